Context: an optimization exercise on an open-source flow, tuned for small area. The choices shown serve that exercise and are no tape-out recipe. Only simulation tests tie the RTL to the original design; equivalence was not proved. Runs are listed by start time; runs that overlapped did not see each other's results, and the first one shown may already differ from the original design. Some runs may be left out. An edit can pass the tests and still lose a function that they never use. The clock cells of runs 10 to 18 come from the design's own scripts or RTL, not from TritonCTS. No driver is modelled on the clock port, so clock power and skew are understated where the tree is cut down; a real chip needs a root buffer or a tree. Power is estimated from default activity; no workload was simulated.

==> design/flow/config.mk <==
export PLATFORM = sky130hd
export DESIGN_NAME = tone_to_dac
export DESIGN_NICKNAME = tone_to_dac
export VERILOG_FILES = /design/flow/design.v
export SDC_FILE = /design/flow/constraint.sdc
export NUM_CORES = 4
export LEC_CHECK = 0
export CAP_MARGIN = 20
export CORE_MARGIN = 2
export CORE_UTILIZATION = 40
export SLEW_MARGIN = 20
==> design/flow/constraint.sdc <==
create_clock -name core_clock -period 90.0 [get_ports {clk}]
set_input_delay 18.0000 -clock core_clock [delete_from_list [all_inputs] [get_ports {clk}]]
set_output_delay 18.0000 -clock core_clock [all_outputs]
set_load 0.01 [all_outputs]
==> design/flow/design.v <==
`default_nettype none
package audio_pkg;
  localparam int unsigned CLK_HZ   = 100_000_000;
  localparam int unsigned SIL      = 100_000_000;
  localparam int unsigned MAX_TONE = 20_000;
  localparam int unsigned lc   = 131;
  localparam int unsigned ld   = 147;
  localparam int unsigned le   = 165;
  localparam int unsigned lf   = 174;
  localparam int unsigned lg   = 196;
  localparam int unsigned la   = 220;
  localparam int unsigned lb   = 247;
  localparam int unsigned c    = 262;
  localparam int unsigned d    = 294;
  localparam int unsigned e    = 330;
  localparam int unsigned f    = 349;
  localparam int unsigned g    = 392;
  localparam int unsigned a    = 440;
  localparam int unsigned b    = 494;
  localparam int unsigned hc   = 524;
  localparam int unsigned hd   = 588;
  localparam int unsigned he   = 660;
  localparam int unsigned hf   = 698;
  localparam int unsigned hg   = 784;
  localparam int unsigned ha   = 880;
  localparam int unsigned hb   = 988;
  localparam int unsigned up_d = 1176;
  localparam logic [127:0] VOL_AMP = {
    16'h4000, 16'h4000, 16'h4000, 16'h2000,
    16'h1000, 16'h0800, 16'h0400, 16'h0000
  };
  function automatic logic [15:0] sample_of(input logic sq, input logic silent,
                                            input logic mute_v, input logic [15:0] amp);
    logic [15:0] s;
    if (mute_v || silent || (amp == 16'h0000)) s = 16'h0000;
    else if (sq) s = amp;
    else s = 16'h0000 - amp;
    sample_of = s;
  endfunction
endpackage
`default_nettype wire
`default_nettype none
module square_gen #(
  parameter int unsigned CLK_HZ = audio_pkg::CLK_HZ,
  parameter int unsigned SIL    = audio_pkg::SIL
) (
  input  logic        clk,
  input  logic        rst,
  input  logic [31:0] tone_i,
  output logic        sq_o,
  output logic        silent_o
);
  localparam logic [32:0] CLK_W = 33'(CLK_HZ);
  logic [31:0] tone_q;
  logic [26:0] cnt_q, cnt_d;
  logic        sq_q, sq_d;
  logic [32:0] div_w, limit_w;
  logic        wrap_w;
  assign silent_o = (tone_q == 32'd0) || (tone_q == 32'(SIL)) || (tone_q > 32'(audio_pkg::MAX_TONE));
  assign div_w    = (tone_q == 32'd0) ? 33'd1 : {tone_q, 1'b0};
  assign limit_w  = CLK_W / div_w;
  assign wrap_w   = ({6'd0, cnt_q} == (limit_w - 33'd1));
  assign sq_o     = sq_q;
  always_comb begin
    cnt_d = cnt_q + 27'd1;
    sq_d  = sq_q;
    if (silent_o) begin
      cnt_d = 27'd0;
      sq_d  = 1'b0;
    end else if (wrap_w) begin
      cnt_d = 27'd0;
      sq_d  = ~sq_q;
    end
  end
  always_ff @(posedge clk or negedge rst) begin
    if (!rst) begin
      tone_q <= 32'd0;
      cnt_q  <= 27'd0;
      sq_q   <= 1'b0;
    end else if (tone_i != tone_q) begin
      tone_q <= tone_i;
      cnt_q  <= 27'd0;
      sq_q   <= 1'b0;
    end else begin
      cnt_q  <= cnt_d;
      sq_q   <= sq_d;
    end
  end
endmodule
`default_nettype wire
`default_nettype none
module tone_to_dac #(
  parameter int unsigned CLK_HZ = audio_pkg::CLK_HZ,
  parameter int unsigned SIL    = audio_pkg::SIL
) (
  input  logic        clk,
  input  logic        rst,
  input  logic [31:0] toneL,
  input  logic [31:0] toneR,
  input  logic [2:0]  volume,
  input  logic        mute,
  output logic        audio_mclk,
  output logic        audio_lrck,
  output logic        audio_sck,
  output logic        audio_sdin
);
  logic [8:0]  cnt_q, cnt_d;
  logic        mclk_q, sck_q, lrck_q;
  logic [31:0] shift_q, shift_d;
  logic        sq_l, sil_l, sq_r, sil_r;
  logic [15:0] amp_w, samp_l, samp_r;
  square_gen #(.CLK_HZ(CLK_HZ), .SIL(SIL)) u_sq_l (
    .clk      (clk),
    .rst      (rst),
    .tone_i   (toneL),
    .sq_o     (sq_l),
    .silent_o (sil_l)
  );
  square_gen #(.CLK_HZ(CLK_HZ), .SIL(SIL)) u_sq_r (
    .clk      (clk),
    .rst      (rst),
    .tone_i   (toneR),
    .sq_o     (sq_r),
    .silent_o (sil_r)
  );
  assign amp_w  = audio_pkg::VOL_AMP[{volume, 4'd0} +: 16];
  assign samp_l = audio_pkg::sample_of(sq_l, sil_l, mute, amp_w);
  assign samp_r = audio_pkg::sample_of(sq_r, sil_r, mute, amp_w);
  always_comb begin
    cnt_d   = cnt_q + 9'd1;
    shift_d = shift_q;
    if (cnt_q == 9'd511) shift_d = {samp_l, samp_r};
    else if (cnt_q[3:0] == 4'hF) shift_d = {shift_q[30:0], 1'b0};
  end
  always_ff @(posedge clk or negedge rst) begin
    if (!rst) begin
      cnt_q   <= 9'd0;
      mclk_q  <= 1'b0;
      sck_q   <= 1'b0;
      lrck_q  <= 1'b0;
      shift_q <= 32'd0;
    end else begin
      cnt_q   <= cnt_d;
      mclk_q  <= cnt_d[1];
      sck_q   <= cnt_d[3];
      lrck_q  <= cnt_d[8];
      shift_q <= shift_d;
    end
  end
  assign audio_mclk = mclk_q;
  assign audio_sck  = sck_q;
  assign audio_lrck = lrck_q;
  assign audio_sdin = shift_q[31];
endmodule
`default_nettype wire
==> design/flow/run.sh <==
#!/bin/bash
# synth_recipe.tcl (not shown) runs the flow's synth.tcl, then flattens the netlist and writes it again
# the make line also repeats each setting of config.mk as NAME=value (left out here)
make -C /OpenROAD-flow-scripts/flow DESIGN_CONFIG=/design/flow/config.mk WORK_HOME=/design/flow/orfs CLKGATE_MAP_FILE= SYNTH_SCRIPT=/design/flow/synth_recipe.tcl finish
==> results of run 1 <==
-- how the worst min path moves through the flow --
stage	slack, ps	end	startpoint
final	460	cnt_q[0]	cnt_q[0]
after global routing	480	cnt_q[0]	cnt_q[0]
after CTS	460	cnt_q[0]	cnt_q[0]
after detailed placement	450	cnt_q[0]	cnt_q[0]
after global placement	430	cnt_q[0]	cnt_q[0]
after floorplan	420	cnt_q[0]	cnt_q[0]
-- routing by layer --
metal / GRT usage [%] / up-vias
li1: - / 40164
met1: 42.5 / 40581
met2: 57.2 / 4027
met3: 3.93 / 1072
met4: 21.9 / 4
met5: 0 / -
-- sequential cells by signal, summed over array words and instances (netlist names) --
signal and cells:
u_sq_r.tone_q 32, shift_q 22, u_sq_l.tone_q 32, u_sq_l.sq_q 1, u_sq_r.sq_q 1, u_sq_r.cnt_q 27
cnt_q 9, u_sq_l.cnt_q 27
-- cell usage after synthesis (all sizes together), types with 46 or more instances --
| library cell | number | area share, % |
|---|---|---|
| a211oi | 119 | 1.2 |
| and3 | 101 | 0.86 |
| nor2b | 104 | 0.88 |
| o21a | 250 | 2.5 |
| nor2 | 1107 | 5.7 |
| and2 | 110 | 0.93 |
| buf | 67 | 0.40 |
| clkbuf | 381 | 1.9 |
| inv | 375 | 1.9 |
| or3 | 109 | 0.93 |
| a31o | 47 | 0.56 |
| xnor2 | 522 | 6.2 |
| nand2 | 1090 | 5.6 |
| a22oi | 46 | 0.47 |
| o21bai | 115 | 1.2 |
| o211ai | 116 | 1.2 |
| nand4 | 173 | 1.5 |
| nand2b | 133 | 1.1 |
| o31ai | 132 | 1.4 |
| xor2 | 387 | 4.6 |
| mux2i | 75 | 1.0 |
| a21boi | 52 | 0.53 |
| nor4 | 105 | 1.0 |
| nor3 | 314 | 2.2 |
| o22ai | 54 | 0.46 |
| a221oi | 54 | 0.64 |
| a21o | 480 | 4.9 |
| dfrtp | 151 | 5.1 |
| or2 | 80 | 0.68 |
| nand3 | 323 | 2.2 |
| a31oi | 155 | 1.3 |
| a21oi | 932 | 6.3 |
| ha | 1011 | 17 |
| o21ai | 683 | 4.7 |
| mux2 | 145 | 2.2 |
-- area by class of cell --
cell class	count	area, sq um	share of cell area, %
antenna	1	2.50	0.00320
clock buffer	18	439	0.561
clock inverter	14	118	0.150
inverter	377	1420	1.81
multi-input combinational	9815	67100	85.7
sequential	151	3780	4.83
tap	2464	3080	3.94
timing repair buffer	285	2340	2.99
-- logic make-up after synthesis --
logic type / after synthesis
AO/OA/AOI/OAI: 3783
XOR/XNOR: 910
adder cells (fa/ha/maj): 1011
buffers and inverters: 825
flip-flops: 151
multiplexers: 220
other: 1
AND/OR/NAND/NOR: 3889
-- stage by stage --
step | utilization, % | cells
5_1_grt | 42.8 | 13125
4_1_cts | 42.7 | 13124
3_3_place_gp | 42.4 | 13092
3_5_place_dp | 42.4 | 13092
6_report | 42.8 | 13125
2_1_floorplan | - | 10791
-- worst max-delay path, delay by kind of cell (launching register included) --
kind | cells | cell delay, ps
multiplexers | 4 | 1310
flip-flops | 1 | 380
AND/OR/NAND/NOR | 83 | 21300
adder cells (fa/ha/maj) | 30 | 10290
AO/OA/AOI/OAI | 142 | 45000
buffers and inverters | 29 | 6790
-- power by group --
group / internal, mW / switching, mW / leakage (nW)
clock network: 0.0368 / 0.0379 / 0.282
registers: 0.0693 / 0.00357 / 1.91
logic: 0.0768 / 0.133 / 32.6
total: 0.183 / 0.174 / 34.8
-- timing repair --
action	CTS	global route
hold endpoints to repair	0	0
setup endpoints to repair	0	56
gates resized for setup	0	35
==> reports/qor.yml, run 1 <==
timing:
  fin_tns_setup_ps: 0
  fin_crit_ps: 85470
  worst_pin_slew_ps: 1170
  fin_worst_skew_ps: 47.7
  hold_viol: 0
  max_freq_mhz: 11.7
  hold_ws_ps: 459
  maxSlewViolCount: 0
  relSlewSlack_pct: 21.1
  finalWorstSetupSlack_ps: 4530
  finalCritPeriodShare_pct: 95.0
  finalSetupViolCount: 0
  rsz0062_at_grt: "no"
floorplan:
  die_w_microns: 433
  die_h_microns: 433
  initial_core_util_pct: 40.2
  rows: 157
  num_io_pins: 74
  coreArea_sq_um: 183000
  die_area_sq_um: 188000
layout:
  n_fill_cell: 19339
  num-nets-final: 11728
  layout_commonest_cell: "nor2_1"
  final_layout_size_suffix_gt1_share_pct: 6.11
  postLayoutCellArea_sq_um: 78300
  area_growth_pct: 6.30
  final_cell_mix: "nor2_1, nand2_1, ha_1"
synth:
  async_flop_share_pct: 100
  ys.warnings.count: 2
  netlist_instances: 10790
  syn_area_sq_um: 73700
  netlist-cell-type-count: 107
  ys_ff_latch: 151
  ys_seq_area_share_pct: 5.13
  synthSimpleGateAreaFrac_pct: 25.0
  synth_adder_area_share_pct: 17.2
  synth_edf_count: 0
  synth_comb_area_leader: "compound AO/OA/AOI/OAI gates"
  synthFlopType: "dfrtp_1"
  synth-xor-area-share_pct: 10.8
  synth.mux.area_fraction_pct: 3.24
  synth_compound_area_share_pct: 34.3
  avgSynthCellArea_sq_um: 6.83
clock_network:
  postCtsHoldBufs: 0
  cts_root_buf: "clkbuf_16"
  cts.clk_slew.worst_paths_ps: 70
  cts_tree: "done"
  numCtsBuffers: 17
  post_cts_buffers: 0
  cts_buffer_depth: 2
  cts.sinks: 151
  htreeDepth: 4
  clock_latency_ps: 540
critical_path:
  crit_top_cell: "ha_1"
  crit_end: "u_sq_l.cnt_q[16]"
  startpoint_type: "flop"
  reg2reg_to: "u_sq_l.cnt_q[16]"
  rrSetupSlack_ps: 4530
  startpoint: "u_sq_l.tone_q[14]"
  cp_max_fo: 40
  critPathMaxStageDelay_ps: 850
  slowest_stage: "a2111oi_0"
  crit_type: "flop to flop"
  cp.arrival_ps: 85860
  r2r_start: "u_sq_l.tone_q[14]"
  r2r_cells: 288
  cp-end-kind: "flop"
  cp.required_ps: 90390
global_route:
  grt_pass1_wl_mm: 503
  grt_max_degree: 88
  grt_pass1_vias: 81743
  grt.overflow.total: 0
  antenna_found_initial: 4
  track_usage_pct: 34.5
detailed_routing:
  routed_wirelength_mm: 338
  wl_per_cell_microns: 25.8
  vias: 85848
  first_iter_violations: 9063
  route.met3.wl_mm: 24.4
  wl_met2_mm: 152
  dr.pass1.iters: 9
  m1WireLength_mm: 136
  vias_per_cell: 6.54
  remaining_drc_errors: 0
  dr.max_layer_used: "met5"
  ant_nets: 0
place:
  port_buffers: 73
  dp_slack_ps: 3040
  gp_congestion: 1.04
  placed_area_sq_um: 77600
  hpwl_mm: 269
run_status:
  status: "finished clean"
worst_hold_path:
  hp-class: "flop to flop"
  whs_path_depth: 1
job:
  maxCapViolations: 0
pwr:
  powerDensity_nw_per_um2: 4.56
  peakVddDrop_mv: 0.0118
  power_uw: 357
  leakage_nw: 34.8
==> run 2: changes to the inputs <==
==> design/flow/design.v (replaced) <==
`default_nettype none
package audio_pkg;
  localparam int unsigned CLK_HZ   = 100_000_000;
  localparam int unsigned SIL      = 100_000_000;
  localparam int unsigned MAX_TONE = 20_000;
endpackage
`default_nettype wire
`default_nettype none
module square_gen #(
  parameter int unsigned CLK_HZ = audio_pkg::CLK_HZ,
  parameter int unsigned SIL    = audio_pkg::SIL
) (
  input  logic        clk,
  input  logic        rst,
  input  logic [31:0] tone_i,
  output logic        sq_o,
  output logic        silent_o
);
  localparam int unsigned HALF = CLK_HZ / 2;
  logic [14:0] tone_q;    
  logic        act_q;     
  logic [25:0] acc_q;     
  logic        sq_q;
  logic        audible_w, change_w, wrap_w;
  logic [25:0] sum_w;
  assign audible_w = (tone_i[31:15] == 17'd0) && (tone_i[14:0] != 15'd0) &&
                     (tone_i[14:0] <= 15'(audio_pkg::MAX_TONE));
  assign change_w  = !act_q || (tone_i[14:0] != tone_q);
  assign sum_w     = acc_q + {11'd0, tone_q};
  assign wrap_w    = (sum_w > 26'(HALF));
  always_ff @(posedge clk) begin
    tone_q <= tone_i[14:0];
    acc_q  <= (change_w || wrap_w) ? {11'd0, tone_i[14:0]} : sum_w;
    sq_q   <= change_w ? 1'b0 : (sq_q ^ wrap_w);
  end
  always_ff @(posedge clk or negedge rst) begin
    if (!rst) act_q <= 1'b0;
    else      act_q <= audible_w;
  end
  assign sq_o     = sq_q;
  assign silent_o = !act_q;
endmodule
`default_nettype wire
`default_nettype none
module tone_to_dac #(
  parameter int unsigned CLK_HZ = audio_pkg::CLK_HZ,
  parameter int unsigned SIL    = audio_pkg::SIL
) (
  input  logic        clk,
  input  logic        rst,
  input  logic [31:0] toneL,
  input  logic [31:0] toneR,
  input  logic [2:0]  volume,
  input  logic        mute,
  output logic        audio_mclk,
  output logic        audio_lrck,
  output logic        audio_sck,
  output logic        audio_sdin
);
  logic [8:0] cnt_q;
  logic       nz_l_q, nz_r_q;       
  logic       pos_l_q, pos_r_q;     
  logic [2:0] vol_q;
  logic       sq_l, sil_l, sq_r, sil_r;
  logic       load_w, live_w;
  square_gen #(.CLK_HZ(CLK_HZ), .SIL(SIL)) u_sq_l (
    .clk      (clk),
    .rst      (rst),
    .tone_i   (toneL),
    .sq_o     (sq_l),
    .silent_o (sil_l)
  );
  square_gen #(.CLK_HZ(CLK_HZ), .SIL(SIL)) u_sq_r (
    .clk      (clk),
    .rst      (rst),
    .tone_i   (toneR),
    .sq_o     (sq_r),
    .silent_o (sil_r)
  );
  assign load_w = (cnt_q == 9'd511);
  assign live_w = !mute && (volume != 3'd0);
  always_ff @(posedge clk or negedge rst) begin
    if (!rst) begin
      cnt_q  <= 9'd0;
      nz_l_q <= 1'b0;
      nz_r_q <= 1'b0;
    end else begin
      cnt_q <= cnt_q + 9'd1;
      if (load_w) begin
        nz_l_q <= live_w && !sil_l;
        nz_r_q <= live_w && !sil_r;
      end
    end
  end
  always_ff @(posedge clk) begin
    if (load_w) begin
      pos_l_q <= sq_l;
      pos_r_q <= sq_r;
      vol_q   <= volume;
    end
  end
  logic [3:0] j_w, m_w;
  logic       nz_w, pos_w;
  assign j_w   = cnt_q[7:4];
  assign m_w   = (vol_q >= 3'd5) ? 4'd1 : (4'd6 - {1'b0, vol_q});
  assign nz_w  = cnt_q[8] ? nz_r_q : nz_l_q;
  assign pos_w = cnt_q[8] ? pos_r_q : pos_l_q;
  assign audio_mclk = cnt_q[1];
  assign audio_sck  = cnt_q[3];
  assign audio_lrck = cnt_q[8];
  assign audio_sdin = nz_w && (pos_w ? (j_w == m_w) : (j_w <= m_w));
endmodule
`default_nettype wire
==> run 2 against run 1 <==
Sequential power down 34%. Global-route usage down 14 points. Clock power down 51%. Critical endpoint is now u_sq_r.acc_q[5]. Largest power group is now registers.
==> reports/qor.yml, run 2 <==
synth:
  ys_seq_area_share_pct: 34.5  # was 5.13%
  yosys.area.top_type_share_pct: 26.9  # was 17.2%
  syn_area_sq_um: 6260  # was 73700 sq um
  synth.area.top_cells: "dfxtp_1, xnor2_1, ha_1"  # was ha_1, a21oi_1, xnor2_1
  synth_most_common_cell: "dfxtp_1"  # was nor2_1
  synthFlopType: "dfxtp_1"  # was dfrtp_1
  netlist-cell-type-count: 79  # was 107
  yosys.area.top_type: "dfxtp_1"  # was ha_1
  ys_ff_latch: 102  # was 151
  async_flop_share_pct: 12.7  # was 100%
  netlist_top_cells_count: "dfxtp_1, xnor2_1, nor2_1, nand2_1, ha_1"  # was nor2_1, nand2_1, ha_1, a21oi_1, o21ai_0
  netlist_instances: 687  # was 10790
  synth_edf_count: 5  # was 0
  ys.warnings.count: 2  # unchanged
  avgSynthCellArea_sq_um: 9.11  # was 6.83 sq um
pwr:
  peakVddDrop_mv: 0.00963  # was 0.0118 mV
  powerDensity_nw_per_um2: 14.4  # was 4.56 nW/um^2
  leakage_nw: 2.88  # was 34.8 nW
critical_path:
  startpoint_type: "input pin"  # was flop
  cp.depth: 8  # was 288
  r2r_cells: 12  # was 288
  cp.required_ps: 90240  # was 90390 ps
  cp-end-kind: "flop"  # unchanged
  cpLargestDelayFamily: "simple AND/OR/NAND/NOR gates"  # was compound AO/OA/AOI/OAI gates
  cp_cell_sequence: "clkdlybuf4s50_1 > xnor2_1 > nand4_1 > nor4_1 > o21ai_0 > a21oi_1 > and2_1 > mux2_2"
  startpoint: "toneR[14]"  # was u_sq_l.tone_q[14]
  critPathBufInv: 1  # was 29
  slowest_stage: "and2_1"  # was a2111oi_0
  critPathMaxStageDelay_ps: 830  # was 850 ps
  cp.arrival_ps: 21160  # was 85860 ps
  r2r_start: "u_sq_r.tone_q[0]"  # was u_sq_l.tone_q[14]
  cp_max_fo: 19  # was 40
  crit_type: "input pin to flop"  # was flop to flop
clock_network:
  cts_resized: 0  # unchanged
  numCtsBuffers: 9  # was 17
  cts_root_buf: "clkbuf_16"  # unchanged
  clock_latency_ps: 350  # was 540 ps
  cts_tree: "done"  # unchanged
  cts.sinks: 102  # was 151
  postCtsHoldBufs: 0  # unchanged
  cts_buffer_depth: 2  # unchanged
  htreeDepth: 3  # was 4
  cts.clk_slew.worst_paths_ps: 70  # about the same
  post_cts_buffers: 0  # unchanged
run_status:
  status: "finished clean"  # unchanged
place:
  port_buffers: 73  # unchanged
  gp_congestion: 0.911  # was 1.04
  dp_slack_ps: 68720  # was 3040 ps
  hpwl_mm: 13.0  # was 269 mm
floorplan:
  die_h_microns: 129  # was 433 microns
  coreArea_sq_um: 15300  # was 183000 sq um
  initial_core_util_pct: 41.0  # was 40.2%
  rows: 45  # was 157
  die_area_sq_um: 16700  # was 188000 sq um
  die_w_microns: 129  # was 433 microns
  num_io_pins: 74  # unchanged
timing:
  fin_tns_setup_ps: 0  # unchanged
  relSlewSlack_pct: 35.8  # was 21.1%
  finalWorstSetupSlack_ps: 69080  # was 4530 ps
  max_freq_mhz: 47.8  # was 11.7 MHz
  fin_worst_skew_ps: 13.0  # was 47.7 ps
  maxSlewViolCount: 0  # unchanged
  rsz0062_at_grt: "no"  # unchanged
  worst_pin_slew_ps: 963  # was 1170 ps
  finalSetupViolCount: 0  # unchanged
  finalCritPeriodShare_pct: 23.2  # was 95.0%
  hold_viol: 0  # unchanged
  fin_crit_ps: 20920  # was 85470 ps
layout:
  top_regs: "u_sq_l.acc_q: 26 flops, u_sq_r.acc_q: 26 flops"  # was u_sq_l.tone_q: 32 flops, u_sq_r.tone_q: 32 flops
  num-nets-final: 867  # was 11728
  layout_commonest_cell: "dfxtp_1"  # was nor2_1
  area_growth_pct: 18.8  # was 6.30%
  final_cell_mix: "dfxtp_1, clkdlybuf4s50_1, xnor2_1"  # was nor2_1, nand2_1, ha_1
  final_layout_size_suffix_gt1_share_pct: 6.58  # was 6.11%
  final_core_util_pct: 48.7  # was 42.8%
  diodes: 0  # was 1
global_route:
  grt_max_degree: 27  # was 88
  grt_pass1_wl_mm: 26.8  # was 503 mm
  grt_pass1_vias: 5219  # was 81743
  antenna_found_initial: 0  # was 4
  track_usage_pct: 20.2  # was 34.5%
  grt.overflow.total: 0  # unchanged
detailed_routing:
  first_iter_violations: 376  # was 9063
  remaining_drc_errors: 0  # unchanged
  ant_nets: 0  # unchanged
  vias_per_cell: 5.56  # was 6.54
  routed_wirelength_mm: 16.3  # was 338 mm
  wl_per_cell_microns: 16.8  # was 25.8 microns
  dr.pass1.iters: 5  # was 9
  vias: 5401  # was 85848
worst_hold_path:
  hp-start: "u_sq_l.sq_q"  # was cnt_q[0]
  whs_path_depth: 0  # was 1
  hp-class: "flop to flop"  # unchanged
job:
  maxCapViolations: 0  # unchanged
==> run 2: cell count changes in the layout (fill, tap and decap cells not counted), sizes merged, moves of 340 or more <==
cell / before / now
a21oi: 932 / 38
inv: 375 / 35
nand2: 1090 / 42
a21o: 480 / 7
xor2: 387 / 13
ha: 1011 / 38
nor2: 1107 / 46
xnor2: 522 / 60
o21ai: 683 / 27
==> run 2: final timing paths <==
path / end / slack (ps)
worst max-delay path: u_sq_r.acc_q[5] / 69080
worst min-delay path: pos_l_q / 460
worst max register to register: u_sq_r.acc_q[5] / 85370
worst min register to register: pos_l_q / 460
max in group asynchronous: nz_r_q / 71490
min in group asynchronous: cnt_q[4] / 18070
==> run 2: per-stage QoR <==
step	cell area (sq um)	cells	power [mW]	hold WS, ps
after CTS	7430	971	0.108	458
final	7430	971	0.107	462
after global placement	7170	957	0.0708	429
after floorplan	6260	687	0.0630	417
after global routing	7430	971	0.112	473
after detailed placement	7170	957	0.0710	436
==> run 2: cell families after synthesis <==
logic type	share of synthesized area (%)
buffers and inverters	3.34
XOR/XNOR	10.3
AND/OR/NAND/NOR	20.9
adder cells (fa/ha/maj)	8.24
multiplexers	5.74
other	0.0599
flip-flops	34.5
AO/OA/AOI/OAI	16.9
==> run 2: area by class of cell <==
cell class | count | area, sq um
clock buffers | 9 | 225
multi-input cells | 539 | 3890
inverters | 31 | 116
clock inverters | 5 | 42.5
flip-flops and latches | 102 | 2160
repair buffers | 74 | 738
fillers | 1463 | 7830
well taps | 211 | 264
==> run 2: routing by layer <==
metal  global-route usage (%)  up-vias  wire length, microns
li1                         -     2682                     -
met1                     28.7     2575                  8090
met2                     31.7      134                  7350
met3                     4.58       10                   756
met4                     3.71        0                   103
met5                        0        -                     0
==> run 2: report_power, final <==
group	leakage (nW)	internal [mW]	total (mW)	switching, mW
Combinational	1.86	0.0102	0.0226	0.0123
Sequential	0.897	0.0470	0.0478	0.000838
Clock	0.131	0.0189	0.0365	0.0176
==> run 3: changes to the inputs <==
--- a/design/flow/design.v
+++ b/design/flow/design.v
@@ -26,7 +26,17 @@
   assign audible_w = (tone_i[31:15] == 17'd0) && (tone_i[14:0] != 15'd0) &&
                      (tone_i[14:0] <= 15'(audio_pkg::MAX_TONE));
   assign change_w  = !act_q || (tone_i[14:0] != tone_q);
-  assign sum_w     = acc_q + {11'd0, tone_q};
+  logic [26:0] cy_w;
+  assign cy_w[0] = 1'b0;
+  for (genvar i = 0; i < 26; i++) begin : g_add
+    if (i < 15) begin : g_fa
+      assign sum_w[i]   = acc_q[i] ^ tone_q[i] ^ cy_w[i];
+      assign cy_w[i+1]  = (acc_q[i] & tone_q[i]) | (acc_q[i] & cy_w[i]) | (tone_q[i] & cy_w[i]);
+    end else begin : g_ha
+      assign sum_w[i]   = acc_q[i] ^ cy_w[i];
+      assign cy_w[i+1]  = acc_q[i] & cy_w[i];
+    end
+  end
   assign wrap_w    = (sum_w > 26'(HALF));
   always_ff @(posedge clk) begin
     tone_q <= tone_i[14:0];
==> design/flow/flow/run.sh (new file) <==
#!/bin/bash
# Standard layout, but with the smallest buffer on the ports and no CTS dummy loads.
export BUFFER_PORTS_ARGS="-buffer_cell sky130_fd_sc_hd__buf_1"
export CTS_ARGS="-sink_clustering_enable -repair_clock_nets -dont_use_dummy_load -buf_list sky130_fd_sc_hd__clkbuf_8"
bash standard.sh > standard.log 2>&1
==> design/flow/standard.sh (new file) <==
#!/bin/bash
# synth_recipe.tcl (not shown) runs the flow's synth.tcl, then flattens the netlist and writes it again
# the make line also repeats each setting of config.mk as NAME=value (left out here)
make -C /OpenROAD-flow-scripts/flow DESIGN_CONFIG=/design/flow/config.mk WORK_HOME=/design/flow/orfs CLKGATE_MAP_FILE= SYNTH_SCRIPT=/design/flow/synth_recipe.tcl "${@:-finish}"
--- a/design/flow/config.mk
+++ b/design/flow/config.mk
@@ -8,4 +8,5 @@
 export CAP_MARGIN = 20
 export CORE_MARGIN = 2
 export CORE_UTILIZATION = 40
+export CTS_BUF_LIST = sky130_fd_sc_hd__clkbuf_2
 export SLEW_MARGIN = 20
removed: design/flow/run.sh
==> run 3 against run 2 <==
Synthesized cell count shrank 39%. Sequential share of layout area grew 11 points. Sequential power is essentially flat. Clock skew grew 21 ps. Critical path type is now flop to primary output.
==> reports/qor.yml, run 3 <==
layout:
  diodes: 0  # unchanged
  area_growth_pct: 10.8  # was 18.8%
  top_regs: "u_sq_l.acc_q: 26 flops, u_sq_r.acc_q: 26 flops"  # unchanged
  n_fill_cell: 1137  # was 1463
  seqCellArea_sq_um: 2160  # unchanged
  num-nets-final: 626  # was 867
  layout_commonest_cell: "dfxtp_1"  # unchanged
  final_cell_mix: "dfxtp_1, buf_1, inv_1"  # was dfxtp_1, clkdlybuf4s50_1, xnor2_1
  final_layout_size_suffix_gt1_share_pct: 7.06  # was 6.58%
  multiInputGateArea_sq_um: 2410  # was 3890 sq um
global_route:
  track_usage_pct: 14.6  # was 20.2%
  grt_max_degree: 27  # unchanged
  grt_pass1_vias: 3247  # was 5219
  grt.overflow.total: 0  # unchanged
  antenna_found_initial: 0  # unchanged
  grt_pass1_wl_mm: 14.9  # was 26.8 mm
clock_network:
  cts_buffer_depth: 2  # unchanged
  cts_resized: 0  # unchanged
  htreeDepth: 3  # unchanged
  numCtsBuffers: 9  # unchanged
  clock_latency_ps: 370  # was 350 ps
  cts.clk_slew.worst_paths_ps: 90  # was 70 ps
  postCtsHoldBufs: 0  # unchanged
  cts.sinks: 102  # unchanged
  post_cts_buffers: 0  # unchanged
  cts_tree: "done"  # unchanged
  cts_root_buf: "clkbuf_8"  # was clkbuf_16
detailed_routing:
  dr.pass1.iters: 4  # was 5
  routed_wirelength_mm: 8.69  # was 16.3 mm
  remaining_drc_errors: 0  # unchanged
  vias: 3126  # was 5401
  first_iter_violations: 80  # was 376
  vias_per_cell: 4.86  # was 5.56
  wl_per_cell_microns: 13.5  # was 16.8 microns
  ant_nets: 0  # unchanged
place:
  dp_slack_ps: 69410  # was 68720 ps
  hpwl_mm: 7.02  # was 13.0 mm
  port_buffers: 73  # unchanged
  gp_congestion: 0.800  # was 0.911
timing:
  finalCritPeriodShare_pct: 22.8  # was 23.2%
  relSlewSlack_pct: 49.7  # was 35.8%
  worst_pin_slew_ps: 754  # was 963 ps
  fin_tns_setup_ps: 0  # unchanged
  max_freq_mhz: 48.7  # was 47.8 MHz
  fin_worst_skew_ps: 33.8  # was 13.0 ps
  hold_viol: 0  # unchanged
  fin_crit_ps: 20550  # was 20920 ps
  maxSlewViolCount: 0  # unchanged
  finalWorstSetupSlack_ps: 69450  # was 69080 ps
  hold_ws_ps: 437  # was 462 ps
  rsz0062_at_grt: "no"  # unchanged
  finalSetupViolCount: 0  # unchanged
critical_path:
  cp.arrival_ps: 2550  # was 21160 ps
  crit_type: "flop to primary output"  # was input pin to flop
  crit_top_cell: "ha_1"
  cp-end-kind: "primary output"  # was flop
  crit_end: "audio_sdin"  # was u_sq_r.acc_q[5]
  critPathBufInv: 1  # unchanged
  cpLargestDelayFamily: "compound AO/OA/AOI/OAI gates"  # was simple AND/OR/NAND/NOR gates
  slowest_stage: "edfxtp_1"  # was and2_1
  cp.depth: 9  # was 8
  critPathMaxStageDelay_ps: 440  # was 830 ps
  startpoint: "vol_q[0]"  # was toneR[14]
  cp_cell_sequence: "ha_1 > nor3_1 > o21ai_0 > ha_1 > nor2b_1 > o211ai_1 > nand3_1 > a221oi_1 > buf_1"  # was clkdlybuf4s50_1 > xnor2_1 > nand4_1 > nor4_1 > o21ai_0 > a21oi_1 > and2_1 > mux2_2
  rrSetupSlack_ps: 81220  # was 85370 ps
  cp_max_fo: 4  # was 19
  startpoint_type: "flop"  # was input pin
  r2r_start: "u_sq_r.tone_q[0]"  # unchanged
  r2r_cells: 35  # was 12
  cp.required_ps: 72000  # was 90240 ps
  reg2reg_to: "u_sq_r.acc_q[4]"  # was u_sq_r.acc_q[5]
synth:
  netlist_top_cells_count: "dfxtp_1, inv_1, xnor2_1, ha_1, fa_1"  # was dfxtp_1, xnor2_1, nor2_1, nand2_1, ha_1
  netlist-cell-type-count: 50  # was 79
  ys_seq_area_share_pct: 44.6  # was 34.5%
  yosys.area.top_type: "dfxtp_1"  # unchanged
  avgSynthCellArea_sq_um: 11.5  # was 9.11 sq um
  syn_area_sq_um: 4830  # was 6260 sq um
  async_flop_share_pct: 12.7  # unchanged
  synth_most_common_cell: "dfxtp_1"  # unchanged
  netlist_instances: 420  # was 687
  synth_edf_count: 5  # unchanged
  synthFlopType: "dfxtp_1"  # unchanged
  ys.warnings.count: 2  # unchanged
  yosys.area.top_type_share_pct: 34.8  # was 26.9%
  synth.area.top_cells: "dfxtp_1, fa_1, ha_1"  # was dfxtp_1, xnor2_1, ha_1
  ys_ff_latch: 102  # unchanged
floorplan:
  coreArea_sq_um: 11900  # was 15300 sq um
  initial_core_util_pct: 40.6  # was 41.0%
  die_area_sq_um: 13000  # was 16700 sq um
  num_io_pins: 74  # unchanged
  die_h_microns: 114  # was 129 microns
  rows: 40  # was 45
  die_w_microns: 114  # was 129 microns
worst_hold_path:
  hp-class: "flop to flop"  # unchanged
  hp-start: "cnt_q[0]"  # was u_sq_l.sq_q
job:
  maxCapViolations: 0  # unchanged
pwr:
  peakVddDrop_mv: 0.00668  # was 0.00963 mV
  leakage_nw: 2.28  # was 2.88 nW
  powerDensity_nw_per_um2: 15.0  # was 14.4 nW/um^2
run_status:
  status: "finished clean"  # unchanged
run 3: worst min-delay path by stage:
| stage | end | cells after the start | slack (ps) |
|---|---|---|---|
| 3_5_place_dp | cnt_q[0] | 1 | 430 |
| 3_3_place_gp | cnt_q[0] | 1 | 430 |
| 6_report | cnt_q[0] | 1 | 440 |
| 4_1_cts | cnt_q[0] | 1 | 450 |
| 5_1_grt | cnt_q[0] | 1 | 480 |
| 2_1_floorplan | cnt_q[0] | 1 | 410 |
run 3: through the flow:
| step | power, mW | cell area, sq um | utilization [%] | instances |
|---|---|---|---|---|
| 6_report | 0.0805 | 5360 | 45.0 | 643 |
| 5_1_grt | 0.0852 | 5360 | 45.0 | 643 |
| 4_1_cts | 0.0818 | 5360 | 45.0 | 643 |
| 3_5_place_dp | 0.0589 | 5230 | 43.9 | 634 |
| 3_3_place_gp | 0.0587 | 5230 | 43.9 | 634 |
| 2_1_floorplan | 0.0549 | 4830 | - | 420 |
run 3: cells by family after synthesis:
logic type	synth area share, %
AOI/OAI and AO/OA	3.68
adders and majority gates	19.4
and+or+nand+nor	12.8
other	0.0776
xor gates and xnor gates	6.89
muxes	7.12
buffers and inverters	5.46
DFF	44.6
run 3: area by class of cell:
type                       instances  share of cell area, %
clock buffer                       9                   2.31
sequential                       102                   40.3
timing repair buffer              73                   5.11
inverter                          55                   3.85
tap                              147                   3.43
multi-input combinational        257                   45.0
run 3: power breakdown:
group | total [mW] | switching (mW) | internal, mW
sequential | 0.0479 | 0.000923 | 0.0470
combinational | 0.00987 | 0.00512 | 0.00475
clock | 0.0227 | 0.0137 | 0.00901
run 3: layer usage:
| layer | wire length (microns) | global-route usage, % |
|---|---|---|
| met5 | 0 | 0 |
| met4 | 167 | 5.37 |
| met1 | 4230 | 19.6 |
| met3 | 389 | 3.45 |
| met2 | 3900 | 23.2 |
run 3: worst register-to-register path: cells and delay by family, from the launching register on:
family | cells | cell delay, ps
adder cells (fa/ha/maj) | 24 | 6040
AO/OA/AOI/OAI | 2 | 840
AND/OR/NAND/NOR | 2 | 660
multiplexers | 1 | 410
buffers and inverters | 6 | 370
flip-flops | 1 | 340
==> run 4: changes to the inputs <==
==> design/flow/flow/run.sh (replaced) <==
#!/bin/bash
# Standard layout with: smallest buffer on the ports, no CTS dummy loads,
# no ABC pre-mapping before full-adder extraction, and power recovery (downsizing).
export BUFFER_PORTS_ARGS="-buffer_cell sky130_fd_sc_hd__buf_1"
export CTS_ARGS="-sink_clustering_enable -repair_clock_nets -dont_use_dummy_load -buf_list sky130_fd_sc_hd__clkbuf_8"
export SYNTH_ARGS="-noabc"
export RECOVER_POWER=100
bash standard.sh > standard.log 2>&1
==> run 4 against run 3 <==
The layout now fails its checks (capacitance limit, slew limit). Fmax fell by 6.4%. Critical endpoint is now u_sq_l.acc_q[2]. Core utilization up 0.92 points. Sequential share of layout area grew 0.54 points. Register-to-register slack got worse by 4400 ps. Total power fell by 0.44%. Critical path depth decreased by 3. Sequential power about the same. Synthesized cell count shrank 7.4%. Clock skew down 17 ps. Final area is 1.3% lower. Clock-buffer cell count did not move.
==> reports/qor.yml, run 4 <==
global_route:
  grt_pass1_vias: 3250  # was 3247
  track_usage_pct: 15.2  # was 14.6%
  antenna_found_initial: 0  # unchanged
  grt_max_degree: 27  # unchanged
  grt.overflow.total: 0  # unchanged
  grt_pass1_wl_mm: 15.4  # was 14.9 mm
place:
  placed_area_sq_um: 5180  # was 5230 sq um
  port_buffers: 73  # unchanged
  gp_congestion: 0.765  # was 0.800
  hpwl_mm: 7.11  # was 7.02 mm
floorplan:
  initial_core_util_pct: 41.3  # was 40.6%
  die_area_sq_um: 12800  # was 13000 sq um
  num_io_pins: 74  # unchanged
  die_h_microns: 113  # was 114 microns
  rows: 39  # was 40
  die_w_microns: 113  # was 114 microns
  coreArea_sq_um: 11500  # was 11900 sq um
layout:
  seqCellArea_sq_um: 2160  # unchanged
  final_layout_size_suffix_gt1_share_pct: 10.9  # was 7.06%
  multiInputGateArea_sq_um: 2480  # was 2410 sq um
  postLayoutCellArea_sq_um: 5290  # was 5360 sq um
  layout_commonest_cell: "dfxtp_1"  # unchanged
  final_cell_mix: "dfxtp_1, buf_1, xnor2_1"  # was dfxtp_1, buf_1, inv_1
  diodes: 0  # unchanged
  n_fill_cell: 1110  # was 1137
  top_regs: "u_sq_l.acc_q: 26 flops, u_sq_r.acc_q: 26 flops"  # unchanged
  num-nets-final: 599  # was 626
  area_growth_pct: 11.2  # was 10.8%
timing:
  rsz0062_at_grt: "no"  # unchanged
  maxSlewViolCount: 27  # was 0
  max_freq_mhz: 45.5  # was 48.7 MHz
  worst_pin_slew_ps: 3500  # was 754 ps
  hold_viol: 0  # unchanged
  finalSetupViolCount: 0  # unchanged
  fin_tns_setup_ps: 0  # unchanged
  fin_worst_skew_ps: 16.8  # was 33.8 ps
  relSlewSlack_pct: -136  # was 49.7%
  finalCritPeriodShare_pct: 24.4  # was 22.8%
  fin_crit_ps: 21960  # was 20550 ps
synth:
  synthFlopType: "dfxtp_1"  # unchanged
  synth_most_common_cell: "dfxtp_1"  # unchanged
  netlist_instances: 389  # was 420
  netlist-cell-type-count: 48  # was 50
  synth.area.top_cells: "dfxtp_1, fa_1, ha_1"  # unchanged
  yosys.area.top_type_share_pct: 35.4  # was 34.8%
  yosys.area.top_type: "dfxtp_1"  # unchanged
  synth_edf_count: 5  # unchanged
  ys_seq_area_share_pct: 45.4  # was 44.6%
  syn_area_sq_um: 4750  # was 4830 sq um
  ys.warnings.count: 2  # unchanged
  netlist_top_cells_count: "dfxtp_1, xnor2_1, ha_1, fa_1, mux2_2"  # was dfxtp_1, inv_1, xnor2_1, ha_1, fa_1
  avgSynthCellArea_sq_um: 12.2  # was 11.5 sq um
  ys_ff_latch: 102  # unchanged
  async_flop_share_pct: 12.7  # unchanged
detailed_routing:
  vias_per_cell: 4.99  # was 4.86
  vias: 3048  # was 3126
  first_iter_violations: 99  # was 80
  wl_per_cell_microns: 14.6  # was 13.5 microns
  ant_nets: 0  # unchanged
  routed_wirelength_mm: 8.91  # was 8.69 mm
  remaining_drc_errors: 0  # unchanged
  dr.pass1.iters: 15  # was 4
pwr:
  leakage_nw: 2.12  # was 2.28 nW
  peakVddDrop_mv: 0.00761  # was 0.00668 mV
  powerDensity_nw_per_um2: 15.2  # was 15.0 nW/um^2
clock_network:
  cts_tree: "done"  # unchanged
  cts_resized: 0  # unchanged
  postCtsHoldBufs: 0  # unchanged
  cts.sinks: 102  # unchanged
  cts_buffer_depth: 2  # unchanged
  cts_root_buf: "clkbuf_8"  # unchanged
  numCtsBuffers: 9  # unchanged
  htreeDepth: 3  # unchanged
  cts.clk_slew.worst_paths_ps: 90  # about the same
  post_cts_buffers: 0  # unchanged
  clock_latency_ps: 360  # was 370 ps
run_status:
  status: "finished with violations"  # was finished clean
  so_faults: "capacitance limit, slew limit"
worst_hold_path:
  hp-class: "flop to flop"  # unchanged
job:
  maxCapViolations: 1  # was 0
critical_path:
  crit_type: "input pin to flop"  # was flop to primary output
  startpoint_type: "input pin"  # was flop
  cp.required_ps: 90250  # was 72000 ps
  cp.arrival_ps: 22200  # was 2550 ps
  cp-end-kind: "flop"  # was primary output
  cp_max_fo: 26  # was 4
-- run 4: cell count changes after synthesis, moves of 3 or more --
cell	previous run	this run
o21ai_0	6	3
mux2_4	3	7
mux2_2	15	21
nor2_1	7	20
and2_1	19	4
xor2_1	3	6
inv_1	55	19
and3_1	7	3
mux2i_1	13	3
and2_2	1	9
-- run 4: layout make-up --
cell class	instances	share of cell area, %
inverters	19	1.35
well taps	143	3.38
flip-flops and latches	102	40.8
multi-input cells	264	46.9
repair buffers	74	5.25
clock buffers	9	2.34
-- run 4: final timing paths --
kind	from	to	slack, ps	cells past startpoint
worst min-delay path	u_sq_l.sq_q	pos_l_q	490	0
worst max-delay path	toneL[2]	u_sq_l.acc_q[2]	68040	6
worst max register to register	u_sq_l.tone_q[0]	u_sq_l.acc_q[2]	76830	30
max in group asynchronous	rst	cnt_q[8]	71780	1
min in group asynchronous	rst	u_sq_l.act_q	17710	1
worst min register to register	u_sq_l.sq_q	pos_l_q	490	0
-- run 4: worst max-delay path, cell delays in order --
cell and delay (ps):
buf_1 120, xnor2_1 250, nand4_1 120, nor4_1 540
a21boi_0 2660, mux2_2 490
-- run 4: where the power goes --
part           switching (mW)  leakage (nW)  internal (mW)
sequential           0.000994         0.907         0.0470
clock                  0.0133        0.0647        0.00900
combinational         0.00490          1.14        0.00489
total                  0.0192          2.12         0.0609
-- run 4: per-stage QoR --
stage / power [mW] / instances / setup slack, ps / utilization (%) / hold slack [ps]
4_1_cts: 0.0814 / 611 / 69640 / 46.1 / 497
2_1_floorplan: 0.0548 / 389 / 70260 / - / 417
5_1_grt: 0.0844 / 611 / 67630 / 45.9 / 519
3_5_place_dp: 0.0589 / 602 / 69640 / 45.0 / 476
6_report: 0.0801 / 611 / 68040 / 45.9 / 488
3_3_place_gp: 0.0587 / 602 / 69690 / 45.0 / 471
-- run 4: cells by family after synthesis --
logic type	count (synthesis)	share of synthesized area, %
AOI/OAI and AO/OA	27	4.37
xor gates and xnor gates	39	7.18
adders and majority gates	59	19.9
buffers and inverters	23	2.21
DFF	102	45.4
muxes	31	7.82
other	1	0.0789
and+or+nand+nor	107	13.0
-- run 4: routing by layer --
metal | track usage, % | wire [microns]
met5 | 0 | 0
met4 | 6.18 | 149
met3 | 2.68 | 326
met2 | 24.5 | 4200
met1 | 20.6 | 4240
==> run 5: changes to the inputs <==
==> design/flow/flow/run.sh (replaced) <==
#!/bin/bash
# Standard layout with: the smallest buffer on the ports, no CTS dummy loads,
# no ABC pre-mapping before full-adder extraction, and every combinational
# cell downsized before the placement repair_design.
export BUFFER_PORTS_ARGS="-buffer_cell sky130_fd_sc_hd__buf_1"
export CTS_ARGS="-sink_clustering_enable -repair_clock_nets -dont_use_dummy_load -buf_list sky130_fd_sc_hd__clkbuf_8"
export SYNTH_ARGS="-noabc"
export PRE_RESIZE_TCL="$(pwd)/flow/downsize.tcl"
bash standard.sh > standard.log 2>&1
==> design/flow/flow/downsize.tcl (new file) <==
# Before the placement-stage repair_design: give every combinational cell its
# smallest drive strength (same function and pins); repair_design then fixes
# any slew or capacitance limit this breaks. Timing has tens of ns of slack.
set dont_use_list $::env(DONT_USE_CELLS)
proc ds_dont_use {name} {
  foreach pat $::dont_use_list { if {[string match $pat $name]} { return 1 } }
  return 0
}
set ds_best [dict create]
foreach lc [get_lib_cells *] {
  set n [get_name $lc]
  if {![regexp {^(sky130_fd_sc_hd__[a-z0-9]+)_([0-9]+)$} $n -> base sz]} { continue }
  if {[ds_dont_use $n]} { continue }
  set a [get_property $lc area]
  if {![dict exists $ds_best $base] || $a < [lindex [dict get $ds_best $base] 1]} {
    dict set ds_best $base [list $n $a]
  }
}
set ds_count 0
set ds_saved 0.0
foreach inst [get_cells *] {
  set ref [get_property $inst ref_name]
  if {![regexp {^(sky130_fd_sc_hd__[a-z0-9]+)_([0-9]+)$} $ref -> base sz]} { continue }
  # keep registers, clock cells, taps, ties and fillers as they are
  if {[regexp {^sky130_fd_sc_hd__(s?e?df|dl|clk|tap|conb|fill|decap|diode)} $ref]} { continue }
  if {![dict exists $ds_best $base]} { continue }
  lassign [dict get $ds_best $base] best barea
  if {$best eq $ref} { continue }
  set old [get_property [get_lib_cells $ref] area]
  if {$barea >= $old} { continue }
  replace_cell $inst [get_lib_cells $best]
  incr ds_count
  set ds_saved [expr {$ds_saved + $old - $barea}]
}
puts "downsize: replaced $ds_count cells, saved $ds_saved um2"
==> run 5 against run 4 <==
The run now fails in placement repair (3_4_place_resized). Synthesized area is the same. Synthesized cell count stayed put.
==> reports/qor.yml, run 5 <==
run_status:
  status: "stopped before the end"  # was finished with violations
  failing_step: "placement repair (3_4_place_resized)"
  stop_error: "Error: resize.tcl, 5 can't read \"::dont_use_list\": no such variable"
synth:
  synthFlopType: "dfxtp_1"  # unchanged
  synth_adder_area_share_pct: 19.9  # unchanged
  yosys.area.top_type: "dfxtp_1"  # unchanged
  ys_ff_latch: 102  # unchanged
  synth.mux.area_fraction_pct: 7.82  # unchanged
  syn_area_sq_um: 4750  # unchanged
  synth-xor-area-share_pct: 7.18  # unchanged
  synth_most_common_cell: "dfxtp_1"  # unchanged
  synth_compound_area_share_pct: 4.37  # unchanged
  synth_comb_area_leader: "adder cells"  # unchanged
  netlist_instances: 389  # unchanged
  ys_seq_area_share_pct: 45.4  # unchanged
  ys.warnings.count: 2  # unchanged
  netlist-cell-type-count: 48  # unchanged
  yosys.area.top_type_share_pct: 35.4  # unchanged
  async_flop_share_pct: 12.7  # unchanged
  synthSimpleGateAreaFrac_pct: 13.0  # unchanged
  netlist_top_cells_count: "dfxtp_1, xnor2_1, ha_1, fa_1, mux2_2"  # unchanged
  avgSynthCellArea_sq_um: 12.2  # unchanged
  synth_edf_count: 5  # unchanged
  synth.area.top_cells: "dfxtp_1, fa_1, ha_1"  # unchanged
floorplan:
  die_w_microns: 113  # unchanged
  num_io_pins: 74  # unchanged
  rows: 39  # unchanged
  initial_core_util_pct: 41.3  # unchanged
  die_h_microns: 113  # unchanged
place:
  gp_congestion: 0.765  # unchanged
  port_buffers: 73  # unchanged
run 5: logic make-up after synthesis:
group           Yosys count
simple gates            107
xor+xnor                 39
other cells               1
compound gates           27
buf+inv                  23
flops                   102
fa+ha+maj                59
mux                      31
run 5: worst max path at each step:
stage / from / end / slack, ps / cells past startpoint
after floorplan: vol_q[0] / audio_sdin / 70260 / 8
after global placement: toneL[2] / u_sq_l.acc_q[14] / 69690 / 6
run 5: power groups by stage:
| stage | Clock (mW) | Sequential, mW | Combinational (mW) |
|---|---|---|---|
| 3_3_place_gp | 0 | 0.0490 | 0.00971 |
| 2_1_floorplan | 0 | 0.0488 | 0.00599 |
run 5: through the flow:
step / area, sq um / hold WS [ps]
after floorplan: 4750 / 417
after global placement: 5180 / 471
==> run 6: changes to the inputs <==
==> design/flow/flow/downsize.tcl (replaced) <==
# Before the placement-stage repair_design: give every combinational cell its
# smallest drive strength (same function and pins); repair_design then fixes
# any slew or capacitance limit this breaks. Timing has tens of ns of slack.
set ::dont_use_list $::env(DONT_USE_CELLS)
proc ds_dont_use {name} {
  foreach pat $::dont_use_list { if {[string match $pat $name]} { return 1 } }
  return 0
}
set ::ds_best [dict create]
foreach lc [get_lib_cells *] {
  set n [get_name $lc]
  if {![regexp {^(sky130_fd_sc_hd__[a-z0-9]+)_([0-9]+)$} $n -> base sz]} { continue }
  if {[ds_dont_use $n]} { continue }
  set a [get_property $lc area]
  if {![dict exists $::ds_best $base] || $a < [lindex [dict get $::ds_best $base] 1]} {
    dict set ::ds_best $base [list $n $a]
  }
}
set ds_count 0
set ds_saved 0.0
foreach inst [get_cells *] {
  set ref [get_property $inst ref_name]
  if {![regexp {^(sky130_fd_sc_hd__[a-z0-9]+)_([0-9]+)$} $ref -> base sz]} { continue }
  # keep registers, clock cells, taps, ties and fillers as they are
  if {[regexp {^sky130_fd_sc_hd__(s?e?df|dl|clk|tap|conb|fill|decap|diode)} $ref]} { continue }
  if {![dict exists $::ds_best $base]} { continue }
  lassign [dict get $::ds_best $base] best barea
  if {$best eq $ref} { continue }
  set old [get_property [get_lib_cells $ref] area]
  if {$barea >= $old} { continue }
  replace_cell $inst [get_lib_cells $best]
  incr ds_count
  set ds_saved [expr {$ds_saved + $old - $barea}]
}
puts "downsize: replaced $ds_count cells, saved $ds_saved um2"
==> run 6 against run 5 <==
Now clean on timing, DRC and antenna. Synthesized area unchanged. Synthesized cell count did not move.
==> reports/qor.yml, run 6 <==
synth:
  avgSynthCellArea_sq_um: 12.2  # unchanged
  yosys.area.top_type: "dfxtp_1"  # unchanged
  syn_area_sq_um: 4750  # unchanged
  yosys.area.top_type_share_pct: 35.4  # unchanged
  ys_seq_area_share_pct: 45.4  # unchanged
  netlist_instances: 389  # unchanged
  synth_edf_count: 5  # unchanged
  async_flop_share_pct: 12.7  # unchanged
  synthFlopType: "dfxtp_1"  # unchanged
  ys_ff_latch: 102  # unchanged
  synth_most_common_cell: "dfxtp_1"  # unchanged
  synth.area.top_cells: "dfxtp_1, fa_1, ha_1"  # unchanged
  netlist_top_cells_count: "dfxtp_1, xnor2_1, ha_1, fa_1, mux2_2"  # unchanged
  ys.warnings.count: 2  # unchanged
  netlist-cell-type-count: 48  # unchanged
layout:
  final_cell_mix: "dfxtp_1, buf_1, xnor2_1"
  area_growth_pct: 10.4
  num-nets-final: 599
  top_regs: "u_sq_l.acc_q: 26 flops, u_sq_r.acc_q: 26 flops"
  fin_cells: 611
  layout_commonest_cell: "dfxtp_1"
  diodes: 0
  final_layout_size_suffix_gt1_share_pct: 7.05
  postLayoutCellArea_sq_um: 5250
timing:
  finalWorstSetupSlack_ps: 69640
  worst_pin_slew_ps: 984
  rsz0062_at_grt: "no"
  finalSetupViolCount: 0
  fin_worst_skew_ps: 27.9
  fin_tns_setup_ps: 0
  finalCritPeriodShare_pct: 22.6
  fin_crit_ps: 20360
  hold_viol: 0
  max_freq_mhz: 49.1
  maxSlewViolCount: 0
  relSlewSlack_pct: 34.4
global_route:
  track_usage_pct: 15.2
  grt_max_degree: 27
  antenna_found_initial: 0
  grt_pass1_vias: 3214
  grt.overflow.total: 0
  grt_pass1_wl_mm: 15.2
pwr:
  peakVddDrop_mv: 0.00628
  p_clk_share_pct: 28.3
  leakage_nw: 2.08
  p_switching_uw: 19.5
  power_frac_seq_pct: 59.9
  pwr-share-comb_pct: 11.9
  swShare_pct: 24.3
  powerDensity_nw_per_um2: 15.3
  p_int_uw: 60.6
place:
  placed_area_sq_um: 5130
  gp_congestion: 0.765  # unchanged
  hpwl_mm: 7.14
  port_buffers: 73  # unchanged
  dp_slack_ps: 69510
  placedCellCount: 602
floorplan:
  die_area_sq_um: 12800
  die_h_microns: 113  # unchanged
  initial_core_util_pct: 41.3  # unchanged
  rows: 39  # unchanged
  die_w_microns: 113  # unchanged
  coreArea_sq_um: 11500
  num_io_pins: 74  # unchanged
detailed_routing:
  vias: 3080
  dr.pass1.iters: 15
  vias_per_cell: 5.04
  routed_wirelength_mm: 8.91
  ant_nets: 0
  first_iter_violations: 60
  wl_per_cell_microns: 14.6
  remaining_drc_errors: 0
job:
  maxCapViolations: 0
worst_hold_path:
  hp-class: "flop to flop"
critical_path:
  cpLargestDelayFamily: "adder cells"
  critPathMaxStageDelay_ps: 440
  cp_cell_sequence: "ha_1 > nor3_1 > o21ai_0 > ha_1 > nor2b_1 > o211ai_1 > nand3_1 > a21oi_1 > buf_1"
  cp_max_fo: 4
  startpoint_type: "flop"
  cp-end-kind: "primary output"
  cp.required_ps: 72000
  cp.arrival_ps: 2360
  slowest_stage: "edfxtp_1"
  critPathBufInv: 1
  crit_type: "flop to primary output"
  crit_top_cell: "ha_1"
run_status:
  status: "finished clean"  # was stopped before the end
clock_network:
  cts_resized: 0
  post_cts_buffers: 0
  cts_buffer_depth: 2
  cts.sinks: 102
  postCtsHoldBufs: 0
  cts.clk_slew.worst_paths_ps: 80
  cts_root_buf: "clkbuf_8"
  htreeDepth: 3
  numCtsBuffers: 9
  clock_latency_ps: 380
  cts_tree: "done"
-- run 6: cell counts after synthesis --
No cell type changed its count.
-- run 6: layer usage --
metal  GRT usage [%]  vias to the layer above  share of wire (%)
li1                -                     1529                  -
met1            20.6                     1475                 48
met2            24.0                       65                 47
met3            2.68                       11                3.4
met4            6.83                        0                2.0
met5               0                        -                  0
-- run 6: path summary, 6_finish.rpt --
check | depth (start not counted) | start | slack [ps] | to
worst max-delay path | 9 | vol_q[0] | 69640 | audio_sdin
worst min-delay path | 0 | u_sq_r.sq_q | 480 | pos_r_q
worst max register to register | 31 | u_sq_r.tone_q[0] | 78230 | u_sq_r.acc_q[13]
worst min register to register | 0 | u_sq_r.sq_q | 480 | pos_r_q
max in group asynchronous | 1 | rst | 71810 | cnt_q[2]
min in group asynchronous | 1 | rst | 17670 | u_sq_r.act_q
-- run 6: final cells by class --
cell class                      count  area [sq um]
Multi-Input combinational cell    264          2440
Timing Repair Buffer               74           278
Fill cell                        1089          6260
Sequential cell                   102          2160
Tap cell                          143           179
Inverter                           19          71.3
Clock buffer                        9           124
-- run 6: cells by family after synthesis --
family / after synthesis / synth area share (%)
simple gates: 107 / 13.0
flops: 102 / 45.4
fa+ha+maj: 59 / 19.9
xor+xnor: 39 / 7.18
mux: 31 / 7.82
compound gates: 27 / 4.37
buf+inv: 23 / 2.21
other cells: 1 / 0.0789
-- run 6: metrics by stage --
step                      power (mW)  utilization, %  hold slack, ps
after floorplan               0.0548               -             417
after global placement        0.0587            45.0             471
after detailed placement      0.0586            44.5             467
after CTS                     0.0813            45.6             486
after global routing          0.0842            45.6             513
final                         0.0801            45.6             476
-- run 6: power groups by stage --
stage	registers, mW	clock network (mW)	logic, mW
after CTS	0.0480	0.0236	0.00968
after global placement	0.0490	0	0.00971
final	0.0480	0.0226	0.00952
after detailed placement	0.0490	0	0.00957
after global routing	0.0482	0.0252	0.0108
after floorplan	0.0488	0	0.00599
==> run 7: changes to the inputs <==
--- a/design/flow/design.v
+++ b/design/flow/design.v
@@ -37,7 +37,10 @@
       assign cy_w[i+1]  = acc_q[i] & cy_w[i];
     end
   end
-  assign wrap_w    = (sum_w > 26'(HALF));
+  logic hi_top_w;
+  assign hi_top_w  = sum_w[25] & sum_w[23] & sum_w[22] & sum_w[21] & sum_w[20] &
+                     sum_w[19] & sum_w[17];
+  assign wrap_w    = hi_top_w & (sum_w[16] | (sum_w[15] & (sum_w[14:0] > 15'd28800)));
   always_ff @(posedge clk) begin
     tone_q <= tone_i[14:0];
     acc_q  <= (change_w || wrap_w) ? {11'd0, tone_i[14:0]} : sum_w;
==> design/flow/flow/run.sh (replaced) <==
#!/bin/bash
# Standard layout with: the smallest buffer on the ports, no CTS dummy loads,
# no ABC pre-mapping before full-adder extraction, and every combinational
# cell downsized before the placement repair_design.
export BUFFER_PORTS_ARGS="-buffer_cell sky130_fd_sc_hd__buf_1"
export CTS_ARGS="-sink_clustering_enable -repair_clock_nets -dont_use_dummy_load -buf_list sky130_fd_sc_hd__clkbuf_16"
export SYNTH_ARGS="-noabc"
export PRE_RESIZE_TCL="$(pwd)/flow/downsize.tcl"
bash standard.sh > standard.log 2>&1
==> run 7 against run 6 <==
Still clean. Wire length is 7.0% lower. Sequential share of layout area shrank 0.23 points. Total power is 12% higher. Die area fell by 0.11%. Clock-buffer cell count did not move. Largest cell class unchanged. Highest routed layer unchanged.
==> reports/qor.yml, run 7 <==
worst_hold_path:
  hp-class: "flop to flop"  # unchanged
  holdPathEnd: "pos_r_q"  # unchanged
  whs_path_depth: 0  # unchanged
  hp-start: "u_sq_r.sq_q"  # unchanged
layout:
  multiInputGateArea_sq_um: 2330  # was 2440 sq um
  seqCellArea_sq_um: 2160  # unchanged
  top_regs: "u_sq_l.acc_q: 26 flops, u_sq_r.acc_q: 26 flops"  # unchanged
  layout_commonest_cell: "dfxtp_1"  # unchanged
  diodes: 0  # unchanged
  final_cell_mix: "dfxtp_1, buf_1, nor2_1"  # was dfxtp_1, buf_1, xnor2_1
  area_growth_pct: 11.2  # was 10.4%
  num-nets-final: 604  # was 599
  final_layout_size_suffix_gt1_share_pct: 4.86  # was 7.05%
  n_fill_cell: 1103  # was 1089
  postLayoutCellArea_sq_um: 5280  # was 5250 sq um
timing:
  hold_viol: 0  # unchanged
  worst_pin_slew_ps: 851  # was 984 ps
  max_freq_mhz: 48.8  # was 49.1 MHz
  finalCritPeriodShare_pct: 22.8  # was 22.6%
  hold_ws_ps: 481  # was 476 ps
  maxSlewViolCount: 0  # unchanged
  finalWorstSetupSlack_ps: 69500  # was 69640 ps
  fin_crit_ps: 20500  # was 20360 ps
  finalSetupViolCount: 0  # unchanged
  relSlewSlack_pct: 43.3  # was 34.4%
  fin_tns_setup_ps: 0  # unchanged
  rsz0062_at_grt: "no"  # unchanged
  fin_worst_skew_ps: 15.3  # was 27.9 ps
detailed_routing:
  wl_met2_mm: 3.97  # was 4.16 mm
  m1WireLength_mm: 3.85  # was 4.25 mm
  first_iter_violations: 119  # was 60
  wl_per_cell_microns: 13.4  # was 14.6 microns
  ant_nets: 0  # unchanged
  route.met3.wl_microns: 343  # was 304 microns
  remaining_drc_errors: 0  # unchanged
  vias: 3029  # was 3080
  dr.pass1.iters: 25  # was 15
  dr.max_layer_used: "met4"  # unchanged
  vias_per_cell: 4.92  # was 5.04
  routed_wirelength_mm: 8.29  # was 8.91 mm
pwr:
  p_clk_share_pct: 35.9  # was 28.3%
  p_switching_uw: 20.3  # was 19.5 uW
  swShare_pct: 22.7  # was 24.3%
  power_frac_seq_pct: 53.7  # was 59.9%
  peakVddDrop_mv: 0.00989  # was 0.00628 mV
  p_int_uw: 69.2  # was 60.6 uW
  powerDensity_nw_per_um2: 16.9  # was 15.3 nW/um^2
  leakage_nw: 2.07  # was 2.08 nW
  power_uw: 89.5  # was 80.1 uW
  pwr-share-comb_pct: 10.4  # was 11.9%
floorplan:
  die_w_microns: 113  # about the same
  initial_core_util_pct: 41.2  # was 41.3%
  coreArea_sq_um: 11500  # unchanged
  rows: 39  # unchanged
  die_area_sq_um: 12800  # about the same
  num_io_pins: 74  # unchanged
  die_h_microns: 113  # about the same
synth:
  avgSynthCellArea_sq_um: 12.0  # was 12.2 sq um
  synth.area.top_cells: "dfxtp_1, fa_1, ha_1"  # unchanged
  ys_seq_area_share_pct: 45.4  # about the same
  synth_most_common_cell: "dfxtp_1"  # unchanged
  yosys.area.top_type_share_pct: 35.4  # about the same
  synthFlopType: "dfxtp_1"  # unchanged
  yosys.area.top_type: "dfxtp_1"  # unchanged
  syn_area_sq_um: 4750  # about the same
  netlist_instances: 395  # was 389
  ys_ff_latch: 102  # unchanged
  netlist-cell-type-count: 34  # was 48
  netlist_top_cells_count: "dfxtp_1, nor2_1, xnor2_1, ha_1"  # was dfxtp_1, xnor2_1, ha_1, fa_1, mux2_2
  ys.warnings.count: 2  # unchanged
  async_flop_share_pct: 12.7  # unchanged
  synth_edf_count: 5  # unchanged
critical_path:
  r2r_cells: 31  # unchanged
  rrSetupSlack_ps: 78750  # was 78230 ps
  r2r_start: "u_sq_l.tone_q[0]"  # was u_sq_r.tone_q[0]
  crit_type: "flop to primary output"  # unchanged
  cp.arrival_ps: 2500  # was 2360 ps
  reg2reg_to: "u_sq_l.acc_q[14]"  # was u_sq_r.acc_q[13]
  cp_max_fo: 4  # unchanged
  cp-end-kind: "primary output"  # unchanged
  cp.required_ps: 72000  # about the same
  startpoint_type: "flop"  # unchanged
clock_network:
  cts.sinks: 102  # unchanged
  htreeDepth: 3  # unchanged
  cts.clk_slew.worst_paths_ps: 60  # was 80 ps
  cts_resized: 0  # unchanged
  post_cts_buffers: 0  # unchanged
  cts_tree: "done"  # unchanged
  postCtsHoldBufs: 0  # unchanged
  clock_latency_ps: 340  # was 380 ps
  cts_buffer_depth: 2  # unchanged
  numCtsBuffers: 9  # unchanged
  cts_root_buf: "clkbuf_16"  # was clkbuf_8
place:
  port_buffers: 73  # unchanged
  dp_slack_ps: 69500  # was 69510 ps
  gp_congestion: 0.804  # was 0.765
  hpwl_mm: 6.74  # was 7.14 mm
  placed_area_sq_um: 5060  # was 5130 sq um
run_status:
  status: "finished clean"  # unchanged
global_route:
  grt_pass1_wl_mm: 14.6  # was 15.2 mm
  grt_pass1_vias: 3143  # was 3214
  grt_max_degree: 19  # was 27
  grt.overflow.total: 0  # unchanged
  track_usage_pct: 14.5  # was 15.2%
  antenna_found_initial: 0  # unchanged
job:
  maxCapViolations: 0  # unchanged
[run 7: power by group through the flow]
stage	Clock [mW]	Combinational [mW]	Sequential, mW
after detailed placement	0	0.00944	0.0490
final	0.0321	0.00931	0.0480
after floorplan	0	0.00631	0.0488
after global placement	0	0.00981	0.0490
after CTS	0.0334	0.00950	0.0481
after global routing	0.0352	0.0108	0.0482
[run 7: worst max-delay path by stage]
stage	slack, ps	from	to
6_report	69500	vol_q[0]	audio_sdin
3_3_place_gp	69680	toneR[9]	u_sq_r.acc_q[6]
4_1_cts	69450	vol_q[1]	audio_sdin
2_1_floorplan	70060	vol_q[0]	audio_sdin
3_5_place_dp	69500	toneL[0]	u_sq_l.acc_q[10]
5_1_grt	69290	vol_q[1]	audio_sdin
[run 7: cells by family (layout without fill, tap and decap cells)]
family	after synthesis	after routing	synth area share, %
other	1	1	0.0790
AOI/OAI and AO/OA	19	19	2.66
adders and majority gates	59	59	20.0
buffers and inverters	34	112	3.87
and+or+nand+nor	108	108	11.7
xor gates and xnor gates	41	41	7.56
muxes	31	31	8.75
DFF	102	102	45.4
[run 7: critical path: stages (launching register included)]
cell	delay [ps]
edfxtp_1	430
ha_1	240
nor3_1	230
o21ai_0	130
ha_1	290
nor2b_1	140
o211ai_1	150
nand3_1	90
a221oi_1	280
buf_1	200
[run 7: cell type report]
cell class	instances	share of cell area [%]
multi-input cells	259	44.2
inverters	28	1.99
well taps	143	3.39
repair buffers	75	5.33
clock buffers	9	4.26
flip-flops and latches	102	40.8
[run 7: per-stage QoR]
| stage | util [%] | instances |
|---|---|---|
| floorplan | - | 395 |
| global route | 45.9 | 616 |
| finish | 45.9 | 616 |
| CTS | 45.9 | 616 |
| global placement | 44.6 | 607 |
| detailed placement | 43.9 | 607 |
[run 7: per-layer routing]
layer | GRT usage, % | vias up
li1 | - | 1520
met1 | 18.4 | 1443
met2 | 23.6 | 59
met3 | 4.18 | 7
met4 | 5.37 | 0
met5 | 0 | -
==> run 8: changes to the inputs <==
==> design/flow/flow/run.sh (replaced) <==
#!/bin/bash
# Standard layout with: the smallest buffer on the ports, no CTS dummy loads,
# no ABC pre-mapping before full-adder extraction, and every combinational
# cell downsized before the placement repair_design.
export BUFFER_PORTS_ARGS="-buffer_cell sky130_fd_sc_hd__buf_1"
export CTS_ARGS="-sink_clustering_enable -repair_clock_nets -dont_use_dummy_load -buf_list sky130_fd_sc_hd__clkbuf_16 -sink_clustering_size 50 -sink_clustering_max_diameter 500"
export SYNTH_ARGS="-noabc"
export PRE_RESIZE_TCL="$(pwd)/flow/downsize.tcl"
bash standard.sh > standard.log 2>&1
==> run 8 against run 7 <==
Critical path depth unchanged. Synthesized cell count unchanged. First-iteration DRC count unchanged. Final cell count unchanged. Total power unchanged. Flip-flop and latch count unchanged. Clock skew unchanged. Critical endpoint unchanged. Critical path type unchanged. Clock-buffer cell count unchanged. Global-route usage unchanged. Via count unchanged. Sequential power about the same.
==> reports/qor.yml, run 8 <==
floorplan:
  num_io_pins: 74  # unchanged
  coreArea_sq_um: 11500  # unchanged
  die_area_sq_um: 12800  # unchanged
  rows: 39  # unchanged
  die_w_microns: 113  # unchanged
  die_h_microns: 113  # unchanged
  initial_core_util_pct: 41.2  # unchanged
synth:
  synth_adder_area_share_pct: 20.0  # unchanged
  avgSynthCellArea_sq_um: 12.0  # unchanged
  ys_ff_latch: 102  # unchanged
  yosys.area.top_type_share_pct: 35.4  # unchanged
  syn_area_sq_um: 4750  # unchanged
  synth_most_common_cell: "dfxtp_1"  # unchanged
  synth_edf_count: 5  # unchanged
  netlist-cell-type-count: 34  # unchanged
  synth_compound_area_share_pct: 2.66  # unchanged
  ys_seq_area_share_pct: 45.4  # unchanged
  netlist_top_cells_count: "dfxtp_1, nor2_1, xnor2_1, ha_1"  # unchanged
  netlist_instances: 395  # unchanged
  synthSimpleGateAreaFrac_pct: 11.7  # unchanged
  synth-xor-area-share_pct: 7.56  # unchanged
  yosys.area.top_type: "dfxtp_1"  # unchanged
  ys.warnings.count: 2  # unchanged
  synthFlopType: "dfxtp_1"  # unchanged
  synth_comb_area_leader: "adder cells"  # unchanged
  async_flop_share_pct: 12.7  # unchanged
  synth.mux.area_fraction_pct: 8.75  # unchanged
  synth.area.top_cells: "dfxtp_1, fa_1, ha_1"  # unchanged
layout:
  final_cell_mix: "dfxtp_1, buf_1, nor2_1"  # unchanged
  final_layout_size_suffix_gt1_share_pct: 4.86  # unchanged
  top_regs: "u_sq_l.acc_q: 26 flops, u_sq_r.acc_q: 26 flops"  # unchanged
  seqCellArea_sq_um: 2160  # unchanged
  n_fill_cell: 1103  # unchanged
  area_growth_pct: 11.2  # unchanged
  layout_commonest_cell: "dfxtp_1"  # unchanged
  fin_cells: 616  # unchanged
  num-nets-final: 604  # unchanged
  final_core_util_pct: 45.9  # unchanged
  postLayoutCellArea_sq_um: 5280  # unchanged
  multiInputGateArea_sq_um: 2330  # unchanged
  diodes: 0  # unchanged
clock_network:
  numCtsBuffers: 9  # unchanged
  post_cts_buffers: 0  # unchanged
  cts.clk_slew.worst_paths_ps: 60  # about the same
  cts_tree: "done"  # unchanged
  clock_latency_ps: 340  # about the same
  cts_root_buf: "clkbuf_16"  # unchanged
  htreeDepth: 3  # unchanged
  cts_resized: 0  # unchanged
  cts.sinks: 102  # unchanged
  cts_buffer_depth: 2  # unchanged
  postCtsHoldBufs: 0  # unchanged
critical_path:
  startpoint_type: "flop"  # unchanged
  crit_type: "flop to primary output"  # unchanged
  cp.required_ps: 72000  # about the same
  cp-end-kind: "primary output"  # unchanged
  cp.arrival_ps: 2500  # about the same
  cp_max_fo: 4  # unchanged
place:
  gp_congestion: 0.804  # unchanged
  placedCellCount: 607  # unchanged
  port_buffers: 73  # unchanged
  placed_area_sq_um: 5060  # unchanged
  hpwl_mm: 6.74  # unchanged
worst_hold_path:
  hp-class: "flop to flop"  # unchanged
timing:
  finalCritPeriodShare_pct: 22.8  # unchanged
  fin_crit_ps: 20500  # unchanged
  maxSlewViolCount: 0  # unchanged
  max_freq_mhz: 48.8  # unchanged
  hold_viol: 0  # unchanged
  worst_pin_slew_ps: 851  # unchanged
  rsz0062_at_grt: "no"  # unchanged
  finalSetupViolCount: 0  # unchanged
  fin_tns_setup_ps: 0  # unchanged
  fin_worst_skew_ps: 15.3  # unchanged
  relSlewSlack_pct: 43.3  # unchanged
detailed_routing:
  vias: 3029  # unchanged
  remaining_drc_errors: 0  # unchanged
  vias_per_cell: 4.92  # unchanged
  routed_wirelength_mm: 8.29  # unchanged
  wl_per_cell_microns: 13.4  # unchanged
  ant_nets: 0  # unchanged
  first_iter_violations: 119  # unchanged
  dr.pass1.iters: 25  # unchanged
global_route:
  antenna_found_initial: 0  # unchanged
  grt_pass1_wl_mm: 14.6  # unchanged
  grt_max_degree: 19  # unchanged
  grt.overflow.total: 0  # unchanged
  track_usage_pct: 14.5  # unchanged
  grt_pass1_vias: 3143  # unchanged
job:
  maxCapViolations: 0  # unchanged
run_status:
  status: "finished clean"  # unchanged
pwr:
  peakVddDrop_mv: 0.00989  # unchanged
  power_uw: 89.5  # unchanged
  leakage_nw: 2.07  # unchanged
  powerDensity_nw_per_um2: 16.9  # unchanged
==> run 8: logic make-up (layout without fill, tap and decap cells) <==
family                     after synthesis  after routing
AOI/OAI and AO/OA                       19             19
xor gates and xnor gates                41             41
muxes                                   31             31
and+or+nand+nor                        108            108
buffers and inverters                   34            112
DFF                                    102            102
adders and majority gates               59             59
other                                    1              1
==> run 8: path summary, 6_finish.rpt <==
kind	from	end	slack (ps)	cells past startpoint
setup / recovery	vol_q[0]	audio_sdin	69500	9
min in group asynchronous	rst	cnt_q[1]	17670	1
hold reg to reg	u_sq_r.sq_q	pos_r_q	480	0
hold / removal	u_sq_r.sq_q	pos_r_q	480	0
max in group asynchronous	rst	nz_r_q	71890	1
setup reg to reg	u_sq_l.tone_q[0]	u_sq_l.acc_q[14]	78750	31
==> run 8: layout make-up <==
cell class	count	share of cell area, %
Multi-Input combinational cell	259	44.2
Tap cell	143	3.39
Inverter	28	1.99
Clock buffer	9	4.26
Sequential cell	102	40.8
Timing Repair Buffer	75	5.33
==> run 8: report_power, final <==
part	switching, mW	internal (mW)	total, mW
sequential	0.00100	0.0470	0.0480
clock	0.0145	0.0176	0.0321
combinational	0.00477	0.00454	0.00931
==> run 8: metal layers <==
metal  up-vias  global-route usage (%)  share of wire, %
met5         -                       0                 0
met4         0                    5.37               1.4
met3         7                    4.18               4.1
met2        59                    23.6                48
met1      1443                    18.4                47
li1       1520                       -                 -
==> run 8: per-stage QoR <==
stage | setup WS (ps) | hold slack, ps
floorplan | 70060 | 428
global placement | 69680 | 467
detailed placement | 69500 | 468
CTS | 69450 | 483
global route | 69290 | 495
finish | 69500 | 481
==> run 8: worst max-delay path, cell delays in order, from the launching register on <==
cell	delay [ps]
edfxtp_1	430
ha_1	240
nor3_1	230
o21ai_0	130
ha_1	290
nor2b_1	140
o211ai_1	150
nand3_1	90
a221oi_1	280
buf_1	200
==> run 9: changes to the inputs <==
==> design/flow/flow/run.sh (replaced) <==
#!/bin/bash
# Standard layout with: the smallest buffer on the ports, no CTS dummy loads,
# no ABC pre-mapping before full-adder extraction, and every combinational
# cell downsized before the placement repair_design.
export BUFFER_PORTS_ARGS="-buffer_cell sky130_fd_sc_hd__buf_1"
export CTS_ARGS="-sink_clustering_enable -repair_clock_nets -dont_use_dummy_load -buf_list sky130_fd_sc_hd__clkbuf_8"
export SYNTH_ARGS="-noabc"
export PRE_RESIZE_TCL="$(pwd)/flow/downsize.tcl"
bash standard.sh > standard.log 2>&1
==> run 9 against run 8 <==
Still clean on timing, DRC and antenna. Register-to-register slack lost 30 ps. Flip-flop and latch count unchanged. Clock skew rose by 12 ps. Total power is 11% lower. Wire length about the same. Sequential power is essentially flat. Core utilization shrank 0.88 points. Via count did not move. Sequential share of layout area rose by 0.80 points. Critical path type unchanged.
==> reports/qor.yml, run 9 <==
floorplan:
  die_w_microns: 113  # unchanged
  initial_core_util_pct: 41.2  # unchanged
  rows: 39  # unchanged
  coreArea_sq_um: 11500  # unchanged
  die_area_sq_um: 12800  # unchanged
  num_io_pins: 74  # unchanged
  die_h_microns: 113  # unchanged
layout:
  final_layout_size_suffix_gt1_share_pct: 4.86  # unchanged
  diodes: 0  # unchanged
  postLayoutCellArea_sq_um: 5180  # was 5280 sq um
  num-nets-final: 604  # unchanged
  final_cell_mix: "dfxtp_1, buf_1, nor2_1"  # unchanged
  final_core_util_pct: 45.0  # was 45.9%
  area_growth_pct: 9.06  # was 11.2%
  layout_commonest_cell: "dfxtp_1"  # unchanged
  top_regs: "u_sq_l.acc_q: 26 flops, u_sq_r.acc_q: 26 flops"  # unchanged
  fin_cells: 616  # unchanged
timing:
  fin_crit_ps: 20510  # was 20500 ps
  finalWorstSetupSlack_ps: 69490  # was 69500 ps
  finalCritPeriodShare_pct: 22.8  # about the same
  hold_ws_ps: 484  # was 481 ps
  finalSetupViolCount: 0  # unchanged
  max_freq_mhz: 48.8  # about the same
  fin_worst_skew_ps: 27.7  # was 15.3 ps
  maxSlewViolCount: 0  # unchanged
  hold_viol: 0  # unchanged
  worst_pin_slew_ps: 850  # was 851 ps
  fin_tns_setup_ps: 0  # unchanged
  rsz0062_at_grt: "no"  # unchanged
  relSlewSlack_pct: 43.3  # about the same
global_route:
  track_usage_pct: 14.4  # was 14.5%
  antenna_found_initial: 0  # unchanged
  grt_pass1_wl_mm: 14.5  # was 14.6 mm
  grt.overflow.total: 0  # unchanged
  grt_pass1_vias: 3136  # was 3143
  grt_max_degree: 19  # unchanged
detailed_routing:
  m1WireLength_mm: 3.85  # about the same
  vias: 3029  # unchanged
  routed_wirelength_mm: 8.28  # was 8.29 mm
  ant_nets: 0  # unchanged
  dr.max_layer_used: "met4"  # unchanged
  dr.pass1.iters: 25  # unchanged
  wl_per_cell_microns: 13.4  # about the same
  route.met3.wl_microns: 361  # was 343 microns
  remaining_drc_errors: 0  # unchanged
  vias_per_cell: 4.92  # unchanged
  wl_met2_mm: 4.01  # was 3.97 mm
  first_iter_violations: 100  # was 119
synth:
  synth_edf_count: 5  # unchanged
  yosys.area.top_type: "dfxtp_1"  # unchanged
  netlist_top_cells_count: "dfxtp_1, nor2_1, xnor2_1, ha_1"  # unchanged
  synth.area.top_cells: "dfxtp_1, fa_1, ha_1"  # unchanged
  ys_seq_area_share_pct: 45.4  # unchanged
  syn_area_sq_um: 4750  # unchanged
  ys_ff_latch: 102  # unchanged
  netlist_instances: 395  # unchanged
  yosys.area.top_type_share_pct: 35.4  # unchanged
  async_flop_share_pct: 12.7  # unchanged
  synth_most_common_cell: "dfxtp_1"  # unchanged
  ys.warnings.count: 2  # unchanged
  synthFlopType: "dfxtp_1"  # unchanged
  netlist-cell-type-count: 34  # unchanged
  avgSynthCellArea_sq_um: 12.0  # unchanged
clock_network:
  post_cts_buffers: 0  # unchanged
  cts.sinks: 102  # unchanged
  cts.clk_slew.worst_paths_ps: 90  # was 60 ps
  numCtsBuffers: 9  # unchanged
  cts_tree: "done"  # unchanged
  postCtsHoldBufs: 0  # unchanged
  cts_resized: 0  # unchanged
  cts_root_buf: "clkbuf_8"  # was clkbuf_16
  cts_buffer_depth: 2  # unchanged
  htreeDepth: 3  # unchanged
  clock_latency_ps: 370  # was 340 ps
place:
  hpwl_mm: 6.74  # unchanged
  placedCellCount: 607  # unchanged
  dp_slack_ps: 69500  # unchanged
  port_buffers: 73  # unchanged
  gp_congestion: 0.804  # unchanged
  placed_area_sq_um: 5060  # unchanged
pwr:
  powerDensity_nw_per_um2: 15.4  # was 16.9 nW/um^2
  leakage_nw: 2.02  # was 2.07 nW
  power_uw: 79.9  # was 89.5 uW
  peakVddDrop_mv: 0.00740  # was 0.00989 mV
critical_path:
  cp.arrival_ps: 2510  # was 2500 ps
  startpoint_type: "flop"  # unchanged
  cp_max_fo: 4  # unchanged
  cp.required_ps: 72000  # about the same
  cp-end-kind: "primary output"  # unchanged
  crit_type: "flop to primary output"  # unchanged
  rrSetupSlack_ps: 78720  # was 78750 ps
run_status:
  status: "finished clean"  # unchanged
job:
  maxCapViolations: 0  # unchanged
worst_hold_path:
  hp-class: "flop to flop"  # unchanged
## run 9: path summary, 6_finish.rpt
kind / from / to / cells after the start
max in group asynchronous: rst / nz_r_q / 1
min: u_sq_r.sq_q / pos_r_q / 0
min reg2reg: u_sq_r.sq_q / pos_r_q / 0
max: vol_q[0] / audio_sdin / 9
max reg2reg: u_sq_l.tone_q[0] / u_sq_l.acc_q[14] / 31
min in group asynchronous: rst / cnt_q[1] / 1
## run 9: cells by family after synthesis
kind of cell    count (synthesis)  share of synthesized area (%)
xor+xnor                       41                           7.56
fa+ha+maj                      59                           20.0
other cells                     1                         0.0790
mux                            31                           8.75
flops                         102                           45.4
simple gates                  108                           11.7
compound gates                 19                           2.66
buf+inv                        34                           3.87
## run 9: layer usage
metal	global-route usage, %	vias up
met3	4.34	6
met5	0	-
met4	5.12	0
li1	-	1517
met1	18.2	1448
met2	23.5	58
## run 9: power breakdown
part | internal [mW] | switching [mW] | leakage (nW)
sequential | 0.0470 | 0.00101 | 0.897
clock | 0.00899 | 0.0136 | 0.0647
combinational | 0.00455 | 0.00478 | 1.06
## run 9: critical path: stages (launching register included)
cell,delay [ps]
edfxtp_1,440
ha_1,240
nor3_1,230
o21ai_0,130
ha_1,290
nor2b_1,140
o211ai_1,150
nand3_1,90
a221oi_1,250
buf_1,190
## run 9: cell type report
type,count,area (sq um)
Tap cell,143,179
Inverter,28,105
Multi-Input combinational cell,259,2330
Timing Repair Buffer,75,282
Fill cell,1116,6340
Clock buffer,9,124
Sequential cell,102,2160
==> run 10: changes to the inputs <==
==> design/flow/flow/run.sh (replaced) <==
#!/bin/bash
# Standard layout with: the smallest buffer on the ports, no ABC pre-mapping
# before full-adder extraction, every combinational cell downsized before the
# placement repair_design, and the clock tree rebuilt after CTS as one level
# of four buf_12 (balanced, each driving a quarter of the flip-flops).
export BUFFER_PORTS_ARGS="-buffer_cell sky130_fd_sc_hd__buf_1"
export CTS_ARGS="-sink_clustering_enable -repair_clock_nets -dont_use_dummy_load -buf_list sky130_fd_sc_hd__clkbuf_8"
export SYNTH_ARGS="-noabc"
export PRE_RESIZE_TCL="$(pwd)/flow/downsize.tcl"
export POST_CTS_TCL="$(pwd)/flow/clocktree.tcl"
export CT_GROUPS=4
export CT_BUF=sky130_fd_sc_hd__buf_12
bash standard.sh > standard.log 2>&1
==> design/flow/flow/clocktree.tcl (new file) <==
# Replace the clock tree that CTS built with a single level of large clock
# buffers fed straight from the clock port: the flip-flops are split by
# position into CT_GROUPS groups of about the same size, each driven by one
# CT_BUF placed at its group's centre. All flip-flops see the same structure
# (port -> one buffer -> clock pin), so the tree stays balanced.
set ct_groups [expr {[info exists ::env(CT_GROUPS)] ? $::env(CT_GROUPS) : 2}]
set ct_buf [expr {[info exists ::env(CT_BUF)] ? $::env(CT_BUF) : "sky130_fd_sc_hd__clkbuf_16"}]
set block [ord::get_db_block]
set db [ord::get_db]
set clk_net [$block findNet clk]
set master [$db findMaster $ct_buf]

# Walk the existing tree from the clock port: collect buffers/inverters of the
# tree and the sink pins (flip-flop clock pins).
set sinks {}
set tree_insts {}
set todo [list $clk_net]
while {[llength $todo]} {
  set net [lindex $todo 0]
  set todo [lrange $todo 1 end]
  foreach it [$net getITerms] {
    if {![$it isInputSignal] && [$it getIoType] ne "INPUT"} { continue }
    set inst [$it getInst]
    set m [[$inst getMaster] getName]
    if {[regexp {__(clkbuf|buf|clkinv|inv)_} $m]} {
      lappend tree_insts $inst
      foreach ot [$inst getITerms] {
        if {[$ot isOutputSignal] && [$ot getNet] ne "NULL"} { lappend todo [$ot getNet] }
      }
    } else {
      lappend sinks $it
    }
  }
}
puts "clocktree: [llength $tree_insts] tree cells, [llength $sinks] sinks"
foreach it $sinks {
  set m [[[$it getInst] getMaster] getName]
  if {![regexp {__(s?e?df)} $m]} { error "clocktree: unexpected clock sink $m" }
}
# Remove the old tree.
set old_nets {}
foreach inst $tree_insts {
  foreach ot [$inst getITerms] {
    if {[$ot isOutputSignal] && [$ot getNet] ne "NULL"} { lappend old_nets [$ot getNet] }
  }
}
foreach it $sinks { $it disconnect }
foreach inst $tree_insts { odb::dbInst_destroy $inst }
foreach net $old_nets { if {[llength [$net getITerms]] == 0} { odb::dbNet_destroy $net } }

# Sort sinks by position and cut into groups (x then y halves).
set pts {}
foreach it $sinks {
  set inst [$it getInst]
  set loc [$inst getLocation]
  lappend pts [list [lindex $loc 0] [lindex $loc 1] $it]
}
proc ct_split {pts n} {
  if {$n <= 1} { return [list $pts] }
  set xs [lmap p $pts {lindex $p 0}]; set ys [lmap p $pts {lindex $p 1}]
  set dx [expr {[tcl::mathfunc::max {*}$xs] - [tcl::mathfunc::min {*}$xs]}]
  set dy [expr {[tcl::mathfunc::max {*}$ys] - [tcl::mathfunc::min {*}$ys]}]
  set k [expr {$dx >= $dy ? 0 : 1}]
  set s [lsort -integer -index $k $pts]
  set n1 [expr {$n / 2}]
  set cut [expr {int(round([llength $s] * double($n1) / $n))}]
  return [concat [ct_split [lrange $s 0 [expr {$cut - 1}]] $n1] [ct_split [lrange $s $cut end] [expr {$n - $n1}]]]
}
set i 0
foreach grp [ct_split $pts $ct_groups] {
  set sx 0; set sy 0
  foreach p $grp { incr sx [lindex $p 0]; incr sy [lindex $p 1] }
  set cx [expr {$sx / [llength $grp]}]; set cy [expr {$sy / [llength $grp]}]
  set buf [odb::dbInst_create $block $master "clkbuf_ct_$i"]
  set net [odb::dbNet_create $block "clknet_ct_$i"]
  $net setSigType CLOCK
  $buf setLocation $cx $cy
  $buf setPlacementStatus PLACED
  foreach mt [$buf getITerms] {
    set mn [[$mt getMTerm] getName]
    if {$mn eq "A"} { $mt connect $clk_net }
    if {$mn eq "X"} { $mt connect $net }
  }
  foreach p $grp { [lindex $p 2] connect $net }
  puts "clocktree: buffer $i drives [llength $grp] sinks at ($cx, $cy)"
  incr i
}
detailed_placement
check_placement -verbose
estimate_parasitics -placement
report_clock_skew
==> run 10 against run 9 <==
Fmax is 1.1% higher. Flip-flop and latch count stayed put. Sequential power hardly changed. Setup slack better by 210 ps. First-iteration DRC count is 23% lower. Synthesized area stayed put. Critical path depth is 2 lower. Final cell count is 0.81% lower. Die area stayed put. Critical path type is now input pin to flop. Combinational power hardly changed. Still clean on timing, DRC and antenna. Hold slack better by 8.1 ps. Register-to-register slack better by 20 ps.
==> reports/qor.yml, run 10 <==
detailed_routing:
  vias_per_cell: 4.90  # was 4.92
  dr.pass1.iters: 25  # unchanged
  first_iter_violations: 77  # was 100
  wl_per_cell_microns: 13.3  # was 13.4 microns
  remaining_drc_errors: 0  # unchanged
  ant_nets: 0  # unchanged
  vias: 2992  # was 3029
  routed_wirelength_mm: 8.13  # was 8.28 mm
critical_path:
  cp.arrival_ps: 20320  # was 2510 ps
  cp_max_fo: 17  # was 4
  cp-end-kind: "flop"  # was primary output
  startpoint_type: "input pin"  # was flop
  crit_type: "input pin to flop"  # was flop to primary output
  cp_cell_sequence: "buf_1 > xnor2_1 > nand4_1 > or4_1 > nand2b_1 > buf_1 > mux2_1"  # was ha_1 > nor3_1 > o21ai_0 > ha_1 > nor2b_1 > o211ai_1 > nand3_1 > a221oi_1 > buf_1
  crit_top_cell: "buf_1"  # was ha_1
  critPathMaxStageDelay_ps: 560  # was 440 ps
  cp.required_ps: 90030  # was 72000 ps
  slowest_stage: "or4_1"  # was edfxtp_1
layout:
  num-nets-final: 599  # was 604
  final_cell_mix: "dfxtp_1, buf_1, nor2_1"  # unchanged
  layout_commonest_cell: "dfxtp_1"  # unchanged
  area_growth_pct: 8.14  # was 9.06%
  top_regs: "u_sq_l.acc_q: 26 flops, u_sq_r.acc_q: 26 flops"  # unchanged
  diodes: 0  # unchanged
  n_fill_cell: 1119  # was 1116
  final_layout_size_suffix_gt1_share_pct: 3.85  # was 4.86%
worst_hold_path:
  hp-class: "flop to flop"  # unchanged
timing:
  fin_tns_setup_ps: 0  # unchanged
  finalWorstSetupSlack_ps: 69710  # was 69490 ps
  fin_worst_skew_ps: 9.79  # was 27.7 ps
  rsz0062_at_grt: "no"  # unchanged
  hold_viol: 0  # unchanged
  maxSlewViolCount: 0  # unchanged
  relSlewSlack_pct: 44.4  # was 43.3%
  fin_crit_ps: 20290  # was 20510 ps
  finalSetupViolCount: 0  # unchanged
  finalCritPeriodShare_pct: 22.5  # was 22.8%
  max_freq_mhz: 49.3  # was 48.8 MHz
  worst_pin_slew_ps: 833  # was 850 ps
floorplan:
  num_io_pins: 74  # unchanged
  die_h_microns: 113  # unchanged
  coreArea_sq_um: 11500  # unchanged
  initial_core_util_pct: 41.2  # unchanged
  die_w_microns: 113  # unchanged
  rows: 39  # unchanged
  die_area_sq_um: 12800  # unchanged
run_status:
  status: "finished clean"  # unchanged
clock_network:
  clock_latency_ps: 140  # was 370 ps
  cts.clk_slew.worst_paths_ps: 100  # was 90 ps
  cts.sinks: 102  # unchanged
place:
  dp_slack_ps: 69500  # unchanged
  port_buffers: 73  # unchanged
  gp_congestion: 0.804  # unchanged
  hpwl_mm: 6.74  # unchanged
synth:
  synth.mux.area_fraction_pct: 8.75  # unchanged
  avgSynthCellArea_sq_um: 12.0  # unchanged
  netlist_top_cells_count: "dfxtp_1, nor2_1, xnor2_1, ha_1"  # unchanged
  ys.warnings.count: 2  # unchanged
  synth_most_common_cell: "dfxtp_1"  # unchanged
  synth_adder_area_share_pct: 20.0  # unchanged
  synth_comb_area_leader: "adder cells"  # unchanged
  synth_edf_count: 5  # unchanged
  synthSimpleGateAreaFrac_pct: 11.7  # unchanged
  synth-xor-area-share_pct: 7.56  # unchanged
  ys_ff_latch: 102  # unchanged
  syn_area_sq_um: 4750  # unchanged
  async_flop_share_pct: 12.7  # unchanged
  netlist_instances: 395  # unchanged
  netlist-cell-type-count: 34  # unchanged
  yosys.area.top_type_share_pct: 35.4  # unchanged
  synthFlopType: "dfxtp_1"  # unchanged
  yosys.area.top_type: "dfxtp_1"  # unchanged
  ys_seq_area_share_pct: 45.4  # unchanged
  synth_compound_area_share_pct: 2.66  # unchanged
  synth.area.top_cells: "dfxtp_1, fa_1, ha_1"  # unchanged
job:
  maxCapViolations: 0  # unchanged
pwr:
  leakage_nw: 1.99  # was 2.02 nW
  peakVddDrop_mv: 0.00887  # was 0.00740 mV
  power_uw: 75.5  # was 79.9 uW
  powerDensity_nw_per_um2: 14.7  # was 15.4 nW/um^2
global_route:
  track_usage_pct: 13.9  # was 14.4%
  grt.overflow.total: 0  # unchanged
  grt_max_degree: 27  # was 19
  grt_pass1_vias: 3085  # was 3136
  antenna_found_initial: 0  # unchanged
  grt_pass1_wl_mm: 14.3  # was 14.5 mm
## run 10: cell type report
class,count,area [sq um],area share [%]
Buffer,4,80.1,1.56
Multi-Input combinational cell,259,2330,45.4
Inverter,28,105,2.05
Tap cell,143,179,3.48
Sequential cell,102,2160,42.0
Timing Repair Buffer,75,282,5.48
## run 10: cells by family (layout without fill, tap and decap cells)
kind of cell,after synthesis,after routing
simple gates,108,108
flops,102,102
fa+ha+maj,59,59
xor+xnor,41,41
buf+inv,34,107
mux,31,31
compound gates,19,19
other cells,1,1
## run 10: metal layers
| layer | track usage, % | wire length [microns] | vias to the layer above | share of wire, % |
|---|---|---|---|---|
| met3 | 2.36 | 263 | 6 | 3.2 |
| met4 | 4.88 | 129 | 0 | 1.6 |
| met5 | 0 | 0 | - | 0 |
| met2 | 23.1 | 3900 | 46 | 48 |
| met1 | 18.4 | 3840 | 1430 | 47 |
| li1 | - | - | 1510 | - |
## run 10: critical path, delay by kind of cell
kind                   cells  cell delay [ps]
multiplexers               1              440
AND/OR/NAND/NOR            3             1040
XOR/XNOR                   1              170
buffers and inverters      2              670
## run 10: stage by stage
| step | std cells | hold slack [ps] | cell area [sq um] | utilization (%) |
|---|---|---|---|---|
| after global placement | 607 | 467 | 5140 | 44.6 |
| after global routing | 611 | 506 | 5140 | 44.6 |
| after floorplan | 395 | 428 | 4750 | - |
| final | 611 | 493 | 5140 | 44.6 |
| after detailed placement | 607 | 468 | 5060 | 43.9 |
## run 10: where the power goes
| group | leakage (nW) | internal, mW | switching, mW |
|---|---|---|---|
| sequential | 0.897 | 0.0470 | 0.00100 |
| combinational | 1.06 | 0.00455 | 0.00476 |
| clock | 0.0376 | 0.00725 | 0.0110 |
| total | 1.99 | 0.0588 | 0.0168 |
## run 10: path summary, 6_finish.rpt
| kind | from | endpoint | slack (ps) | cells after the start |
|---|---|---|---|---|
| max in group asynchronous | rst | nz_r_q | 71690 | 1 |
| hold reg to reg | u_sq_r.sq_q | pos_r_q | 490 | 0 |
| hold / removal | u_sq_r.sq_q | pos_r_q | 490 | 0 |
| min in group asynchronous | rst | cnt_q[5] | 17870 | 1 |
| setup / recovery | toneL[0] | u_sq_l.acc_q[8] | 69710 | 7 |
| setup reg to reg | u_sq_l.tone_q[0] | u_sq_l.acc_q[14] | 78740 | 31 |
==> run 11: changes to the inputs <==
--- a/design/flow/design.v
+++ b/design/flow/design.v
@@ -90,7 +90,14 @@
     .sq_o     (sq_r),
     .silent_o (sil_r)
   );
-  assign load_w = (cnt_q == 9'd511);
+  logic [9:0] cnt_cy_w;
+  logic [8:0] cnt_d;
+  assign cnt_cy_w[0] = 1'b1;
+  for (genvar i = 0; i < 9; i++) begin : g_cnt
+    assign cnt_d[i]      = cnt_q[i] ^ cnt_cy_w[i];
+    assign cnt_cy_w[i+1] = cnt_q[i] & cnt_cy_w[i];
+  end
+  assign load_w = cnt_cy_w[9];
   assign live_w = !mute && (volume != 3'd0);
   always_ff @(posedge clk or negedge rst) begin
     if (!rst) begin
@@ -98,7 +105,7 @@
       nz_l_q <= 1'b0;
       nz_r_q <= 1'b0;
     end else begin
-      cnt_q <= cnt_q + 9'd1;
+      cnt_q <= cnt_d;
       if (load_w) begin
         nz_l_q <= live_w && !sil_l;
         nz_r_q <= live_w && !sil_r;
@@ -112,15 +119,26 @@
       vol_q   <= volume;
     end
   end
-  logic [3:0] j_w, m_w;
-  logic       nz_w, pos_w;
-  assign j_w   = cnt_q[7:4];
-  assign m_w   = (vol_q >= 3'd5) ? 4'd1 : (4'd6 - {1'b0, vol_q});
+  logic [15:0] amp_w, samp_w;
+  logic        nz_w, pos_w;
+  always_comb begin
+    amp_w = 16'h0000;
+    case (vol_q)
+      3'd1:    amp_w[10] = 1'b1;
+      3'd2:    amp_w[11] = 1'b1;
+      3'd3:    amp_w[12] = 1'b1;
+      3'd4:    amp_w[13] = 1'b1;
+      default: amp_w[14] = 1'b1;    
+    endcase
+  end
   assign nz_w  = cnt_q[8] ? nz_r_q : nz_l_q;
   assign pos_w = cnt_q[8] ? pos_r_q : pos_l_q;
+  for (genvar i = 0; i < 16; i++) begin : g_samp
+    assign samp_w[i] = pos_w ? amp_w[i] : (|amp_w[i:0]);
+  end
   assign audio_mclk = cnt_q[1];
   assign audio_sck  = cnt_q[3];
   assign audio_lrck = cnt_q[8];
-  assign audio_sdin = nz_w && (pos_w ? (j_w == m_w) : (j_w <= m_w));
+  assign audio_sdin = nz_w && samp_w[~cnt_q[7:4]];
 endmodule
 `default_nettype wire
==> run 11 against run 10 <==
Via count shrank 3.8%. Core utilization shrank 0.35 points. Register-to-register slack gained 140 ps. Total power grew 0.63%. Setup slack lost 53 ps. Synthesized cell count shrank 5.1%. Critical path type unchanged. Critical endpoint is now u_sq_r.acc_q[3]. Highest routed layer unchanged.
==> reports/qor.yml, run 11 <==
layout:
  final_core_util_pct: 44.3  # was 44.6%
  diodes: 0  # unchanged
  fin_cells: 591  # was 611
  top_regs: "u_sq_l.acc_q: 26 flops, u_sq_r.acc_q: 26 flops"  # unchanged
  layout_commonest_cell: "dfxtp_1"  # unchanged
  n_fill_cell: 1121  # was 1119
  final_cell_mix: "dfxtp_1, buf_1, xnor2_1, nor2_1, ha_1"  # was dfxtp_1, buf_1, nor2_1
  area_growth_pct: 8.47  # was 8.14%
  num-nets-final: 578  # was 599
  final_layout_size_suffix_gt1_share_pct: 4.02  # was 3.85%
  postLayoutCellArea_sq_um: 5030  # was 5140 sq um
floorplan:
  initial_core_util_pct: 40.8  # was 41.2%
  rows: 39  # unchanged
  die_area_sq_um: 12500  # was 12800 sq um
  num_io_pins: 74  # unchanged
  die_w_microns: 112  # was 113 microns
  die_h_microns: 112  # was 113 microns
  coreArea_sq_um: 11400  # was 11500 sq um
synth:
  yosys.area.top_type: "dfxtp_1"  # unchanged
  netlist-cell-type-count: 33  # was 34
  avgSynthCellArea_sq_um: 12.4  # was 12.0 sq um
  synth.area.top_cells: "dfxtp_1, fa_1, ha_1"  # unchanged
  synth_edf_count: 5  # unchanged
  ys_seq_area_share_pct: 46.5  # was 45.4%
  async_flop_share_pct: 12.7  # unchanged
  ys_ff_latch: 102  # unchanged
  synth_most_common_cell: "dfxtp_1"  # unchanged
  netlist_instances: 375  # was 395
  ys.warnings.count: 2  # unchanged
  yosys.area.top_type_share_pct: 36.3  # was 35.4%
  synthFlopType: "dfxtp_1"  # unchanged
  netlist_top_cells_count: "dfxtp_1, nor2_1, xnor2_1, ha_1, fa_1"  # was dfxtp_1, nor2_1, xnor2_1, ha_1
  syn_area_sq_um: 4640  # was 4750 sq um
timing:
  max_freq_mhz: 49.1  # was 49.3 MHz
  hold_viol: 0  # unchanged
  rsz0062_at_grt: "no"  # unchanged
  relSlewSlack_pct: 32.2  # was 44.4%
  fin_worst_skew_ps: 8.42  # was 9.79 ps
  maxSlewViolCount: 0  # unchanged
  worst_pin_slew_ps: 1020  # was 833 ps
  fin_tns_setup_ps: 0  # unchanged
  finalSetupViolCount: 0  # unchanged
  finalCritPeriodShare_pct: 22.6  # was 22.5%
  fin_crit_ps: 20350  # was 20290 ps
detailed_routing:
  dr.pass1.iters: 5  # was 25
  routed_wirelength_mm: 8.53  # was 8.13 mm
  ant_nets: 0  # unchanged
  vias: 2878  # was 2992
  vias_per_cell: 4.87  # was 4.90
  first_iter_violations: 80  # was 77
  wl_per_cell_microns: 14.4  # was 13.3 microns
  remaining_drc_errors: 0  # unchanged
global_route:
  antenna_found_initial: 0  # unchanged
  grt_max_degree: 27  # unchanged
  grt_pass1_vias: 3006  # was 3085
  grt.overflow.total: 0  # unchanged
  track_usage_pct: 14.5  # was 13.9%
  grt_pass1_wl_mm: 14.6  # was 14.3 mm
critical_path:
  cp.required_ps: 90030  # about the same
  crit_top_cell: "buf_1"  # unchanged
  cp.arrival_ps: 20370  # was 20320 ps
  cp_cell_sequence: "buf_1 > xnor2_1 > nand4_1 > or4_1 > nand2b_1 > buf_1 > mux2_1"  # unchanged
  slowest_stage: "or4_1"  # unchanged
  crit_type: "input pin to flop"  # unchanged
  critPathMaxStageDelay_ps: 590  # was 560 ps
  rrSetupSlack_ps: 78880  # was 78740 ps
  startpoint_type: "input pin"  # unchanged
  cp-end-kind: "flop"  # unchanged
  cp_max_fo: 17  # unchanged
run_status:
  status: "finished clean"  # unchanged
clock_network:
  cts.sinks: 102  # unchanged
  cts.clk_slew.worst_paths_ps: 100  # about the same
  clock_latency_ps: 140  # about the same
place:
  placedCellCount: 587  # was 607
  placed_area_sq_um: 4950  # was 5060 sq um
  port_buffers: 73  # unchanged
  hpwl_mm: 7.02  # was 6.74 mm
  gp_congestion: 0.747  # was 0.804
job:
  maxCapViolations: 0  # unchanged
worst_hold_path:
  hp-class: "flop to flop"  # unchanged
pwr:
  leakage_nw: 1.96  # was 1.99 nW
  power_uw: 76.0  # was 75.5 uW
  powerDensity_nw_per_um2: 15.1  # was 14.7 nW/um^2
  peakVddDrop_mv: 0.00885  # was 0.00887 mV
run 11: cell types whose count changed after synthesis, moves of 3 or more:
cell     before  now
nand3_1       9    3
xor2_1        7    2
inv_1        28   25
nand4_1      19   16
nor2_1       35   32
run 11: cell families (layout without fill, tap and decap cells):
| family | Yosys count | after routing | synth area share (%) |
|---|---|---|---|
| DFF | 102 | 102 | 46.5 |
| xor gates and xnor gates | 34 | 34 | 6.42 |
| and+or+nand+nor | 99 | 99 | 11.3 |
| muxes | 33 | 33 | 9.39 |
| buffers and inverters | 31 | 104 | 3.59 |
| adders and majority gates | 58 | 58 | 20.2 |
| AOI/OAI and AO/OA | 18 | 18 | 2.64 |
run 11: power by group:
part | switching [mW] | internal [mW]
Clock | 0.0113 | 0.00725
Combinational | 0.00492 | 0.00458
Sequential | 0.000997 | 0.0470
Total | 0.0172 | 0.0588
run 11: area by class of cell:
type | instances | area (sq um) | area share, %
flip-flops and latches | 102 | 2160 | 42.9
repair buffers | 75 | 282 | 5.60
well taps | 143 | 179 | 3.56
inverters | 25 | 93.8 | 1.87
plain buffers | 4 | 80.1 | 1.59
multi-input cells | 242 | 2240 | 44.5
run 11: critical path, delay by kind of cell:
family	cells	cell delay, ps
xor gates and xnor gates	1	180
buffers and inverters	2	690
muxes	1	460
and+or+nand+nor	3	1020
run 11: path summary, 6_finish.rpt:
check / from / to / depth (start not counted)
max: toneR[10] / u_sq_r.acc_q[3] / 7
min: cnt_q[0] / cnt_q[0] / 1
max reg2reg: u_sq_r.tone_q[0] / u_sq_r.acc_q[0] / 31
min reg2reg: cnt_q[0] / cnt_q[0] / 1
max in group asynchronous: rst / cnt_q[4] / 1
min in group asynchronous: rst / u_sq_l.act_q / 1
run 11: through the flow:
| step | setup WS (ps) | hold WS, ps |
|---|---|---|
| after floorplan | 70390 | 398 |
| final | 69650 | 432 |
| after detailed placement | 69430 | 417 |
| after global placement | 69840 | 422 |
| after global routing | 69440 | 475 |
run 11: metal layers:
layer | vias up | wire (microns) | track usage [%]
met5 | - | 0 | 0
met2 | 46 | 4000 | 23.9
met1 | 1383 | 4080 | 19.6
met3 | 5 | 365 | 3.38
li1 | 1444 | - | -
met4 | 0 | 78 | 2.96
==> run 12: changes to the inputs <==
==> design/flow/flow/run.sh (replaced) <==
#!/bin/bash
# Standard layout with: the smallest buffer on the ports, no ABC pre-mapping
# before full-adder extraction, an area-oriented ABC script for the final
# mapping, every combinational cell downsized before the placement
# repair_design, and the clock tree rebuilt after CTS as one level of four
# buf_12 (balanced, each driving a quarter of the flip-flops).
export BUFFER_PORTS_ARGS="-buffer_cell sky130_fd_sc_hd__buf_1"
export CTS_ARGS="-sink_clustering_enable -repair_clock_nets -dont_use_dummy_load -buf_list sky130_fd_sc_hd__clkbuf_8"
export SYNTH_ARGS="-noabc"
export FLOW_ABC_SCRIPT="$(pwd)/flow/abc_area.script"
export PRE_RESIZE_TCL="$(pwd)/flow/downsize.tcl"
export POST_CTS_TCL="$(pwd)/flow/clocktree.tcl"
export CT_GROUPS=4
export CT_BUF=sky130_fd_sc_hd__buf_12
bash standard.sh SYNTH_SCRIPT="$(pwd)/flow/synth.tcl" finish > standard.log 2>&1
==> design/flow/flow/abc_area.script (new file) <==
strash
&get -n
&st
&dch -f
&nf -a -R 1000
&put
topo
==> design/flow/flow/synth.tcl (new file) <==
# The standard synthesis script, with ABC's final mapping run with an
# area-oriented script (flow/abc_area.script) in place of ORFS's speed script.
proc synth {args} { yosys synth -nofsm -noshare {*}$args }
proc abc {args} {
  set i [lsearch -exact $args -script]
  if {$i >= 0} { lset args [expr {$i + 1}] $::env(FLOW_ABC_SCRIPT) }
  yosys abc {*}$args
}
source $::env(SCRIPTS_DIR)/synth.tcl
# left out here: clear keep_hierarchy, flatten, clean up, hide names made inside functions, write 1_2_yosys.v
==> run 12 against run 11 <==
Still clean. First-iteration DRC count rose by 100%. Clock skew rose by 3.5 ps. Synthesized area fell by 3.8%. Core utilization rose by 1.8 points. Clock power barely moved. Final cell count rose by 2.0%. Critical path depth rose by 3. Combinational power fell by 2.7%. Sequential share of layout area rose by 0.29 points. Total power fell by 0.57%. Synthesized cell count rose by 2.4%. Critical path type unchanged.
==> reports/qor.yml, run 12 <==
timing:
  relSlewSlack_pct: 46.3  # was 32.2%
  worst_pin_slew_ps: 805  # was 1020 ps
  fin_tns_setup_ps: 0  # unchanged
  maxSlewViolCount: 0  # unchanged
  fin_crit_ps: 20300  # was 20350 ps
  hold_viol: 0  # unchanged
  hold_ws_ps: 454  # was 432 ps
  finalWorstSetupSlack_ps: 69700  # was 69650 ps
  finalCritPeriodShare_pct: 22.6  # about the same
  max_freq_mhz: 49.3  # was 49.1 MHz
  rsz0062_at_grt: "no"  # unchanged
  fin_worst_skew_ps: 11.9  # was 8.42 ps
  finalSetupViolCount: 0  # unchanged
run_status:
  status: "finished clean"  # unchanged
clock_network:
  cts.sinks: 102  # unchanged
  clock_latency_ps: 140  # about the same
  cts.clk_slew.worst_paths_ps: 100  # about the same
floorplan:
  die_area_sq_um: 12000  # was 12500 sq um
  die_w_microns: 110  # was 112 microns
  coreArea_sq_um: 10800  # was 11400 sq um
  die_h_microns: 110  # was 112 microns
  initial_core_util_pct: 41.1  # was 40.8%
  rows: 38  # was 39
  num_io_pins: 74  # unchanged
critical_path:
  critPathBufInv: 3  # was 2
  startpoint: "toneR[7]"  # was toneR[10]
  rrSetupSlack_ps: 78710  # was 78880 ps
  slowest_stage: "nand2b_1"  # was or4_1
  crit_type: "input pin to flop"  # unchanged
  cp.depth: 10  # was 7
  reg2reg_to: "u_sq_l.acc_q[0]"  # was u_sq_r.acc_q[0]
  startpoint_type: "input pin"  # unchanged
  cp.required_ps: 90030  # about the same
  crit_end: "u_sq_r.acc_q[5]"  # was u_sq_r.acc_q[3]
  r2r_start: "u_sq_l.tone_q[0]"  # was u_sq_r.tone_q[0]
  cpLargestDelayFamily: "simple AND/OR/NAND/NOR gates"  # unchanged
  cp-end-kind: "flop"  # unchanged
  r2r_cells: 31  # unchanged
  cp_cell_sequence: "buf_1 > clkinv_1 > a22o_1 > a221oi_1 > nand4_1 > nor2_1 > nand4_1 > nand2b_1 > buf_1 > mux2_1"  # was buf_1 > xnor2_1 > nand4_1 > or4_1 > nand2b_1 > buf_1 > mux2_1
  critPathMaxStageDelay_ps: 450  # was 590 ps
  cp.arrival_ps: 20330  # was 20370 ps
  cp_max_fo: 16  # was 17
place:
  dp_slack_ps: 69520  # was 69430 ps
  port_buffers: 73  # unchanged
  placed_area_sq_um: 4920  # was 4950 sq um
  gp_congestion: 0.830  # was 0.747
  placedCellCount: 599  # was 587
  hpwl_mm: 6.92  # was 7.02 mm
synth:
  yosys.area.top_type: "dfxtp_1"  # unchanged
  ys_seq_area_share_pct: 48.4  # was 46.5%
  ys_ff_latch: 102  # unchanged
  avgSynthCellArea_sq_um: 11.6  # was 12.4 sq um
  synthFlopType: "dfxtp_1"  # unchanged
  netlist-cell-type-count: 36  # was 33
  synth_edf_count: 5  # unchanged
  yosys.area.top_type_share_pct: 37.7  # was 36.3%
  synth_most_common_cell: "dfxtp_1"  # unchanged
  syn_area_sq_um: 4460  # was 4640 sq um
  ys.warnings.count: 2  # unchanged
  synth.area.top_cells: "dfxtp_1, fa_1, ha_1"  # unchanged
  netlist_top_cells_count: "dfxtp_1, clkinv_1, nor2_1, ha_1, fa_1"  # was dfxtp_1, nor2_1, xnor2_1, ha_1, fa_1
  netlist_instances: 384  # was 375
  async_flop_share_pct: 12.7  # unchanged
layout:
  fin_cells: 603  # was 591
  area_growth_pct: 12.0  # was 8.47%
  top_regs: "u_sq_l.acc_q: 26 flops, u_sq_r.acc_q: 26 flops"  # unchanged
  final_core_util_pct: 46.1  # was 44.3%
  num-nets-final: 593  # was 578
  diodes: 0  # unchanged
  final_cell_mix: "dfxtp_1, buf_1, clkinv_1"  # was dfxtp_1, buf_1, xnor2_1, nor2_1, ha_1
  postLayoutCellArea_sq_um: 5000  # was 5030 sq um
  layout_commonest_cell: "dfxtp_1"  # unchanged
  final_layout_size_suffix_gt1_share_pct: 0.864  # was 4.02%
job:
  maxCapViolations: 0  # unchanged
pwr:
  powerDensity_nw_per_um2: 15.1  # about the same
  peakVddDrop_mv: 0.00842  # was 0.00885 mV
  power_uw: 75.6  # was 76.0 uW
  leakage_nw: 1.90  # was 1.96 nW
detailed_routing:
  route.met3.wl_microns: 343  # was 365 microns
  dr.max_layer_used: "met4"  # unchanged
  vias: 3008  # was 2878
  remaining_drc_errors: 0  # unchanged
  dr.pass1.iters: 4  # was 5
  wl_met2_mm: 4.07  # was 4.00 mm
  routed_wirelength_mm: 8.45  # was 8.53 mm
  vias_per_cell: 4.99  # was 4.87
  wl_per_cell_microns: 14.0  # was 14.4 microns
  first_iter_violations: 160  # was 80
  m1WireLength_mm: 3.96  # was 4.08 mm
  ant_nets: 0  # unchanged
global_route:
  grt.overflow.total: 0  # unchanged
  antenna_found_initial: 0  # unchanged
  grt_pass1_vias: 3011  # was 3006
  grt_max_degree: 27  # unchanged
  grt_pass1_wl_mm: 14.0  # was 14.6 mm
  track_usage_pct: 15.0  # was 14.5%
worst_hold_path:
  hp-class: "flop to flop"  # unchanged
==> run 12: worst min path at each step <==
| stage | startpoint | to | slack, ps | depth (start not counted) |
|---|---|---|---|---|
| 3_5_place_dp | cnt_q[0] | cnt_q[0] | 450 | 1 |
| 2_1_floorplan | cnt_q[0] | cnt_q[0] | 420 | 1 |
| 3_3_place_gp | cnt_q[0] | cnt_q[0] | 440 | 1 |
| 6_report | cnt_q[0] | cnt_q[0] | 450 | 1 |
| 5_1_grt | cnt_q[0] | cnt_q[0] | 500 | 1 |
==> run 12: cell type report <==
class	instances	area (sq um)
plain buffers	4	80.1
fillers	1026	5840
inverters	42	158
multi-input cells	240	2150
flip-flops and latches	102	2160
well taps	140	175
repair buffers	75	282
==> run 12: logic make-up after synthesis <==
group                      synth area share [%]
and+or+nand+nor                            10.4
xor gates and xnor gates                   3.14
adders and majority gates                  21.0
DFF                                        48.4
AOI/OAI and AO/OA                          7.12
buffers and inverters                      3.53
muxes                                      6.48
==> run 12: layer usage <==
| layer | vias up | global-route usage, % |
|---|---|---|
| met1 | 1426 | 20.9 |
| met5 | - | 0 |
| li1 | 1513 | - |
| met4 | 0 | 2.98 |
| met3 | 5 | 2.73 |
| met2 | 64 | 24.5 |
==> run 12: where the power goes <==
part	leakage, nW	switching (mW)	internal, mW
registers	0.897	0.000973	0.0470
clock network	0.0376	0.0112	0.00725
logic	0.965	0.00500	0.00423
total	1.90	0.0171	0.0585
==> run 12: worst register-to-register path: cells and delay by family (launching register included) <==
| kind | cells | cell delay, ps |
|---|---|---|
| adder cells (fa/ha/maj) | 25 | 8750 |
| AND/OR/NAND/NOR | 2 | 700 |
| buffers and inverters | 1 | 670 |
| multiplexers | 1 | 390 |
| flip-flops | 1 | 340 |
| AO/OA/AOI/OAI | 1 | 190 |
| XOR/XNOR | 1 | 140 |
==> run 13: changes to the inputs <==
==> design/flow/flow/run.sh (replaced) <==
#!/bin/bash
# Standard layout with: the smallest buffer on the ports, no ABC pre-mapping
# before full-adder extraction, an area-oriented ABC script for the final
# mapping, inverters folded into NOR2/NAND2 gates and every combinational
# cell downsized before the placement
# repair_design, and the clock tree rebuilt after CTS as one level of four
# buf_12 (balanced, each driving a quarter of the flip-flops).
export BUFFER_PORTS_ARGS="-buffer_cell sky130_fd_sc_hd__buf_1"
export CTS_ARGS="-sink_clustering_enable -repair_clock_nets -dont_use_dummy_load -buf_list sky130_fd_sc_hd__clkbuf_8"
export SYNTH_ARGS="-noabc"
export FLOW_ABC_SCRIPT="$(pwd)/flow/abc_area.script"
export PRE_RESIZE_TCL="$(pwd)/flow/pre_resize.tcl"
export POST_CTS_TCL="$(pwd)/flow/clocktree.tcl"
export CT_GROUPS=4
export CT_BUF=sky130_fd_sc_hd__buf_12
bash standard.sh SYNTH_SCRIPT="$(pwd)/flow/synth.tcl" finish > standard.log 2>&1
==> design/flow/flow/peephole.tcl (new file) <==
# Fold an inverter that feeds only one input of a 2-input NOR or NAND into
# that gate: nor2(~x, y) -> nor2b(A=y, B_N=x), nand2(~x, y) -> nand2b(A_N=x, B=y).
# Saves 1.25 um2 per pair; the logic is unchanged.
proc pp_pin {inst name} {
  foreach it [$inst getITerms] { if {[[$it getMTerm] getName] eq $name} { return $it } }
  return ""
}
set pp_block [ord::get_db_block]
set pp_db [ord::get_db]
set pp_nor2b [$pp_db findMaster sky130_fd_sc_hd__nor2b_1]
set pp_nand2b [$pp_db findMaster sky130_fd_sc_hd__nand2b_1]
set pp_count 0
foreach inv [$pp_block getInsts] {
  set m [[$inv getMaster] getName]
  if {![regexp {^sky130_fd_sc_hd__(clk)?inv_[0-9]+$} $m]} { continue }
  set a [pp_pin $inv A]; set y [pp_pin $inv Y]
  set xn [$a getNet]; set yn [$y getNet]
  if {$xn eq "NULL" || $yn eq "NULL"} { continue }
  if {[llength [$yn getBTerms]] != 0} { continue }
  set loads {}
  foreach it [$yn getITerms] { if {[$it getInst] ne $inv} { lappend loads $it } }
  if {[llength $loads] != 1} { continue }
  set lt [lindex $loads 0]
  set g [$lt getInst]
  set gm [[$g getMaster] getName]
  if {[regexp {^sky130_fd_sc_hd__nor2_[0-9]+$} $gm]} { set nm $pp_nor2b; set kind nor } \
  elseif {[regexp {^sky130_fd_sc_hd__nand2_[0-9]+$} $gm]} { set nm $pp_nand2b; set kind nand } \
  else { continue }
  set pin [[$lt getMTerm] getName]
  set other [expr {$pin eq "A" ? "B" : "A"}]
  set on [[pp_pin $g $other] getNet]
  set gy [[pp_pin $g Y] getNet]
  if {$on eq "NULL" || $gy eq "NULL" || $on eq $yn} { continue }
  set loc [$g getLocation]
  set name "[$g getName]_pp"
  set new [odb::dbInst_create $pp_block $nm $name]
  $new setLocation [lindex $loc 0] [lindex $loc 1]
  $new setPlacementStatus [$g getPlacementStatus]
  foreach it [$g getITerms] { $it disconnect }
  foreach it [$inv getITerms] { $it disconnect }
  odb::dbInst_destroy $g
  odb::dbInst_destroy $inv
  odb::dbNet_destroy $yn
  if {$kind eq "nor"} {
    [pp_pin $new A] connect $on; [pp_pin $new B_N] connect $xn
  } else {
    [pp_pin $new B] connect $on; [pp_pin $new A_N] connect $xn
  }
  [pp_pin $new Y] connect $gy
  incr pp_count
}
puts "peephole: folded $pp_count inverters"
==> design/flow/flow/pre_resize.tcl (new file) <==
# Before the placement-stage repair_design: fold inverters into NOR2/NAND2
# gates, then downsize every combinational cell.
source [file join [file dirname [info script]] peephole.tcl]
source [file join [file dirname [info script]] downsize.tcl]
==> run 13 against run 12 <==
Register-to-register slack better by 30 ps. Combinational power is 1% lower. Synthesized area stayed put. Sequential share of layout area is 0.20 points higher. Critical path depth stayed put. Via count is 1.1% lower. Total power is 0.12% lower. Clock power hardly changed. Wire length is 0.54% lower. Core utilization is 0.21 points lower. Hold slack better by 3.1 ps. Global-route usage hardly changed. Critical endpoint is now u_sq_r.acc_q[1].
==> reports/qor.yml, run 13 <==
run_status:
  status: "finished clean"  # unchanged
timing:
  fin_worst_skew_ps: 10.8  # was 11.9 ps
  fin_crit_ps: 20310  # was 20300 ps
  finalSetupViolCount: 0  # unchanged
  worst_pin_slew_ps: 773  # was 805 ps
  fin_tns_setup_ps: 0  # unchanged
  rsz0062_at_grt: "no"  # unchanged
  max_freq_mhz: 49.2  # was 49.3 MHz
  relSlewSlack_pct: 48.5  # was 46.3%
  maxSlewViolCount: 0  # unchanged
  hold_viol: 0  # unchanged
  finalCritPeriodShare_pct: 22.6  # about the same
synth:
  synth.area.top_cells: "dfxtp_1, fa_1, ha_1"  # unchanged
  netlist_top_cells_count: "dfxtp_1, clkinv_1, nor2_1, ha_1, fa_1"  # unchanged
  netlist-cell-type-count: 36  # unchanged
  yosys.area.top_type: "dfxtp_1"  # unchanged
  syn_area_sq_um: 4460  # unchanged
  ys_ff_latch: 102  # unchanged
  yosys.area.top_type_share_pct: 37.7  # unchanged
  ys_seq_area_share_pct: 48.4  # unchanged
  synthFlopType: "dfxtp_1"  # unchanged
  avgSynthCellArea_sq_um: 11.6  # unchanged
  ys.warnings.count: 2  # unchanged
  synth_most_common_cell: "dfxtp_1"  # unchanged
  netlist_instances: 384  # unchanged
  async_flop_share_pct: 12.7  # unchanged
  synth_edf_count: 5  # unchanged
global_route:
  grt_pass1_wl_mm: 14.0  # about the same
  grt_pass1_vias: 2970  # was 3011
  track_usage_pct: 14.9  # was 15.0%
  grt.overflow.total: 0  # unchanged
  antenna_found_initial: 0  # unchanged
  grt_max_degree: 27  # unchanged
pwr:
  peakVddDrop_mv: 0.00959  # was 0.00842 mV
  powerDensity_nw_per_um2: 15.2  # was 15.1 nW/um^2
  p_clk_share_pct: 24.4  # was 24.3%
  pwr-share-comb_pct: 12.1  # was 12.2%
  swShare_pct: 22.6  # was 22.7%
  p_switching_uw: 17.1  # about the same
  leakage_nw: 1.90  # about the same
  p_int_uw: 58.4  # was 58.5 uW
  power_frac_seq_pct: 63.5  # was 63.4%
critical_path:
  rrSetupSlack_ps: 78740  # was 78710 ps
  cp-end-kind: "flop"  # unchanged
  cp.required_ps: 90020  # was 90030 ps
  cp_max_fo: 16  # unchanged
  crit_end: "u_sq_r.acc_q[1]"  # was u_sq_r.acc_q[5]
  slowest_stage: "buf_1"  # was nand2b_1
  r2r_cells: 31  # unchanged
  cp.arrival_ps: 20330  # about the same
  cp_cell_sequence: "buf_1 > clkinv_1 > a22o_1 > a221oi_1 > nand4_1 > nor2_1 > nand4_1 > nand2b_1 > buf_1 > mux2_1"  # unchanged
  reg2reg_to: "u_sq_l.acc_q[0]"  # unchanged
  crit_type: "input pin to flop"  # unchanged
  critPathMaxStageDelay_ps: 460  # was 450 ps
  startpoint: "toneR[7]"  # unchanged
  r2r_start: "u_sq_l.tone_q[0]"  # unchanged
  startpoint_type: "input pin"  # unchanged
place:
  port_buffers: 73  # unchanged
  hpwl_mm: 6.93  # was 6.92 mm
  placed_area_sq_um: 4890  # was 4920 sq um
  gp_congestion: 0.830  # unchanged
worst_hold_path:
  hp-class: "flop to flop"  # unchanged
  hp-start: "cnt_q[0]"  # unchanged
  whs_path_depth: 1  # unchanged
detailed_routing:
  wl_per_cell_microns: 14.4  # was 14.0 microns
  ant_nets: 0  # unchanged
  vias_per_cell: 5.09  # was 4.99
  vias: 2976  # was 3008
  first_iter_violations: 121  # was 160
  dr.pass1.iters: 4  # unchanged
  remaining_drc_errors: 0  # unchanged
  routed_wirelength_mm: 8.40  # was 8.45 mm
floorplan:
  die_h_microns: 110  # unchanged
  coreArea_sq_um: 10800  # unchanged
  initial_core_util_pct: 41.1  # unchanged
  rows: 38  # unchanged
  die_w_microns: 110  # unchanged
  num_io_pins: 74  # unchanged
  die_area_sq_um: 12000  # unchanged
layout:
  top_regs: "u_sq_l.acc_q: 26 flops, u_sq_r.acc_q: 26 flops"  # unchanged
  seqCellArea_sq_um: 2160  # unchanged
  postLayoutCellArea_sq_um: 4970  # was 5000 sq um
  multiInputGateArea_sq_um: 2190  # was 2150 sq um
  num-nets-final: 575  # was 593
  final_layout_size_suffix_gt1_share_pct: 0.899  # was 0.864%
  diodes: 0  # unchanged
  final_cell_mix: "dfxtp_1, buf_1, ha_1"  # was dfxtp_1, buf_1, clkinv_1
  n_fill_cell: 1024  # was 1026
  layout_commonest_cell: "dfxtp_1"  # unchanged
  area_growth_pct: 11.5  # was 12.0%
clock_network:
  clock_latency_ps: 140  # about the same
  cts.clk_slew.worst_paths_ps: 90  # was 100 ps
  cts.sinks: 102  # unchanged
job:
  maxCapViolations: 0  # unchanged
[run 13: changes by cell type in the layout (fill, tap and decap cells not counted), sizes merged]
cell / before / now
nor2b: 0 / 18
clkinv: 42 / 24
nor2: 40 / 22
[run 13: worst min-delay path by stage]
stage,endpoint,slack (ps)
6_report,cnt_q[0],460
5_1_grt,cnt_q[0],490
3_5_place_dp,cnt_q[0],450
3_3_place_gp,cnt_q[0],440
2_1_floorplan,cnt_q[0],420
[run 13: cell type report]
class	instances	share of cell area, %
inverters	24	1.81
flip-flops and latches	102	43.4
repair buffers	75	5.66
multi-input cells	240	44.0
well taps	140	3.52
plain buffers	4	1.61
[run 13: cell families (layout without fill, tap and decap cells)]
kind of cell | count (synthesis) | after routing | share of synthesized area (%)
xor+xnor | 16 | 16 | 3.14
flops | 102 | 102 | 48.4
fa+ha+maj | 58 | 58 | 21.0
simple gates | 92 | 92 | 10.4
compound gates | 48 | 48 | 7.12
buf+inv | 42 | 103 | 3.53
mux | 26 | 26 | 6.48
[run 13: critical path, delay by kind of cell]
kind	cells	cell delay, ps
AOI/OAI and AO/OA	2	400
buffers and inverters	3	700
muxes	1	420
and+or+nand+nor	4	800
[run 13: per-stage QoR]
stage	util (%)	std cells	hold slack, ps	power [mW]	setup slack [ps]
2_1_floorplan	-	384	425	0.0542	70100
3_3_place_gp	45.4	599	437	0.0579	69780
3_5_place_dp	45.2	581	452	0.0582	69510
5_1_grt	45.9	585	493	0.0789	69470
6_report	45.9	585	457	0.0755	69690
[run 13: metal layers]
metal	part of all wire, %	routed length, microns	GRT usage [%]
met5	0	0	0
met4	0.89	75	3.44
met3	3.5	293	2.73
met2	48	4060	24.8
met1	47	3980	20.3
[run 13: power groups by stage]
stage,logic (mW),registers [mW],clock network [mW]
after floorplan,0.00537,0.0488,0
after global placement,0.00898,0.0490,0
after detailed placement,0.00921,0.0490,0
after global routing,0.0105,0.0481,0.0202
final,0.00912,0.0480,0.0184
==> run 14: changes to the inputs <==
==> design/flow/flow/abc_area.script (replaced) <==
strash
&get -n
&st
&if -K 6 -a
&st
&dch -f -x
&nf -a -R 1000
&put
topo
==> run 14 against run 13 <==
Core utilization shrank 0.064 points. Fmax shrank 1.8%. Final cell count shrank 3.9%. Via count shrank 6.5%. Total power is essentially flat. Critical path depth shrank 2. Clock skew shrank 3.4 ps. Final area shrank 0.58%. Die area shrank 1.1%. Sequential power is essentially flat. Clock power grew 2%. Largest cell class unchanged.
==> reports/qor.yml, run 14 <==
run_status:
  status: "finished clean"  # unchanged
place:
  placed_area_sq_um: 4870  # was 4890 sq um
  port_buffers: 73  # unchanged
  dp_slack_ps: 69050  # was 69510 ps
  hpwl_mm: 6.25  # was 6.93 mm
  gp_congestion: 0.732  # was 0.830
global_route:
  grt_max_degree: 27  # unchanged
  grt_pass1_wl_mm: 13.9  # was 14.0 mm
  antenna_found_initial: 0  # unchanged
  grt.overflow.total: 0  # unchanged
  grt_pass1_vias: 2960  # was 2970
  track_usage_pct: 14.8  # was 14.9%
critical_path:
  cp.required_ps: 90030  # was 90020 ps
  startpoint_type: "input pin"  # unchanged
  r2r_start: "u_sq_r.tone_q[0]"  # was u_sq_l.tone_q[0]
  crit_type: "input pin to flop"  # unchanged
  cp.arrival_ps: 20710  # was 20330 ps
  startpoint: "toneL[10]"  # was toneR[7]
  cp_max_fo: 18  # was 16
  cp-end-kind: "flop"  # unchanged
timing:
  relSlewSlack_pct: 43.2  # was 48.5%
  max_freq_mhz: 48.3  # was 49.2 MHz
  fin_worst_skew_ps: 7.35  # was 10.8 ps
  hold_viol: 0  # unchanged
  maxSlewViolCount: 0  # unchanged
  finalWorstSetupSlack_ps: 69320  # was 69690 ps
  rsz0062_at_grt: "no"  # unchanged
  fin_crit_ps: 20680  # was 20310 ps
  finalCritPeriodShare_pct: 23.0  # was 22.6%
  fin_tns_setup_ps: 0  # unchanged
  finalSetupViolCount: 0  # unchanged
  worst_pin_slew_ps: 848  # was 773 ps
layout:
  final_layout_size_suffix_gt1_share_pct: 0.948  # was 0.899%
  top_regs: "u_sq_l.acc_q: 26 flops, u_sq_r.acc_q: 26 flops"  # unchanged
  num-nets-final: 552  # was 575
  diodes: 0  # unchanged
  area_growth_pct: 12.2  # was 11.5%
  final_cell_mix: "dfxtp_1, buf_1, mux2_1, ha_1, fa_1"  # was dfxtp_1, buf_1, ha_1
  postLayoutCellArea_sq_um: 4950  # was 4970 sq um
  n_fill_cell: 993  # was 1024
  layout_commonest_cell: "dfxtp_1"  # unchanged
synth:
  netlist_top_cells_count: "dfxtp_1, ha_1, mux2_1, fa_1, xor2_1"  # was dfxtp_1, clkinv_1, nor2_1, ha_1, fa_1
  netlist-cell-type-count: 31  # was 36
  synth_edf_count: 5  # unchanged
  yosys.area.top_type_share_pct: 38.1  # was 37.7%
  synth_most_common_cell: "dfxtp_1"  # unchanged
  avgSynthCellArea_sq_um: 12.9  # was 11.6 sq um
  ys.warnings.count: 2  # unchanged
  async_flop_share_pct: 12.7  # unchanged
  netlist_instances: 343  # was 384
  ys_seq_area_share_pct: 48.9  # was 48.4%
  syn_area_sq_um: 4410  # was 4460 sq um
  yosys.area.top_type: "dfxtp_1"  # unchanged
  synthFlopType: "dfxtp_1"  # unchanged
  synth.area.top_cells: "dfxtp_1, fa_1, ha_1"  # unchanged
  ys_ff_latch: 102  # unchanged
detailed_routing:
  wl_per_cell_microns: 13.9  # was 14.4 microns
  vias_per_cell: 4.95  # was 5.09
  ant_nets: 0  # unchanged
  routed_wirelength_mm: 7.81  # was 8.40 mm
  dr.pass1.iters: 4  # unchanged
  vias: 2783  # was 2976
  first_iter_violations: 62  # was 121
  remaining_drc_errors: 0  # unchanged
floorplan:
  num_io_pins: 74  # unchanged
  die_area_sq_um: 11900  # was 12000 sq um
  initial_core_util_pct: 40.9  # was 41.1%
  die_h_microns: 109  # was 110 microns
  die_w_microns: 109  # was 110 microns
  coreArea_sq_um: 10800  # about the same
  rows: 38  # unchanged
clock_network:
  cts.sinks: 102  # unchanged
  cts.clk_slew.worst_paths_ps: 100  # was 90 ps
  clock_latency_ps: 140  # about the same
pwr:
  powerDensity_nw_per_um2: 15.3  # was 15.2 nW/um^2
  peakVddDrop_mv: 0.00934  # was 0.00959 mV
  leakage_nw: 1.92  # was 1.90 nW
worst_hold_path:
  hp-start: "cnt_q[0]"  # unchanged
  hp-class: "flop to flop"  # unchanged
job:
  maxCapViolations: 0  # unchanged
run 14: report_power, final:
group          internal, mW  total (mW)  switching [mW]  leakage, nW
clock network       0.00725      0.0188          0.0115       0.0376
logic               0.00421     0.00883         0.00462        0.982
registers            0.0470      0.0479        0.000972        0.897
total                0.0584      0.0756          0.0171         1.92
run 14: routing by layer:
metal  track usage [%]  share of wire [%]  routed length (microns)
met2              24.1                 46                     3620
met1              20.6                 50                     3890
met5                 0                  0                        0
met3              2.69                2.9                      226
met4              3.30               0.97                       76
run 14: path summary, 6_finish.rpt:
kind / to / cells past startpoint / slack [ps]
setup reg to reg: u_sq_r.acc_q[12] / 30 / 78810
max in group asynchronous: u_sq_l.act_q / 1 / 71620
min in group asynchronous: u_sq_r.act_q / 1 / 17900
setup / recovery: u_sq_l.acc_q[12] / 8 / 69320
hold reg to reg: cnt_q[0] / 1 / 470
hold / removal: cnt_q[0] / 1 / 470
run 14: cell families after synthesis:
logic type      synth area share (%)
compound gates                  2.50
xor+xnor                        6.75
fa+ha+maj                       21.2
buf+inv                       0.0850
flops                           48.9
mux                             8.12
simple gates                    12.4
run 14: critical path, stage by stage:
cell and delay (ps):
buf_1 220, xnor2_1 160, nand4_1 130, nor4_1 310
nand4_1 220, nor2_1 580, buf_1 700, mux2_1 380
run 14: final cells by class:
class / count / area (sq um) / share of cell area (%)
Multi-Input combinational cell: 240 / 2250 / 45.5
Sequential cell: 102 / 2160 / 43.6
Timing Repair Buffer: 75 / 282 / 5.69
Tap cell: 140 / 175 / 3.54
Buffer: 4 / 80.1 / 1.62
Inverter: 1 / 3.75 / 0.0759
run 14: per-stage QoR:
stage	util [%]	total power, mW	cells	hold slack, ps
after floorplan	-	0.0542	343	425
after global placement	45.2	0.0576	558	440
after detailed placement	45.1	0.0579	558	456
after global routing	45.8	0.0791	562	501
final	45.8	0.0756	562	467
==> run 15: changes to the inputs <==
==> design/flow/flow/abc_area.script (replaced) <==
strash
&get -n
&st
&jf -K 6
&st
&dch -f -x
&nf -a -R 1000
&put
topo
==> run 15 against run 14 <==
Final area is essentially flat. Sequential power is essentially flat. Largest cell class unchanged. Global-route usage shrank 0.37 points. Die area shrank 0.14%. Sequential share of layout area is essentially flat. Setup slack gained 640 ps. Total power is essentially flat. Largest power group unchanged. Final cell count shrank 0.53%. First-iteration DRC count grew 26%. Core utilization is essentially flat. Critical path depth is the same.
==> reports/qor.yml, run 15 <==
synth:
  synth_edf_count: 5  # unchanged
  yosys.area.top_type: "dfxtp_1"  # unchanged
  ys_seq_area_share_pct: 49.0  # was 48.9%
  syn_area_sq_um: 4400  # was 4410 sq um
  avgSynthCellArea_sq_um: 12.9  # about the same
  ys.warnings.count: 2  # unchanged
  ys_ff_latch: 102  # unchanged
  netlist_top_cells_count: "dfxtp_1, ha_1, mux2_1, fa_1, nor4_1"  # was dfxtp_1, ha_1, mux2_1, fa_1, xor2_1
  netlist-cell-type-count: 29  # was 31
  netlist_instances: 340  # was 343
  synth.area.top_cells: "dfxtp_1, fa_1, ha_1"  # unchanged
  synth_most_common_cell: "dfxtp_1"  # unchanged
  async_flop_share_pct: 12.7  # unchanged
  synthFlopType: "dfxtp_1"  # unchanged
  yosys.area.top_type_share_pct: 38.2  # was 38.1%
layout:
  fin_cells: 559  # was 562
  layout_commonest_cell: "dfxtp_1"  # unchanged
  final_cell_mix: "dfxtp_1, buf_1, mux2_1, ha_1, fa_1"  # unchanged
  final_layout_size_suffix_gt1_share_pct: 1.43  # was 0.948%
  seqCellArea_sq_um: 2160  # unchanged
  top_regs: "u_sq_l.acc_q: 26 flops, u_sq_r.acc_q: 26 flops"  # unchanged
  area_growth_pct: 12.2  # about the same
  diodes: 0  # unchanged
  n_fill_cell: 1007  # was 993
  num-nets-final: 549  # was 552
  multiInputGateArea_sq_um: 2240  # was 2250 sq um
  final_core_util_pct: 45.8  # about the same
place:
  gp_congestion: 0.768  # was 0.732
  port_buffers: 73  # unchanged
  hpwl_mm: 6.39  # was 6.25 mm
  placedCellCount: 555  # was 558
floorplan:
  rows: 38  # unchanged
  initial_core_util_pct: 40.8  # was 40.9%
  coreArea_sq_um: 10800  # unchanged
  die_area_sq_um: 11900  # about the same
  die_h_microns: 109  # about the same
  num_io_pins: 74  # unchanged
  die_w_microns: 109  # about the same
timing:
  maxSlewViolCount: 0  # unchanged
  hold_ws_ps: 456  # was 467 ps
  fin_worst_skew_ps: 11.4  # was 7.35 ps
  worst_pin_slew_ps: 766  # was 848 ps
  relSlewSlack_pct: 48.9  # was 43.2%
  finalSetupViolCount: 0  # unchanged
  max_freq_mhz: 49.9  # was 48.3 MHz
  hold_viol: 0  # unchanged
  finalCritPeriodShare_pct: 22.3  # was 23.0%
  fin_crit_ps: 20050  # was 20680 ps
  fin_tns_setup_ps: 0  # unchanged
  rsz0062_at_grt: "no"  # unchanged
clock_network:
  clock_latency_ps: 140  # about the same
  cts.sinks: 102  # unchanged
  cts.clk_slew.worst_paths_ps: 100  # about the same
pwr:
  powerDensity_nw_per_um2: 15.3  # about the same
  peakVddDrop_mv: 0.00842  # was 0.00934 mV
  leakage_nw: 1.93  # was 1.92 nW
run_status:
  status: "finished clean"  # unchanged
detailed_routing:
  route.met3.wl_microns: 342  # was 226 microns
  vias_per_cell: 4.99  # was 4.95
  wl_per_cell_microns: 14.1  # was 13.9 microns
  wl_met2_mm: 3.64  # was 3.62 mm
  routed_wirelength_mm: 7.89  # was 7.81 mm
  dr.max_layer_used: "met4"  # unchanged
  first_iter_violations: 78  # was 62
  vias: 2790  # was 2783
  m1WireLength_mm: 3.78  # was 3.89 mm
  ant_nets: 0  # unchanged
  remaining_drc_errors: 0  # unchanged
  dr.pass1.iters: 4  # unchanged
global_route:
  grt.overflow.total: 0  # unchanged
  grt_max_degree: 27  # unchanged
  track_usage_pct: 14.5  # was 14.8%
  grt_pass1_wl_mm: 13.3  # was 13.9 mm
  grt_pass1_vias: 2875  # was 2960
  antenna_found_initial: 0  # unchanged
critical_path:
  cp.required_ps: 90030  # about the same
  rrSetupSlack_ps: 79180  # was 78810 ps
  cp-end-kind: "flop"  # unchanged
  cp_max_fo: 22  # was 18
  startpoint_type: "input pin"  # unchanged
  cp.arrival_ps: 20080  # was 20710 ps
  crit_type: "input pin to flop"  # unchanged
worst_hold_path:
  hp-class: "flop to flop"  # unchanged
job:
  maxCapViolations: 0  # unchanged
-- run 15: cell count changes after synthesis, sizes merged, moves of 2 or more --
cell	delta
nor2	-3
a2111oi	-2
nand4	-2
nor3	-2
nand3	+3
nand2b	-2
o31a	+2
nor4	+5
-- run 15: final cells by class --
cell class / count / area share (%)
multi-input combinational: 237 / 45.4
sequential: 102 / 43.6
timing repair buffer: 75 / 5.75
tap: 140 / 3.54
buffer: 4 / 1.62
inverter: 1 / 0.0759
-- run 15: routing by layer --
| metal | vias to the layer above | global-route usage, % |
|---|---|---|
| met5 | - | 0 |
| met3 | 10 | 2.93 |
| met2 | 74 | 23.6 |
| met4 | 0 | 3.85 |
| met1 | 1328 | 19.7 |
| li1 | 1378 | - |
-- run 15: path summary, 6_finish.rpt --
path                       cells after the start         endpoint        startpoint
min in group asynchronous                      1     u_sq_r.act_q               rst
min                                            1         cnt_q[0]          cnt_q[0]
max in group asynchronous                      1           nz_l_q               rst
max reg2reg                                   30  u_sq_r.acc_q[6]  u_sq_r.tone_q[0]
min reg2reg                                    1         cnt_q[0]          cnt_q[0]
max                                            8  u_sq_l.acc_q[5]         toneL[11]
-- run 15: critical path, cell delays in order --
cell	delay (ps)
buf_1	200
xnor2_1	150
nand4_1	130
nor4_1	310
nand4_1	210
nor2_1	240
clkbuf_2	470
mux2_1	380
-- run 15: power breakdown --
part           switching (mW)  internal, mW  total [mW]
combinational         0.00476       0.00429     0.00905
clock                  0.0113       0.00724      0.0185
sequential           0.000977        0.0470      0.0480
total                  0.0170        0.0585      0.0755
-- run 15: cell families (layout without fill, tap and decap cells) --
logic type	after synthesis	count (layout)	share of synthesized area [%]
buffers and inverters	1	80	0.0852
xor gates and xnor gates	34	34	6.76
DFF	102	102	49.0
muxes	33	33	8.35
AOI/OAI and AO/OA	18	18	2.44
adders and majority gates	58	58	21.3
and+or+nand+nor	94	94	12.1
-- run 15: metrics by stage --
step                power (mW)  area, sq um  setup slack, ps
global placement        0.0578         4870            69910
floorplan               0.0542         4400            70020
global route            0.0792         4940            69690
finish                  0.0755         4940            69950
detailed placement      0.0581         4860            69340
==> run 16: changes to the inputs <==
--- a/design/flow/design.v
+++ b/design/flow/design.v
@@ -70,7 +70,8 @@
   output logic        audio_sck,
   output logic        audio_sdin
 );
-  logic [8:0] cnt_q;
+  logic [8:2] cnt_q;                
+  logic [1:0] gray_q;               
   logic       nz_l_q, nz_r_q;       
   logic       pos_l_q, pos_r_q;     
   logic [2:0] vol_q;
@@ -90,10 +91,10 @@
     .sq_o     (sq_r),
     .silent_o (sil_r)
   );
-  logic [9:0] cnt_cy_w;
-  logic [8:0] cnt_d;
-  assign cnt_cy_w[0] = 1'b1;
-  for (genvar i = 0; i < 9; i++) begin : g_cnt
+  logic [9:2] cnt_cy_w;
+  logic [8:2] cnt_d;
+  assign cnt_cy_w[2] = gray_q[1] & ~gray_q[0];
+  for (genvar i = 2; i < 9; i++) begin : g_cnt
     assign cnt_d[i]      = cnt_q[i] ^ cnt_cy_w[i];
     assign cnt_cy_w[i+1] = cnt_q[i] & cnt_cy_w[i];
   end
@@ -101,11 +102,13 @@
   assign live_w = !mute && (volume != 3'd0);
   always_ff @(posedge clk or negedge rst) begin
     if (!rst) begin
-      cnt_q  <= 9'd0;
+      cnt_q  <= 7'd0;
+      gray_q <= 2'd0;
       nz_l_q <= 1'b0;
       nz_r_q <= 1'b0;
     end else begin
-      cnt_q <= cnt_d;
+      cnt_q  <= cnt_d;
+      gray_q <= {gray_q[0], ~gray_q[1]};
       if (load_w) begin
         nz_l_q <= live_w && !sil_l;
         nz_r_q <= live_w && !sil_r;
@@ -136,7 +139,7 @@
   for (genvar i = 0; i < 16; i++) begin : g_samp
     assign samp_w[i] = pos_w ? amp_w[i] : (|amp_w[i:0]);
   end
-  assign audio_mclk = cnt_q[1];
+  assign audio_mclk = gray_q[1];
   assign audio_sck  = cnt_q[3];
   assign audio_lrck = cnt_q[8];
   assign audio_sdin = nz_w && samp_w[~cnt_q[7:4]];
==> run 16 against run 15 <==
Clock power hardly changed. Total power is 0.24% lower. Flip-flop and latch count stayed put.
==> reports/qor.yml, run 16 <==
worst_hold_path:
  hp-class: "flop to flop"  # unchanged
  whs_path_depth: 0  # was 1
clock_network:
  cts.sinks: 102  # unchanged
  clock_latency_ps: 140  # about the same
  cts.clk_slew.worst_paths_ps: 100  # about the same
detailed_routing:
  routed_wirelength_mm: 7.84  # was 7.89 mm
  vias_per_cell: 4.95  # was 4.99
  dr.pass1.iters: 4  # unchanged
  wl_per_cell_microns: 14.0  # was 14.1 microns
  ant_nets: 0  # unchanged
  vias: 2777  # was 2790
  remaining_drc_errors: 0  # unchanged
  first_iter_violations: 89  # was 78
global_route:
  grt_max_degree: 27  # unchanged
  antenna_found_initial: 0  # unchanged
  grt_pass1_vias: 2918  # was 2875
  grt_pass1_wl_mm: 13.6  # was 13.3 mm
  grt.overflow.total: 0  # unchanged
  track_usage_pct: 14.5  # about the same
floorplan:
  coreArea_sq_um: 10800  # unchanged
  rows: 38  # unchanged
  num_io_pins: 74  # unchanged
  die_w_microns: 109  # about the same
  initial_core_util_pct: 40.8  # about the same
  die_h_microns: 109  # about the same
  die_area_sq_um: 11900  # about the same
place:
  gp_congestion: 0.774  # was 0.768
  port_buffers: 73  # unchanged
  placed_area_sq_um: 4860  # about the same
  placedCellCount: 557  # was 555
  hpwl_mm: 6.29  # was 6.39 mm
timing:
  fin_crit_ps: 20630  # was 20050 ps
  maxSlewViolCount: 0  # unchanged
  fin_tns_setup_ps: 0  # unchanged
  finalCritPeriodShare_pct: 22.9  # was 22.3%
  fin_worst_skew_ps: 7.61  # was 11.4 ps
  hold_viol: 0  # unchanged
  rsz0062_at_grt: "no"  # unchanged
  finalSetupViolCount: 0  # unchanged
  relSlewSlack_pct: 41.0  # was 48.9%
  hold_ws_ps: 383  # was 456 ps
  max_freq_mhz: 48.5  # was 49.9 MHz
  worst_pin_slew_ps: 881  # was 766 ps
critical_path:
  r2r_cells: 30  # unchanged
  crit_type: "input pin to flop"  # unchanged
  startpoint_type: "input pin"  # unchanged
  cp.required_ps: 90030  # about the same
  crit_top_cell: "buf_1"  # was nand4_1
  cp-end-kind: "flop"  # unchanged
  cp_cell_sequence: "buf_1 > xor2_1 > nor4_1 > nand4_1 > nor2_1 > buf_1 > mux2_1"  # was buf_1 > xnor2_1 > nand4_1 > nor4_1 > nand4_1 > nor2_1 > clkbuf_2 > mux2_1
  cp_max_fo: 15  # was 22
  cp.arrival_ps: 20660  # was 20080 ps
  slowest_stage: "buf_1"  # was clkbuf_2
  critPathMaxStageDelay_ps: 670  # was 470 ps
synth:
  yosys.area.top_type_share_pct: 38.2  # about the same
  netlist_top_cells_count: "dfxtp_1, mux2_1, ha_1, fa_1, xor2_1"  # was dfxtp_1, ha_1, mux2_1, fa_1, nor4_1
  synth.area.top_cells: "dfxtp_1, fa_1, ha_1"  # unchanged
  ys.warnings.count: 2  # unchanged
  yosys.area.top_type: "dfxtp_1"  # unchanged
  avgSynthCellArea_sq_um: 12.9  # about the same
  netlist-cell-type-count: 30  # was 29
  synth_most_common_cell: "dfxtp_1"  # unchanged
  syn_area_sq_um: 4400  # about the same
  ys_ff_latch: 102  # unchanged
  ys_seq_area_share_pct: 49.0  # about the same
  async_flop_share_pct: 12.7  # unchanged
  synthFlopType: "dfxtp_1"  # unchanged
  netlist_instances: 342  # was 340
  synth_edf_count: 5  # unchanged
layout:
  top_regs: "u_sq_l.acc_q: 26 flops, u_sq_r.acc_q: 26 flops"  # unchanged
  diodes: 0  # unchanged
  final_cell_mix: "dfxtp_1, buf_1, mux2_1"  # was dfxtp_1, buf_1, mux2_1, ha_1, fa_1
  fin_cells: 561  # was 559
  layout_commonest_cell: "dfxtp_1"  # unchanged
  final_layout_size_suffix_gt1_share_pct: 0.950  # was 1.43%
  final_core_util_pct: 45.7  # was 45.8%
  area_growth_pct: 12.2  # about the same
  postLayoutCellArea_sq_um: 4940  # about the same
  num-nets-final: 550  # was 549
pwr:
  swShare_pct: 22.4  # was 22.5%
  powerDensity_nw_per_um2: 15.3  # about the same
  pwr-share-comb_pct: 11.9  # was 12.0%
  p_switching_uw: 16.8  # was 17.0 uW
  peakVddDrop_mv: 0.00823  # was 0.00842 mV
  p_clk_share_pct: 24.4  # was 24.5%
  power_frac_seq_pct: 63.7  # was 63.5%
  p_int_uw: 58.5  # about the same
  leakage_nw: 1.91  # was 1.93 nW
job:
  maxCapViolations: 0  # unchanged
run_status:
  status: "finished clean"  # unchanged
-- run 16: path summary, 6_finish.rpt --
kind / slack, ps / endpoint / start
worst max-delay path: 69370 / u_sq_l.acc_q[7] / toneL[4]
worst min-delay path: 380 / gray_q[1] / gray_q[0]
worst max register to register: 78760 / u_sq_r.acc_q[0] / u_sq_r.tone_q[0]
worst min register to register: 380 / gray_q[1] / gray_q[0]
max in group asynchronous: 71600 / u_sq_l.act_q / rst
min in group asynchronous: 17910 / cnt_q[3] / rst
-- run 16: metrics by stage --
| stage | power, mW | setup slack, ps |
|---|---|---|
| after detailed placement | 0.0580 | 69150 |
| final | 0.0753 | 69370 |
| after global routing | 0.0795 | 69080 |
| after global placement | 0.0578 | 69570 |
| after floorplan | 0.0542 | 70020 |
-- run 16: power by group through the flow --
stage	sequential [mW]	combinational, mW	clock [mW]
after floorplan	0.0488	0.00534	0
after global routing	0.0482	0.0104	0.0209
after global placement	0.0490	0.00879	0
after detailed placement	0.0490	0.00897	0
final	0.0480	0.00896	0.0184
-- run 16: per-layer routing --
metal  part of all wire [%]  wire length (microns)  vias to the layer above  global-route usage (%)
li1                       -                      -                     1380                       -
met1                     48                   3780                     1332                    19.4
met2                     47                   3680                       58                    24.4
met3                    3.7                    290                        7                    2.69
met4                    1.1                     84                        0                    3.48
met5                      0                      0                        -                       0
-- run 16: final cells by class --
type / count / area [sq um]
multi-input cells: 239 / 2240
flip-flops and latches: 102 / 2160
inverters: 1 / 3.75
well taps: 140 / 175
plain buffers: 4 / 80.1
repair buffers: 75 / 282
fillers: 994 / 5860
-- run 16: logic make-up (layout without fill, tap and decap cells) --
logic type | after synthesis | after routing | share of synthesized area [%]
compound gates | 16 | 16 | 2.30
xor+xnor | 34 | 34 | 6.77
fa+ha+maj | 57 | 57 | 21.0
buf+inv | 1 | 80 | 0.0852
flops | 102 | 102 | 49.0
mux | 33 | 33 | 8.36
simple gates | 99 | 99 | 12.5
-- run 16: critical path, delay by kind of cell --
family | cells | cell delay (ps)
XOR/XNOR | 1 | 190
AND/OR/NAND/NOR | 3 | 1250
buffers and inverters | 2 | 810
multiplexers | 1 | 390
==> run 17: changes to the inputs <==
==> design/flow/flow/abc_area.script (replaced) <==
strash
&get -n
&st
&if -K 6 -a
&st
&dch -x
&nf -a -R 2000
&put
topo
==> run 17 against run 16 <==
Sequential share of layout area grew 0.12 points. Critical endpoint is now u_sq_l.acc_q[13]. Largest power group unchanged. Critical path depth grew 1. Global-route usage grew 0.19 points. Highest routed layer unchanged. Still clean on timing, DRC and antenna.
==> reports/qor.yml, run 17 <==
pwr:
  powerDensity_nw_per_um2: 15.3  # about the same
  peakVddDrop_mv: 0.00890  # was 0.00823 mV
  power_frac_seq_pct: 63.7  # about the same
  pwr-share-comb_pct: 11.8  # was 11.9%
  p_clk_share_pct: 24.5  # was 24.4%
  swShare_pct: 22.3  # was 22.4%
  leakage_nw: 1.89  # was 1.91 nW
  p_switching_uw: 16.8  # about the same
  p_int_uw: 58.5  # about the same
timing:
  hold_ws_ps: 391  # was 383 ps
  fin_crit_ps: 20670  # was 20630 ps
  worst_pin_slew_ps: 944  # was 881 ps
  fin_tns_setup_ps: 0  # unchanged
  hold_viol: 0  # unchanged
  relSlewSlack_pct: 37.1  # was 41.0%
  max_freq_mhz: 48.4  # was 48.5 MHz
  maxSlewViolCount: 0  # unchanged
  fin_worst_skew_ps: 10.3  # was 7.61 ps
  rsz0062_at_grt: "no"  # unchanged
  finalWorstSetupSlack_ps: 69330  # was 69370 ps
  finalSetupViolCount: 0  # unchanged
  finalCritPeriodShare_pct: 23.0  # was 22.9%
layout:
  n_fill_cell: 1012  # was 994
  final_layout_size_suffix_gt1_share_pct: 1.19  # was 0.950%
  final_cell_mix: "dfxtp_1, buf_1, mux2_1"  # unchanged
  num-nets-final: 548  # was 550
  seqCellArea_sq_um: 2160  # unchanged
  multiInputGateArea_sq_um: 2210  # was 2240 sq um
  top_regs: "u_sq_l.acc_q: 26 flops, u_sq_r.acc_q: 26 flops"  # unchanged
  layout_commonest_cell: "dfxtp_1"  # unchanged
  area_growth_pct: 12.4  # was 12.2%
  diodes: 0  # unchanged
synth:
  synth.area.top_cells: "dfxtp_1, fa_1, ha_1"  # unchanged
  ys_seq_area_share_pct: 49.3  # was 49.0%
  synth_edf_count: 5  # unchanged
  async_flop_share_pct: 12.7  # unchanged
  yosys.area.top_type: "dfxtp_1"  # unchanged
  avgSynthCellArea_sq_um: 12.9  # about the same
  synthFlopType: "dfxtp_1"  # unchanged
  syn_area_sq_um: 4380  # was 4400 sq um
  netlist_instances: 339  # was 342
  netlist-cell-type-count: 31  # was 30
  synth_most_common_cell: "dfxtp_1"  # unchanged
  yosys.area.top_type_share_pct: 38.4  # was 38.2%
  ys_ff_latch: 102  # unchanged
  netlist_top_cells_count: "dfxtp_1, mux2_1, ha_1, fa_1"  # was dfxtp_1, mux2_1, ha_1, fa_1, xor2_1
  ys.warnings.count: 2  # unchanged
floorplan:
  die_area_sq_um: 11800  # was 11900 sq um
  num_io_pins: 74  # unchanged
  die_h_microns: 109  # about the same
  initial_core_util_pct: 40.7  # was 40.8%
  rows: 38  # unchanged
  coreArea_sq_um: 10700  # was 10800 sq um
  die_w_microns: 109  # about the same
detailed_routing:
  vias: 2756  # was 2777
  dr.pass1.iters: 4  # unchanged
  routed_wirelength_mm: 7.93  # was 7.84 mm
  first_iter_violations: 113  # was 89
  vias_per_cell: 4.93  # was 4.95
  wl_per_cell_microns: 14.2  # was 14.0 microns
  remaining_drc_errors: 0  # unchanged
  ant_nets: 0  # unchanged
clock_network:
  cts.clk_slew.worst_paths_ps: 100  # about the same
  clock_latency_ps: 140  # about the same
  cts.sinks: 102  # unchanged
place:
  hpwl_mm: 6.42  # was 6.29 mm
  gp_congestion: 0.781  # was 0.774
  dp_slack_ps: 69110  # was 69150 ps
  port_buffers: 73  # unchanged
global_route:
  grt_max_degree: 27  # unchanged
  grt_pass1_wl_mm: 13.5  # was 13.6 mm
  grt.overflow.total: 0  # unchanged
  grt_pass1_vias: 2825  # was 2918
  track_usage_pct: 14.7  # was 14.5%
  antenna_found_initial: 0  # unchanged
critical_path:
  cp_max_fo: 20  # was 15
  cp.arrival_ps: 20700  # was 20660 ps
  startpoint_type: "input pin"  # unchanged
  crit_type: "input pin to flop"  # unchanged
  cp-end-kind: "flop"  # unchanged
  cp.required_ps: 90030  # about the same
run_status:
  status: "finished clean"  # unchanged
worst_hold_path:
  hp-class: "flop to flop"  # unchanged
job:
  maxCapViolations: 0  # unchanged
==> run 17: path summary, 6_finish.rpt <==
check                                      start          endpoint  slack [ps]  depth (start not counted)
worst max-delay path                   toneL[10]  u_sq_l.acc_q[13]       69330                          8
worst min register to register         gray_q[0]         gray_q[1]         390                          0
min in group asynchronous                    rst      u_sq_r.act_q       17880                          1
worst min-delay path                   gray_q[0]         gray_q[1]         390                          0
max in group asynchronous                    rst          cnt_q[4]       71690                          1
worst max register to register  u_sq_l.tone_q[0]  u_sq_l.acc_q[13]       79000                         30
==> run 17: power by group through the flow <==
stage                     Clock, mW  Combinational [mW]  Sequential [mW]
after floorplan                   0             0.00535           0.0488
after global placement            0             0.00885           0.0490
after detailed placement          0             0.00901           0.0490
after global routing         0.0203              0.0104           0.0482
final                        0.0184             0.00892           0.0480
==> run 17: through the flow <==
step / instance area, sq um / power, mW / cells / utilization [%]
6_report: 4920 / 0.0753 / 559 / 45.8
5_1_grt: 4920 / 0.0788 / 559 / 45.8
3_5_place_dp: 4830 / 0.0580 / 554 / 45.0
3_3_place_gp: 4840 / 0.0578 / 554 / 45.1
2_1_floorplan: 4380 / 0.0542 / 339 / -
==> run 17: cell families (layout without fill, tap and decap cells) <==
logic type | count (synthesis) | count (layout) | synth area share (%)
flip-flops | 102 | 102 | 49.3
AND/OR/NAND/NOR | 93 | 93 | 11.7
adder cells (fa/ha/maj) | 57 | 57 | 21.1
XOR/XNOR | 34 | 34 | 6.80
multiplexers | 31 | 31 | 7.95
AO/OA/AOI/OAI | 19 | 19 | 2.92
buffers and inverters | 3 | 83 | 0.257
==> run 17: layout make-up <==
| class | count | area share, % |
|---|---|---|
| flip-flops and latches | 102 | 43.8 |
| plain buffers | 4 | 1.63 |
| well taps | 140 | 3.56 |
| repair buffers | 76 | 5.87 |
| inverters | 3 | 0.229 |
| multi-input cells | 234 | 44.9 |
==> run 17: routing by layer <==
layer	GRT usage [%]	wire length, microns	vias up
met5	0	0	-
met4	4.03	102	0
met3	3.89	365	9
met2	24.3	3670	48
met1	19.2	3790	1327
li1	-	-	1372
==> run 17: worst max-delay path, stage by stage <==
cell     delay, ps
buf_1          200
xnor2_1        150
nand4_1        120
nor4_1         410
nand4_1        230
nor2_1         430
buf_1          760
mux2_1         380
==> run 18: changes to the inputs <==
==> design/flow/flow/run.sh (replaced) <==
#!/bin/bash
# Standard layout with: the smallest buffer on the ports; no ABC pre-mapping
# before full-adder extraction; half adders left to ABC (only full adders are
# extracted), which maps the gated counters smaller; an area-oriented ABC
# script for the final mapping; inverters folded into NOR2/NAND2 gates and
# every combinational cell downsized before the placement repair_design; and
# the clock tree rebuilt after CTS as one level of four buf_12 (balanced, each
# driving a quarter of the flip-flops).
export BUFFER_PORTS_ARGS="-buffer_cell sky130_fd_sc_hd__buf_1"
export CTS_ARGS="-sink_clustering_enable -repair_clock_nets -dont_use_dummy_load -buf_list sky130_fd_sc_hd__clkbuf_8"
export SYNTH_ARGS="-noabc"
export FLOW_ABC_SCRIPT="$(pwd)/flow/abc_area.script"
export PRE_RESIZE_TCL="$(pwd)/flow/pre_resize.tcl"
export POST_CTS_TCL="$(pwd)/flow/clocktree.tcl"
export CT_GROUPS=4
export CT_BUF=sky130_fd_sc_hd__buf_12
# The platform's DONT_USE_CELLS, plus the half-adder cells.
DU="sky130_fd_sc_hd__lpflow_bleeder_1 sky130_fd_sc_hd__lpflow_clkbufkapwr_1 sky130_fd_sc_hd__lpflow_clkbufkapwr_16 sky130_fd_sc_hd__lpflow_clkbufkapwr_2 sky130_fd_sc_hd__lpflow_clkbufkapwr_4 sky130_fd_sc_hd__lpflow_clkbufkapwr_8 sky130_fd_sc_hd__lpflow_clkinvkapwr_1 sky130_fd_sc_hd__lpflow_clkinvkapwr_16 sky130_fd_sc_hd__lpflow_clkinvkapwr_2 sky130_fd_sc_hd__lpflow_clkinvkapwr_4 sky130_fd_sc_hd__lpflow_clkinvkapwr_8 sky130_fd_sc_hd__lpflow_decapkapwr_12 sky130_fd_sc_hd__lpflow_decapkapwr_3 sky130_fd_sc_hd__lpflow_decapkapwr_4 sky130_fd_sc_hd__lpflow_decapkapwr_6 sky130_fd_sc_hd__lpflow_decapkapwr_8 sky130_fd_sc_hd__lpflow_inputiso0n_1 sky130_fd_sc_hd__lpflow_inputiso0p_1 sky130_fd_sc_hd__lpflow_inputiso1n_1 sky130_fd_sc_hd__lpflow_inputiso1p_1 sky130_fd_sc_hd__lpflow_inputisolatch_1 sky130_fd_sc_hd__lpflow_isobufsrc_1 sky130_fd_sc_hd__lpflow_isobufsrc_16 sky130_fd_sc_hd__lpflow_isobufsrc_2 sky130_fd_sc_hd__lpflow_isobufsrc_4 sky130_fd_sc_hd__lpflow_isobufsrc_8 sky130_fd_sc_hd__lpflow_isobufsrckapwr_16 sky130_fd_sc_hd__lpflow_lsbuf_lh_hl_isowell_tap_1 sky130_fd_sc_hd__lpflow_lsbuf_lh_hl_isowell_tap_2 sky130_fd_sc_hd__lpflow_lsbuf_lh_hl_isowell_tap_4 sky130_fd_sc_hd__lpflow_lsbuf_lh_isowell_4 sky130_fd_sc_hd__lpflow_lsbuf_lh_isowell_tap_1 sky130_fd_sc_hd__lpflow_lsbuf_lh_isowell_tap_2 sky130_fd_sc_hd__lpflow_lsbuf_lh_isowell_tap_4 sky130_fd_sc_hd__probe_p_8 sky130_fd_sc_hd__probec_p_8 sky130_fd_sc_hd__ha_1 sky130_fd_sc_hd__ha_2 sky130_fd_sc_hd__ha_4"
bash standard.sh SYNTH_SCRIPT="$(pwd)/flow/synth.tcl" "DONT_USE_CELLS=$DU" finish > standard.log 2>&1
==> design/flow/flow/abc_area.script (replaced) <==
strash
&get -n
&st
&jf -K 5
&st
&dch -x
&nf -a -R 2000
&put
topo
==> run 18 against run 17 <==
Clock power about the same. Sequential share of layout area is 0.74 points higher. Wire length rose by 0.52%. Synthesized cell count rose by 8.6%. Fmax up 2.3%. Largest power group unchanged.
==> reports/qor.yml, run 18 <==
detailed_routing:
  vias: 2923  # was 2756
  routed_wirelength_mm: 7.97  # was 7.93 mm
  dr.pass1.iters: 4  # unchanged
  wl_per_cell_microns: 13.7  # was 14.2 microns
  remaining_drc_errors: 0  # unchanged
  vias_per_cell: 5.02  # was 4.93
  ant_nets: 0  # unchanged
  first_iter_violations: 101  # was 113
synth:
  yosys.area.top_type: "dfxtp_1"  # unchanged
  synth-xor-area-share_pct: 8.74  # was 6.80%
  ys_seq_area_share_pct: 50.0  # was 49.3%
  netlist_instances: 368  # was 339
  netlist-cell-type-count: 31  # unchanged
  synth_most_common_cell: "dfxtp_1"  # unchanged
  synth_comb_area_leader: "simple AND/OR/NAND/NOR gates"  # was adder cells
  synthSimpleGateAreaFrac_pct: 14.8  # was 11.7%
  netlist_top_cells_count: "dfxtp_1, xnor2_1, fa_1, mux2_1, nor2_1"  # was dfxtp_1, mux2_1, ha_1, fa_1
  synth.area.top_cells: "dfxtp_1, fa_1, dfrtp_1"  # was dfxtp_1, fa_1, ha_1
  async_flop_share_pct: 12.7  # unchanged
  syn_area_sq_um: 4310  # was 4380 sq um
  synth_adder_area_share_pct: 13.0  # was 21.1%
  synthFlopType: "dfxtp_1"  # unchanged
  yosys.area.top_type_share_pct: 39.0  # was 38.4%
  avgSynthCellArea_sq_um: 11.7  # was 12.9 sq um
  ys.warnings.count: 2  # unchanged
  synth_edf_count: 5  # unchanged
  synth.mux.area_fraction_pct: 7.78  # was 7.95%
  ys_ff_latch: 102  # unchanged
  synth_compound_area_share_pct: 5.22  # was 2.92%
worst_hold_path:
  hp-start: "gray_q[0]"  # unchanged
  hp-class: "flop to flop"  # unchanged
  whs_path_depth: 0  # unchanged
  holdPathEnd: "gray_q[1]"  # unchanged
layout:
  top_regs: "u_sq_l.acc_q: 26 flops, u_sq_r.acc_q: 26 flops"  # unchanged
  fin_cells: 582  # was 559
  final_cell_mix: "dfxtp_1, buf_1, xnor2_1"  # was dfxtp_1, buf_1, mux2_1
  n_fill_cell: 991  # was 1012
  diodes: 0  # unchanged
  final_core_util_pct: 46.5  # was 45.8%
  final_layout_size_suffix_gt1_share_pct: 1.12  # was 1.19%
  seqCellArea_sq_um: 2160  # unchanged
  num-nets-final: 546  # was 548
  multiInputGateArea_sq_um: 2140  # was 2210 sq um
  area_growth_pct: 12.3  # was 12.4%
  layout_commonest_cell: "dfxtp_1"  # unchanged
timing:
  relSlewSlack_pct: 50.4  # was 37.1%
  max_freq_mhz: 49.5  # was 48.4 MHz
  hold_ws_ps: 395  # was 391 ps
  fin_worst_skew_ps: 8.51  # was 10.3 ps
  rsz0062_at_grt: "no"  # unchanged
  fin_crit_ps: 20220  # was 20670 ps
  maxSlewViolCount: 0  # unchanged
  finalSetupViolCount: 0  # unchanged
  hold_viol: 0  # unchanged
  finalCritPeriodShare_pct: 22.5  # was 23.0%
  fin_tns_setup_ps: 0  # unchanged
  worst_pin_slew_ps: 744  # was 944 ps
global_route:
  grt_max_degree: 28  # was 27
  grt.overflow.total: 0  # unchanged
  track_usage_pct: 14.8  # was 14.7%
  grt_pass1_wl_mm: 13.6  # was 13.5 mm
  grt_pass1_vias: 2900  # was 2825
  antenna_found_initial: 0  # unchanged
critical_path:
  rrSetupSlack_ps: 79940  # was 79000 ps
  cp_max_fo: 15  # was 20
  slowest_stage: "nand2b_1"  # was buf_1
  reg2reg_to: "u_sq_r.acc_q[14]"  # was u_sq_l.acc_q[13]
  cp-end-kind: "flop"  # unchanged
  cp.arrival_ps: 20250  # was 20700 ps
  startpoint_type: "input pin"  # unchanged
  cpLargestDelayFamily: "simple AND/OR/NAND/NOR gates"  # unchanged
  critPathMaxStageDelay_ps: 460  # was 760 ps
  crit_type: "input pin to flop"  # unchanged
  r2r_start: "u_sq_r.tone_q[0]"  # was u_sq_l.tone_q[0]
  cp_cell_sequence: "buf_1 > xor2_1 > nor4_1 > nand2_1 > nor4_1 > nand2b_1 > buf_1 > mux2_1"  # was buf_1 > xnor2_1 > nand4_1 > nor4_1 > nand4_1 > nor2_1 > buf_1 > mux2_1
  r2r_cells: 24  # was 30
  critPathBufInv: 2  # unchanged
  cp.required_ps: 90030  # about the same
floorplan:
  coreArea_sq_um: 10400  # was 10700 sq um
  num_io_pins: 74  # unchanged
  initial_core_util_pct: 41.4  # was 40.7%
  die_h_microns: 108  # was 109 microns
  die_w_microns: 108  # was 109 microns
  rows: 37  # was 38
  die_area_sq_um: 11600  # was 11800 sq um
pwr:
  peakVddDrop_mv: 0.00882  # was 0.00890 mV
  powerDensity_nw_per_um2: 15.5  # was 15.3 nW/um^2
  power_uw: 75.2  # was 75.3 uW
  leakage_nw: 1.67  # was 1.89 nW
place:
  port_buffers: 73  # unchanged
  hpwl_mm: 6.26  # was 6.42 mm
  gp_congestion: 0.737  # was 0.781
  placedCellCount: 578  # was 554
run_status:
  status: "finished clean"  # unchanged
clock_network:
  cts.sinks: 102  # unchanged
  cts.clk_slew.worst_paths_ps: 100  # about the same
  clock_latency_ps: 140  # about the same
job:
  maxCapViolations: 0  # unchanged
[run 18: changes by cell type in the layout (fill, tap and decap cells not counted), sizes merged, moves of 5 or more]
cell,delta
nand3,+6
and3,+10
and2,-14
ha,-29
xnor2,+13
nand4,-5
nor2,+11
nor3,+16
a21oi,+13
[run 18: stage by stage]
step	instance area [sq um]	worst slack (ps)
floorplan	4310	70160
global placement	4760	69600
detailed placement	4760	69470
global route	4840	69550
finish	4840	69790
[run 18: routing by layer]
metal  up-vias  wire length, microns  global-route usage (%)
met2        49                  3630                    23.6
met3         3                   276                    3.21
li1       1468                     -                       -
met5         -                     0                       0
met1      1403                  3990                    20.9
met4         0                    72                    2.75
[run 18: how the worst max path moves through the flow]
stage,from,endpoint,slack (ps),depth (start not counted)
3_5_place_dp,toneL[0],u_sq_l.acc_q[12],69470,7
3_3_place_gp,toneL[0],u_sq_l.acc_q[10],69600,7
6_report,toneR[0],u_sq_r.acc_q[14],69790,8
5_1_grt,toneR[2],u_sq_r.acc_q[14],69550,8
2_1_floorplan,toneL[0],u_sq_l.acc_q[10],70160,6
[run 18: cell type report]
| cell class | instances | area share [%] |
|---|---|---|
| multi-input cells | 261 | 44.1 |
| inverters | 5 | 0.388 |
| well taps | 136 | 3.52 |
| repair buffers | 74 | 5.74 |
| flip-flops and latches | 102 | 44.6 |
| plain buffers | 4 | 1.65 |
[run 18: power breakdown]
part,total [mW],switching (mW),internal [mW]
clock,0.0184,0.0111,0.00725
sequential,0.0480,0.000990,0.0470
combinational,0.00885,0.00455,0.00429
total,0.0752,0.0167,0.0585
[run 18: cell families after synthesis]
logic type | after synthesis
AOI/OAI and AO/OA | 38
muxes | 30
xor gates and xnor gates | 43
DFF | 102
buffers and inverters | 5
and+or+nand+nor | 122
adders and majority gates | 28

-- re-timing with driven ports --
In the flow no input, the clock included, has a driving cell. The finished layouts below were timed again as built, in two steps. Step 1 (the two cells are an assumption about what drives the block):
set clk [get_ports {clk}]
set_driving_cell -lib_cell sky130_fd_sc_hd__clkbuf_16 $clk
set_driving_cell -lib_cell sky130_fd_sc_hd__buf_2 [delete_from_list [all_inputs] $clk]
Step 2 adds t to the input delays and takes it off the output delays; t is the mean of the earliest and latest rising clock arrival at the registers after step 1. Input paths then give back, and output paths get back, about the clock's delay inside the block. a / b / c = no drivers / after step 1 / after step 2; a / b = the first two.
run | t (ns) | setup slack, ns | worst setup path at the end | latest minus earliest clock arrival (ns) | pins driven straight from the clock port
run 1 | 0.588 | 4.527 / 4.527 / 4.527 | register to register | 0.051 / 0.052 | 1
run 2 | 0.387 | 69.082 / 69.055 / 68.700 | input to register | 0.013 / 0.014 | 1
run 3 | 0.390 | 69.455 / 69.422 / 69.685 | input to register | 0.035 / 0.036 | 1
run 4 | 0.382 | 68.044 / 68.032 / 67.650 | input to register | 0.021 / 0.020 | 1
run 6 | 0.395 | 69.644 / 69.610 / 69.517 | input to register | 0.029 / 0.029 | 1
run 7 | 0.369 | 69.495 / 69.459 / 69.525 | input to register | 0.015 / 0.015 | 1
run 8 | 0.369 | 69.495 / 69.459 / 69.525 | input to register | 0.015 / 0.015 | 1
run 9 | 0.388 | 69.493 / 69.463 / 69.527 | input to register | 0.028 / 0.028 | 1
run 10 | 0.220 | 69.707 / 69.626 / 69.553 | input to register | 0.010 / 0.010 | 4
run 11 | 0.220 | 69.654 / 69.717 / 69.497 | input to register | 0.010 / 0.009 | 4
run 12 | 0.218 | 69.696 / 69.754 / 69.536 | input to register | 0.011 / 0.012 | 4
run 13 | 0.218 | 69.690 / 69.752 / 69.534 | input to register | 0.012 / 0.012 | 4
run 14 | 0.218 | 69.315 / 69.374 / 69.156 | input to register | 0.010 / 0.010 | 4
run 15 | 0.214 | 69.952 / 70.012 / 69.797 | input to register | 0.012 / 0.011 | 4
run 16 | 0.218 | 69.365 / 69.431 / 69.213 | input to register | 0.008 / 0.008 | 4
run 17 | 0.218 | 69.328 / 69.393 / 69.175 | input to register | 0.012 / 0.012 | 4
run 18 | 0.218 | 69.785 / 69.852 / 69.634 | input to register | 0.009 / 0.008 | 4
The setup slack of run 4, which loses most, moves by -0.012 ns with the drivers and by -0.394 ns with both steps.
